Background: an optimization exercise with open tools, aiming at small area, a short achievable clock period and few clock cycles per item. Do not read the settings as production practice. Only simulation tests tie the RTL to the original design; equivalence was not proved. The runs stand in the order in which they began. Some may have run side by side, so a run need not build on the results above it, and the first need not be the original design. Not every run is shown, and edits may drop behaviour that the tests do not exercise.

### flow/constraint.sdc
create_clock -name core_clock -period 9.0 [get_ports {clk}]
set_input_delay 1.8000 -clock core_clock [delete_from_list [all_inputs] [get_ports {clk}]]
set_output_delay 1.8000 -clock core_clock [all_outputs]
set_load 0.01 [all_outputs]
### flow/config.mk
export PLATFORM = sky130hd
export DESIGN_NAME = srgb_to_xyz_pixel_converter
export DESIGN_NICKNAME = srgb_to_xyz_pixel_converter
export VERILOG_FILES = /design/flow/design.v
export SDC_FILE = /design/flow/constraint.sdc
export NUM_CORES = 4
export LEC_CHECK = 0
export CAP_MARGIN = 20
export CORE_MARGIN = 2
export CORE_UTILIZATION = 40
export SLEW_MARGIN = 20
### flow/design.v
package srgbxyz_pkg;
    localparam int CODE_W  = 8;
    localparam int OUT_W   = 15;
    localparam int COEF_W  = 23;
    localparam int NUM_CH  = 3;
    localparam int TAB_LEN = 256;
    localparam logic [OUT_W-1:0] SAT_OUT = 15'h7fff;
    localparam logic [NUM_CH*NUM_CH*COEF_W-1:0] COEF100_FLAT = {
        23'd6229200, 23'd781200,  23'd126500,
        23'd473200,  23'd4687100, 23'd1393300,
        23'd1182900, 23'd2343600, 23'd2702700
    };
    typedef struct packed {
        logic [CODE_W-1:0] red;
        logic [CODE_W-1:0] green;
        logic [CODE_W-1:0] blue;
    } pixel_t;
    typedef struct packed {
        logic [OUT_W-1:0] x_out;
        logic [OUT_W-1:0] y_out;
        logic [OUT_W-1:0] z_out;
    } xyz_t;
endpackage
module srgbxyz_linearize
#(
    parameter int LINEAR_BITS = 16
)
(
    input  logic                   clk,
    input  logic                   rst_n,
    input  logic                   in_valid,
    output logic                   in_ready,
    input  srgbxyz_pkg::pixel_t                 pix,
    output logic                   out_valid,
    input  logic                   out_ready,
    output logic [srgbxyz_pkg::NUM_CH-1:0][LINEAR_BITS-1:0] lin
);
    function automatic logic [LINEAR_BITS-1:0] lin_table(input logic [srgbxyz_pkg::CODE_W-1:0] v);
        case (v)
            8'd0: lin_table = 16'd0;
            8'd1: lin_table = 16'd20;
            8'd2: lin_table = 16'd40;
            8'd3: lin_table = 16'd60;
            8'd4: lin_table = 16'd80;
            8'd5: lin_table = 16'd99;
            8'd6: lin_table = 16'd119;
            8'd7: lin_table = 16'd139;
            8'd8: lin_table = 16'd159;
            8'd9: lin_table = 16'd179;
            8'd10: lin_table = 16'd199;
            8'd11: lin_table = 16'd219;
            8'd12: lin_table = 16'd241;
            8'd13: lin_table = 16'd264;
            8'd14: lin_table = 16'd288;
            8'd15: lin_table = 16'd313;
            8'd16: lin_table = 16'd340;
            8'd17: lin_table = 16'd367;
            8'd18: lin_table = 16'd396;
            8'd19: lin_table = 16'd427;
            8'd20: lin_table = 16'd458;
            8'd21: lin_table = 16'd491;
            8'd22: lin_table = 16'd526;
            8'd23: lin_table = 16'd562;
            8'd24: lin_table = 16'd599;
            8'd25: lin_table = 16'd637;
            8'd26: lin_table = 16'd677;
            8'd27: lin_table = 16'd718;
            8'd28: lin_table = 16'd761;
            8'd29: lin_table = 16'd805;
            8'd30: lin_table = 16'd851;
            8'd31: lin_table = 16'd898;
            8'd32: lin_table = 16'd947;
            8'd33: lin_table = 16'd997;
            8'd34: lin_table = 16'd1048;
            8'd35: lin_table = 16'd1101;
            8'd36: lin_table = 16'd1156;
            8'd37: lin_table = 16'd1212;
            8'd38: lin_table = 16'd1270;
            8'd39: lin_table = 16'd1330;
            8'd40: lin_table = 16'd1391;
            8'd41: lin_table = 16'd1453;
            8'd42: lin_table = 16'd1517;
            8'd43: lin_table = 16'd1583;
            8'd44: lin_table = 16'd1651;
            8'd45: lin_table = 16'd1720;
            8'd46: lin_table = 16'd1791;
            8'd47: lin_table = 16'd1863;
            8'd48: lin_table = 16'd1937;
            8'd49: lin_table = 16'd2013;
            8'd50: lin_table = 16'd2090;
            8'd51: lin_table = 16'd2170;
            8'd52: lin_table = 16'd2250;
            8'd53: lin_table = 16'd2333;
            8'd54: lin_table = 16'd2418;
            8'd55: lin_table = 16'd2504;
            8'd56: lin_table = 16'd2592;
            8'd57: lin_table = 16'd2681;
            8'd58: lin_table = 16'd2773;
            8'd59: lin_table = 16'd2866;
            8'd60: lin_table = 16'd2961;
            8'd61: lin_table = 16'd3058;
            8'd62: lin_table = 16'd3157;
            8'd63: lin_table = 16'd3258;
            8'd64: lin_table = 16'd3360;
            8'd65: lin_table = 16'd3464;
            8'd66: lin_table = 16'd3570;
            8'd67: lin_table = 16'd3678;
            8'd68: lin_table = 16'd3788;
            8'd69: lin_table = 16'd3900;
            8'd70: lin_table = 16'd4014;
            8'd71: lin_table = 16'd4129;
            8'd72: lin_table = 16'd4247;
            8'd73: lin_table = 16'd4366;
            8'd74: lin_table = 16'd4488;
            8'd75: lin_table = 16'd4611;
            8'd76: lin_table = 16'd4736;
            8'd77: lin_table = 16'd4864;
            8'd78: lin_table = 16'd4993;
            8'd79: lin_table = 16'd5124;
            8'd80: lin_table = 16'd5257;
            8'd81: lin_table = 16'd5392;
            8'd82: lin_table = 16'd5530;
            8'd83: lin_table = 16'd5669;
            8'd84: lin_table = 16'd5810;
            8'd85: lin_table = 16'd5953;
            8'd86: lin_table = 16'd6099;
            8'd87: lin_table = 16'd6246;
            8'd88: lin_table = 16'd6395;
            8'd89: lin_table = 16'd6547;
            8'd90: lin_table = 16'd6701;
            8'd91: lin_table = 16'd6856;
            8'd92: lin_table = 16'd7014;
            8'd93: lin_table = 16'd7174;
            8'd94: lin_table = 16'd7336;
            8'd95: lin_table = 16'd7500;
            8'd96: lin_table = 16'd7666;
            8'd97: lin_table = 16'd7834;
            8'd98: lin_table = 16'd8004;
            8'd99: lin_table = 16'd8177;
            8'd100: lin_table = 16'd8352;
            8'd101: lin_table = 16'd8529;
            8'd102: lin_table = 16'd8708;
            8'd103: lin_table = 16'd8889;
            8'd104: lin_table = 16'd9072;
            8'd105: lin_table = 16'd9258;
            8'd106: lin_table = 16'd9446;
            8'd107: lin_table = 16'd9636;
            8'd108: lin_table = 16'd9828;
            8'd109: lin_table = 16'd10022;
            8'd110: lin_table = 16'd10219;
            8'd111: lin_table = 16'd10418;
            8'd112: lin_table = 16'd10619;
            8'd113: lin_table = 16'd10822;
            8'd114: lin_table = 16'd11028;
            8'd115: lin_table = 16'd11236;
            8'd116: lin_table = 16'd11446;
            8'd117: lin_table = 16'd11658;
            8'd118: lin_table = 16'd11873;
            8'd119: lin_table = 16'd12090;
            8'd120: lin_table = 16'd12309;
            8'd121: lin_table = 16'd12531;
            8'd122: lin_table = 16'd12754;
            8'd123: lin_table = 16'd12981;
            8'd124: lin_table = 16'd13209;
            8'd125: lin_table = 16'd13440;
            8'd126: lin_table = 16'd13673;
            8'd127: lin_table = 16'd13909;
            8'd128: lin_table = 16'd14147;
            8'd129: lin_table = 16'd14387;
            8'd130: lin_table = 16'd14629;
            8'd131: lin_table = 16'd14874;
            8'd132: lin_table = 16'd15122;
            8'd133: lin_table = 16'd15372;
            8'd134: lin_table = 16'd15624;
            8'd135: lin_table = 16'd15878;
            8'd136: lin_table = 16'd16135;
            8'd137: lin_table = 16'd16394;
            8'd138: lin_table = 16'd16656;
            8'd139: lin_table = 16'd16920;
            8'd140: lin_table = 16'd17187;
            8'd141: lin_table = 16'd17456;
            8'd142: lin_table = 16'd17727;
            8'd143: lin_table = 16'd18001;
            8'd144: lin_table = 16'd18278;
            8'd145: lin_table = 16'd18556;
            8'd146: lin_table = 16'd18838;
            8'd147: lin_table = 16'd19121;
            8'd148: lin_table = 16'd19408;
            8'd149: lin_table = 16'd19696;
            8'd150: lin_table = 16'd19988;
            8'd151: lin_table = 16'd20281;
            8'd152: lin_table = 16'd20578;
            8'd153: lin_table = 16'd20876;
            8'd154: lin_table = 16'd21178;
            8'd155: lin_table = 16'd21481;
            8'd156: lin_table = 16'd21788;
            8'd157: lin_table = 16'd22096;
            8'd158: lin_table = 16'd22408;
            8'd159: lin_table = 16'd22722;
            8'd160: lin_table = 16'd23038;
            8'd161: lin_table = 16'd23357;
            8'd162: lin_table = 16'd23679;
            8'd163: lin_table = 16'd24003;
            8'd164: lin_table = 16'd24329;
            8'd165: lin_table = 16'd24659;
            8'd166: lin_table = 16'd24991;
            8'd167: lin_table = 16'd25325;
            8'd168: lin_table = 16'd25662;
            8'd169: lin_table = 16'd26002;
            8'd170: lin_table = 16'd26344;
            8'd171: lin_table = 16'd26689;
            8'd172: lin_table = 16'd27036;
            8'd173: lin_table = 16'd27387;
            8'd174: lin_table = 16'd27739;
            8'd175: lin_table = 16'd28095;
            8'd176: lin_table = 16'd28453;
            8'd177: lin_table = 16'd28813;
            8'd178: lin_table = 16'd29177;
            8'd179: lin_table = 16'd29543;
            8'd180: lin_table = 16'd29911;
            8'd181: lin_table = 16'd30283;
            8'd182: lin_table = 16'd30657;
            8'd183: lin_table = 16'd31033;
            8'd184: lin_table = 16'd31413;
            8'd185: lin_table = 16'd31795;
            8'd186: lin_table = 16'd32180;
            8'd187: lin_table = 16'd32567;
            8'd188: lin_table = 16'd32957;
            8'd189: lin_table = 16'd33350;
            8'd190: lin_table = 16'd33746;
            8'd191: lin_table = 16'd34144;
            8'd192: lin_table = 16'd34545;
            8'd193: lin_table = 16'd34949;
            8'd194: lin_table = 16'd35355;
            8'd195: lin_table = 16'd35765;
            8'd196: lin_table = 16'd36177;
            8'd197: lin_table = 16'd36591;
            8'd198: lin_table = 16'd37009;
            8'd199: lin_table = 16'd37429;
            8'd200: lin_table = 16'd37852;
            8'd201: lin_table = 16'd38278;
            8'd202: lin_table = 16'd38707;
            8'd203: lin_table = 16'd39138;
            8'd204: lin_table = 16'd39572;
            8'd205: lin_table = 16'd40009;
            8'd206: lin_table = 16'd40449;
            8'd207: lin_table = 16'd40892;
            8'd208: lin_table = 16'd41337;
            8'd209: lin_table = 16'd41786;
            8'd210: lin_table = 16'd42237;
            8'd211: lin_table = 16'd42691;
            8'd212: lin_table = 16'd43147;
            8'd213: lin_table = 16'd43607;
            8'd214: lin_table = 16'd44069;
            8'd215: lin_table = 16'd44534;
            8'd216: lin_table = 16'd45003;
            8'd217: lin_table = 16'd45474;
            8'd218: lin_table = 16'd45947;
            8'd219: lin_table = 16'd46424;
            8'd220: lin_table = 16'd46904;
            8'd221: lin_table = 16'd47386;
            8'd222: lin_table = 16'd47871;
            8'd223: lin_table = 16'd48360;
            8'd224: lin_table = 16'd48851;
            8'd225: lin_table = 16'd49345;
            8'd226: lin_table = 16'd49842;
            8'd227: lin_table = 16'd50342;
            8'd228: lin_table = 16'd50844;
            8'd229: lin_table = 16'd51350;
            8'd230: lin_table = 16'd51859;
            8'd231: lin_table = 16'd52370;
            8'd232: lin_table = 16'd52884;
            8'd233: lin_table = 16'd53402;
            8'd234: lin_table = 16'd53922;
            8'd235: lin_table = 16'd54445;
            8'd236: lin_table = 16'd54972;
            8'd237: lin_table = 16'd55501;
            8'd238: lin_table = 16'd56033;
            8'd239: lin_table = 16'd56568;
            8'd240: lin_table = 16'd57106;
            8'd241: lin_table = 16'd57647;
            8'd242: lin_table = 16'd58191;
            8'd243: lin_table = 16'd58738;
            8'd244: lin_table = 16'd59288;
            8'd245: lin_table = 16'd59841;
            8'd246: lin_table = 16'd60397;
            8'd247: lin_table = 16'd60956;
            8'd248: lin_table = 16'd61518;
            8'd249: lin_table = 16'd62083;
            8'd250: lin_table = 16'd62651;
            8'd251: lin_table = 16'd63222;
            8'd252: lin_table = 16'd63796;
            8'd253: lin_table = 16'd64373;
            8'd254: lin_table = 16'd64953;
            8'd255: lin_table = 16'd65535;
            default: lin_table = 16'd0;
        endcase
    endfunction
    logic                   valid_reg;
    logic [srgbxyz_pkg::NUM_CH-1:0][LINEAR_BITS-1:0] lin_reg;
    logic [srgbxyz_pkg::NUM_CH-1:0][LINEAR_BITS-1:0] lin_next;
    assign in_ready = !valid_reg || out_ready;
    always_comb
    begin
        lin_next[0] = lin_table(pix.red);
        lin_next[1] = lin_table(pix.green);
        lin_next[2] = lin_table(pix.blue);
    end
    always_ff @(posedge clk or negedge rst_n)
    begin
        if (!rst_n)
            valid_reg <= 1'b0;
        else if (in_ready)
            valid_reg <= in_valid;
    end
    always_ff @(posedge clk)
    begin
        if (in_ready && in_valid)
            lin_reg <= lin_next;
    end
    assign out_valid = valid_reg;
    assign lin       = lin_reg;
endmodule
module srgbxyz_matrix
#(
    parameter int LINEAR_BITS = 16
)
(
    input  logic                              clk,
    input  logic                              rst_n,
    input  logic                              in_valid,
    output logic                              in_ready,
    input  logic [srgbxyz_pkg::NUM_CH-1:0][LINEAR_BITS-1:0] lin,
    output logic                              out_valid,
    input  logic                              out_ready,
    output logic [srgbxyz_pkg::NUM_CH-1:0][srgbxyz_pkg::COEF_W+LINEAR_BITS+1:0] sum
);
    localparam int PW = srgbxyz_pkg::COEF_W + LINEAR_BITS;
    localparam int SW = PW + 2;
    logic          prod_valid_reg;
    logic          sum_valid_reg;
    logic          prod_ld;
    logic          sum_ld;
    logic [srgbxyz_pkg::NUM_CH-1:0][srgbxyz_pkg::NUM_CH-1:0][PW-1:0] prod_reg;
    logic [srgbxyz_pkg::NUM_CH-1:0][srgbxyz_pkg::NUM_CH-1:0][PW-1:0] prod_next;
    logic [srgbxyz_pkg::NUM_CH-1:0][SW-1:0] sum_reg;
    logic [srgbxyz_pkg::NUM_CH-1:0][SW-1:0] sum_next;
    assign sum_ld   = !sum_valid_reg || out_ready;
    assign prod_ld  = !prod_valid_reg || sum_ld;
    assign in_ready = prod_ld;
    always_comb
    begin
        for (int r = 0; r < srgbxyz_pkg::NUM_CH; r++)
        begin
            for (int c = 0; c < srgbxyz_pkg::NUM_CH; c++)
                prod_next[r][c] = PW'(srgbxyz_pkg::COEF100_FLAT[(srgbxyz_pkg::NUM_CH*r+c)*srgbxyz_pkg::COEF_W +: srgbxyz_pkg::COEF_W]) * PW'(lin[c]);
        end
    end
    always_comb
    begin
        for (int r = 0; r < srgbxyz_pkg::NUM_CH; r++)
            sum_next[r] = SW'(prod_reg[r][0]) + SW'(prod_reg[r][1]) + SW'(prod_reg[r][2]);
    end
    always_ff @(posedge clk or negedge rst_n)
    begin
        if (!rst_n)
        begin
            prod_valid_reg <= 1'b0;
            sum_valid_reg  <= 1'b0;
        end
        else
        begin
            if (prod_ld)
                prod_valid_reg <= in_valid;
            if (sum_ld)
                sum_valid_reg <= prod_valid_reg;
        end
    end
    always_ff @(posedge clk)
    begin
        if (prod_ld && in_valid)
            prod_reg <= prod_next;
        if (sum_ld && prod_valid_reg)
            sum_reg <= sum_next;
    end
    assign out_valid = sum_valid_reg;
    assign sum       = sum_reg;
endmodule
module srgbxyz_scale
#(
    parameter int LINEAR_BITS   = 16,
    parameter int OUT_FRAC_BITS = 8
)
(
    input  logic                          clk,
    input  logic                          rst_n,
    input  logic                          in_valid,
    output logic                          in_ready,
    input  logic [srgbxyz_pkg::NUM_CH-1:0][srgbxyz_pkg::COEF_W+LINEAR_BITS+1:0] sum,
    output logic                          out_valid,
    input  logic                          out_stall,
    output srgbxyz_pkg::xyz_t                          out_word
);
    localparam int SW = srgbxyz_pkg::COEF_W + LINEAR_BITS + 2;
    localparam int RW = SW + OUT_FRAC_BITS + 1;
    localparam int SH = 16 + LINEAR_BITS;
    logic             valid_reg;
    srgbxyz_pkg::xyz_t             word_reg;
    srgbxyz_pkg::xyz_t             word_next;
    logic [srgbxyz_pkg::NUM_CH-1:0][srgbxyz_pkg::OUT_W-1:0] res;
    always_comb
    begin : p_round
        logic [RW-1:0] scaled;
        logic [RW-1:0] q;
        for (int r = 0; r < srgbxyz_pkg::NUM_CH; r++)
        begin
            scaled = (RW'(sum[r]) << OUT_FRAC_BITS) + (RW'(1) << (15 + LINEAR_BITS));
            q      = scaled >> SH;
            res[r] = (q > RW'(srgbxyz_pkg::SAT_OUT)) ? srgbxyz_pkg::SAT_OUT : q[srgbxyz_pkg::OUT_W-1:0];
        end
        word_next.x_out = res[0];
        word_next.y_out = res[1];
        word_next.z_out = res[2];
    end
    assign in_ready = !valid_reg || !out_stall;
    always_ff @(posedge clk or negedge rst_n)
    begin
        if (!rst_n)
            valid_reg <= 1'b0;
        else if (in_ready)
            valid_reg <= in_valid;
    end
    always_ff @(posedge clk)
    begin
        if (in_ready && in_valid)
            word_reg <= word_next;
    end
    assign out_valid = valid_reg;
    assign out_word  = word_reg;
endmodule
module srgb_to_xyz_pixel_converter
#(
    parameter int LINEAR_BITS   = 16,
    parameter int OUT_FRAC_BITS = 8
)
(
    input  logic   clk,
    input  logic   rst_n,
    input  logic   pix_valid,
    output logic   pix_stall,
    input  srgbxyz_pkg::pixel_t pix,
    output logic   xyz_valid,
    input  logic   xyz_stall,
    output srgbxyz_pkg::xyz_t   xyz
);
    logic                          lin_valid;
    logic                          lin_ready;
    logic                          pix_ready;
    logic                          sum_valid;
    logic                          sum_ready;
    logic [srgbxyz_pkg::NUM_CH-1:0][LINEAR_BITS-1:0] lin;
    logic [srgbxyz_pkg::NUM_CH-1:0][srgbxyz_pkg::COEF_W+LINEAR_BITS+1:0] sum;
    srgbxyz_linearize #(
        .LINEAR_BITS (LINEAR_BITS)
    ) u_linearize (
        .clk       (clk),
        .rst_n     (rst_n),
        .in_valid  (pix_valid),
        .in_ready  (pix_ready),
        .pix       (pix),
        .out_valid (lin_valid),
        .out_ready (lin_ready),
        .lin       (lin)
    );
    srgbxyz_matrix #(
        .LINEAR_BITS (LINEAR_BITS)
    ) u_matrix (
        .clk       (clk),
        .rst_n     (rst_n),
        .in_valid  (lin_valid),
        .in_ready  (lin_ready),
        .lin       (lin),
        .out_valid (sum_valid),
        .out_ready (sum_ready),
        .sum       (sum)
    );
    srgbxyz_scale #(
        .LINEAR_BITS   (LINEAR_BITS),
        .OUT_FRAC_BITS (OUT_FRAC_BITS)
    ) u_scale (
        .clk       (clk),
        .rst_n     (rst_n),
        .in_valid  (sum_valid),
        .in_ready  (sum_ready),
        .sum       (sum),
        .out_valid (xyz_valid),
        .out_stall (xyz_stall),
        .out_word  (xyz)
    );
    assign pix_stall = !pix_ready;
endmodule
### flow/run.sh
#!/bin/bash
# synth_recipe.tcl (not shown) runs the flow's synth.tcl, then flattens the netlist and writes it again
# the make line also repeats each setting of config.mk as NAME=value (left out here)
make -C /OpenROAD-flow-scripts/flow DESIGN_CONFIG=/design/flow/config.mk WORK_HOME=/design/flow/orfs CLKGATE_MAP_FILE= SYNTH_SCRIPT=/design/flow/synth_recipe.tcl finish
==> flow_summary.yaml, run 1 <==
run_status:
  status: "no timing/DRC/antenna violations"
global_route:
  grt_max_degree: 158
  grt_pass1_wl_um: 373000
  gr-total-overflow: 0
  grt_usage: 0.253
  grt_pass1_vias: 60434
  antenna_found_initial: 21
sta:
  drv_slew: 0
  timing.hold.ws_ns: 0.490
  fin_crit_ns: 7.43
  report.final.hold_viol_count: 0
  setup_viol: 0
  period_share: 0.826
  setup_tns_ns: 0
  relSlewSlack: 0.194
  fmax_ghz: 0.135
  skew_ns: 0.0717
  tightest_slew_ns: 1.20
  rsz0062_at_grt: "no"
cts:
  post-cts-setup-buffer-count: 0
  htreeDepth: 2
  cts_num_sinks: 443
  cts_tree: "built"
  clk_path_buf_depth: 3
  cts_root_buf: "clkbuf_16"
  numCtsBuffers: 56
  clk_pin_slew_ns: 0.06
  insertion_delay_ns: 0.71
  hold_buffers: 0
  cts_resized: 0
synth:
  seq_area_frac_synth: 0.177
  synth_edf_count: 439
  synth_flop_cell: "edfxtp_1"
  yosys_register_bits: 443
  ys_warn_count: 3
  synthCells: 8109
  synth_cell_type_count: 102
  syn_area_per_cell_um2: 9.26
  syn_area_um2: 75100
  synthArstFlopShare: 0.00903
detailed_routing:
  wirelength_um: 246000
  antenna_left: 0
  via_per_inst: 5.77
  drtPass1Iterations: 6
  num_vias: 60982
  drtIter0Drc: 5918
  avgRoutedWirePerCell_um: 23.3
  drc: 0
layout:
  final_area_um2: 80600
  final_common_cell: "ha_1"
  area_growth_pct: 7.24
  utilization: 0.430
  drive_above_1_share: 0.0377
  largest_reg_flops: 294
  fill_cells: 18248
  fin_nets: 10112
  most-common-layout-cells: "ha_1 (1319), inv_1 (1186), fa_1 (740), a21oi_1 (600), nor2_1 (482)"
critical_path:
  crit_arrival_ns: 7.85
  r2r_start: "u_linearize.lin_reg[6]"
  crit_required_ns: 9.42
  cp-start-kind: "flip-flop"
  end_kind: "flip-flop"
  worstReg2RegEnd: "u_matrix.prod_reg[35]"
  crit_fanout: 14
  reg2reg_slack_ns: 1.57
  r2r_cells: 21
  critical_path_class: "flip-flop to flip-flop"
job:
  maxCapViolCount: 0
placement:
  gp_congestion: 0.964
  post-dp-hpwl_um: 197000
  place_area_um2: 78500
  portBuffers: 74
floorplanning:
  start_util: 0.401
  coreArea_um2: 187000
  die_y_um: 437
  rows: 159
  die_w_um: 437
  ios: 75
  dieArea_um2: 191000
hold_path:
  min_to: "u_matrix.prod_valid_reg"
  min_from: "u_linearize.valid_reg"
  holdPathStages: 1
  hold_path.class: "flip-flop to flip-flop"
-- cell families after synthesis --
family                     count (synthesis)  share of synthesized area
other                                      1                  0.0000499
AOI/OAI and AO/OA                       2062                      0.176
xor gates and xnor gates                 411                     0.0479
and+or+nand+nor                         1594                     0.0983
adders and majority gates               2061                      0.417
DFF                                      443                      0.177
buffers and inverters                   1496                     0.0747
muxes                                     41                    0.00918
-- worst max-delay path by stage --
stage,from,endpoint,slack (ns),cells after the start
after floorplan,u_linearize.lin_reg[32],u_matrix.prod_reg[228],2.36,22
after global placement,u_linearize.lin_reg[14],u_matrix.prod_reg[34],1.59,22
after detailed placement,u_linearize.lin_reg[14],u_matrix.prod_reg[34],1.61,22
after CTS,u_linearize.lin_reg[14],u_matrix.prod_reg[34],1.60,22
after global routing,u_linearize.lin_reg[14],u_matrix.prod_reg[34],1.20,22
final,u_linearize.lin_reg[6],u_matrix.prod_reg[35],1.57,21
-- cell type report --
cell class | instances | area, µm² | share of cell area
timing repair buffer | 160 | 1390 | 0.0172
tap | 2495 | 3120 | 0.0387
antenna | 4 | 10.0 | 0.000124
multi-input combinational | 6170 | 56300 | 0.698
clock inverter | 46 | 596 | 0.00739
sequential | 443 | 13300 | 0.165
inverter | 1194 | 4480 | 0.0556
clock buffer | 59 | 1410 | 0.0175
-- worst max-delay path: stages (launching register included) --
cell,delay (ns)
edfxtp_1,0.94
ha_1,0.52
inv_1,0.19
fa_1,0.55
fa_1,0.46
fa_1,0.54
inv_1,0.05
fa_1,0.48
inv_1,0.05
fa_1,0.47
inv_1,0.04
ha_1,0.33
and3_1,0.21
nand3_1,0.11
o2111ai_1,0.22
o211ai_1,0.22
o41ai_2,0.46
a31oi_1,0.33
o31ai_2,0.55
a311o_1,0.25
a21oi_1,0.08
xnor2_1,0.13
-- Yosys cell counts, types with 13 or more instances --
cell type / number / area share
ha_1: 1319 / 0.22
inv_1: 1188 / 0.059
fa_1: 740 / 0.20
a21oi_1: 600 / 0.040
nor2_1: 482 / 0.024
nand2_1: 463 / 0.023
o21ai_0: 453 / 0.030
edfxtp_1: 439 / 0.18
xnor2_1: 274 / 0.032
clkbuf_1: 231 / 0.012
a21o_1: 194 / 0.019
xor2_1: 137 / 0.016
nand3_1: 134 / 0.0089
nor3_1: 127 / 0.0085
a211oi_1: 100 / 0.010
o211ai_1: 92 / 0.0092
a31oi_1: 86 / 0.0072
nor2b_1: 84 / 0.0070
nand2b_1: 80 / 0.0067
buf_1: 71 / 0.0035
o21a_1: 58 / 0.0058
o21bai_1: 55 / 0.0055
and3_1: 47 / 0.0039
o22ai_1: 44 / 0.0037
o31ai_1: 44 / 0.0044
nand4_1: 38 / 0.0032
and2_1: 35 / 0.0029
a311oi_1: 28 / 0.0033
o311ai_0: 28 / 0.0033
o221ai_1: 27 / 0.0031
or3_1: 26 / 0.0022
a221oi_1: 25 / 0.0029
or2_2: 23 / 0.0019
a21boi_0: 22 / 0.0022
mux4_2: 22 / 0.0066
o2111ai_1: 21 / 0.0024
a2111oi_0: 18 / 0.0021
mux2i_1: 16 / 0.0021
a31o_2: 15 / 0.0017
a22oi_1: 13 / 0.0013
a311o_1: 13 / 0.0017
-- per-stage QoR --
| stage | worst slack [ns] | instances |
|---|---|---|
| 2_1_floorplan | 2.36 | 8109 |
| 3_3_place_gp | 1.59 | 10461 |
| 3_5_place_dp | 1.61 | 10461 |
| 4_1_cts | 1.60 | 10566 |
| 5_1_grt | 1.20 | 10569 |
| 6_report | 1.57 | 10571 |
-- per-layer routing --
layer / part of all wire / global-route usage
met5: 0.000053 / 0
met4: 0.037 / 0.0838
met3: 0.081 / 0.0380
met2: 0.44 / 0.391
met1: 0.44 / 0.362
Testbench counts, summed over its fixed seeds: cycles 32,032, items 32,000.
Power of run 1 is left out: the tool's default activity adds up to more than one toggle a clock period on the data nets, which glitch-free logic cannot reach.
--- run 2: outline of the changes from run 1 ---
flow/design.v: 501 -> 2183 lines; modules unchanged: 0
  srgbxyz_linearize: edited, 300 -> 268 lines, not shown
  srgbxyz_row0: new, 685 lines, shown in part
  srgbxyz_row1: new, 591 lines, not shown
  srgbxyz_row2: new, 567 lines, not shown
  srgb_to_xyz_pixel_converter: edited, 61 -> 57 lines
  removed: srgbxyz_matrix, srgbxyz_scale
  code outside the modules changed too, not shown
==> module srgbxyz_row0 as of run 2, first 8 of 685 lines <==
module srgbxyz_row0
(
    input  logic [15:0] l0,
    input  logic [15:0] l1,
    input  logic [15:0] l2,
    output logic [14:0] o
);
    logic [36:0] y;
==> module srgb_to_xyz_pixel_converter as of run 2 <==
module srgb_to_xyz_pixel_converter
(
    input  logic   clk,
    input  logic   rst_n,
    input  logic   pix_valid,
    output logic   pix_stall,
    input  srgbxyz_pkg::pixel_t pix,
    output logic   xyz_valid,
    input  logic   xyz_stall,
    output srgbxyz_pkg::xyz_t   xyz
);
    logic        lin_valid;
    logic        out_valid;
    logic        lin_ld;
    logic        out_ld;
    logic [15:0] lr, lg, lb;
    logic [15:0] lr_next, lg_next, lb_next;
    logic [14:0] ox, oy, oz;
    srgbxyz_pkg::xyz_t xyz_reg;
    srgbxyz_linearize u_lin_r (.code(pix.red),   .lin(lr_next));
    srgbxyz_linearize u_lin_g (.code(pix.green), .lin(lg_next));
    srgbxyz_linearize u_lin_b (.code(pix.blue),  .lin(lb_next));
    srgbxyz_row0 u_row0 (.l0(lr), .l1(lg), .l2(lb), .o(ox));
    srgbxyz_row1 u_row1 (.l0(lr), .l1(lg), .l2(lb), .o(oy));
    srgbxyz_row2 u_row2 (.l0(lr), .l1(lg), .l2(lb), .o(oz));
    assign out_ld    = !out_valid || !xyz_stall;
    assign lin_ld    = !lin_valid || out_ld;
    assign pix_stall = !lin_ld;
    always_ff @(posedge clk or negedge rst_n)
    begin
        if (!rst_n)
        begin
            lin_valid <= 1'b0;
            out_valid <= 1'b0;
        end
        else
        begin
            if (lin_ld)
                lin_valid <= pix_valid;
            if (out_ld)
                out_valid <= lin_valid;
        end
    end
    always_ff @(posedge clk)
    begin
        if (lin_ld && pix_valid)
        begin
            lr <= lr_next;
            lg <= lg_next;
            lb <= lb_next;
        end
        if (out_ld && lin_valid)
            xyz_reg <= {ox, oy, oz};
    end
    assign xyz_valid = out_valid;
    assign xyz       = xyz_reg;
endmodule
==> run 2 against run 1 <==
  * Count of clock-buffer cells in the layout decreased by 50
  * Critical path type unchanged
  * Worst setup slack got worse by 0.44 ns
  * Critical endpoint is now xyz_reg[41]
  * Register-to-register slack got worse by 0.44 ns
  * Cell count decreased by 45%
  * Flip-flop and latch count decreased by 348
==> flow_summary.yaml, run 2 <==
cts:
  insertion_delay_ns: 0.41
  cts_tree: "built"
  cts_num_sinks: 95
  post-cts-setup-buffer-count: 0
  numCtsBuffers: 9
  hold_buffers: 0
  htreeDepth: 3
  clk_path_buf_depth: 2
  cts_resized: 0
  clk_pin_slew_ns: 0.09
  cts_root_buf: "clkbuf_16"
critical_path:
  cp-start-kind: "flip-flop"
  crit_required_ns: 9.14
  crit_fanout: 12
  cp_slowest_cell: "inv_1"
  end_kind: "flip-flop"
  critical_path_class: "flip-flop to flip-flop"
  max_stage_delay_ns: 0.75
  cpMostUsedCell: "fa_1"
  crit_arrival_ns: 8.01
  crit_chain: "inv_1, fa_1, fa_1, fa_1, fa_1, inv_1, fa_1, inv_1, fa_1, ha_1, nand4_1, o21bai_1, nor4b_1, nand2_1, o21ai_0, o21ai_0, a211oi_1, o21bai_1, xor2_1"
synth:
  synth_flop_cell: "edfxtp_1"
  post-synth-top-count-cell: "inv_1"
  synth_edf_count: 93
  synth_cell_type_count: 84
  synthCells: 4591
  seq_area_frac_synth: 0.0722
  synth_commonest_cells: "inv_1 (922), fa_1 (739), nand2_1 (331), a21oi_1 (329), ha_1 (315)"
  yosys_register_bits: 95
  synth_top_area_cell: "fa_1"
  syn_area_um2: 39400
  synth_top_area_frac: 0.376
  synthTopCellsByArea: "fa_1 (38%), ha_1 (10%), inv_1 (8.8%)"
  syn_area_per_cell_um2: 8.58
  synthArstFlopShare: 0.0211
  ys_warn_count: 2
global_route:
  antenna_found_initial: 2
  grt_usage: 0.304
  grt_pass1_wl_um: 230000
  grt_pass1_vias: 34163
  grt_max_degree: 106
  gr-total-overflow: 0
sta:
  relSlewSlack: 0.242
  skew_ns: 0.0218
  tightest_slew_ns: 1.13
  period_share: 0.874
  report.final.hold_viol_count: 0
  drv_slew: 0
  fin_crit_ns: 7.87
  setup_tns_ns: 0
  setup_viol: 0
  rsz0062_at_grt: "no"
  fmax_ghz: 0.127
floorplanning:
  dieArea_um2: 101000
  rows: 115
  ios: 75
  die_y_um: 318
  die_w_um: 318
  start_util: 0.402
  coreArea_um2: 98000
layout:
  largest_reg_flops: 45
  area_growth_pct: 6.56
  final_area_um2: 42000
  drive_above_1_share: 0.0484
  fin_nets: 5624
  most-common-layout-cells: "inv_1 (922), fa_1 (739), nand2_1 (331), a21oi_1 (329), ha_1 (315)"
  fill_cells: 9844
  final_common_cell: "inv_1"
  n_antenna_cell: 0
run_status:
  status: "no timing/DRC/antenna violations"
placement:
  gp_congestion: 1.02
  portBuffers: 74
  place_area_um2: 41600
  post-dp-hpwl_um: 116000
detailed_routing:
  antenna_left: 0
  drtPass1Iterations: 7
  wirelength_um: 153000
  via_per_inst: 6.00
  avgRoutedWirePerCell_um: 26.3
  num_vias: 35012
  drc: 0
  drtIter0Drc: 5308
job:
  maxCapViolCount: 0
hold_path:
  hold_path.class: "flip-flop to flip-flop"
-- run 2: changes by cell type after synthesis, moves of 112 or more --
cell	previous run	this run
a21o_1	194	57
a21oi_1	600	329
edfxtp_1	439	93
ha_1	1319	315
inv_1	1188	922
nand2_1	463	331
nor2_1	482	298
o21ai_0	453	309
xnor2_1	274	49
xor2_1	137	25
-- run 2: kinds of logic after synthesis --
logic type / after synthesis / share of synthesized area
fa+ha+maj: 1061 / 0.477
mux: 48 / 0.0225
simple gates: 937 / 0.106
flops: 95 / 0.0722
xor+xnor: 74 / 0.0165
compound gates: 1188 / 0.192
buf+inv: 1188 / 0.114
-- run 2: layout make-up --
type / instances / area (µm²) / share of cell area
clock inverters: 7 / 95.1 / 0.00227
flip-flops and latches: 95 / 2840 / 0.0677
well taps: 1287 / 1610 / 0.0384
clock buffers: 9 / 225 / 0.00537
inverters: 927 / 3480 / 0.0829
repair buffers: 201 / 1650 / 0.0393
multi-input cells: 3308 / 32100 / 0.764
-- run 2: path summary, 6_finish.rpt --
check | start | end | slack (ns) | cells after the start
worst max register to register | lr[9] | xyz_reg[41] | 1.13 | 19
worst min register to register | lin_valid | out_valid | 0.50 | 1
max in group asynchronous | rst_n | out_valid | 7.33 | 1
worst min-delay path | lin_valid | out_valid | 0.50 | 1
worst max-delay path | lr[9] | xyz_reg[41] | 1.13 | 19
min in group asynchronous | rst_n | lin_valid | 1.55 | 1
-- run 2: metrics by stage --
step | setup WS [ns] | instances | hold WS [ns] | utilization
global route | 0.777 | 5834 | 0.522 | 0.428
floorplan | 2.29 | 4591 | 0.443 | -
CTS | 1.17 | 5834 | 0.500 | 0.428
global placement | 1.31 | 5818 | 0.463 | 0.425
detailed placement | 1.19 | 5818 | 0.480 | 0.425
finish | 1.13 | 5834 | 0.498 | 0.428
-- run 2: critical path: cells and delay by family (launching register included) --
family,cells,cell delay [ns]
adders and majority gates,7,3.62
AOI/OAI and AO/OA,5,1.75
buffers and inverters,3,0.86
and+or+nand+nor,3,0.66
DFF,1,0.56
xor gates and xnor gates,1,0.14
-- run 2: per-layer routing --
layer | wire length, µm | share of wire | track usage | up-vias
met1 | 62800 | 0.41 | 0.429 | 17142
met4 | 6840 | 0.045 | 0.109 | 2
met5 | 13 | 0.000085 | 0 | -
li1 | - | - | - | 15099
met2 | 66700 | 0.43 | 0.462 | 2386
met3 | 17000 | 0.11 | 0.0623 | 383
Testbench counts for the RTL of run 2, summed over its fixed seeds: cycles 32,016, items 32,000.
Power of run 2 is left out for the same reason.
--- run 3: outline of the changes from run 2 ---
flow/design.v: 2183 -> 1463 lines; modules unchanged: 0
  srgbxyz_fa: new, 11 lines
  srgbxyz_ha: new, 10 lines
  srgb_to_xyz_pixel_converter: edited, 57 -> 1166 lines, shown in part
  removed: srgbxyz_linearize, srgbxyz_row0, srgbxyz_row1, srgbxyz_row2
  code outside the modules changed too, not shown
==> module srgbxyz_fa as of run 3 <==
module srgbxyz_fa
(
    input  logic a,
    input  logic b,
    input  logic c,
    output logic s,
    output logic co
);
    assign s  = a ^ b ^ c;
    assign co = (a & b) | (a & c) | (b & c);
endmodule
==> module srgbxyz_ha as of run 3 <==
module srgbxyz_ha
(
    input  logic a,
    input  logic b,
    output logic s,
    output logic co
);
    assign s  = a ^ b;
    assign co = a & b;
endmodule
==> module srgb_to_xyz_pixel_converter, changes in run 3, first 27 of 1187 lines <==
@@ -10,48 +10,1157 @@
     output srgbxyz_pkg::xyz_t   xyz
 );
-    logic        lin_valid;
-    logic        out_valid;
-    logic        lin_ld;
-    logic        out_ld;
+    logic        v1, v2, v3;
+    logic        adv;
     logic [15:0] lr, lg, lb;
-    logic [15:0] lr_next, lg_next, lb_next;
-    logic [14:0] ox, oy, oz;
+    logic [35:0] ca0, ca0_q;
+    logic [36:0] cb0, cb0_q;
+    logic [36:0] y0;
+    logic r0_t0, r0_t1, r0_t2, r0_t3, r0_t4, r0_t5, r0_t6, r0_t7, r0_t8, r0_t9, r0_t10, r0_t11;
+    logic r0_t12, r0_t13, r0_t14, r0_t15, r0_t16, r0_t17, r0_t18, r0_t19, r0_t20, r0_t21, r0_t22, r0_t23;
+    logic r0_t24, r0_t25, r0_t26, r0_t27, r0_t28, r0_t29, r0_t30, r0_t31, r0_t32, r0_t33, r0_t34, r0_t35;
+    logic r0_t36, r0_t37, r0_t38, r0_t39, r0_t40, r0_t41, r0_t42, r0_t43, r0_t44, r0_t45, r0_t46, r0_t47;
+    logic r0_t48, r0_t49, r0_t50, r0_t51, r0_t52, r0_t53, r0_t54, r0_t55, r0_t56, r0_t57, r0_t58, r0_t59;
+    logic r0_t60, r0_t61, r0_t62, r0_t63, r0_t64, r0_t65, r0_t66, r0_t67, r0_t68, r0_t69, r0_t70, r0_t71;
+    logic r0_t72, r0_t73, r0_t74, r0_t75, r0_t76, r0_t77, r0_t78, r0_t79, r0_t80, r0_t81, r0_t82, r0_t83;
+    logic r0_t84, r0_t85, r0_t86, r0_t87, r0_t88, r0_t89, r0_t90, r0_t91, r0_t92, r0_t93, r0_t94, r0_t95;
+    logic r0_t96, r0_t97, r0_t98, r0_t99, r0_t100, r0_t101, r0_t102, r0_t103, r0_t104, r0_t105, r0_t106, r0_t107;
+    logic r0_t108, r0_t109, r0_t110, r0_t111, r0_t112, r0_t113, r0_t114, r0_t115, r0_t116, r0_t117, r0_t118, r0_t119;
+    logic r0_t120, r0_t121, r0_t122, r0_t123, r0_t124, r0_t125, r0_t126, r0_t127, r0_t128, r0_t129, r0_t130, r0_t131;
+    logic r0_t132, r0_t133, r0_t134, r0_t135, r0_t136, r0_t137, r0_t138, r0_t139, r0_t140, r0_t141, r0_t142, r0_t143;
--- a/flow/config.mk
+++ b/flow/config.mk
@@ -10,2 +10,3 @@
 export CORE_UTILIZATION = 40
 export SLEW_MARGIN = 20
+export SYNTH_HIERARCHICAL = 1
==> run 3 against run 2 <==
  * Worst setup slack better by 1.9 ns
  * Synthesized cell count is 9.2% lower
  * Wire length is 0.83% lower
  * Die area is 12% higher
  * Count of clock-buffer cells in the layout is 38 higher
  * Cell count is 2.8% lower
  * First-iteration DRC count is 3.7% lower
  * Design area is 14% higher
  * Clock skew is 0.0073 ns higher
  * Still clean on timing, DRC and antenna
  * Largest cell class unchanged
  * Worst hold slack worse by 0.024 ns
  * Highest routed layer unchanged
  * Via count is 0.75% higher
  * Sequential share of layout area is 13 points higher
==> flow_summary.yaml, run 3 <==
run_status:
  status: "no timing/DRC/antenna violations"
synth:
  synth_edf_count: 309
  synthSimpleGateAreaFrac: 0.100
  synth-compound-area-share: 0.171
  synth_flop_cell: "edfxtp_1"
  synthMuxAreaShare: 0.0181
  syn_area_um2: 44300
  yosys_register_bits: 312
  synthTopCellsByArea: "fa_1 (37%), edfxtp_1 (21%), ha_1 (6.5%)"
  synth_top_area_frac: 0.375
  synth_comb_area_leader: "adder cells"
  ys_warn_count: 7
  synthArstFlopShare: 0.00962
  synthAdderAreaFrac: 0.439
  syn_area_per_cell_um2: 10.6
  synth-xor-area-share: 0.00831
  seq_area_frac_synth: 0.211
  synthCells: 4170
  synth_cell_type_count: 94
  synth_top_area_cell: "fa_1"
  synth_commonest_cells: "fa_1 (828), a21oi_1 (359), nand2_1 (332), edfxtp_1 (309), inv_1 (279)"
  post-synth-top-count-cell: "fa_1"
hold_path:
  hold_path.class: "flip-flop to flip-flop"
  min_from: "v2"
  min_to: "v3"
  holdPathStages: 1
critical_path:
  r2r_start: "lb[15]"
  end_kind: "flip-flop"
  cp_top_family: "buffers and inverters"
  cp_slowest_cell: "clkdlybuf4s50_1"
  worstReg2RegEnd: "ca0_q[23]"
  crit_fanout: 20
  crit_required_ns: 9.29
  cp-startpoint: "pix[9]"
  critical_path_class: "primary input to flip-flop"
  cp-start-kind: "primary input"
  r2r_cells: 8
  max_stage_delay_ns: 1.12
  cp.buffers_inverters: 2
  worst-path-stages: 10
  crit_chain: "clkdlybuf4s50_1, inv_1, ha_1, or2_1, nor2_1, nor3_1, a2111oi_0, a211oi_1, a2111oi_0, a21oi_1"
  cpMostUsedCell: "a2111oi_0"
  crit_arrival_ns: 6.22
  reg2reg_slack_ns: 4.16
layout:
  final_cells: 5669
  drive_above_1_share: 0.0536
  most-common-layout-cells: "fa_1 (828), a21oi_1 (359), nand2_1 (331), edfxtp_1 (309), inv_1 (279)"
  largest_reg_flops: 45
  n_antenna_cell: 0
  fin_nets: 5239
  area_growth_pct: 7.89
  final_area_um2: 47700
  final_common_cell: "fa_1"
cts:
  insertion_delay_ns: 0.59
  htreeDepth: 2
  post-cts-setup-buffer-count: 0
  cts_tree: "built"
  clk_pin_slew_ns: 0.06
  cts_num_sinks: 312
  numCtsBuffers: 40
  hold_buffers: 0
  clk_path_buf_depth: 3
  cts_root_buf: "clkbuf_16"
  cts_resized: 0
detailed_routing:
  avgRoutedWirePerCell_um: 26.8
  num_vias: 35275
  via_per_inst: 6.22
  antenna_left: 0
  drc: 0
  drtIter0Drc: 5113
  wirelength_um: 152000
  drtPass1Iterations: 10
sta:
  fin_crit_ns: 5.92
  tightest_slew_ns: 1.03
  report.final.hold_viol_count: 0
  rsz0062_at_grt: "no"
  drv_slew: 0
  setup_viol: 0
  period_share: 0.658
  fmax_ghz: 0.169
  setup_tns_ns: 0
  worst_slack_ns: 3.08
  skew_ns: 0.0291
  relSlewSlack: 0.314
global_route:
  grt_pass1_wl_um: 228000
  grt_usage: 0.270
  antenna_found_initial: 3
  grt_pass1_vias: 35857
  grt_max_degree: 140
  gr-total-overflow: 0
placement:
  pre_cts_slack_ns: 2.70
  gp_congestion: 1.04
  dp.cells: 5600
  post-dp-hpwl_um: 104000
  portBuffers: 74
  place_area_um2: 46500
floorplanning:
  ios: 75
  start_util: 0.402
  die_y_um: 337
  dieArea_um2: 113000
  die_w_um: 337
  rows: 122
  coreArea_um2: 110000
job:
  maxCapViolCount: 0
## run 3: changes by cell type after synthesis, moves of 62 or more
cell	change
buf_2	+68
edfxtp_1	+216
fa_1	+89
ha_1	-86
inv_1	-643
o21ai_0	-62
## run 3: how the worst max path moves through the flow
stage | to
floorplan | pix_stall
global placement | lg[6]
detailed placement | lg[6]
CTS | lg[6]
global route | lg[6]
finish | lg[6]
## run 3: final cells by class
cell class | instances | area, µm²
Clock buffer | 47 | 1050
Sequential cell | 312 | 9350
Clock inverter | 22 | 181
Multi-Input combinational cell | 3351 | 32900
Fill cell | 10498 | 62500
Tap cell | 1488 | 1860
Timing Repair Buffer | 166 | 1390
Inverter | 283 | 1060
## run 3: per-module statistics from Yosys, one instance, submodules excluded
| module | area (µm²) | flip-flops and latches |
|---|---|---|
| srgbxyz_ha | 12.5 | 0 |
| srgbxyz_fa | 20.0 | 0 |
| srgb_to_xyz_pixel_converter | 27300 | 312 |
## run 3: per-stage QoR
stage | hold WS [ns] | utilization
2_1_floorplan | 0.430 | -
3_3_place_gp | 0.439 | 0.422
3_5_place_dp | 0.455 | 0.422
4_1_cts | 0.477 | 0.433
5_1_grt | 0.509 | 0.433
6_report | 0.474 | 0.433
## run 3: cell families (layout without fill, tap and decap cells)
kind of cell,Yosys count,in the layout
AO/OA/AOI/OAI,1186,1186
XOR/XNOR,42,42
adder cells (fa/ha/maj),1057,1057
buffers and inverters,560,518
flip-flops,312,312
multiplexers,47,47
other,2,55
AND/OR/NAND/NOR,964,964
## run 3: metal layers
metal  vias to the layer above  wire (µm)  global-route usage
li1                      14774          -                   -
met5                         -         29                   0
met3                       476      15800              0.0580
met4                         4       7660               0.116
met2                      2253      68200               0.413
met1                     17768      60500               0.370
Testbench counts for the RTL of run 3, summed over its fixed seeds: cycles 32,024, items 32,000.
Power of run 3 is not shown: the default activity estimate is doubtful for this run.
==> inputs of run 4 (changes only) <==
--- a/flow/config.mk
+++ b/flow/config.mk
@@ -9,4 +9,6 @@
 export CORE_MARGIN = 2
 export CORE_UTILIZATION = 40
+export SETUP_SLACK_MARGIN = 4.5
 export SLEW_MARGIN = 20
 export SYNTH_HIERARCHICAL = 1
+export TNS_END_PERCENT = 100
==> run 4 against run 3 <==
  * Flip-flop and latch count unchanged
  * Die area did not move
  * Non-clock buffer count grew 17
  * Largest cell class unchanged
  * Highest routed layer is now met4
==> flow_summary.yaml, run 4 <==
critical_path:
  cp_top_family: "compound AO/OA/AOI/OAI gates"
  cp-start-kind: "primary input"
  cpMostUsedCell: "nand2b_1"
  max_stage_delay_ns: 0.67
  crit_required_ns: 9.36
  cp_slowest_cell: "ha_1"
  critical_path_class: "primary input to flip-flop"
  cp.buffers_inverters: 2
  crit_chain: "clkdlybuf4s50_1, buf_6, ha_1, nand2b_1, a21oi_1, a31oi_1, mux4_2, nand2b_1, o221ai_1"
  end_kind: "flip-flop"
  crit_fanout: 21
  crit_arrival_ns: 4.93
synth:
  post-synth-top-count-cell: "fa_1"
  synthCells: 4170
  syn_area_um2: 44300
  synthArstFlopShare: 0.00962
  synthTopCellsByArea: "fa_1 (37%), edfxtp_1 (21%), ha_1 (6.5%)"
  synth_edf_count: 309
  ys_warn_count: 7
  synth_top_area_frac: 0.375
  synth_top_area_cell: "fa_1"
  seq_area_frac_synth: 0.211
  synth_commonest_cells: "fa_1 (828), a21oi_1 (359), nand2_1 (332), edfxtp_1 (309), inv_1 (279)"
  syn_area_per_cell_um2: 10.6
  synth_cell_type_count: 94
  synth_flop_cell: "edfxtp_1"
  yosys_register_bits: 312
sta:
  fmax_ghz: 0.219
  worst_slack_ns: 4.43
  setup_viol: 0
  skew_ns: 0.0471
  fin_crit_ns: 4.57
  period_share: 0.508
  setup_tns_ns: 0
  tightest_slew_ns: 1.11
  drv_slew: 0
  timing.hold.ws_ns: 0.451
  rsz0062_at_grt: "yes"
  report.final.hold_viol_count: 0
  relSlewSlack: 0.260
cts:
  numCtsBuffers: 40
  clk_path_buf_depth: 3
  insertion_delay_ns: 0.59
  cts_tree: "built"
  htreeDepth: 2
  cts_num_sinks: 312
  cts_root_buf: "clkbuf_16"
  clk_pin_slew_ns: 0.05
layout:
  utilization: 0.436
  fin_nets: 5259
  final_common_cell: "fa_1"
  largest_reg_flops: 45
  drive_above_1_share: 0.0652
  seqCellArea_um2: 9350
  most-common-layout-cells: "fa_1 (828), a21oi_1 (359), nand2_1 (328), edfxtp_1 (309), inv_1 (273)"
  area_growth_pct: 8.65
  fill_cells: 10608
  multi_input_area_um2: 33000
detailed_routing:
  antenna_left: 0
  avgRoutedWirePerCell_um: 27.8
  drc: 0
  drtPass1Iterations: 6
  wirelength_um: 158000
  drtIter0Drc: 4613
  num_vias: 35479
  via_per_inst: 6.23
placement:
  pre_cts_slack_ns: 2.98
  post-dp-hpwl_um: 109000
  portBuffers: 74
  gp_congestion: 0.998
floorplanning:
  rows: 122
  dieArea_um2: 113000
  coreArea_um2: 110000
  start_util: 0.402
  ios: 75
  die_y_um: 337
  die_w_um: 337
global_route:
  antenna_found_initial: 3
  gr-total-overflow: 0
  grt_pass1_wl_um: 236000
  grt_usage: 0.281
  grt_max_degree: 125
  grt_pass1_vias: 36100
job:
  maxCapViolCount: 0
hold_path:
  hold_path.class: "flip-flop to flip-flop"
run_status:
  status: "no timing/DRC/antenna violations"
-- run 4: worst paths after layout --
kind	startpoint	end	slack [ns]	cells after the start
min	v2	v3	0.45	1
min reg2reg	v2	v3	0.45	1
min in group asynchronous	rst_n	v3	1.41	1
max reg2reg	lb[6]	ca0_q[14]	4.57	8
max	pix[0]	lb[3]	4.43	9
max in group asynchronous	rst_n	v2	7.45	1
-- run 4: layout make-up --
type / instances / share of cell area
clock buffer: 51 / 0.0217
clock inverter: 20 / 0.00304
sequential: 312 / 0.195
timing repair inverter: 1 / 0.000156
multi-input combinational: 3353 / 0.686
inverter: 283 / 0.0226
tap: 1488 / 0.0387
antenna: 1 / 0.0000520
timing repair buffer: 183 / 0.0333
-- run 4: Yosys stat by module, one instance, submodules excluded --
module	cells	flip-flops and latches	copies in the design	area (µm²)
srgbxyz_ha	1	0	34	12.5
srgb_to_xyz_pixel_converter	3308	312	1	27300
srgbxyz_fa	1	0	828	20.0
-- run 4: kinds of logic after synthesis --
| kind of cell | Yosys count | share of synthesized area |
|---|---|---|
| fa+ha+maj | 1057 | 0.439 |
| compound gates | 1186 | 0.171 |
| xor+xnor | 42 | 0.00831 |
| simple gates | 964 | 0.100 |
| other cells | 2 | 0.000170 |
| buf+inv | 560 | 0.0511 |
| flops | 312 | 0.211 |
| mux | 47 | 0.0181 |
-- run 4: stage by stage --
step | area, µm² | cells
5_1_grt | 48100 | 5691
6_report | 48100 | 5692
2_1_floorplan | 44500 | 4223
4_1_cts | 48000 | 5686
3_3_place_gp | 46500 | 5598
3_5_place_dp | 46500 | 5598
-- run 4: metal layers --
metal / track usage / vias to the layer above / wire (µm)
li1: - / 14838 / -
met1: 0.392 / 18182 / 64700
met2: 0.438 / 2083 / 72200
met3: 0.0554 / 376 / 15300
met4: 0.0966 / 0 / 6150
met5: 0 / - / 0
-- run 4: repair_timing --
| action | in CTS | in global routing |
|---|---|---|
| setup endpoints to repair | 46 | 54 |
| resized for setup | 49 | 32 |
| pin swaps | 2 | 0 |
| hold buffers | 0 | 0 |
| setup buffers | 14 | 5 |
| gates cloned | 3 | 0 |
Power of run 4 is not shown: the default activity estimate is doubtful for this run.
## Run 5: large edit since run 4, in outline
flow/design.v: 1463 -> 4206 lines; modules unchanged: 2
  srgb_to_xyz_pixel_converter: edited, 1166 -> 1178 lines, shown in part
  code outside the modules changed too, not shown
==> module srgb_to_xyz_pixel_converter, changes in run 5, first 39 of 1972 lines <==
@@ -10,9 +10,10 @@
     output srgbxyz_pkg::xyz_t   xyz
 );
-    logic        v1, v2, v3;
+    logic        v0, v1, v2;
     logic        adv;
     logic [15:0] lr, lg, lb;
-    logic [35:0] ca0, ca0_q;
-    logic [36:0] cb0, cb0_q;
+    logic [15:0] lin_r, lin_g, lin_b;
+    logic [36:0] ca0, ca0_q;
+    logic [35:0] cb0, cb0_q;
     logic [36:0] y0;
     logic r0_t0, r0_t1, r0_t2, r0_t3, r0_t4, r0_t5, r0_t6, r0_t7, r0_t8, r0_t9, r0_t10, r0_t11;
@@ -72,6 +73,7 @@
     logic r0_t648, r0_t649, r0_t650, r0_t651, r0_t652, r0_t653, r0_t654, r0_t655, r0_t656, r0_t657, r0_t658, r0_t659;
     logic r0_t660, r0_t661, r0_t662, r0_t663, r0_t664, r0_t665, r0_t666, r0_t667, r0_t668, r0_t669, r0_t670, r0_t671;
-    logic [35:0] ca1, ca1_q;
-    logic [36:0] cb1, cb1_q;
+    logic r0_t672, r0_t673;
+    logic [36:0] ca1, ca1_q;
+    logic [35:0] cb1, cb1_q;
     logic [36:0] y1;
     logic r1_t0, r1_t1, r1_t2, r1_t3, r1_t4, r1_t5, r1_t6, r1_t7, r1_t8, r1_t9, r1_t10, r1_t11;
@@ -125,5 +127,5 @@
     logic r1_t576, r1_t577;
     logic [36:0] ca2, ca2_q;
-    logic [34:0] cb2, cb2_q;
+    logic [33:0] cb2, cb2_q;
     logic [36:0] y2;
     logic r2_t0, r2_t1, r2_t2, r2_t3, r2_t4, r2_t5, r2_t6, r2_t7, r2_t8, r2_t9, r2_t10, r2_t11;
@@ -172,962 +174,972 @@
     logic r2_t516, r2_t517, r2_t518, r2_t519, r2_t520, r2_t521, r2_t522, r2_t523, r2_t524, r2_t525, r2_t526, r2_t527;
     logic r2_t528, r2_t529, r2_t530, r2_t531, r2_t532, r2_t533, r2_t534, r2_t535, r2_t536, r2_t537, r2_t538, r2_t539;
-    logic r2_t540, r2_t541, r2_t542, r2_t543, r2_t544, r2_t545, r2_t546, r2_t547, r2_t548, r2_t549, r2_t550, r2_t551;
-    logic r2_t552, r2_t553;
     srgbxyz_pkg::xyz_t xyz_reg;
-    assign r0_t0 = lr[9] ^ lr[7];
-    assign r0_t1 = ~lr[9] & ~lr[7];
--- a/flow/config.mk
+++ b/flow/config.mk
@@ -9,5 +9,5 @@
 export CORE_MARGIN = 2
 export CORE_UTILIZATION = 40
-export SETUP_SLACK_MARGIN = 4.5
+export SETUP_SLACK_MARGIN = 4.8
 export SLEW_MARGIN = 20
 export SYNTH_HIERARCHICAL = 1
==> run 5 against run 4 <==
  * Largest cell class unchanged
  * Non-clock buffer count up 34
  * Design area down 4.1%
  * Global-route usage up 0.19 points
  * Clock skew down 0.0079 ns
  * Via count down 5.7%
  * Synthesized cell count down 9.3%
  * Highest routed layer is now met5
  * Worst setup slack better by 0.31 ns
  * Still clean on timing, DRC and antenna
  * Cell count down 8.3%
  * Register-to-register slack better by 0.32 ns
  * Critical path depth up 1
==> flow_summary.yaml, run 5 <==
cts:
  cts_tree: "built"
  hold_buffers: 0
  clk_path_buf_depth: 3
  insertion_delay_ns: 0.59
  htreeDepth: 2
  clk_pin_slew_ns: 0.05
  cts_root_buf: "clkbuf_16"
  numCtsBuffers: 40
  cts_num_sinks: 309
synth:
  post-synth-top-count-cell: "fa_1"
  synthCells: 3781
  syn_area_um2: 41500
  synth_commonest_cells: "fa_1 (788), edfxtp_1 (306), nor2_1 (282), a21oi_1 (268), nand2_1 (244)"
  syn_area_per_cell_um2: 11.0
  synth_top_area_cell: "fa_1"
  yosys_register_bits: 309
  seq_area_frac_synth: 0.223
  synth_top_area_frac: 0.380
  synthTopCellsByArea: "fa_1 (38%), edfxtp_1 (22%), ha_1 (7.2%)"
  synth_edf_count: 306
  ys_warn_count: 7
  synth_cell_type_count: 94
  synthArstFlopShare: 0.00971
  synth_flop_cell: "edfxtp_1"
detailed_routing:
  drtIter0Drc: 4705
  drc: 0
  via_per_inst: 6.41
  drtPass1Iterations: 10
  antenna_left: 0
  num_vias: 33460
  avgRoutedWirePerCell_um: 28.7
  wirelength_um: 150000
floorplanning:
  die_y_um: 326
  die_w_um: 326
  coreArea_um2: 103000
  dieArea_um2: 106000
  ios: 75
  rows: 118
  start_util: 0.402
sta:
  setup_tns_ns: 0
  setup_viol: 0
  fin_crit_ns: 4.26
  rsz0062_at_grt: "yes"
  tightest_slew_ns: 1.05
  skew_ns: 0.0393
  drv_slew: 0
  fmax_ghz: 0.235
  report.final.hold_viol_count: 0
  period_share: 0.474
  relSlewSlack: 0.299
layout:
  final_common_cell: "fa_1"
  fin_nets: 4863
  drive_above_1_share: 0.0933
  fill_cells: 9652
  area_growth_pct: 11.2
  largest_reg_flops: 45
  most-common-layout-cells: "fa_1 (788), edfxtp_1 (306), nor2_1 (268), a21oi_1 (264), nand2_1 (235)"
global_route:
  grt_usage: 0.283
  antenna_found_initial: 2
  grt_max_degree: 152
  grt_pass1_vias: 34835
  gr-total-overflow: 0
  grt_pass1_wl_um: 226000
critical_path:
  crit_fanout: 27
  cp-start-kind: "primary input"
  critical_path_class: "primary input to flip-flop"
  reg2reg_slack_ns: 4.89
  crit_arrival_ns: 4.55
  crit_required_ns: 9.29
  end_kind: "flip-flop"
hold_path:
  hold_path.class: "flip-flop to flip-flop"
run_status:
  status: "no timing/DRC/antenna violations"
placement:
  post-dp-hpwl_um: 103000
  gp_congestion: 1.04
  portBuffers: 74
job:
  maxCapViolCount: 0
==> run 5: cell types whose count changed after synthesis, sizes merged, moves of 14 or more <==
cell / change
a311oi: -18
fa: -40
a21oi: -90
mux4: -17
nand4: -14
inv: -66
nor3: +28
o22ai: +15
o211ai: -22
a211oi: -18
buf: -44
nor2: +21
nand2: -89
a31oi: -31
==> run 5: timing repair <==
| item | 4_1_cts | 5_1_grt |
|---|---|---|
| resized for setup | 129 | 68 |
| endpoints found under the setup margin | 60 | 38 |
| cloned | 8 | 1 |
| pin swaps | 4 | 3 |
| setup buffers | 23 | 11 |
==> run 5: final cells by class <==
cell class | count | area, µm² | share of cell area
Antenna cell | 1 | 2.50 | 0.0000543
Timing Repair Buffer | 217 | 2080 | 0.0450
Multi-Input combinational cell | 3018 | 30900 | 0.671
Clock inverter | 25 | 209 | 0.00453
Inverter | 221 | 875 | 0.0190
Tap cell | 1380 | 1730 | 0.0374
Clock buffer | 47 | 1030 | 0.0223
Sequential cell | 309 | 9260 | 0.201
==> run 5: critical path: stages <==
cell and delay (ns):
clkdlybuf4s50_1 0.50, buf_12 0.21, ha_2 0.51, inv_1 0.17, a211oi_1 0.51, nand2_1 0.11, o311ai_1 0.11, o21ai_0 0.16
nor4_2 0.37, a21oi_1 0.09
==> run 5: cell families (layout without fill, tap and decap cells) <==
logic type | count (synthesis) | count (layout) | synth area share
AO/OA/AOI/OAI | 1066 | 1066 | 0.170
XOR/XNOR | 37 | 37 | 0.00781
adder cells (fa/ha/maj) | 1028 | 1028 | 0.453
buffers and inverters | 456 | 510 | 0.0435
flip-flops | 309 | 309 | 0.223
multiplexers | 22 | 22 | 0.00814
other | 0 | 1 | 0
AND/OR/NAND/NOR | 863 | 865 | 0.0950
==> run 5: worst paths after layout <==
path	startpoint	endpoint	cells after the start
max	pix[17]	lr[0]	10
min	v1	v2	1
max reg2reg	lr[12]	ca0_q[19]	8
min reg2reg	v1	v2	1
max in group asynchronous	rst_n	v0	1
min in group asynchronous	rst_n	v2	1
==> run 5: routing by layer <==
metal | vias up | part of all wire | track usage
met3 | 590 | 0.11 | 0.0744
li1 | 13690 | - | -
met5 | - | 0.000080 | 0
met4 | 2 | 0.057 | 0.134
met1 | 16870 | 0.39 | 0.377
met2 | 2308 | 0.44 | 0.430
==> run 5: stage by stage <==
stage               instances  setup slack [ns]   util  area (µm²)  hold WS [ns]
floorplan                3781              3.98      -       41500         0.430
global placement         5102              3.19  0.424       43700         0.441
detailed placement       5102              3.32  0.424       43700         0.455
CTS                      5205              4.79  0.444       45800         0.470
global route             5217              4.67  0.447       46100         0.525
finish                   5218              4.74  0.447       46100         0.462
==> run 5: modules after synthesis, one instance, submodules excluded <==
module,times used,cells,area (µm²),flip-flops and latches
srgbxyz_ha,56,1,12.5,0
srgbxyz_fa,785,1,20.0,0
srgb_to_xyz_pixel_converter,1,2940,25100,309
Testbench counts for the RTL of run 5, summed over its fixed seeds: cycles 32,024, items 32,000.
Power of run 5 is not shown: the default activity estimate is doubtful for this run.
--- run 6: outline of the changes from run 5 ---
flow/design.v: 4206 -> 4230 lines; modules unchanged: 2
  srgb_to_xyz_pixel_converter: edited, 1178 -> 1202 lines, shown in part
==> module srgb_to_xyz_pixel_converter, changes in run 6, first 37 of 1415 lines <==
@@ -10,10 +10,15 @@
     output srgbxyz_pkg::xyz_t   xyz
 );
-    logic        v0, v1, v2;
+    logic        v0, v1, v2, v3;
     logic        adv;
+    srgbxyz_pkg::pixel_t pix_q;
+    srgbxyz_pkg::pixel_t pix_in;
+    logic        vs;
+    srgbxyz_pkg::pixel_t pix_s;
     logic [15:0] lr, lg, lb;
     logic [15:0] lin_r, lin_g, lin_b;
+    logic [15:0] lr_n, lg_n, lb_n;
     logic [36:0] ca0, ca0_q;
-    logic [35:0] cb0, cb0_q;
+    logic [34:0] cb0, cb0_q;
     logic [36:0] y0;
     logic r0_t0, r0_t1, r0_t2, r0_t3, r0_t4, r0_t5, r0_t6, r0_t7, r0_t8, r0_t9, r0_t10, r0_t11;
@@ -75,5 +80,5 @@
     logic r0_t672, r0_t673;
     logic [36:0] ca1, ca1_q;
-    logic [35:0] cb1, cb1_q;
+    logic [34:0] cb1, cb1_q;
     logic [36:0] y1;
     logic r1_t0, r1_t1, r1_t2, r1_t3, r1_t4, r1_t5, r1_t6, r1_t7, r1_t8, r1_t9, r1_t10, r1_t11;
@@ -175,213 +180,212 @@
     logic r2_t528, r2_t529, r2_t530, r2_t531, r2_t532, r2_t533, r2_t534, r2_t535, r2_t536, r2_t537, r2_t538, r2_t539;
     srgbxyz_pkg::xyz_t xyz_reg;
-    srgbxyz_ha u_r0_t0 (.a(lg[7]), .b(lg[6]), .s(r0_t0), .co(r0_t1));
-    srgbxyz_fa u_r0_t2 (.a(lg[8]), .b(lg[7]), .c(lg[5]), .s(r0_t2), .co(r0_t3));
-    srgbxyz_fa u_r0_t4 (.a(lg[9]), .b(lg[8]), .c(lg[6]), .s(r0_t4), .co(r0_t5));
-    srgbxyz_fa u_r0_t6 (.a(lr[0]), .b(lg[10]), .c(lg[9]), .s(r0_t6), .co(r0_t7));
-    srgbxyz_fa u_r0_t8 (.a(lg[7]), .b(lg[5]), .c(lb[12]), .s(r0_t8), .co(r0_t9));
-    srgbxyz_ha u_r0_t10 (.a(lb[10]), .b(lb[9]), .s(r0_t10), .co(r0_t11));
-    srgbxyz_fa u_r0_t12 (.a(lr[1]), .b(lg[11]), .c(lg[10]), .s(r0_t12), .co(r0_t13));
-    srgbxyz_fa u_r0_t14 (.a(lg[8]), .b(lg[6]), .c(lb[13]), .s(r0_t14), .co(r0_t15));
-    srgbxyz_fa u_r0_t16 (.a(lb[11]), .b(lb[10]), .c(lb[8]), .s(r0_t16), .co(r0_t17));
--- a/flow/config.mk
+++ b/flow/config.mk
@@ -9,5 +9,5 @@
 export CORE_MARGIN = 2
 export CORE_UTILIZATION = 40
-export SETUP_SLACK_MARGIN = 4.8
+export SETUP_SLACK_MARGIN = 5
 export SLEW_MARGIN = 20
 export SYNTH_HIERARCHICAL = 1
==> run 6 against run 5 <==
  * Synthesized cell count rose by 8.4%
  * Via count rose by 5.2%
  * First-iteration DRC count shrank 2.2%
  * Worst hold slack gained 0.024 ns
==> flow_summary.yaml, run 6 <==
critical_path:
  critical_path_class: "flip-flop to flip-flop"
  crit_arrival_ns: 4.33
  max_stage_delay_ns: 0.86
  crit_fanout: 6
  r2r_cells: 6
  end_kind: "flip-flop"
  reg2reg_slack_ns: 5.03
  cpMostUsedCell: "fa_1"
  worst-path-stages: 6
  cp_slowest_cell: "edfxtp_1"
  cp-startpoint: "lg_n[7]"
  cp-endpoint: "ca0_q[20]"
  crit_chain: "fa_1, fa_1, fa_1, fa_1, fa_1, fa_1"
  r2r_start: "lg_n[7]"
  worstReg2RegEnd: "ca0_q[20]"
  cp-start-kind: "flip-flop"
  cp.buffers_inverters: 0
  cp_top_family: "adder cells"
  crit_required_ns: 9.36
global_route:
  antenna_found_initial: 1
  grt_max_degree: 153
  gr-total-overflow: 0
  grt_pass1_wl_um: 244000
  grt_usage: 0.281
  grt_pass1_vias: 35970
synth:
  synth_commonest_cells: "fa_1 (787), edfxtp_1 (402), nor2_1 (319), a21oi_1 (268), nand2_1 (260)"
  syn_area_um2: 45700
  yosys_register_bits: 407
  seq_area_frac_synth: 0.267
  synth_cell_type_count: 82
  post-synth-top-count-cell: "fa_1"
  syn_area_per_cell_um2: 11.1
  synth_top_area_frac: 0.345
  synth_edf_count: 402
  synth_top_area_cell: "fa_1"
  synthTopCellsByArea: "fa_1 (34%), edfxtp_1 (26%), ha_1 (6.7%)"
  synth_flop_cell: "edfxtp_1"
  synthCells: 4100
  synthArstFlopShare: 0.0123
  ys_warn_count: 7
cts:
  cts_tree: "built"
  insertion_delay_ns: 0.63
  cts_num_sinks: 407
  cts_root_buf: "clkbuf_16"
  hold_buffers: 0
  clk_pin_slew_ns: 0.06
  clk_path_buf_depth: 3
  numCtsBuffers: 48
  htreeDepth: 2
sta:
  rsz0062_at_grt: "yes"
  relSlewSlack: 0.278
  period_share: 0.442
  tightest_slew_ns: 1.08
  drv_slew: 0
  skew_ns: 0.0289
  fmax_ghz: 0.252
  setup_viol: 0
  report.final.hold_viol_count: 0
  setup_tns_ns: 0
  fin_crit_ns: 3.97
layout:
  final_cells: 5640
  seqCellArea_um2: 12200
  area_growth_pct: 9.74
  drive_above_1_share: 0.0722
  largest_reg_flops: 45
  multi_input_area_um2: 31700
  final_common_cell: "fa_1"
  n_antenna_cell: 0
  fill_cells: 10592
  final_area_um2: 50100
  most-common-layout-cells: "fa_1 (787), edfxtp_1 (402), nor2_1 (318), a21oi_1 (268), nand2_1 (259)"
  utilization: 0.444
  fin_nets: 5162
detailed_routing:
  antenna_left: 0
  wirelength_um: 163000
  via_per_inst: 6.24
  avgRoutedWirePerCell_um: 28.9
  drtPass1Iterations: 6
  num_vias: 35209
  drtIter0Drc: 4601
  drc: 0
floorplanning:
  dieArea_um2: 117000
  rows: 123
  coreArea_um2: 113000
  ios: 75
  die_w_um: 342
  die_y_um: 342
  start_util: 0.404
placement:
  portBuffers: 74
  post-dp-hpwl_um: 117000
  dp.cells: 5531
  gp_congestion: 0.994
  place_area_um2: 48200
hold_path:
  holdPathStages: 1
  hold_path.class: "flip-flop to flip-flop"
run_status:
  status: "no timing/DRC/antenna violations"
job:
  maxCapViolCount: 0
[run 6: cell type report]
cell class                 count  area share
clock buffer                  61      0.0254
clock inverter                26     0.00759
inverter                     238      0.0181
multi-input combinational   3199       0.632
sequential                   407       0.243
tap                         1500      0.0374
timing repair buffer         209      0.0366
[run 6: worst min-delay path by stage]
stage | start | endpoint | slack (ns)
2_1_floorplan | v2 | v3 | 0.43
3_3_place_gp | v2 | v3 | 0.45
3_5_place_dp | v2 | v3 | 0.49
4_1_cts | v2 | v3 | 0.50
5_1_grt | v2 | v3 | 0.51
6_report | v2 | v3 | 0.49
[run 6: worst reg2reg max path, stage by stage (launching register included)]
cell and delay (ns):
edfxtp_1 0.86, fa_1 0.56, fa_1 0.53, fa_1 0.44, fa_1 0.41, fa_1 0.52, fa_1 0.41
[run 6: routing by layer]
layer | part of all wire | global-route usage | routed length, µm | vias to the layer above
li1 | - | - | - | 14808
met1 | 0.41 | 0.396 | 66700 | 17840
met3 | 0.11 | 0.0639 | 17500 | 406
met2 | 0.44 | 0.421 | 71400 | 2153
met4 | 0.046 | 0.111 | 7580 | 2
met5 | 0.000080 | 0 | 13 | -
[run 6: Yosys stat by module (local to each module, per instance)]
module | cells inside | area [µm²]
srgbxyz_ha | 1 | 12.5
srgb_to_xyz_pixel_converter | 3257 | 29300
srgbxyz_fa | 1 | 20.0
[run 6: kinds of logic after synthesis]
logic type | synth area share
mux | 0.0163
flops | 0.267
buf+inv | 0.0415
compound gates | 0.160
xor+xnor | 0.00767
fa+ha+maj | 0.412
simple gates | 0.0961
[run 6: stage by stage]
step | hold WS, ns | setup WS, ns
after floorplan | 0.430 | 3.29
after global placement | 0.450 | 4.71
after detailed placement | 0.491 | 4.70
after CTS | 0.498 | 5.03
after global routing | 0.512 | 4.91
final | 0.486 | 5.03
[run 6: timing repair]
item,4_1_cts,5_1_grt
setup buffers,11,11
gates resized for setup,3,16
setup endpoints to repair,40,30
Testbench counts for the RTL of run 6, summed over its fixed seeds: cycles 32,032, items 32,000.
Power of run 6 is not shown: default switching activity piles up to over one toggle a cycle in this logic, so the estimate is an artifact.
==> run 7: too many edits to list; what changed since run 6 <==
flow/design.v: 4230 -> 4202 lines; modules unchanged: 2
  srgb_to_xyz_pixel_converter: edited, 1202 -> 1174 lines, shown in part
==> module srgb_to_xyz_pixel_converter as of run 7, first 30 of 1174 lines <==
module srgb_to_xyz_pixel_converter
(
    input  logic   clk,
    input  logic   rst_n,
    input  logic   pix_valid,
    output logic   pix_stall,
    input  srgbxyz_pkg::pixel_t pix,
    output logic   xyz_valid,
    input  logic   xyz_stall,
    output srgbxyz_pkg::xyz_t   xyz
);
    logic        v0, v1;
    logic        adv;
    logic [15:0] lr, lg, lb;
    logic [15:0] lin_r, lin_g, lin_b;
    logic [36:0] ca0, ca0_q;
    logic [35:0] cb0, cb0_q;
    logic [36:0] y0;
    logic r0_t0, r0_t1, r0_t2, r0_t3, r0_t4, r0_t5, r0_t6, r0_t7, r0_t8, r0_t9, r0_t10, r0_t11;
    logic r0_t12, r0_t13, r0_t14, r0_t15, r0_t16, r0_t17, r0_t18, r0_t19, r0_t20, r0_t21, r0_t22, r0_t23;
    logic r0_t24, r0_t25, r0_t26, r0_t27, r0_t28, r0_t29, r0_t30, r0_t31, r0_t32, r0_t33, r0_t34, r0_t35;
    logic r0_t36, r0_t37, r0_t38, r0_t39, r0_t40, r0_t41, r0_t42, r0_t43, r0_t44, r0_t45, r0_t46, r0_t47;
    logic r0_t48, r0_t49, r0_t50, r0_t51, r0_t52, r0_t53, r0_t54, r0_t55, r0_t56, r0_t57, r0_t58, r0_t59;
    logic r0_t60, r0_t61, r0_t62, r0_t63, r0_t64, r0_t65, r0_t66, r0_t67, r0_t68, r0_t69, r0_t70, r0_t71;
    logic r0_t72, r0_t73, r0_t74, r0_t75, r0_t76, r0_t77, r0_t78, r0_t79, r0_t80, r0_t81, r0_t82, r0_t83;
    logic r0_t84, r0_t85, r0_t86, r0_t87, r0_t88, r0_t89, r0_t90, r0_t91, r0_t92, r0_t93, r0_t94, r0_t95;
    logic r0_t96, r0_t97, r0_t98, r0_t99, r0_t100, r0_t101, r0_t102, r0_t103, r0_t104, r0_t105, r0_t106, r0_t107;
    logic r0_t108, r0_t109, r0_t110, r0_t111, r0_t112, r0_t113, r0_t114, r0_t115, r0_t116, r0_t117, r0_t118, r0_t119;
    logic r0_t120, r0_t121, r0_t122, r0_t123, r0_t124, r0_t125, r0_t126, r0_t127, r0_t128, r0_t129, r0_t130, r0_t131;
    logic r0_t132, r0_t133, r0_t134, r0_t135, r0_t136, r0_t137, r0_t138, r0_t139, r0_t140, r0_t141, r0_t142, r0_t143;
--- a/flow/config.mk
+++ b/flow/config.mk
@@ -9,5 +9,5 @@
 export CORE_MARGIN = 2
 export CORE_UTILIZATION = 40
-export SETUP_SLACK_MARGIN = 5
+export SETUP_SLACK_MARGIN = 4.8
 export SLEW_MARGIN = 20
 export SYNTH_HIERARCHICAL = 1
==> run 7 against run 6 <==
  * Count of clock-buffer cells in the layout down 22
  * Design area down 5.6%
  * Register-to-register slack worse by 0.11 ns
  * Area after synthesis down 11%
  * Non-clock buffer count up 79
  * Global-route usage up 1.8 points
  * Cell count down 6.4%
  * Synthesized cell count down 7.0%
  * Die area down 11%
  * Sequential share of layout area down 7.7 points
  * Worst setup slack worse by 1.3 ns
  * Maximum frequency down 24%
  * Highest routed layer unchanged
==> flow_summary.yaml, run 7 <==
global_route:
  grt_max_degree: 110
  gr-total-overflow: 0
  grtUsageMet1: 0.398
  antenna_found_initial: 1
  met3_usage: 0.0719
  grt_pass1_vias: 35524
  grt_usage: 0.299
  grt-busiest-layer: "met2"
  grt_pass1_wl_um: 231000
  gr-usage-met2: 0.471
placement:
  gp_congestion: 1.00
  post-dp-hpwl_um: 106000
  pre_cts_slack_ns: 3.46
  portBuffers: 74
cts:
  insertion_delay_ns: 0.57
  htreeDepth: 2
  numCtsBuffers: 34
  clk_pin_slew_ns: 0.07
  cts_num_sinks: 263
  clk_path_buf_depth: 3
  cts_tree: "built"
  cts_root_buf: "clkbuf_16"
critical_path:
  crit_chain: "ha_4, and2_4, a2111o_1, a311oi_4, buf_6, o311ai_4, a221oi_2, buf_4, o31ai_4, xor2_2, buf_2"
  crit_fanout: 4
  cp.buffers_inverters: 3
  cp-start-kind: "flip-flop"
  critical_path_class: "flip-flop to primary output"
  max_stage_delay_ns: 0.43
  crit_arrival_ns: 3.43
  cp_slowest_cell: "edfxtp_1"
  end_kind: "primary output"
  crit_required_ns: 7.20
  cp_top_family: "compound AO/OA/AOI/OAI gates"
sta:
  setup_viol: 0
  worst_slack_ns: 3.77
  setup_tns_ns: 0
  timing.hold.ws_ns: 0.459
  relSlewSlack: 0.326
  tightest_slew_ns: 0.985
  fin_crit_ns: 5.23
  drv_slew: 0
  fmax_ghz: 0.191
  period_share: 0.581
  report.final.hold_viol_count: 0
  skew_ns: 0.0374
  rsz0062_at_grt: "yes"
job:
  maxCapViolCount: 0
run_status:
  status: "no timing/DRC/antenna violations"
synth:
  synth_top_area_frac: 0.388
  syn_area_per_cell_um2: 10.7
  synth_cell_type_count: 89
  seq_area_frac_synth: 0.194
  synthCells: 3815
  yosys_register_bits: 263
  syn_area_um2: 40600
  synth_commonest_cells: "fa_1 (788), a21oi_1 (273), edfxtp_1 (261), nor2_1 (254), o21ai_0 (250)"
  synth_flop_cell: "edfxtp_1"
  synth_edf_count: 261
  synthTopCellsByArea: "fa_1 (39%), edfxtp_1 (19%), ha_1 (7.4%)"
  synthArstFlopShare: 0.00760
  synth_top_area_cell: "fa_1"
  ys_warn_count: 7
  post-synth-top-count-cell: "fa_1"
floorplanning:
  rows: 116
  dieArea_um2: 104000
  start_util: 0.405
  die_w_um: 323
  coreArea_um2: 100000
  die_y_um: 323
  ios: 75
hold_path:
  hold_path.class: "flip-flop to flip-flop"
layout:
  most-common-layout-cells: "fa_1 (788), edfxtp_1 (261), a21oi_1 (259), nand2_1 (238), nor2_1 (238)"
  fin_nets: 4955
  final_common_cell: "fa_1"
  n_antenna_cell: 0
  drive_above_1_share: 0.163
  area_growth_pct: 16.5
  fill_cells: 9345
detailed_routing:
  drc: 0
  via_per_inst: 6.46
  wirelength_um: 156000
  avgRoutedWirePerCell_um: 29.5
  num_vias: 34091
  drtPass1Iterations: 6
  antenna_left: 0
  drtIter0Drc: 4646
## run 7: cell count changes after synthesis, sizes merged, moves of 21 or more
cell,previous run,this run
mux2,36,2
inv,231,209
edfxtp,402,261
a21o,66,41
clkbuf,187,166
nor2,319,254
## run 7: logic make-up (layout without fill, tap and decap cells)
group	after synthesis	after routing	synth area share
AO/OA/AOI/OAI	1138	1138	0.186
AND/OR/NAND/NOR	878	880	0.100
multiplexers	18	18	0.00634
XOR/XNOR	36	36	0.00776
adder cells (fa/ha/maj)	1028	1028	0.462
flip-flops	263	263	0.194
buffers and inverters	454	561	0.0430
## run 7: timing repair
action	4_1_cts	5_1_grt
pin swaps	114	105
setup buffers	71	38
gates cloned	7	4
hold buffers	0	0
setup endpoints to repair	167	79
gates resized for setup	523	150
## run 7: path summary, 6_finish.rpt
kind | start | end | slack, ns | cells after the start
worst max-delay path | cb0_q[6] | xyz[39] | 3.77 | 11
worst min register to register | v0 | v1 | 0.46 | 1
worst min-delay path | v0 | v1 | 0.46 | 1
worst max register to register | lg[8] | ca2_q[19] | 4.92 | 7
min in group asynchronous | rst_n | v1 | 1.41 | 1
max in group asynchronous | rst_n | v0 | 7.47 | 1
## run 7: metal layers
layer	wire length, µm	share of wire
met5	7	0.000045
met4	7950	0.051
met3	16600	0.11
met2	71100	0.46
met1	60100	0.39
## run 7: final cells by class
type	instances	area [µm²]	area share
multi-input cells	3100	33300	0.703
well taps	1357	1700	0.0359
clock buffers	39	870	0.0184
clock inverters	22	160	0.00338
repair buffers	288	2590	0.0547
inverters	212	841	0.0178
flip-flops and latches	263	7890	0.167
## run 7: metrics by stage
| step | instance area (µm²) | instances | util |
|---|---|---|---|
| finish | 47300 | 5281 | 0.471 |
| global route | 47300 | 5281 | 0.471 |
| CTS | 46300 | 5239 | 0.461 |
| detailed placement | 42800 | 5100 | 0.426 |
| global placement | 42800 | 5100 | 0.426 |
| floorplan | 40700 | 3815 | - |
## run 7: Yosys stat by module, one instance, submodules excluded
module	flops+latches	cells inside	area [µm²]
srgbxyz_ha	0	1	12.5
srgbxyz_fa	0	1	20.0
srgb_to_xyz_pixel_converter	263	2974	24200
Testbench counts for the RTL of run 7, summed over its fixed seeds: cycles 32,016, items 32,000.
Power of run 7 is not shown: the default activity estimate is doubtful for this run.
## Run 8: large edit since run 7, in outline
flow/design.v: 4202 -> 4919 lines; modules unchanged: 2
  srgb_to_xyz_pixel_converter: edited, 1174 -> 1891 lines, shown in part
==> module srgb_to_xyz_pixel_converter, changes in run 8, first 54 of 2136 lines <==
@@ -10,10 +10,23 @@
     output srgbxyz_pkg::xyz_t   xyz
 );
-    logic        v0, v1;
+    logic        v0, v1, v2, v3;
     logic        adv;
+    srgbxyz_pkg::pixel_t pix_q;
+    srgbxyz_pkg::pixel_t pix_in;
+    logic        vs;
+    srgbxyz_pkg::pixel_t pix_s;
     logic [15:0] lr, lg, lb;
     logic [15:0] lin_r, lin_g, lin_b;
-    logic [36:0] ca0, ca0_q;
-    logic [35:0] cb0, cb0_q;
+    logic [15:0] lr_n, lg_n, lb_n;
+    logic        r0_lc1;
+    logic        r0_lc2;
+    logic        r0_lc3;
+    logic        r0_lc4;
+    logic        r0_lc5;
+    logic        r0_lc6;
+    logic        r0_lc7;
+    logic        ck0, ck0_q;
+    logic [29:0] ca0, ca0_q;
+    logic [28:0] cb0, cb0_q;
     logic [36:0] y0;
     logic r0_t0, r0_t1, r0_t2, r0_t3, r0_t4, r0_t5, r0_t6, r0_t7, r0_t8, r0_t9, r0_t10, r0_t11;
@@ -74,6 +87,79 @@
     logic r0_t660, r0_t661, r0_t662, r0_t663, r0_t664, r0_t665, r0_t666, r0_t667, r0_t668, r0_t669, r0_t670, r0_t671;
     logic r0_t672, r0_t673;
-    logic [36:0] ca1, ca1_q;
-    logic [35:0] cb1, cb1_q;
+    logic [36:0] sa0, sb0, g0, t0, p0;
+    logic        r0_G0, r0_T0;
+    logic        r0_G1, r0_T1;
+    logic        r0_G2, r0_T2;
+    logic        r0_G3, r0_T3;
+    logic        r0_G4, r0_T4;
+    logic        r0_G5, r0_T5;
+    logic        r0_G6, r0_T6;
+    logic        r0_G7, r0_T7;
+    logic        r0_G8, r0_T8;
+    logic        r0_G9, r0_T9;
+    logic        r0_G10, r0_T10;
+    logic        r0_G11, r0_T11;
+    logic        r0_G12, r0_T12;
+    logic        r0_G13, r0_T13;
+    logic        r0_G14, r0_T14;
+    logic        r0_G15, r0_T15;
+    logic        r0_G16, r0_T16;
+    logic        r0_G17, r0_T17;
+    logic        r0_G18, r0_T18;
+    logic        r0_G19, r0_T19;
+    logic        r0_G20, r0_T20;
--- a/flow/config.mk
+++ b/flow/config.mk
@@ -9,5 +9,5 @@
 export CORE_MARGIN = 2
 export CORE_UTILIZATION = 40
-export SETUP_SLACK_MARGIN = 4.8
+export SETUP_SLACK_MARGIN = 5
 export SLEW_MARGIN = 20
 export SYNTH_HIERARCHICAL = 1
==> run 8 against run 7 <==
  * Count of clock-buffer cells in the layout grew 16
  * Area after synthesis is 7.6% higher
  * Synthesized cell count grew 3.6%
  * Sequential share of layout area increased by 6.4 points
  * Critical path depth unchanged
  * Critical endpoint is now lg[3]
  * Highest routed layer is now met4
==> flow_summary.yaml, run 8 <==
run_status:
  status: "no timing/DRC/antenna violations"
layout:
  area_growth_pct: 10.4
  largest_reg_flops: 45
  most-common-layout-cells: "fa_1 (790), edfxtp_1 (367), inv_1 (326), nor2_1 (322), a21oi_1 (253)"
  drive_above_1_share: 0.0843
  n_antenna_cell: 0
  final_common_cell: "fa_1"
  fin_nets: 5037
floorplanning:
  die_w_um: 335
  ios: 75
  coreArea_um2: 109000
  die_y_um: 335
  rows: 121
  dieArea_um2: 112000
  start_util: 0.403
sta:
  setup_tns_ns: 0
  setup_viol: 0
  drv_slew: 0
  report.final.hold_viol_count: 0
  skew_ns: 0.0478
  fmax_ghz: 0.254
  tightest_slew_ns: 1.04
  fin_crit_ns: 3.94
  period_share: 0.438
  worst_slack_ns: 5.06
  rsz0062_at_grt: "no"
  relSlewSlack: 0.306
detailed_routing:
  antenna_left: 0
  wirelength_um: 150000
  avgRoutedWirePerCell_um: 27.6
  drtPass1Iterations: 6
  num_vias: 33685
  drc: 0
  drtIter0Drc: 4349
  via_per_inst: 6.19
job:
  maxCapViolCount: 0
synth:
  synth_top_area_cell: "fa_1"
  synth_top_area_frac: 0.362
  synth_commonest_cells: "fa_1 (790), edfxtp_1 (367), inv_1 (329), nor2_1 (326), a21oi_1 (253)"
  synthArstFlopShare: 0.0134
  syn_area_um2: 43700
  synthTopCellsByArea: "fa_1 (36%), edfxtp_1 (25%), ha_1 (6.4%)"
  ys_warn_count: 7
  yosys_register_bits: 372
  synth_edf_count: 367
  synth_flop_cell: "edfxtp_1"
  seq_area_frac_synth: 0.255
  syn_area_per_cell_um2: 11.1
  post-synth-top-count-cell: "fa_1"
  synth_cell_type_count: 89
  synthCells: 3952
placement:
  gp_congestion: 1.00
  post-dp-hpwl_um: 107000
  pre_cts_slack_ns: 4.20
  portBuffers: 74
cts:
  cts_root_buf: "clkbuf_16"
  numCtsBuffers: 46
  insertion_delay_ns: 0.65
  cts_num_sinks: 372
  clk_pin_slew_ns: 0.06
  cts_tree: "built"
  htreeDepth: 2
  clk_path_buf_depth: 3
critical_path:
  crit_fanout: 24
  cp-start-kind: "flip-flop"
  end_kind: "flip-flop"
  crit_arrival_ns: 4.32
  crit_required_ns: 9.37
  critical_path_class: "flip-flop to flip-flop"
global_route:
  antenna_found_initial: 1
  grt_pass1_vias: 34713
  grt_usage: 0.270
  grt_max_degree: 116
  grt_pass1_wl_um: 226000
  gr-total-overflow: 0
hold_path:
  hold_path.class: "flip-flop to flip-flop"
-- run 8: cell count changes in the layout (fill, tap and decap cells not counted), sizes merged, moves of 25 or more --
cell	before	now
edfxtp	261	367
nor3	80	107
clkdlybuf4s50	7	74
nor2	254	326
buf	263	155
mux2	2	34
a21o	41	16
inv	206	331
o21ai	259	228
-- run 8: timing repair --
action / 4_1_cts / 5_1_grt
gates cloned: 0 / 0
hold buffers: 0 / 0
gates resized for setup: 3 / 21
setup buffers: 10 / 34
endpoints found under the setup margin: 96 / 125
-- run 8: per-module statistics from Yosys (local to each module, per instance) --
module,cell area [µm²],cells inside,times used,flops+latches
srgbxyz_fa,20.0,1,784,0
srgbxyz_ha,12.5,1,59,0
srgb_to_xyz_pixel_converter,27300,3109,1,372
-- run 8: worst paths after layout --
kind	from	end	slack, ns	depth (start not counted)
setup / recovery	pix_q[8]	lg[3]	5.06	11
hold / removal	v2	v3	0.47	1
setup reg to reg	pix_q[8]	lg[3]	5.06	11
hold reg to reg	v2	v3	0.47	1
max in group asynchronous	rst_n	vs	7.37	1
min in group asynchronous	rst_n	v0	1.42	1
-- run 8: routing by layer --
layer	up-vias	share of wire	wire length [µm]	GRT usage
met4	0	0.058	8670	0.137
met3	503	0.10	15000	0.0586
li1	14062	-	-	-
met1	16966	0.40	60000	0.367
met5	-	0	0	0
met2	2154	0.44	66500	0.409
-- run 8: cell families after synthesis --
logic type / Yosys count / share of synthesized area
muxes: 56 / 0.0149
AOI/OAI and AO/OA: 983 / 0.148
xor gates and xnor gates: 41 / 0.00822
buffers and inverters: 568 / 0.0500
adders and majority gates: 1032 / 0.430
DFF: 372 / 0.255
and+or+nand+nor: 900 / 0.0931
-- run 8: critical path, cell delays in order (launching register included) --
cell	delay [ns]
edfxtp_1	0.32
buf_4	0.35
clkinvlp_4	0.43
ha_1	0.55
or4_1	0.79
o221ai_1	0.33
o41ai_1	0.11
o21ai_0	0.22
nand2_1	0.08
a21oi_1	0.18
a311o_1	0.23
inv_1	0.06
-- run 8: cell type report --
type	instances	area [µm²]
inverter	333	1260
timing repair buffer	229	2060
clock buffer	55	1180
fill	10098	60300
clock inverter	31	394
multi-input combinational	3012	30400
tap	1414	1770
sequential	372	11100
-- run 8: stage by stage --
step	instance area, µm²	std cells	utilization	hold slack [ns]
after floorplan	43700	3952	-	0.430
after global placement	46200	5316	0.425	0.460
after detailed placement	46200	5316	0.425	0.456
after CTS	47800	5412	0.441	0.481
after global routing	48300	5446	0.445	0.521
final	48300	5446	0.445	0.473
Testbench counts for the RTL of run 8, summed over its fixed seeds: cycles 32,032, items 32,000.
Power of run 8 is not shown: default switching activity piles up to over one toggle a cycle in this logic, so the estimate is an artifact.
==> run 9: too many edits to list; what changed since run 8 <==
flow/design.v: 4919 -> 4901 lines; modules unchanged: 2
  srgb_to_xyz_pixel_converter: edited, 1891 -> 1873 lines, shown in part
==> module srgb_to_xyz_pixel_converter as of run 9, first 37 of 1873 lines <==
module srgb_to_xyz_pixel_converter
(
    input  logic   clk,
    input  logic   rst_n,
    input  logic   pix_valid,
    output logic   pix_stall,
    input  srgbxyz_pkg::pixel_t pix,
    output logic   xyz_valid,
    input  logic   xyz_stall,
    output srgbxyz_pkg::xyz_t   xyz
);
    logic        v0, v1, v2, v3;
    logic        adv;
    srgbxyz_pkg::pixel_t pix_q;
    srgbxyz_pkg::pixel_t pix_in;
    logic [15:0] lr, lg, lb;
    logic [15:0] lin_r, lin_g, lin_b;
    logic        r0_lc1;
    logic        r0_lc2;
    logic        r0_lc3;
    logic        r0_lc4;
    logic        r0_lc5;
    logic        r0_lc6;
    logic        r0_lc7;
    logic        ck0, ck0_q;
    logic [29:0] ca0, ca0_q;
    logic [28:0] cb0, cb0_q;
    logic [36:0] y0;
    logic r0_t0, r0_t1, r0_t2, r0_t3, r0_t4, r0_t5, r0_t6, r0_t7, r0_t8, r0_t9, r0_t10, r0_t11;
    logic r0_t12, r0_t13, r0_t14, r0_t15, r0_t16, r0_t17, r0_t18, r0_t19, r0_t20, r0_t21, r0_t22, r0_t23;
    logic r0_t24, r0_t25, r0_t26, r0_t27, r0_t28, r0_t29, r0_t30, r0_t31, r0_t32, r0_t33, r0_t34, r0_t35;
    logic r0_t36, r0_t37, r0_t38, r0_t39, r0_t40, r0_t41, r0_t42, r0_t43, r0_t44, r0_t45, r0_t46, r0_t47;
    logic r0_t48, r0_t49, r0_t50, r0_t51, r0_t52, r0_t53, r0_t54, r0_t55, r0_t56, r0_t57, r0_t58, r0_t59;
    logic r0_t60, r0_t61, r0_t62, r0_t63, r0_t64, r0_t65, r0_t66, r0_t67, r0_t68, r0_t69, r0_t70, r0_t71;
    logic r0_t72, r0_t73, r0_t74, r0_t75, r0_t76, r0_t77, r0_t78, r0_t79, r0_t80, r0_t81, r0_t82, r0_t83;
    logic r0_t84, r0_t85, r0_t86, r0_t87, r0_t88, r0_t89, r0_t90, r0_t91, r0_t92, r0_t93, r0_t94, r0_t95;
    logic r0_t96, r0_t97, r0_t98, r0_t99, r0_t100, r0_t101, r0_t102, r0_t103, r0_t104, r0_t105, r0_t106, r0_t107;
==> run 9 against run 8 <==
  * Still clean on timing, DRC and antenna
  * Non-clock buffer count increased by 8
  * Maximum frequency decreased by 3.3%
  * Register-to-register slack about the same
  * Worst setup slack got worse by 0.14 ns
  * Cell count decreased by 4.6%
  * Via count decreased by 4.8%
  * Wire length decreased by 3.5%
  * Area after synthesis decreased by 7.1%
  * Critical endpoint is now pix_stall
==> flow_summary.yaml, run 9 <==
run_status:
  status: "no timing/DRC/antenna violations"
layout:
  seqCellArea_um2: 8960
  final_common_cell: "fa_1"
  largest_reg_flops: 45
  multi_input_area_um2: 29700
  drive_above_1_share: 0.0831
  most-common-layout-cells: "fa_1 (789), nor2_1 (318), edfxtp_1 (295), o21ai_0 (262), inv_1 (260)"
  area_growth_pct: 10.6
  fill_cells: 9458
  fin_nets: 4849
critical_path:
  crit_required_ns: 7.20
  crit_arrival_ns: 2.28
  crit_fanout: 2
  critical_path_class: "primary input to primary output"
  end_kind: "primary output"
  cp-start-kind: "primary input"
global_route:
  grt_pass1_wl_um: 217000
  grt_max_degree: 144
  grt_usage: 0.282
  antenna_found_initial: 3
  grt_pass1_vias: 33323
  gr-total-overflow: 0
sta:
  fin_crit_ns: 4.08
  drv_slew: 0
  rsz0062_at_grt: "yes"
  fmax_ghz: 0.245
  relSlewSlack: 0.139
  tightest_slew_ns: 1.29
  setup_viol: 0
  period_share: 0.453
  setup_tns_ns: 0
  report.final.hold_viol_count: 0
  skew_ns: 0.0402
cts:
  numCtsBuffers: 41
  clk_path_buf_depth: 3
  hold_buffers: 0
  cts_root_buf: "clkbuf_16"
  clk_pin_slew_ns: 0.05
  cts_tree: "built"
  cts_num_sinks: 299
  htreeDepth: 2
  insertion_delay_ns: 0.64
floorplanning:
  dieArea_um2: 104000
  die_y_um: 323
  rows: 116
  start_util: 0.405
  die_w_um: 323
  coreArea_um2: 100000
  ios: 75
synth:
  ys_warn_count: 7
  synthTopCellsByArea: "fa_1 (39%), edfxtp_1 (22%), ha_1 (6.8%)"
  synth_edf_count: 295
  synthSimpleGateAreaFrac: 0.0932
  synth_top_area_frac: 0.390
  synthAdderAreaFrac: 0.461
  yosys_register_bits: 299
  synth_flop_cell: "edfxtp_1"
  synth_cell_type_count: 83
  synth_comb_area_leader: "adder cells"
  synth-compound-area-share: 0.158
  synth-xor-area-share: 0.00906
  seq_area_frac_synth: 0.221
  synthArstFlopShare: 0.0134
  synth_top_area_cell: "fa_1"
  syn_area_um2: 40600
  post-synth-top-count-cell: "fa_1"
  syn_area_per_cell_um2: 10.8
  synth_commonest_cells: "fa_1 (791), nor2_1 (319), edfxtp_1 (295), inv_1 (290), o21ai_0 (263)"
  synthCells: 3760
  synthMuxAreaShare: 0.00792
detailed_routing:
  avgRoutedWirePerCell_um: 27.9
  wirelength_um: 145000
  drc: 0
  drtPass1Iterations: 6
  via_per_inst: 6.17
  drtIter0Drc: 4124
  num_vias: 32068
  antenna_left: 0
hold_path:
  hold_path.class: "flip-flop to flip-flop"
placement:
  portBuffers: 74
  gp_congestion: 0.987
  post-dp-hpwl_um: 99900
job:
  maxCapViolCount: 0
[run 9: cell count changes in the layout (fill, tap and decap cells not counted), moves of 10 or more]
| cell | change |
|---|---|
| a311oi_1 | -10 |
| edfxtp_1 | -72 |
| inv_1 | -66 |
| clkinvlp_4 | +17 |
| a21oi_1 | -11 |
| mux2_2 | -29 |
| a21o_1 | -12 |
| o21ai_0 | +40 |
| maj3_2 | -11 |
[run 9: cell families after synthesis]
group                      Yosys count
adders and majority gates         1024
AOI/OAI and AO/OA                  987
and+or+nand+nor                    855
buffers and inverters              529
DFF                                299
xor gates and xnor gates            42
muxes                               24
[run 9: path summary, 6_finish.rpt]
path / from / to / cells after the start / slack (ns)
worst max register to register: lb[8] / ca0_q[10] / 9 / 5.07
min in group asynchronous: rst_n / v0 / 1 / 1.42
worst max-delay path: xyz_stall / pix_stall / 4 / 4.92
worst min register to register: v2 / v3 / 1 / 0.45
worst min-delay path: v2 / v3 / 1 / 0.45
max in group asynchronous: rst_n / v1 / 1 / 7.38
[run 9: worst max-delay path, stage by stage]
cell and delay (ns):
buf_4 0.14, nand2_8 0.11, inv_4 0.09, clkbuf_2 0.12
[run 9: through the flow]
step / instances / area, µm² / util / hold WS, ns / setup WS [ns]
after floorplan: 3760 / 40600 / - / 0.430 / 4.02
after global placement: 5071 / 43000 / 0.429 / 0.443 / 3.79
after detailed placement: 5071 / 43000 / 0.429 / 0.445 / 3.81
after CTS: 5159 / 44500 / 0.443 / 0.458 / 4.73
after global routing: 5197 / 44900 / 0.447 / 0.495 / 4.87
final: 5197 / 44900 / 0.447 / 0.453 / 4.92
[run 9: per-module statistics from Yosys (local to each module, per instance)]
module / times used / area, µm² / cells inside / flops+latches
srgb_to_xyz_pixel_converter: 1 / 24200 / 2919 / 299
srgbxyz_fa: 785 / 20.0 / 1 / 0
srgbxyz_ha: 56 / 12.5 / 1 / 0
[run 9: metal layers]
layer,vias up,wire length [µm],GRT usage
met5,-,0,0
met2,2003,65500,0.438
met4,0,7220,0.128
li1,13332,-,-
met3,430,14600,0.0642
met1,16303,57600,0.378
[run 9: area by class of cell]
type / instances / share of cell area
multi-input combinational: 2933 / 0.661
sequential: 299 / 0.200
timing repair buffer: 237 / 0.0454
tap: 1357 / 0.0378
inverter: 297 / 0.0268
clock buffer: 42 / 0.0229
clock inverter: 31 / 0.00608
antenna: 1 / 0.0000558
[run 9: repair_timing]
action / 4_1_cts / 5_1_grt
cloned: 1 / 0
resized for setup: 16 / 36
pin swaps: 1 / 0
setup endpoints to repair: 40 / 49
setup buffers: 14 / 37
Testbench counts for the RTL of run 9, summed over its fixed seeds: cycles 32,032, items 32,000.
Power of run 9 is left out for the same reason.
==> run 10: too many edits to list; what changed since run 9 <==
flow/design.v: 4901 -> 4931 lines; modules unchanged: 2
  srgb_to_xyz_pixel_converter: edited, 1873 -> 1903 lines, shown in part
==> module srgb_to_xyz_pixel_converter, changes in run 10, first 34 of 2138 lines <==
@@ -14,6 +14,9 @@
     srgbxyz_pkg::pixel_t pix_q;
     srgbxyz_pkg::pixel_t pix_in;
+    logic        vs;
+    srgbxyz_pkg::pixel_t pix_s;
     logic [15:0] lr, lg, lb;
     logic [15:0] lin_r, lin_g, lin_b;
+    logic [15:0] lr_n, lg_n, lb_n;
     logic        r0_lc1;
     logic        r0_lc2;
@@ -21,9 +24,8 @@
     logic        r0_lc4;
     logic        r0_lc5;
-    logic        r0_lc6;
-    logic        r0_lc7;
     logic        ck0, ck0_q;
-    logic [29:0] ca0, ca0_q;
-    logic [28:0] cb0, cb0_q;
+    logic [30:0] ca0, ca0_q;
+    logic [29:0] cb0, cb0_q;
+    logic [24:0] cc0, cc0_q;
     logic [36:0] y0;
     logic r0_t0, r0_t1, r0_t2, r0_t3, r0_t4, r0_t5, r0_t6, r0_t7, r0_t8, r0_t9, r0_t10, r0_t11;
@@ -79,9 +81,10 @@
     logic r0_t600, r0_t601, r0_t602, r0_t603, r0_t604, r0_t605, r0_t606, r0_t607, r0_t608, r0_t609, r0_t610, r0_t611;
     logic r0_t612, r0_t613, r0_t614, r0_t615, r0_t616, r0_t617, r0_t618, r0_t619, r0_t620, r0_t621, r0_t622, r0_t623;
-    logic r0_t624, r0_t625, r0_t626, r0_t627, r0_t628, r0_t629, r0_t630, r0_t631, r0_t632, r0_t633, r0_t634, r0_t635;
-    logic r0_t636, r0_t637, r0_t638, r0_t639, r0_t640, r0_t641, r0_t642, r0_t643, r0_t644, r0_t645, r0_t646, r0_t647;
-    logic r0_t648, r0_t649, r0_t650, r0_t651, r0_t652, r0_t653, r0_t654, r0_t655, r0_t656, r0_t657, r0_t658, r0_t659;
-    logic r0_t660, r0_t661, r0_t662, r0_t663, r0_t664, r0_t665, r0_t666, r0_t667, r0_t668, r0_t669, r0_t670, r0_t671;
-    logic r0_t672, r0_t673;
+    logic r0_t624, r0_t625, r0_t626, r0_t627;
+    logic r0_u0, r0_u1, r0_u2, r0_u3, r0_u4, r0_u5, r0_u6, r0_u7, r0_u8, r0_u9, r0_u10, r0_u11;
+    logic r0_u12, r0_u13, r0_u14, r0_u15, r0_u16, r0_u17, r0_u18, r0_u19, r0_u20, r0_u21, r0_u22, r0_u23;
removed: flow/run.sh
==> flow/flow/run.sh (new file) <==
#!/bin/bash
set -euo pipefail
export SETUP_SLACK_MARGIN=5.5
bash standard.sh > standard.log 2>&1
==> flow/standard.sh (new file) <==
#!/bin/bash
# synth_recipe.tcl (not shown) runs the flow's synth.tcl, then flattens the netlist and writes it again
# the make line also repeats each setting of config.mk as NAME=value (left out here)
make -C /OpenROAD-flow-scripts/flow DESIGN_CONFIG=/design/flow/config.mk WORK_HOME=/design/flow/orfs CLKGATE_MAP_FILE= SYNTH_SCRIPT=/design/flow/synth_recipe.tcl "${@:-finish}"
--- a/flow/config.mk
+++ b/flow/config.mk
@@ -9,5 +9,4 @@
 export CORE_MARGIN = 2
 export CORE_UTILIZATION = 40
-export SETUP_SLACK_MARGIN = 5
 export SLEW_MARGIN = 20
 export SYNTH_HIERARCHICAL = 1
==> run 10 against run 9 <==
  * Worst hold slack improved by 0.021 ns
  * Utilization up 0.39 points
  * Non-clock buffer count down 4
  * Worst setup slack improved by 0.59 ns
  * Area after synthesis grew 14%
  * Wire length increased by 9.3%
  * Via count up 10%
  * Cell count increased by 9.6%
  * Flip-flop and latch count grew 153
  * Critical endpoint is now lb[7]
  * Highest routed layer unchanged
==> flow_summary.yaml, run 10 <==
layout:
  largest_reg_flops: 45
  area_growth_pct: 11.5
  final_common_cell: "fa_1"
  fin_nets: 5191
  drive_above_1_share: 0.0920
  most-common-layout-cells: "fa_1 (788), edfxtp_1 (447), inv_1 (325), nor2_1 (325), nand2_1 (238)"
cts:
  insertion_delay_ns: 0.70
  clk_pin_slew_ns: 0.06
  cts_root_buf: "clkbuf_16"
  cts_num_sinks: 452
  cts_tree: "built"
  htreeDepth: 2
  numCtsBuffers: 55
  clk_path_buf_depth: 3
synth:
  synthArstFlopShare: 0.0111
  ys_warn_count: 7
  seq_area_frac_synth: 0.292
  synth_flop_cell: "edfxtp_1"
  post-synth-top-count-cell: "fa_1"
  synthMuxAreaShare: 0.0130
  synth-compound-area-share: 0.144
  synth_comb_area_leader: "adder cells"
  syn_area_per_cell_um2: 11.4
  synth-xor-area-share: 0.00811
  synth_cell_type_count: 77
  synth_commonest_cells: "fa_1 (789), edfxtp_1 (447), inv_1 (329), nor2_1 (328), nand2_1 (241)"
  synth_top_area_cell: "fa_1"
  yosys_register_bits: 452
  synth_edf_count: 447
  synthAdderAreaFrac: 0.407
  synthTopCellsByArea: "fa_1 (34%), edfxtp_1 (29%), ha_1 (6.4%)"
  synthCells: 4078
  synthSimpleGateAreaFrac: 0.0893
  synth_top_area_frac: 0.340
  syn_area_um2: 46400
critical_path:
  end_kind: "flip-flop"
  max_stage_delay_ns: 0.65
  crit_chain: "buf_4, inv_2, nand2_1, a21oi_1, a2111oi_0, o21ai_0, o21a_1"
  cp_slowest_cell: "nand2_1"
  cp-start-kind: "flip-flop"
  crit_arrival_ns: 3.89
  cp-startpoint: "pix_q[5]"
  cp-endpoint: "lb[7]"
  cp_top_family: "compound AO/OA/AOI/OAI gates"
  critical_path_class: "flip-flop to flip-flop"
  r2r_cells: 7
  r2r_start: "pix_q[5]"
  worst-path-stages: 7
  crit_required_ns: 9.40
  reg2reg_slack_ns: 5.51
  cp.buffers_inverters: 2
  crit_fanout: 69
  worstReg2RegEnd: "lb[7]"
placement:
  portBuffers: 74
  gp_congestion: 1.04
  pre_cts_slack_ns: 4.82
  post-dp-hpwl_um: 110000
floorplanning:
  ios: 75
  coreArea_um2: 115000
  die_w_um: 345
  start_util: 0.405
  dieArea_um2: 119000
  rows: 124
  die_y_um: 345
detailed_routing:
  wirelength_um: 158000
  via_per_inst: 6.21
  drc: 0
  drtPass1Iterations: 7
  antenna_left: 0
  num_vias: 35406
  avgRoutedWirePerCell_um: 27.8
  drtIter0Drc: 4611
sta:
  drv_slew: 0
  rsz0062_at_grt: "yes"
  period_share: 0.388
  skew_ns: 0.0607
  relSlewSlack: 0.334
  report.final.hold_viol_count: 0
  tightest_slew_ns: 0.991
  setup_tns_ns: 0
  worst_slack_ns: 5.51
  setup_viol: 0
  fin_crit_ns: 3.49
  fmax_ghz: 0.287
global_route:
  grt_usage: 0.268
  grt_pass1_vias: 36486
  gr-total-overflow: 0
  grt_max_degree: 155
  grt_pass1_wl_um: 236000
  antenna_found_initial: 1
hold_path:
  hold_path.class: "flip-flop to flip-flop"
run_status:
  status: "no timing/DRC/antenna violations"
job:
  maxCapViolCount: 0
==> run 10: cell count changes after synthesis, sizes merged, moves of 15 or more <==
cell,previous run,this run
a211oi,52,80
a21o,4,23
a21oi,245,230
buf,62,43
clkbuf,170,190
edfxtp,295,447
ha,221,237
inv,290,332
mux2,5,29
o21ai,268,231
==> run 10: logic make-up after synthesis <==
group           count (synthesis)
flops                         452
simple gates                  916
fa+ha+maj                    1038
buf+inv                       571
mux                            48
xor+xnor                       43
compound gates               1010
==> run 10: worst min-delay path by stage <==
stage,end,start,slack (ns),cells past startpoint
finish,v3,v2,0.47,1
global route,v3,v2,0.52,1
CTS,v3,v2,0.48,1
detailed placement,v3,v2,0.47,1
global placement,v3,v2,0.46,1
floorplan,v3,v2,0.43,1
==> run 10: routing by layer <==
metal	global-route usage	wire length (µm)
met5	0	0
met4	0.136	9440
met3	0.0658	16800
met2	0.405	69600
met1	0.361	62400
==> run 10: cell type report <==
class	count	area, µm²
multi-input combinational	3055	31000
sequential	452	13500
clock buffer	59	1390
inverter	338	1290
timing repair buffer	233	2160
fill	10497	62900
timing repair inverter	2	10.0
clock inverter	45	492
tap	1512	1890
antenna	1	2.50
==> run 10: Yosys stat by module, one instance, submodules excluded <==
module | cells | flip-flops and latches | area [µm²]
srgb_to_xyz_pixel_converter | 3225 | 452 | 29900
srgbxyz_fa | 1 | 0 | 20.0
srgbxyz_ha | 1 | 0 | 12.5
==> run 10: timing repair <==
item	4_1_cts	5_1_grt
pin swaps	0	1
endpoints found under the setup margin	69	158
gates resized for setup	26	65
cloned	0	2
hold buffers	0	0
setup buffers	24	28
==> run 10: through the flow <==
step                      utilization  hold slack (ns)  area, µm²  instances
after floorplan                     -            0.430      46400       4078
after global placement          0.428            0.456      49000       5538
after detailed placement        0.428            0.465      49000       5538
after CTS                       0.447            0.483      51200       5666
after global routing            0.451            0.519      51700       5696
final                           0.451            0.474      51800       5697
Testbench counts for the RTL of run 10, summed over its fixed seeds: cycles 32,032, items 32,000.
Power of run 10 is left out for the same reason.
==> inputs of run 11 (changes only) <==
==> flow/design.v: back to that of run 9 <==
==> flow/run.sh (new file) <==
#!/bin/bash
# synth_recipe.tcl (not shown) runs the flow's synth.tcl, then flattens the netlist and writes it again
# the make line also repeats each setting of config.mk as NAME=value (left out here)
make -C /OpenROAD-flow-scripts/flow DESIGN_CONFIG=/design/flow/config.mk WORK_HOME=/design/flow/orfs CLKGATE_MAP_FILE= SYNTH_SCRIPT=/design/flow/synth_recipe.tcl finish
--- a/flow/config.mk
+++ b/flow/config.mk
@@ -9,4 +9,7 @@
 export CORE_MARGIN = 2
 export CORE_UTILIZATION = 40
+export CTS_CLUSTER_DIAMETER = 100
+export CTS_CLUSTER_SIZE = 30
+export SETUP_SLACK_MARGIN = 5
 export SLEW_MARGIN = 20
 export SYNTH_HIERARCHICAL = 1
removed: flow/flow/run.sh
removed: flow/standard.sh
==> run 11 against run 10 <==
  * Still clean on timing, DRC and antenna
  * First-iteration DRC count is 12% lower
  * Maximum frequency shrank 15%
  * Worst setup slack worse by 0.61 ns
  * Register-to-register slack got worse by 0.49 ns
  * Critical path type is now primary input to primary output
  * Critical endpoint is now pix_stall
  * Highest routed layer is now met5
==> flow_summary.yaml, run 11 <==
layout:
  drive_above_1_share: 0.0785
  fin_nets: 4832
  most-common-layout-cells: "fa_1 (789), nor2_1 (318), edfxtp_1 (295), inv_1 (261), o21ai_0 (261)"
  fill_cells: 9490
  final_common_cell: "fa_1"
  area_growth_pct: 9.85
  largest_reg_flops: 45
critical_path:
  reg2reg_slack_ns: 5.02
  r2r_start: "lb[7]"
  cp-start-kind: "primary input"
  crit_arrival_ns: 2.30
  worstReg2RegEnd: "ca1_q[15]"
  critical_path_class: "primary input to primary output"
  crit_required_ns: 7.20
  r2r_cells: 7
  crit_fanout: 2
  end_kind: "primary output"
global_route:
  grt_pass1_wl_um: 216000
  grt_pass1_vias: 33110
  grt_usage: 0.280
  antenna_found_initial: 4
  grt_max_degree: 144
  gr-total-overflow: 0
synth:
  yosys_register_bits: 299
  syn_area_um2: 40600
  ys_warn_count: 7
  synth_top_area_frac: 0.390
  synth_edf_count: 295
  synthCells: 3760
  post-synth-top-count-cell: "fa_1"
  synth_cell_type_count: 83
  synth_commonest_cells: "fa_1 (791), nor2_1 (319), edfxtp_1 (295), inv_1 (290), o21ai_0 (263)"
  synthTopCellsByArea: "fa_1 (39%), edfxtp_1 (22%), ha_1 (6.8%)"
  synthArstFlopShare: 0.0134
  synth_top_area_cell: "fa_1"
  synth_flop_cell: "edfxtp_1"
  syn_area_per_cell_um2: 10.8
  seq_area_frac_synth: 0.221
floorplanning:
  rows: 116
  start_util: 0.405
  ios: 75
  die_w_um: 323
  coreArea_um2: 100000
  die_y_um: 323
  dieArea_um2: 104000
sta:
  setup_tns_ns: 0
  timing.hold.ws_ns: 0.465
  setup_viol: 0
  relSlewSlack: 0.168
  tightest_slew_ns: 1.24
  drv_slew: 0
  rsz0062_at_grt: "yes"
  fin_crit_ns: 4.10
  fmax_ghz: 0.244
  skew_ns: 0.0387
  report.final.hold_viol_count: 0
  period_share: 0.455
hold_path:
  holdPathStages: 1
  hold_path.class: "flip-flop to flip-flop"
  min_from: "v2"
  min_to: "v3"
placement:
  portBuffers: 74
  gp_congestion: 0.987
  post-dp-hpwl_um: 99900
cts:
  cts_tree: "built"
  numCtsBuffers: 24
  clk_path_buf_depth: 3
  insertion_delay_ns: 0.63
  htreeDepth: 1
  cts_num_sinks: 299
  cts_root_buf: "clkbuf_16"
  clk_pin_slew_ns: 0.11
detailed_routing:
  avgRoutedWirePerCell_um: 27.9
  via_per_inst: 6.17
  drc: 0
  wirelength_um: 144000
  drtPass1Iterations: 7
  drtIter0Drc: 4071
  antenna_left: 0
  num_vias: 31870
run_status:
  status: "no timing/DRC/antenna violations"
job:
  maxCapViolCount: 0
-- run 11: metrics by stage --
stage	setup WS [ns]	instance area (µm²)	utilization	cells
floorplan	4.02	40600	-	3760
global placement	3.79	43000	0.429	5071
detailed placement	3.81	43000	0.429	5071
CTS	4.74	44200	0.440	5130
global route	4.87	44600	0.445	5167
finish	4.90	44600	0.445	5167
-- run 11: worst max-delay path by stage --
stage / startpoint / end / slack [ns] / cells past startpoint
after global placement: xyz_stall / pix_stall / 3.79 / 4
after floorplan: xyz_stall / pix_stall / 4.02 / 2
after CTS: xyz_stall / pix_stall / 4.74 / 4
final: xyz_stall / pix_stall / 4.90 / 4
after global routing: xyz_stall / pix_stall / 4.87 / 4
after detailed placement: xyz_stall / pix_stall / 3.81 / 4
-- run 11: worst max-delay path, cell delays in order --
cell and delay [ns]:
buf_4 0.14, nand2_8 0.11, inv_2 0.10, clkbuf_2 0.13
-- run 11: Yosys stat by module, one instance, submodules excluded --
| module | cells inside | area (µm²) | copies in the design |
|---|---|---|---|
| srgb_to_xyz_pixel_converter | 2919 | 24200 | 1 |
| srgbxyz_fa | 1 | 20.0 | 785 |
| srgbxyz_ha | 1 | 12.5 | 56 |
-- run 11: timing repair --
action | 4_1_cts | 5_1_grt
setup buffers | 15 | 36
pin swaps | 1 | 0
hold buffers | 0 | 0
setup endpoints to repair | 33 | 58
cloned | 1 | 0
resized for setup | 18 | 44
-- run 11: cell families (layout without fill, tap and decap cells) --
logic type               Yosys count  count (layout)  share of synthesized area
AO/OA/AOI/OAI                    987             987                      0.158
XOR/XNOR                          42              42                    0.00906
adder cells (fa/ha/maj)         1024            1024                      0.461
buffers and inverters            529             577                     0.0495
flip-flops                       299             299                      0.221
multiplexers                      24              24                    0.00792
other                              0               1                          0
AND/OR/NAND/NOR                  855             856                     0.0932
-- run 11: final cells by class --
type,instances,area [µm²],area share
Clock inverter,18,357,0.00800
Multi-Input combinational cell,2933,29700,0.666
Clock buffer,25,626,0.0140
Timing Repair Buffer,237,2070,0.0464
Antenna cell,1,2.50,0.0000561
Sequential cell,299,8960,0.201
Inverter,297,1200,0.0269
Tap cell,1357,1700,0.0381
-- run 11: metal layers --
metal,vias to the layer above,track usage,share of wire,routed length [µm]
met4,2,0.126,0.052,7450
li1,13279,-,-,-
met1,16216,0.378,0.40,57100
met3,409,0.0571,0.10,14500
met2,1964,0.435,0.45,65000
met5,-,0,0.000056,8
Testbench counts for the RTL of run 11, summed over its fixed seeds: cycles 32,032, items 32,000.
Power of run 11 is left out for the same reason.
==> run 12: too many edits to list; what changed since run 11 <==
flow/design.v: 4901 -> 4929 lines; modules unchanged: 2
  srgb_to_xyz_pixel_converter: edited, 1873 -> 1901 lines, shown in part
==> module srgb_to_xyz_pixel_converter, changes in run 12, first 32 of 2131 lines <==
@@ -14,4 +14,6 @@
     srgbxyz_pkg::pixel_t pix_q;
     srgbxyz_pkg::pixel_t pix_in;
+    logic        vs;
+    srgbxyz_pkg::pixel_t pix_s;
     logic [15:0] lr, lg, lb;
     logic [15:0] lin_r, lin_g, lin_b;
@@ -21,9 +23,8 @@
     logic        r0_lc4;
     logic        r0_lc5;
-    logic        r0_lc6;
-    logic        r0_lc7;
     logic        ck0, ck0_q;
-    logic [29:0] ca0, ca0_q;
-    logic [28:0] cb0, cb0_q;
+    logic [30:0] ca0, ca0_q;
+    logic [29:0] cb0, cb0_q;
+    logic [24:0] cc0, cc0_q;
     logic [36:0] y0;
     logic r0_t0, r0_t1, r0_t2, r0_t3, r0_t4, r0_t5, r0_t6, r0_t7, r0_t8, r0_t9, r0_t10, r0_t11;
@@ -79,9 +80,10 @@
     logic r0_t600, r0_t601, r0_t602, r0_t603, r0_t604, r0_t605, r0_t606, r0_t607, r0_t608, r0_t609, r0_t610, r0_t611;
     logic r0_t612, r0_t613, r0_t614, r0_t615, r0_t616, r0_t617, r0_t618, r0_t619, r0_t620, r0_t621, r0_t622, r0_t623;
-    logic r0_t624, r0_t625, r0_t626, r0_t627, r0_t628, r0_t629, r0_t630, r0_t631, r0_t632, r0_t633, r0_t634, r0_t635;
-    logic r0_t636, r0_t637, r0_t638, r0_t639, r0_t640, r0_t641, r0_t642, r0_t643, r0_t644, r0_t645, r0_t646, r0_t647;
-    logic r0_t648, r0_t649, r0_t650, r0_t651, r0_t652, r0_t653, r0_t654, r0_t655, r0_t656, r0_t657, r0_t658, r0_t659;
-    logic r0_t660, r0_t661, r0_t662, r0_t663, r0_t664, r0_t665, r0_t666, r0_t667, r0_t668, r0_t669, r0_t670, r0_t671;
-    logic r0_t672, r0_t673;
+    logic r0_t624, r0_t625, r0_t626, r0_t627;
+    logic r0_u0, r0_u1, r0_u2, r0_u3, r0_u4, r0_u5, r0_u6, r0_u7, r0_u8, r0_u9, r0_u10, r0_u11;
+    logic r0_u12, r0_u13, r0_u14, r0_u15, r0_u16, r0_u17, r0_u18, r0_u19, r0_u20, r0_u21, r0_u22, r0_u23;
+    logic r0_u24, r0_u25, r0_u26, r0_u27, r0_u28, r0_u29, r0_u30, r0_u31, r0_u32, r0_u33, r0_u34, r0_u35;
removed: flow/run.sh
==> flow/flow/run.sh (new file) <==
#!/bin/bash
set -euo pipefail
export SETUP_SLACK_MARGIN=5.5
bash standard.sh > standard.log 2>&1
==> flow/standard.sh (new file) <==
#!/bin/bash
# synth_recipe.tcl (not shown) runs the flow's synth.tcl, then flattens the netlist and writes it again
# the make line also repeats each setting of config.mk as NAME=value (left out here)
make -C /OpenROAD-flow-scripts/flow DESIGN_CONFIG=/design/flow/config.mk WORK_HOME=/design/flow/orfs CLKGATE_MAP_FILE= SYNTH_SCRIPT=/design/flow/synth_recipe.tcl "${@:-finish}"
--- a/flow/config.mk
+++ b/flow/config.mk
@@ -9,7 +9,4 @@
 export CORE_MARGIN = 2
 export CORE_UTILIZATION = 40
-export CTS_CLUSTER_DIAMETER = 100
-export CTS_CLUSTER_SIZE = 30
-export SETUP_SLACK_MARGIN = 5
 export SLEW_MARGIN = 20
 export SYNTH_HIERARCHICAL = 1
==> run 12 against run 11 <==
  * Area after synthesis is 9.7% higher
  * First-iteration DRC count is 28% higher
  * Worst setup slack better by 0.60 ns
  * Count of clock-buffer cells in the layout is 36 higher
  * Critical path type is now flip-flop to flip-flop
  * Cell count is 7.6% higher
  * Synthesized cell count is 5.1% higher
==> flow_summary.yaml, run 12 <==
cts:
  clk_path_buf_depth: 3
  insertion_delay_ns: 0.64
  cts_num_sinks: 404
  htreeDepth: 2
  numCtsBuffers: 49
  hold_buffers: 0
  cts_tree: "built"
  clk_pin_slew_ns: 0.06
  cts_root_buf: "clkbuf_16"
layout:
  fin_nets: 5082
  n_antenna_cell: 0
  area_growth_pct: 11.9
  final_common_cell: "fa_1"
  most-common-layout-cells: "fa_1 (783), edfxtp_1 (399), nor2_1 (299), a21oi_1 (265), inv_1 (262)"
  largest_reg_flops: 45
  drive_above_1_share: 0.109
global_route:
  grt_pass1_wl_um: 222000
  grt_pass1_vias: 34649
  grt_max_degree: 149
  antenna_found_initial: 0
  grt_usage: 0.260
  gr-total-overflow: 0
synth:
  synthArstFlopShare: 0.0124
  ys_warn_count: 7
  post-synth-top-count-cell: "fa_1"
  synth_cell_type_count: 93
  synth_flop_cell: "edfxtp_1"
  synthCells: 3950
  synthTopCellsByArea: "fa_1 (36%), edfxtp_1 (27%), ha_1 (6.5%)"
  synth_top_area_cell: "fa_1"
  yosys_register_bits: 404
  synth_commonest_cells: "fa_1 (791), edfxtp_1 (399), nor2_1 (303), inv_1 (299), a21oi_1 (267)"
  synth_edf_count: 399
  seq_area_frac_synth: 0.272
  syn_area_um2: 44500
  synth_top_area_frac: 0.356
  syn_area_per_cell_um2: 11.3
floorplanning:
  ios: 75
  die_y_um: 338
  coreArea_um2: 111000
  rows: 122
  start_util: 0.403
  dieArea_um2: 114000
  die_w_um: 338
detailed_routing:
  via_per_inst: 6.20
  drc: 0
  drtIter0Drc: 5224
  wirelength_um: 149000
  antenna_left: 0
  num_vias: 34460
  avgRoutedWirePerCell_um: 26.7
  drtPass1Iterations: 7
critical_path:
  r2r_start: "pix_q[8]"
  critical_path_class: "flip-flop to flip-flop"
  worstReg2RegEnd: "lg[3]"
  cp-start-kind: "flip-flop"
  crit_fanout: 24
  end_kind: "flip-flop"
  crit_arrival_ns: 3.81
  r2r_cells: 11
  crit_required_ns: 9.32
  reg2reg_slack_ns: 5.51
sta:
  setup_tns_ns: 0
  rsz0062_at_grt: "yes"
  report.final.hold_viol_count: 0
  skew_ns: 0.0328
  fmax_ghz: 0.286
  period_share: 0.388
  fin_crit_ns: 3.49
  tightest_slew_ns: 1.08
  worst_slack_ns: 5.51
  drv_slew: 0
  setup_viol: 0
  relSlewSlack: 0.273
run_status:
  status: "no timing/DRC/antenna violations"
hold_path:
  hold_path.class: "flip-flop to flip-flop"
  min_to: "v3"
  holdPathStages: 1
  min_from: "v2"
placement:
  pre_cts_slack_ns: 4.61
  gp_congestion: 1.04
  post-dp-hpwl_um: 102000
  portBuffers: 74
job:
  maxCapViolCount: 0
-- run 12: cell count changes after synthesis, sizes merged, moves of 12 or more --
cell,delta
nand2b,+13
o21ai,-44
mux2,+23
clkbuf,-20
a31oi,+14
or3,+15
a21oi,+25
buf,+18
edfxtp,+104
inv,+12
nor2,-13
nor3,-13
-- run 12: worst max-delay path: stages, from the launching register on --
cell        delay (ns)
edfxtp_1          0.31
buf_4             0.34
clkinvlp_4        0.26
ha_2              0.35
or2_2             0.39
nor4_2            0.26
nand2b_1          0.22
o22ai_1           0.09
nor3_1            0.20
a21oi_1           0.06
o21ai_0           0.49
a221oi_1          0.21
-- run 12: per-module statistics from Yosys, one instance, submodules excluded --
module	times used	flip-flops and latches
srgb_to_xyz_pixel_converter	1	404
srgbxyz_ha	66	0
srgbxyz_fa	785	0
-- run 12: through the flow --
stage	instance area (µm²)	hold slack [ns]	util	instances
3_3_place_gp	47000	0.459	0.426	5381
3_5_place_dp	47000	0.456	0.426	5381
4_1_cts	49200	0.461	0.445	5524
2_1_floorplan	44600	0.430	-	3950
6_report	49800	0.459	0.451	5559
5_1_grt	49800	0.472	0.451	5559
-- run 12: timing repair --
action | in CTS | in global routing
pin swaps | 8 | 12
setup buffers | 53 | 33
cloned | 0 | 1
gates resized for setup | 47 | 79
setup endpoints to repair | 232 | 222
-- run 12: layout make-up --
type | instances | area, µm²
fillers | 10266 | 60700
clock buffers | 61 | 1310
multi-input cells | 3011 | 30700
well taps | 1488 | 1860
inverters | 306 | 1260
flip-flops and latches | 404 | 12100
clock inverters | 29 | 300
repair buffers | 260 | 2310
-- run 12: worst max path at each step --
stage	startpoint	endpoint	depth (start not counted)
detailed placement	xyz_stall	pix_s[5]	4
floorplan	xyz_stall	pix_s[0]	2
global route	ca1_q[18]	xyz_reg[26]	13
finish	pix_q[8]	lg[3]	11
CTS	ca0_q[24]	xyz_reg[40]	12
global placement	xyz_stall	pix_s[0]	4
-- run 12: kinds of logic (layout without fill, tap and decap cells) --
logic type / count (synthesis) / in the layout / synth area share
AOI/OAI and AO/OA: 1011 / 1011 / 0.148
adders and majority gates: 1029 / 1029 / 0.422
xor gates and xnor gates: 38 / 38 / 0.00747
muxes: 40 / 40 / 0.0112
and+or+nand+nor: 892 / 893 / 0.0930
buffers and inverters: 536 / 656 / 0.0468
DFF: 404 / 404 / 0.272
-- run 12: metal layers --
layer / track usage / part of all wire / vias up
met4: 0.115 / 0.053 / 0
met5: 0 / 0 / -
met3: 0.0567 / 0.11 / 554
met2: 0.393 / 0.44 / 2454
li1: - / - / 14230
met1: 0.361 / 0.40 / 17222
Testbench counts for the RTL of run 12, summed over its fixed seeds: cycles 32,032, items 32,000.
Power of run 12 is left out for the same reason.
==> inputs of run 13 (changes only) <==
==> flow/design.v: back to that of run 9 <==
==> flow/run.sh (new file) <==
#!/bin/bash
# synth_recipe.tcl (not shown) runs the flow's synth.tcl, then flattens the netlist and writes it again
# the make line also repeats each setting of config.mk as NAME=value (left out here)
make -C /OpenROAD-flow-scripts/flow DESIGN_CONFIG=/design/flow/config.mk WORK_HOME=/design/flow/orfs CLKGATE_MAP_FILE= SYNTH_SCRIPT=/design/flow/synth_recipe.tcl finish
--- a/flow/config.mk
+++ b/flow/config.mk
@@ -8,5 +8,6 @@
 export CAP_MARGIN = 20
 export CORE_MARGIN = 2
-export CORE_UTILIZATION = 40
+export CORE_UTILIZATION = 60
+export SETUP_SLACK_MARGIN = 5
 export SLEW_MARGIN = 20
 export SYNTH_HIERARCHICAL = 1
removed: flow/flow/run.sh
removed: flow/standard.sh
==> run 13 against run 12 <==
  * Count of clock-buffer cells in the layout is 18 lower
  * Wire length shrank 1.0%
  * Critical path depth fell by 7
  * Maximum frequency fell by 13%
  * Register-to-register slack got worse by 0.49 ns
  * Area after synthesis shrank 8.8%
  * Non-clock buffer count shrank 24
  * Sequential share of layout area shrank 4.0 points
  * Clock skew decreased by 0.0030 ns
  * Critical endpoint is now pix_stall
==> flow_summary.yaml, run 13 <==
run_status:
  status: "no timing/DRC/antenna violations"
sta:
  period_share: 0.448
  relSlewSlack: 0.154
  fmax_ghz: 0.248
  rsz0062_at_grt: "yes"
  setup_tns_ns: 0
  drv_slew: 0
  report.final.hold_viol_count: 0
  tightest_slew_ns: 1.26
  skew_ns: 0.0298
  worst_slack_ns: 4.97
  setup_viol: 0
  fin_crit_ns: 4.03
job:
  maxCapViolCount: 0
cts:
  clk_path_buf_depth: 3
  cts_tree: "built"
  clk_pin_slew_ns: 0.05
  insertion_delay_ns: 0.60
  numCtsBuffers: 37
  cts_num_sinks: 299
  cts_root_buf: "clkbuf_16"
  htreeDepth: 2
synth:
  synth_comb_area_leader: "adder cells"
  syn_area_um2: 40600
  seq_area_frac_synth: 0.221
  synth-compound-area-share: 0.158
  synth_cell_type_count: 83
  syn_area_per_cell_um2: 10.8
  synth_flop_cell: "edfxtp_1"
  yosys_register_bits: 299
  synth_edf_count: 295
  post-synth-top-count-cell: "fa_1"
  synthAdderAreaFrac: 0.461
  synth_commonest_cells: "fa_1 (791), nor2_1 (319), edfxtp_1 (295), inv_1 (290), o21ai_0 (263)"
  synth_top_area_cell: "fa_1"
  synthCells: 3760
  synth_top_area_frac: 0.390
  synthArstFlopShare: 0.0134
  synthTopCellsByArea: "fa_1 (39%), edfxtp_1 (22%), ha_1 (6.8%)"
  synthMuxAreaShare: 0.00792
  synthSimpleGateAreaFrac: 0.0932
  ys_warn_count: 7
  synth-xor-area-share: 0.00906
layout:
  largest_reg_flops: 45
  drive_above_1_share: 0.0807
  most-common-layout-cells: "fa_1 (789), nor2_1 (319), edfxtp_1 (295), inv_1 (261), o21ai_0 (261)"
  fill_cells: 4929
  fin_nets: 4844
  utilization: 0.659
  final_common_cell: "fa_1"
  area_growth_pct: 8.86
global_route:
  grt_max_degree: 127
  grt_pass1_wl_um: 220000
  grt_usage: 0.426
  gr-total-overflow: 0
  antenna_found_initial: 0
  grt_pass1_vias: 35429
placement:
  gp_congestion: 1.06
  portBuffers: 74
  pre_cts_slack_ns: 3.83
  post-dp-hpwl_um: 101000
detailed_routing:
  drc: 0
  drtPass1Iterations: 9
  wirelength_um: 147000
  drtIter0Drc: 5071
  via_per_inst: 7.19
  avgRoutedWirePerCell_um: 31.3
  num_vias: 33844
  antenna_left: 0
critical_path:
  cp.buffers_inverters: 3
  cp_slowest_cell: "nand2_8"
  max_stage_delay_ns: 0.13
  r2r_start: "lb[10]"
  cp-startpoint: "xyz_stall"
  crit_required_ns: 7.20
  worst-path-stages: 4
  cp-start-kind: "primary input"
  end_kind: "primary output"
  critical_path_class: "primary input to primary output"
  r2r_cells: 7
  crit_chain: "buf_12, nand2_8, clkinv_4, buf_6"
  crit_arrival_ns: 2.23
  cp_top_family: "buffers and inverters"
  crit_fanout: 3
floorplanning:
  dieArea_um2: 69700
  ios: 75
  rows: 95
  start_util: 0.605
  die_w_um: 264
  coreArea_um2: 67000
  die_y_um: 264
hold_path:
  holdPathStages: 1
  min_from: "v1"
  hold_path.class: "flip-flop to flip-flop"
## run 13: cell count changes after synthesis, moves of 11 or more
cell	before	now
nor3_1	93	107
o21ai_0	219	263
a21oi_1	267	242
nor2_1	303	319
or3_1	32	17
a31oi_1	62	48
buf_1	26	44
edfxtp_1	399	295
o31ai_1	35	24
mux2_2	28	5
buf_2	53	18
clkbuf_1	150	170
nand3_1	30	41
nand2b_1	43	30
## run 13: cells by family after synthesis
group	count (synthesis)
compound gates	987
simple gates	855
fa+ha+maj	1024
buf+inv	529
flops	299
xor+xnor	42
mux	24
## run 13: final cells by class
type                            instances  area [µm²]  area share
Multi-Input combinational cell       2933       29700       0.672
Sequential cell                       299        8960       0.203
Tap cell                              873        1090      0.0247
Timing Repair Buffer                  236        2080      0.0472
Clock inverter                         23         218     0.00493
Clock buffer                           43         948      0.0215
Antenna cell                            1        2.50   0.0000566
Inverter                              297        1210      0.0274
## run 13: per-module statistics from Yosys (local to each module, per instance)
module,cells,times used
srgbxyz_fa,1,785
srgb_to_xyz_pixel_converter,2919,1
srgbxyz_ha,1,56
## run 13: through the flow
step,hold WS [ns],std cells,instance area (µm²)
detailed placement,0.492,4586,42400
floorplan,0.430,3760,40600
finish,0.519,4705,44200
global placement,0.448,4586,42400
global route,0.524,4704,44200
CTS,0.505,4663,43700
## run 13: final timing paths
path | to | slack (ns)
max | pix_stall | 4.97
min | v1 | 0.52
max reg2reg | ca1_q[17] | 5.02
min reg2reg | v1 | 0.52
max in group asynchronous | v1 | 7.38
min in group asynchronous | v2 | 1.44
## run 13: repair_timing
item | 4_1_cts | 5_1_grt
hold buffers | 0 | 0
setup buffers | 10 | 41
pin swaps | 1 | 0
setup endpoints to repair | 11 | 55
resized for setup | 25 | 47
gates cloned | 1 | 0
## run 13: per-layer routing
layer,GRT usage,up-vias,routed length (µm)
li1,-,13321,-
met1,0.543,16705,50500
met2,0.648,3054,66000
met3,0.119,762,19800
met4,0.265,2,10800
met5,0.00624,-,68
## run 13: worst reg2reg max path, delay by kind of cell, from the launching register on
family / cells / cell delay, ns
buffers and inverters: 2 / 0.88
adders and majority gates: 5 / 2.54
DFF: 1 / 0.32
Testbench counts for the RTL of run 13, summed over its fixed seeds: cycles 32,032, items 32,000.
Power of run 13 is left out for the same reason.
==> inputs of run 14 (changes only) <==
==> flow/design.v: back to that of run 12 <==
==> flow/flow/run.sh (new file) <==
#!/bin/bash
set -euo pipefail
export SETUP_SLACK_MARGIN=5.7
bash standard.sh > standard.log 2>&1
==> flow/standard.sh (new file) <==
#!/bin/bash
# synth_recipe.tcl (not shown) runs the flow's synth.tcl, then flattens the netlist and writes it again
# the make line also repeats each setting of config.mk as NAME=value (left out here)
make -C /OpenROAD-flow-scripts/flow DESIGN_CONFIG=/design/flow/config.mk WORK_HOME=/design/flow/orfs CLKGATE_MAP_FILE= SYNTH_SCRIPT=/design/flow/synth_recipe.tcl "${@:-finish}"
--- a/flow/config.mk
+++ b/flow/config.mk
@@ -8,6 +8,5 @@
 export CAP_MARGIN = 20
 export CORE_MARGIN = 2
-export CORE_UTILIZATION = 60
-export SETUP_SLACK_MARGIN = 5
+export CORE_UTILIZATION = 40
 export SLEW_MARGIN = 20
 export SYNTH_HIERARCHICAL = 1
removed: flow/run.sh
==> run 14 against run 13 <==
  * Still clean on timing, DRC and antenna
  * Synthesized cell count up 5.1%
  * Sequential share of layout area up 3.1 points
  * Maximum frequency up 15%
  * Utilization down 19 points
  * Global-route usage down 15 points
  * Cell count up 21%
  * Worst setup slack better by 0.52 ns
  * Count of clock-buffer cells in the layout up 20
  * Register-to-register slack better by 0.47 ns
  * Critical endpoint is now xyz_reg[25]
==> flow_summary.yaml, run 14 <==
cts:
  hold_buffers: 0
  clk_pin_slew_ns: 0.06
  clk_path_buf_depth: 3
  cts_num_sinks: 404
  cts_tree: "built"
  numCtsBuffers: 49
  htreeDepth: 2
  cts_root_buf: "clkbuf_16"
  insertion_delay_ns: 0.63
layout:
  final_common_cell: "fa_1"
  largest_reg_flops: 45
  most-common-layout-cells: "fa_1 (696), edfxtp_1 (399), nor2_1 (296), a21oi_1 (263)"
  area_growth_pct: 16.6
  drive_above_1_share: 0.170
  fill_cells: 10177
  utilization: 0.470
  fin_nets: 5222
  n_antenna_cell: 0
sta:
  tightest_slew_ns: 1.24
  relSlewSlack: 0.175
  fmax_ghz: 0.285
  report.final.hold_viol_count: 0
  setup_viol: 0
  rsz0062_at_grt: "yes"
  setup_tns_ns: 0
  drv_slew: 0
  fin_crit_ns: 3.51
  skew_ns: 0.0346
  period_share: 0.390
run_status:
  status: "no timing/DRC/antenna violations"
hold_path:
  hold_path.class: "flip-flop to flip-flop"
synth:
  synth_cell_type_count: 93
  synth-compound-area-share: 0.148
  post-synth-top-count-cell: "fa_1"
  seq_area_frac_synth: 0.272
  synth_top_area_frac: 0.356
  synthAdderAreaFrac: 0.422
  syn_area_per_cell_um2: 11.3
  synth_comb_area_leader: "adder cells"
  synth-xor-area-share: 0.00747
  synthTopCellsByArea: "fa_1 (36%), edfxtp_1 (27%), ha_1 (6.5%)"
  synthCells: 3950
  syn_area_um2: 44500
  yosys_register_bits: 404
  ys_warn_count: 7
  synth_edf_count: 399
  synth_flop_cell: "edfxtp_1"
  synth_commonest_cells: "fa_1 (791), edfxtp_1 (399), nor2_1 (303), inv_1 (299), a21oi_1 (267)"
  synthArstFlopShare: 0.0124
  synthSimpleGateAreaFrac: 0.0930
  synthMuxAreaShare: 0.0112
  synth_top_area_cell: "fa_1"
global_route:
  grt_usage: 0.275
  antenna_found_initial: 2
  grt_max_degree: 86
  gr-total-overflow: 0
  grt_pass1_wl_um: 233000
  grt_pass1_vias: 35928
job:
  maxCapViolCount: 0
critical_path:
  crit_arrival_ns: 3.90
  critical_path_class: "flip-flop to flip-flop"
  cp_top_family: "adder cells"
  cp-start-kind: "flip-flop"
  max_stage_delay_ns: 0.60
  crit_chain: "fa_1, inv_2, ha_4, or3_1, o221a_2, o21bai_1, nor3_4, a211oi_2, nor2_1, o21a_1, fa_2, inv_1"
  crit_required_ns: 9.39
  cp_slowest_cell: "fa_1"
  cp.buffers_inverters: 2
  end_kind: "flip-flop"
  crit_fanout: 3
placement:
  gp_congestion: 1.02
  portBuffers: 74
  post-dp-hpwl_um: 105000
floorplanning:
  start_util: 0.403
  ios: 75
  rows: 122
  die_y_um: 338
  dieArea_um2: 114000
  coreArea_um2: 111000
  die_w_um: 338
detailed_routing:
  avgRoutedWirePerCell_um: 27.5
  num_vias: 35168
  drc: 0
  antenna_left: 0
  wirelength_um: 157000
  via_per_inst: 6.17
  drtPass1Iterations: 7
  drtIter0Drc: 4844
-- run 14: cell types whose count changed in the layout (fill, tap and decap cells not counted), moves of 23 or more --
cell	delta
buf_4	+109
edfxtp_1	+104
fa_1	-93
fa_2	+93
o21ai_0	-49
clkdlybuf4s50_1	-45
dlygate4sd2_1	+43
buf_12	+36
ha_1	-23
mux2_2	+23
nor2_1	-23
nor3_1	-23
-- run 14: layout make-up --
| cell class | count | area (µm²) | area share |
|---|---|---|---|
| tap | 1488 | 1860 | 0.0359 |
| clock inverter | 26 | 332 | 0.00639 |
| inverter | 306 | 1280 | 0.0246 |
| multi-input combinational | 3011 | 31100 | 0.600 |
| sequential | 404 | 12100 | 0.233 |
| clock buffer | 63 | 1310 | 0.0252 |
| timing repair inverter | 2 | 10.0 | 0.000193 |
| timing repair buffer | 398 | 3880 | 0.0748 |
-- run 14: per-module statistics from Yosys, one instance, submodules excluded --
module	times used	cell area (µm²)	cells inside
srgb_to_xyz_pixel_converter	1	28000	3099
srgbxyz_fa	785	20.0	1
srgbxyz_ha	66	12.5	1
-- run 14: kinds of logic after synthesis --
logic type      after synthesis
compound gates             1011
flops                       404
simple gates                892
buf+inv                     536
xor+xnor                     38
fa+ha+maj                  1029
mux                          40
-- run 14: what timing repair did --
item                                    4_1_cts  5_1_grt
endpoints found under the setup margin      495      101
pin swaps                                    21       37
hold endpoints to repair                      0        0
gates cloned                                  2        4
gates resized for setup                     205      186
setup buffers                                95      117
-- run 14: routing by layer --
metal,global-route usage,vias to the layer above,part of all wire
li1,-,14518,-
met1,0.379,17631,0.39
met2,0.416,2445,0.44
met3,0.0617,570,0.11
met4,0.123,4,0.057
met5,0,-,0.00015
-- run 14: per-stage QoR --
step | setup slack [ns] | hold WS (ns) | instances | cell area [µm²]
final | 5.49 | 0.491 | 5698 | 51900
after global routing | 5.33 | 0.525 | 5698 | 51900
after CTS | 5.43 | 0.487 | 5577 | 50300
after detailed placement | 4.89 | 0.465 | 5391 | 47300
after global placement | 4.92 | 0.461 | 5390 | 47300
after floorplan | 3.30 | 0.430 | 3950 | 44800
-- run 14: path summary, 6_finish.rpt --
| kind | startpoint | to | slack, ns | cells past startpoint |
|---|---|---|---|---|
| worst max-delay path | cc1_q[14] | xyz_reg[25] | 5.49 | 12 |
| worst min-delay path | v2 | v3 | 0.49 | 1 |
| worst max register to register | cc1_q[14] | xyz_reg[25] | 5.49 | 12 |
| worst min register to register | v2 | v3 | 0.49 | 1 |
| max in group asynchronous | rst_n | vs | 7.34 | 1 |
| min in group asynchronous | rst_n | v2 | 1.43 | 1 |
Testbench counts for the RTL of run 14, summed over its fixed seeds: cycles 32,032, items 32,000.
Power of run 14 is left out for the same reason.
==> inputs of run 15 (changes only) <==
==> flow/flow/run.sh (replaced) <==
#!/bin/bash
set -euo pipefail
export SETUP_SLACK_MARGIN=5.5
bash standard.sh > standard.log 2>&1
--- a/flow/config.mk
+++ b/flow/config.mk
@@ -8,5 +8,5 @@
 export CAP_MARGIN = 20
 export CORE_MARGIN = 2
-export CORE_UTILIZATION = 40
+export CORE_UTILIZATION = 60
 export SLEW_MARGIN = 20
 export SYNTH_HIERARCHICAL = 1
==> run 15 against run 14 <==
  * Still clean
  * Utilization rose by 20 points
  * Sequential share of layout area up 1.3 points
  * Worst setup slack lost 0.22 ns
  * Wire length increased by 3.4%
  * Flip-flop and latch count stayed put
  * Design area shrank 5.2%
  * First-iteration DRC count up 15%
  * Via count is 4.4% higher
  * Area after synthesis stayed put
  * Critical path depth is 1 higher
  * Non-clock buffer count is 126 lower
==> flow_summary.yaml, run 15 <==
run_status:
  status: "no timing/DRC/antenna violations"
synth:
  synth_top_area_cell: "fa_1"
  synth_top_area_frac: 0.356
  synthArstFlopShare: 0.0124
  synth_edf_count: 399
  synthTopCellsByArea: "fa_1 (36%), edfxtp_1 (27%), ha_1 (6.5%)"
  syn_area_um2: 44500
  synth_cell_type_count: 93
  yosys_register_bits: 404
  synth_commonest_cells: "fa_1 (791), edfxtp_1 (399), nor2_1 (303), inv_1 (299), a21oi_1 (267)"
  ys_warn_count: 7
  seq_area_frac_synth: 0.272
  post-synth-top-count-cell: "fa_1"
  syn_area_per_cell_um2: 11.3
  synth_flop_cell: "edfxtp_1"
  synthCells: 3950
global_route:
  antenna_found_initial: 2
  grt_pass1_wl_um: 239000
  grt_pass1_vias: 38094
  grt_usage: 0.418
  gr-total-overflow: 0
  grt_max_degree: 192
sta:
  timing.hold.ws_ns: 0.475
  relSlewSlack: 0.243
  report.final.hold_viol_count: 0
  fmax_ghz: 0.268
  period_share: 0.414
  rsz0062_at_grt: "yes"
  skew_ns: 0.0480
  setup_viol: 0
  fin_crit_ns: 3.73
  setup_tns_ns: 0
  drv_slew: 0
  tightest_slew_ns: 1.13
layout:
  drive_above_1_share: 0.106
  fin_nets: 5094
  fill_cells: 5168
  final_cells: 5044
  largest_reg_flops: 45
  multi_input_area_um2: 30600
  seqCellArea_um2: 12100
  area_growth_pct: 10.5
  final_common_cell: "fa_1"
  most-common-layout-cells: "fa_1 (782), edfxtp_1 (399), nor2_1 (300), a21oi_1 (264), inv_1 (263)"
placement:
  dp.cells: 4857
  post-dp-hpwl_um: 108000
  portBuffers: 74
  gp_congestion: 1.03
critical_path:
  r2r_start: "ca1_q[21]"
  reg2reg_slack_ns: 5.27
  worstReg2RegEnd: "xyz_reg[25]"
  crit_arrival_ns: 4.08
  cp-start-kind: "flip-flop"
  crit_required_ns: 9.35
  crit_fanout: 2
  cp-startpoint: "ca1_q[21]"
  critical_path_class: "flip-flop to flip-flop"
  end_kind: "flip-flop"
  cp-endpoint: "xyz_reg[25]"
  r2r_cells: 13
cts:
  clk_pin_slew_ns: 0.06
  cts_root_buf: "clkbuf_16"
  numCtsBuffers: 49
  cts_tree: "built"
  insertion_delay_ns: 0.64
  htreeDepth: 2
  clk_path_buf_depth: 3
  cts_num_sinks: 404
floorplanning:
  dieArea_um2: 76400
  rows: 99
  die_y_um: 276
  die_w_um: 276
  start_util: 0.608
  ios: 75
  coreArea_um2: 73200
detailed_routing:
  drc: 0
  num_vias: 36714
  wirelength_um: 162000
  via_per_inst: 7.28
  drtIter0Drc: 5589
  drtPass1Iterations: 10
  avgRoutedWirePerCell_um: 32.1
  antenna_left: 0
hold_path:
  hold_path.class: "flip-flop to flip-flop"
job:
  maxCapViolCount: 0
-- run 15: cell families after synthesis --
logic type	share of synthesized area
AND/OR/NAND/NOR	0.0930
multiplexers	0.0112
adder cells (fa/ha/maj)	0.422
buffers and inverters	0.0468
flip-flops	0.272
AO/OA/AOI/OAI	0.148
XOR/XNOR	0.00747
-- run 15: worst min-delay path by stage --
stage,cells after the start,to,slack [ns],startpoint
final,1,v3,0.48,v2
after global routing,1,v3,0.50,v2
after CTS,1,v3,0.48,v2
after detailed placement,1,v3,0.47,v2
after global placement,1,v3,0.47,v2
after floorplan,1,v3,0.43,v2
-- run 15: per-layer routing --
layer,up-vias,wire length [µm],global-route usage
li1,14274,-,-
met1,17971,53700,0.515
met2,3494,73100,0.655
met3,975,21400,0.116
met4,0,13600,0.268
met5,-,0,0
-- run 15: timing repair --
action	CTS	global route
hold buffers	0	0
pin swaps	10	14
cloned	0	2
endpoints found under the hold margin	0	0
setup buffers	51	42
endpoints found under the setup margin	135	297
resized for setup	50	80
-- run 15: layout make-up --
class                           count  share of cell area
Antenna cell                        3            0.000153
Clock buffer                       62              0.0259
Clock inverter                     27             0.00465
Inverter                          306              0.0255
Multi-Input combinational cell   3011               0.623
Sequential cell                   404               0.246
Tap cell                          959              0.0244
Timing Repair Buffer              272              0.0507
-- run 15: modules after synthesis, one instance, submodules excluded --
module / cells inside / flip-flops and latches
srgbxyz_fa: 1 / 0
srgb_to_xyz_pixel_converter: 3099 / 404
srgbxyz_ha: 1 / 0
-- run 15: per-stage QoR --
stage	setup WS (ns)	util	area [µm²]
2_1_floorplan	3.30	-	44600
3_3_place_gp	4.30	0.634	46400
3_5_place_dp	4.20	0.634	46400
4_1_cts	5.40	0.662	48500
5_1_grt	5.22	0.672	49200
6_report	5.27	0.672	49200
-- run 15: critical path, stage by stage, from the launching register on --
cell and delay [ns]:
edfxtp_1 0.41, fa_1 0.61, inv_2 0.06, ha_4 0.17
or4_4 0.54, nor3_2 0.13, nand2_1 0.09, a21oi_2 0.17
nor3_4 0.08, a211oi_2 0.34, nor2_2 0.09, o21a_1 0.21
fa_2 0.54, inv_2 0.03
Power of run 15 is left out for the same reason.

afterwards: timing with drivers on the ports:
No port has a modelled driver above. Below, the same layouts with a new extraction and two added sets of constraints.
Step 1, drivers: a clkbuf_16 drives clk and a buf_2 each remaining input, both assumed.
Step 2 moves the port delays by t, midway between the first and last clock arrival at a register: inputs arrive t later, outputs are due t later. That takes back most of the time a late clock gives input paths.
Three values: ideal ports, drivers, drivers and shift; two values: the first two.
run | t, ns | setup WS [ns] | hold WS [ns] | latest minus earliest clock arrival (ns) | cell pins on the clock port's net
run 1 | 0.748 | 1.568 / 1.568 / 1.568 | 0.490 / 0.490 / 0.490 | 0.072 / 0.073 | 1
run 2 | 0.465 | 1.131 / 1.131 / 1.131 | 0.498 / 0.498 / 0.498 | 0.022 / 0.022 | 1
run 3 | 0.643 | 3.080 / 3.127 / 2.483 | 0.474 / 0.474 / 0.474 | 0.030 / 0.031 | 1
run 4 | 0.629 | 4.430 / 4.470 / 3.841 | 0.451 / 0.451 / 0.451 | 0.049 / 0.049 | 1
run 5 | 0.635 | 4.737 / 4.778 / 4.143 | 0.462 / 0.462 / 0.462 | 0.040 / 0.039 | 1
run 6 | 0.697 | 5.026 / 5.026 / 4.766 | 0.486 / 0.486 / 0.486 | 0.029 / 0.029 | 1
run 7 | 0.617 | 3.775 / 3.706 / 4.286 | 0.459 / 0.459 / 0.459 | 0.037 / 0.037 | 1
run 8 | 0.685 | 5.057 / 5.057 / 4.665 | 0.473 / 0.473 / 0.473 | 0.048 / 0.048 | 1
run 9 | 0.689 | 4.920 / 4.888 / 4.888 | 0.453 / 0.453 / 0.453 | 0.043 / 0.043 | 1
run 10 | 0.744 | 5.511 / 5.511 / 4.960 | 0.474 / 0.474 / 0.474 | 0.060 / 0.061 | 1
run 11 | 0.678 | 4.904 / 4.873 / 4.873 | 0.465 / 0.465 / 0.465 | 0.046 / 0.045 | 1
run 12 | 0.704 | 5.506 / 5.443 / 4.981 | 0.459 / 0.459 / 0.459 | 0.034 / 0.033 | 1
run 13 | 0.649 | 4.972 / 4.903 / 4.903 | 0.519 / 0.519 / 0.519 | 0.031 / 0.031 | 1
run 14 | 0.689 | 5.493 / 5.493 / 5.125 | 0.491 / 0.491 / 0.491 | 0.038 / 0.038 | 1
run 15 | 0.677 | 5.272 / 5.272 / 4.968 | 0.475 / 0.475 / 0.475 | 0.053 / 0.053 | 1
After both steps every run listed still meets setup and hold. For run 3, which loses most, drivers alone change the setup slack by +0.047 ns; drivers and shift together by -0.597 ns.
